Source: an optimization exercise on an open RTL-to-GDS flow (aim: small area, a short achievable clock period and few clock cycles). Production flows keep margins and buffers that such runs may drop.
At most, simulation tests tie the RTL to the original design; equivalence was not proved.
The runs stand in the order in which they began. Some may have run side by side, so a run need not build on the results above it, and the first need not be the original design.
Some runs may be left out. An edit can pass the tests and still lose a function that they never use.
Function not checked in runs 4 to 6 and 11: the RTL went through the layout flow alone.
No activity file was given, so power comes from the tool's default toggle rates.

### flow/run.sh
#!/bin/bash
# synth_recipe.tcl (not shown) runs the flow's synth.tcl, then flattens the netlist and writes it again
# the make line also repeats each setting of config.mk as NAME=value (left out here)
make -C /OpenROAD-flow-scripts/flow DESIGN_CONFIG=/design/flow/config.mk WORK_HOME=/design/flow/orfs CLKGATE_MAP_FILE= SYNTH_SCRIPT=/design/flow/synth_recipe.tcl finish
### flow/config.mk
export PLATFORM = sky130hd
export DESIGN_NAME = tetris_top
export DESIGN_NICKNAME = tetris_top
export VERILOG_FILES = /design/flow/design.v
export SDC_FILE = /design/flow/constraint.sdc
export NUM_CORES = 4
export LEC_CHECK = 0
export CAP_MARGIN = 20
export CORE_MARGIN = 2
export CORE_UTILIZATION = 30
export SLEW_MARGIN = 20
### flow/constraint.sdc
create_clock -name core_clock -period 12.0 [get_ports {clk}]
set_input_delay 2.4000 -clock core_clock [delete_from_list [all_inputs] [get_ports {clk}]]
set_output_delay 2.4000 -clock core_clock [all_outputs]
set_load 0.01 [all_outputs]
### flow/design.v
`default_nettype none
package tetris_pkg;
    localparam int BOARD_W     = 6;
    localparam int BOARD_H     = 12;
    localparam int BOARD_H_EXT = 16;
    typedef logic [2:0] shape_t;
    typedef logic [2:0] col_t;
    typedef logic [3:0] row_t;
    typedef logic [3:0] score_t;
    typedef logic [4:0] count_t;
    typedef logic [BOARD_W*BOARD_H-1:0]     board_t;
    typedef logic [BOARD_W*BOARD_H_EXT-1:0] ext_board_t;
    typedef row_t [BOARD_W-1:0]             heights_t;
    localparam count_t PIECES_PER_GAME = 5'd16;
    localparam shape_t SHAPE_SQUARE = 3'd0;
    localparam shape_t SHAPE_BAR_V  = 3'd1;
    localparam shape_t SHAPE_BAR_H  = 3'd2;
    localparam shape_t SHAPE_J_UP   = 3'd3;
    localparam shape_t SHAPE_L_FLAT = 3'd4;
    localparam shape_t SHAPE_L_UP   = 3'd5;
    localparam shape_t SHAPE_S_V    = 3'd6;
    localparam shape_t SHAPE_Z_FLAT = 3'd7;
    typedef enum logic [2:0] {
        st_idle   = 3'b000,
        st_place  = 3'b001,
        st_clear  = 3'b100,
        st_report = 3'b011,
        st_fail   = 3'b101,
        st_over   = 3'b111
    } game_state_t;
endpackage
`default_nettype wire
`timescale 1ns/1ns
`default_nettype none
module game_ctrl (
    input  logic        clk,
    input  logic        rst_n,
    input  logic        in_valid,
    input  logic        row_full_any,
    input  logic        overflow,
    input  tetris_pkg::board_t      board_vis,
    output logic        accept,
    output tetris_pkg::game_state_t phase,
    output logic        score_valid,
    output logic        tetris_valid,
    output logic        fail,
    output tetris_pkg::score_t      score,
    output tetris_pkg::board_t      tetris
);
    tetris_pkg::game_state_t state_q;
    tetris_pkg::game_state_t state_nxt;
    tetris_pkg::count_t      count_q;
    tetris_pkg::score_t      score_q;
    assign accept = (state_q == tetris_pkg::st_idle) && in_valid;
    assign phase  = state_q;
    always_comb begin
        state_nxt = state_q;
        case (state_q)
            tetris_pkg::st_idle: begin
                if (accept) state_nxt = tetris_pkg::st_place;
            end
            tetris_pkg::st_place, tetris_pkg::st_clear: begin
                if (row_full_any)
                    state_nxt = tetris_pkg::st_clear;
                else if (overflow)
                    state_nxt = tetris_pkg::st_fail;
                else if (count_q == tetris_pkg::PIECES_PER_GAME)
                    state_nxt = tetris_pkg::st_over;
                else
                    state_nxt = tetris_pkg::st_report;
            end
            default: state_nxt = tetris_pkg::st_idle;
        endcase
    end
    always_ff @(posedge clk or negedge rst_n) begin
        if (!rst_n) begin
            state_q <= tetris_pkg::st_idle;
            count_q <= '0;
            score_q <= '0;
        end else begin
            state_q <= state_nxt;
            if (state_q == tetris_pkg::st_fail || state_q == tetris_pkg::st_over)
                count_q <= '0;
            else if (accept)
                count_q <= count_q + 5'd1;
            if (state_q == tetris_pkg::st_fail || state_q == tetris_pkg::st_over)
                score_q <= '0;
            else if (state_q == tetris_pkg::st_clear)
                score_q <= score_q + 4'd1;
        end
    end
    assign score_valid  = (state_q == tetris_pkg::st_report) || (state_q == tetris_pkg::st_fail) ||
                          (state_q == tetris_pkg::st_over);
    assign fail         = (state_q == tetris_pkg::st_fail);
    assign tetris_valid = (state_q == tetris_pkg::st_fail) || (state_q == tetris_pkg::st_over);
    assign score        = score_valid ? score_q : '0;
    assign tetris       = tetris_valid ? board_vis : '0;
endmodule
`default_nettype wire
`timescale 1ns/1ns
`default_nettype none
module column_height (
    input  tetris_pkg::ext_board_t board_ext,
    output tetris_pkg::heights_t   heights
);
    logic [4*tetris_pkg::BOARD_W-1:0] h_flat;
    logic [3:0]                       h_col;
    always_comb begin
        h_flat = '0;
        for (int c = 0; c < tetris_pkg::BOARD_W; c++) begin
            h_col = '0;
            for (int r = 0; r < tetris_pkg::BOARD_H; r++) begin
                if (board_ext[r*tetris_pkg::BOARD_W + c])
                    h_col = 4'(r + 1);
            end
            h_flat[4*c +: 4] = h_col;
        end
    end
    assign heights = h_flat;
endmodule
`default_nettype wire
`timescale 1ns/1ns
`default_nettype none
module drop_solver (
    input  logic     clk,
    input  logic     rst_n,
    input  logic     accept,
    input  tetris_pkg::shape_t   tetrominoes,
    input  tetris_pkg::col_t     position,
    input  tetris_pkg::heights_t heights,
    output tetris_pkg::row_t     land_row,
    output tetris_pkg::shape_t   shape_q,
    output tetris_pkg::col_t     col_q
);
    logic [15:0] h_win;
    logic [15:0] cand;
    logic [15:0] cand_q;
    logic [4*tetris_pkg::BOARD_W-1:0] h_flat;
    tetris_pkg::row_t       max_lo;
    tetris_pkg::row_t       max_hi;
    tetris_pkg::row_t       max_all;
    assign h_flat = heights;
    always_comb begin
        for (int k = 0; k < 4; k++) begin
            h_win[4*k +: 4] = '0;
            for (int c = 0; c < tetris_pkg::BOARD_W; c++) begin
                if (c == int'(position) + k)
                    h_win[4*k +: 4] = h_flat[4*c +: 4];
            end
        end
    end
    always_comb begin
        cand = '0;
        case (tetrominoes)
            tetris_pkg::SHAPE_SQUARE, tetris_pkg::SHAPE_L_UP: begin
                cand[4*0 +: 4] = h_win[4*0 +: 4];
                cand[4*1 +: 4] = h_win[4*1 +: 4];
            end
            tetris_pkg::SHAPE_BAR_V: cand[4*0 +: 4] = h_win[4*0 +: 4];
            tetris_pkg::SHAPE_BAR_H: cand = h_win;
            tetris_pkg::SHAPE_J_UP: begin
                cand[4*0 +: 4] = h_win[4*0 +: 4];
                cand[4*1 +: 4] = h_win[4*1 +: 4] + 4'd2;
            end
            tetris_pkg::SHAPE_S_V: begin
                cand[4*0 +: 4] = h_win[4*0 +: 4];
                cand[4*1 +: 4] = h_win[4*1 +: 4] + 4'd1;
            end
            tetris_pkg::SHAPE_L_FLAT: begin
                cand[4*0 +: 4] = h_win[4*0 +: 4] + 4'd1;
                cand[4*1 +: 4] = h_win[4*1 +: 4];
                cand[4*2 +: 4] = h_win[4*2 +: 4];
            end
            tetris_pkg::SHAPE_Z_FLAT: begin
                cand[4*0 +: 4] = h_win[4*0 +: 4] + 4'd1;
                cand[4*1 +: 4] = h_win[4*1 +: 4] + 4'd1;
                cand[4*2 +: 4] = h_win[4*2 +: 4];
            end
            default: cand = '0;
        endcase
    end
    always_ff @(posedge clk or negedge rst_n) begin
        if (!rst_n) begin
            cand_q  <= '0;
            shape_q <= '0;
            col_q   <= '0;
        end else if (accept) begin
            cand_q  <= cand;
            shape_q <= tetrominoes;
            col_q   <= position;
        end
    end
    assign max_lo  = (cand_q[4*0 +: 4] > cand_q[4*1 +: 4]) ? cand_q[4*0 +: 4] : cand_q[4*1 +: 4];
    assign max_hi  = (cand_q[4*2 +: 4] > cand_q[4*3 +: 4]) ? cand_q[4*2 +: 4] : cand_q[4*3 +: 4];
    assign max_all = (max_lo > max_hi) ? max_lo : max_hi;
    assign land_row = (shape_q == tetris_pkg::SHAPE_L_FLAT || shape_q == tetris_pkg::SHAPE_Z_FLAT) ?
                      max_all - 4'd1 : max_all;
endmodule
`default_nettype wire
`timescale 1ns/1ns
`default_nettype none
module board_store (
    input  logic        clk,
    input  logic        rst_n,
    input  tetris_pkg::game_state_t phase,
    input  tetris_pkg::row_t        land_row,
    input  tetris_pkg::shape_t      shape_q,
    input  tetris_pkg::col_t        col_q,
    output tetris_pkg::ext_board_t  board_ext,
    output tetris_pkg::board_t      board_vis,
    output logic        row_full_any,
    output logic        overflow
);
    tetris_pkg::ext_board_t         board_q;
    tetris_pkg::ext_board_t         board_nxt;
    tetris_pkg::ext_board_t         piece_mask;
    logic [tetris_pkg::BOARD_H-1:0] full_now;
    logic [tetris_pkg::BOARD_H-1:0] full_nxt;
    tetris_pkg::row_t               clr_row;
    localparam int PW = tetris_pkg::BOARD_W;
    localparam int MW = tetris_pkg::BOARD_W*(tetris_pkg::BOARD_H_EXT+2);
    logic [MW-1:0] shape_pat;
    logic [MW-1:0] shape_shl;
    logic [7:0]    shift_amt;
    always_comb begin
        shape_pat = '0;
        shape_pat[2*PW] = 1'b1;
        case (shape_q)
            tetris_pkg::SHAPE_SQUARE: begin
                shape_pat[2*PW + 1] = 1'b1;
                shape_pat[3*PW]     = 1'b1;
                shape_pat[3*PW + 1] = 1'b1;
            end
            tetris_pkg::SHAPE_BAR_V: begin
                shape_pat[3*PW] = 1'b1;
                shape_pat[4*PW] = 1'b1;
                shape_pat[5*PW] = 1'b1;
            end
            tetris_pkg::SHAPE_BAR_H: begin
                shape_pat[2*PW + 1] = 1'b1;
                shape_pat[2*PW + 2] = 1'b1;
                shape_pat[2*PW + 3] = 1'b1;
            end
            tetris_pkg::SHAPE_J_UP: begin
                shape_pat[2*PW + 1] = 1'b1;
                shape_pat[1*PW + 1] = 1'b1;
                shape_pat[0*PW + 1] = 1'b1;
            end
            tetris_pkg::SHAPE_L_FLAT: begin
                shape_pat[3*PW]     = 1'b1;
                shape_pat[3*PW + 1] = 1'b1;
                shape_pat[3*PW + 2] = 1'b1;
            end
            tetris_pkg::SHAPE_L_UP: begin
                shape_pat[3*PW]     = 1'b1;
                shape_pat[4*PW]     = 1'b1;
                shape_pat[2*PW + 1] = 1'b1;
            end
            tetris_pkg::SHAPE_S_V: begin
                shape_pat[3*PW]     = 1'b1;
                shape_pat[2*PW + 1] = 1'b1;
                shape_pat[1*PW + 1] = 1'b1;
            end
            default: begin
                shape_pat[2*PW + 1] = 1'b1;
                shape_pat[3*PW + 1] = 1'b1;
                shape_pat[3*PW + 2] = 1'b1;
            end
        endcase
    end
    assign shift_amt  = 8'(land_row) * 8'(PW) + 8'(col_q);
    assign shape_shl  = shape_pat << shift_amt;
    assign piece_mask = shape_shl[2*PW +: tetris_pkg::BOARD_W*tetris_pkg::BOARD_H_EXT];
    always_comb begin
        clr_row = '0;
        for (int r = 0; r < tetris_pkg::BOARD_H; r++) begin
            full_now[r] = &board_q[r*tetris_pkg::BOARD_W +: tetris_pkg::BOARD_W];
            if (full_now[r])
                clr_row = 4'(r);
        end
    end
    always_comb begin
        board_nxt = board_q;
        case (phase)
            tetris_pkg::st_place: board_nxt = board_q | piece_mask;
            tetris_pkg::st_clear: begin
                for (int r = 0; r < tetris_pkg::BOARD_H_EXT - 1; r++) begin
                    if (r >= int'(clr_row))
                        board_nxt[r*tetris_pkg::BOARD_W +: tetris_pkg::BOARD_W] = board_q[(r+1)*tetris_pkg::BOARD_W +: tetris_pkg::BOARD_W];
                end
                board_nxt[(tetris_pkg::BOARD_H_EXT-1)*tetris_pkg::BOARD_W +: tetris_pkg::BOARD_W] = '0;
            end
            tetris_pkg::st_fail, tetris_pkg::st_over: board_nxt = '0;
            default: board_nxt = board_q;
        endcase
    end
    always_ff @(posedge clk or negedge rst_n) begin
        if (!rst_n)
            board_q <= '0;
        else
            board_q <= board_nxt;
    end
    always_comb begin
        for (int r = 0; r < tetris_pkg::BOARD_H; r++)
            full_nxt[r] = &board_nxt[r*tetris_pkg::BOARD_W +: tetris_pkg::BOARD_W];
    end
    assign row_full_any = |full_nxt;
    assign overflow     = |board_nxt[tetris_pkg::BOARD_H_EXT*tetris_pkg::BOARD_W-1 : tetris_pkg::BOARD_H*tetris_pkg::BOARD_W];
    assign board_ext = board_q;
    assign board_vis = board_q[tetris_pkg::BOARD_H*tetris_pkg::BOARD_W-1:0];
endmodule
`default_nettype wire
`timescale 1ns/1ns
`default_nettype none
module tetris_top (
    input  logic   clk,
    input  logic   rst_n,
    input  logic   in_valid,
    input  tetris_pkg::shape_t tetrominoes,
    input  tetris_pkg::col_t   position,
    output logic   score_valid,
    output tetris_pkg::score_t score,
    output logic   fail,
    output logic   tetris_valid,
    output tetris_pkg::board_t tetris
);
    logic        accept;
    tetris_pkg::game_state_t phase;
    tetris_pkg::ext_board_t  board_ext;
    tetris_pkg::board_t      board_vis;
    logic        row_full_any;
    logic        overflow;
    tetris_pkg::heights_t    heights;
    tetris_pkg::row_t        land_row;
    tetris_pkg::shape_t      shape_q;
    tetris_pkg::col_t        col_q;
    game_ctrl u_game_ctrl (
        .clk          (clk),
        .rst_n        (rst_n),
        .in_valid     (in_valid),
        .row_full_any (row_full_any),
        .overflow     (overflow),
        .board_vis    (board_vis),
        .accept       (accept),
        .phase        (phase),
        .score_valid  (score_valid),
        .tetris_valid (tetris_valid),
        .fail         (fail),
        .score        (score),
        .tetris       (tetris)
    );
    column_height u_column_height (
        .board_ext (board_ext),
        .heights   (heights)
    );
    drop_solver u_drop_solver (
        .clk         (clk),
        .rst_n       (rst_n),
        .accept      (accept),
        .tetrominoes (tetrominoes),
        .position    (position),
        .heights     (heights),
        .land_row    (land_row),
        .shape_q     (shape_q),
        .col_q       (col_q)
    );
    board_store u_board_store (
        .clk          (clk),
        .rst_n        (rst_n),
        .phase        (phase),
        .land_row     (land_row),
        .shape_q      (shape_q),
        .col_q        (col_q),
        .board_ext    (board_ext),
        .board_vis    (board_vis),
        .row_full_any (row_full_any),
        .overflow     (overflow)
    );
endmodule
`default_nettype wire
==> flow_summary_export.csv, run 1 <==
group,metric,value,unit
outcome,status,"complete, no violations",
clock_tree,cts_buffer_depth,2,
worst_setup_path,r2r_slack,3.26,ns
layout,final_common_cell,"nor2_1",
floorplanning,start_util,30.2,%
worst_setup_path,end_kind,"flop",
detailed_routing,dr.pass1.iters,6,
worst_hold_path,hold_end,"u_drop_solver.cand_q[7]",
worst_setup_path,worstSetupPathType,"flop to flop",
place,place.port_buffers,87,
worst_setup_path,worstPathRequired,12.38,ns
timing,slew_violations,0,
timing,hold_violations,0,
layout,drive_above_1_share,6.91,%
layout,layout_common_cells,"nor2_1, o21ai_0, nand2_1",
detailed_routing,wirelength,65100,microns
timing,slew_headroom,22.9,%
timing,fin_setup_tns,0,ns
floorplanning,core,43900,sq um
detailed_routing,ant_nets,0,
floorplanning,die_h,214,microns
timing,clock_skew,0.0118,ns
layout,synthToLayoutAreaGrowth,13.3,%
clock_tree,ctsResizeCount,0,
timing,period_needed,8.74,ns
layout,n_antenna_cell,0,
logic_synthesis,synth_fp_nets,1922,
floorplanning,dieArea,46000,sq um
logic_synthesis,synthCells,1883,
clock_tree,post-cts-setup-buffer-count,0,
layout,fin_nets,1906,
timing,max_freq,114,MHz
worst_setup_path,r2r-start,"u_drop_solver.cand_q[5]",
layout,finalNonFillerCells,2472,
worst_hold_path,hold_path_class,"flop to flop",
floorplanning,die_x,214,microns
worst_setup_path,cp.arrival,9.12,ns
global_routing,antenna_found_initial,2,
worst_hold_path,hold_depth,2,
logic_synthesis,synthFlopType,"dfrtp_1",
clock_tree,cts_sinks,130,
clock_tree,numCtsBuffers,17,
clock_tree,clock_latency,0.45,ns
global_routing,grt_pass1_wl,96900,microns
global_routing,gr-total-overflow,0,
logic_synthesis,yosys_warnings,4,
detailed_routing,via_count,15611,
logic_synthesis,ys_ff_latch,130,
worst_setup_path,start_kind,"flop",
logic_synthesis,syn_area,13300,sq um
global_routing,first_global_vias,14459,
detailed_routing,vias_per_cell,6.32,
worst_setup_path,critPathMaxFanout,24,
clock_tree,clk_pin_slew,0.07,ns
detailed_routing,drt-initial-drc-count,2288,
worst_setup_path,cp_slowest_stage_delay,1.04,ns
clock_tree,cts_hold_buf,0,
worst_setup_path,reg2reg_to,"u_game_ctrl.state_q[2]",
detailed_routing,routedWlPerCell,26.3,microns
timing,period_share,72.8,%
worst_setup_path,path_buf_inv,2,
clock_tree,cts_tree,"built",
clock_tree,cts_root_buf,"clkbuf_16",
worst_hold_path,hp-start,"u_drop_solver.cand_q[7]",
floorplanning,pin_count,88,
timing,setup_viol_count_final,0,
detailed_routing,route.detailed.drc,0,
logic_synthesis,synth_edf_count,0,
worst_setup_path,slowest_stage,"fa_1",
worst_setup_path,cp_top_family,"compound AO/OA/AOI/OAI gates",
worst_setup_path,reg2reg_depth,31,
logic_synthesis,ys_types,105,
timing,rsz0062_at_grt,"no",
clock_tree,htreeDepth,4,
place,dp_hpwl,48200,microns
timing,tightestPinTransition,1.14,ns
global_routing,grt_max_degree,71,
place,dpl.cell_count,2440,
place,place_congestion,1.05,
flow_run,max-cap-violations,0,
global_routing,track_usage,27.6,%
logic_synthesis,syn_area_per_cell,7.05,sq um
logic_synthesis,seq_area_frac_synth,24.5,%
floorplanning,row_count,77,
logic_synthesis,async_flop_share,100,%
[worst reg2reg max path: cells and delay by family, from the launching register on]
family          cells  cell delay (ns)
xor+xnor            1             0.11
flops               1             0.39
fa+ha+maj           4             1.99
mux                 1             0.25
compound gates     13             3.58
buf+inv             2             0.11
simple gates       10             2.23
[synthesized netlist by cell type, types with 24 or more instances]
cell type | number | area [sq um]
nand2_1 | 184 | 691
and3_1 | 70 | 438
inv_1 | 45 | 169
nand3_1 | 50 | 250
a21oi_1 | 183 | 916
o22ai_1 | 28 | 175
clkbuf_1 | 119 | 447
nor3_1 | 44 | 220
nor2_1 | 272 | 1020
dfrtp_1 | 130 | 3250
a221oi_1 | 24 | 210
o21ai_0 | 203 | 1020
a31oi_1 | 29 | 181
ha_1 | 28 | 350
nand4_1 | 27 | 169
mux2i_1 | 32 | 320
[flip-flops by register name, summed over array words and instances, names as in the netlist]
register	count
u_game_ctrl.state_q	3
u_drop_solver.shape_q	3
u_board_store.board_q	96
u_drop_solver.col_q	3
u_game_ctrl.score_q	4
u_drop_solver.cand_q	16
u_game_ctrl.count_q	5
[cell families after synthesis]
logic type | Yosys count | synth area share [%]
AND/OR/NAND/NOR | 770 | 27.6
buffers and inverters | 200 | 6.30
XOR/XNOR | 28 | 1.90
flip-flops | 130 | 24.5
AO/OA/AOI/OAI | 673 | 32.1
multiplexers | 51 | 4.50
adder cells (fa/ha/maj) | 31 | 3.03
[worst max path at each step]
stage               depth (start not counted)                    start                     end  slack (ns)
finish                                     31  u_drop_solver.cand_q[5]  u_game_ctrl.state_q[2]        3.26
global route                               31  u_drop_solver.cand_q[5]  u_game_ctrl.state_q[2]        2.80
CTS                                        31  u_drop_solver.cand_q[5]  u_game_ctrl.state_q[2]        3.49
detailed placement                         31  u_drop_solver.cand_q[5]  u_game_ctrl.state_q[2]        3.51
global placement                           31  u_drop_solver.cand_q[5]  u_game_ctrl.state_q[2]        3.44
floorplan                                  26  u_drop_solver.cand_q[1]  u_game_ctrl.state_q[2]        5.38
[metrics by stage]
stage	hold WS, ns	area [sq um]	setup slack, ns	utilization, %
after CTS	0.499	15000	3.49	34.2
after detailed placement	0.482	14500	3.51	33.0
after global routing	0.538	15000	2.80	34.2
final	0.495	15000	3.26	34.2
after global placement	0.481	14500	3.44	33.0
after floorplan	0.450	13300	5.38	-
[final cells by class]
class | instances | area (sq um)
tap | 592 | 741
clock inverter | 11 | 81.3
multi-input combinational | 1553 | 9220
inverter | 49 | 184
sequential | 130 | 3260
timing repair buffer | 116 | 1090
clock buffer | 21 | 470
fill | 4778 | 28900
[metal layers]
| metal | track usage (%) | vias up | part of all wire, % |
|---|---|---|---|
| li1 | - | 6899 | - |
| met1 | 37.0 | 7549 | 41 |
| met2 | 42.1 | 993 | 44 |
| met3 | 6.40 | 168 | 10 |
| met4 | 12.7 | 2 | 4.7 |
| met5 | 0 | - | 0.034 |
Testbench counts, summed over its fixed seeds: cycles 10,251.
Power of run 1 is not shown: default switching activity piles up to over one toggle a cycle in this logic, so the estimate is an artifact.
==> run 2, diff against run 1 <==
==> flow/design.v (replaced) <==
`default_nettype none
package tetris_pkg;
    localparam int BOARD_W     = 6;
    localparam int BOARD_H     = 12;
    localparam int BOARD_H_EXT = 16;
    typedef logic [2:0] shape_t;
    typedef logic [2:0] col_t;
    typedef logic [3:0] row_t;
    typedef logic [3:0] score_t;
    typedef logic [4:0] count_t;
    typedef logic [BOARD_W*BOARD_H-1:0]     board_t;
    typedef logic [BOARD_W*BOARD_H_EXT-1:0] ext_board_t;
    typedef row_t [BOARD_W-1:0]             heights_t;
    localparam count_t PIECES_PER_GAME = 5'd16;
    localparam shape_t SHAPE_SQUARE = 3'd0;
    localparam shape_t SHAPE_BAR_V  = 3'd1;
    localparam shape_t SHAPE_BAR_H  = 3'd2;
    localparam shape_t SHAPE_J_UP   = 3'd3;
    localparam shape_t SHAPE_L_FLAT = 3'd4;
    localparam shape_t SHAPE_L_UP   = 3'd5;
    localparam shape_t SHAPE_S_V    = 3'd6;
    localparam shape_t SHAPE_Z_FLAT = 3'd7;
    typedef enum logic [2:0] {
        st_idle   = 3'b000,
        st_place  = 3'b001,
        st_clear  = 3'b100,
        st_report = 3'b011,
        st_fail   = 3'b101,
        st_over   = 3'b111
    } game_state_t;
endpackage
`default_nettype wire
`timescale 1ns/1ns
`default_nettype none
module tetris_top (
    input  logic   clk,
    input  logic   rst_n,
    input  logic   in_valid,
    input  tetris_pkg::shape_t tetrominoes,
    input  tetris_pkg::col_t   position,
    output logic   score_valid,
    output tetris_pkg::score_t score,
    output logic   fail,
    output logic   tetris_valid,
    output tetris_pkg::board_t tetris
);
    localparam int W  = 6;
    localparam int H  = 12;
    localparam int HE = 16;
    logic [W*HE-1:0] board_q;
    logic            busy_q;      
    logic [3:0]      count_q;     
    logic [3:0]      score_q;
    logic accept;
    assign accept = in_valid & ~busy_q;
    logic [W*H-1:0] sky;
    always_comb begin
        for (int c = 0; c < W; c++) begin
            sky[c*H + H-1] = board_q[(H-1)*W + c];
            for (int y = H-2; y >= 0; y--)
                sky[c*H + y] = sky[c*H + y+1] | board_q[y*W + c];
        end
    end
    logic [4*20-1:0] wx;
    always_comb begin
        wx = '0;
        for (int k = 0; k < 4; k++) begin
            wx[k*20 +: 4] = 4'hf;
            for (int c = 0; c < W; c++)
                if (c == int'(position) + k)
                    wx[k*20 + 4 +: H] = sky[c*H +: H];
        end
    end
    logic [14:0] lt;
    always_comb begin
        for (int x = 0; x < 15; x++) begin
            case (tetrominoes)
                3'd0, 3'd5: lt[x] = wx[0*20+4+x] | wx[1*20+4+x];
                3'd1:       lt[x] = wx[0*20+4+x];
                3'd2:       lt[x] = wx[0*20+4+x] | wx[1*20+4+x] | wx[2*20+4+x] | wx[3*20+4+x];
                3'd3:       lt[x] = wx[0*20+4+x] | wx[1*20+4+x-2];
                3'd4:       lt[x] = wx[0*20+4+x] | wx[1*20+4+x+1] | wx[2*20+4+x+1];
                3'd6:       lt[x] = wx[0*20+4+x] | wx[1*20+4+x-1];
                default:    lt[x] = wx[0*20+4+x] | wx[1*20+4+x] | wx[2*20+4+x+1];
            endcase
        end
    end
    logic [15:0] land;
    always_comb begin
        land[0] = ~lt[0];
        for (int x = 1; x < 15; x++)
            land[x] = lt[x-1] & ~lt[x];
        land[15] = 1'b0;
    end
    logic [6*W-1:0] prow;
    always_comb begin
        prow = '0;
        case (tetrominoes)
            3'd0: begin prow[2*W +: W] = 6'b000011; prow[3*W +: W] = 6'b000011; end
            3'd1: begin prow[2*W +: W] = 6'b000001; prow[3*W +: W] = 6'b000001; prow[4*W +: W] = 6'b000001; prow[5*W +: W] = 6'b000001; end
            3'd2: begin prow[2*W +: W] = 6'b001111; end
            3'd3: begin prow[2*W +: W] = 6'b000011; prow[1*W +: W] = 6'b000010; prow[0*W +: W] = 6'b000010; end
            3'd4: begin prow[2*W +: W] = 6'b000001; prow[3*W +: W] = 6'b000111; end
            3'd5: begin prow[2*W +: W] = 6'b000011; prow[3*W +: W] = 6'b000001; prow[4*W +: W] = 6'b000001; end
            3'd6: begin prow[2*W +: W] = 6'b000011; prow[3*W +: W] = 6'b000001; prow[1*W +: W] = 6'b000010; end
            default: begin prow[2*W +: W] = 6'b000011; prow[3*W +: W] = 6'b000110; end
        endcase
        for (int i = 0; i < 6; i++) prow[i*W +: W] = prow[i*W +: W] << position;
    end
    logic [W*HE-1:0] mask;
    always_comb begin
        for (int r = 0; r < HE; r++) begin
            mask[r*W +: W] = '0;
            for (int i = 0; i < 6; i++)
                if (r - (i-2) >= 0 && r - (i-2) < 16)
                    mask[r*W +: W] = mask[r*W +: W] | (land[r-(i-2)] ? prow[i*W +: W] : '0);
        end
    end
    logic [HE-1:0] full;
    logic [HE-1:0] rowany;
    logic [3*(HE+1)-1:0] below;    
    logic [W*HE-1:0] packed_b;
    logic [2:0]    nfull;
    logic          over;
    logic          last;
    logic          game_end;
    always_comb begin
        for (int r = 0; r < HE; r++) begin
            full[r]   = (r < H) ? &board_q[r*W +: W] : 1'b0;
            rowany[r] = |board_q[r*W +: W];
        end
        below[2:0] = '0;
        for (int r = 0; r < HE; r++)
            below[3*(r+1) +: 3] = below[3*r +: 3] + 3'(full[r]);
        nfull = below[3*HE +: 3];
        packed_b = '0;
        for (int j = 0; j < HE; j++)
            for (int k = 0; k < 5; k++)
                if (j + k < HE)
                    if (!full[j+k] && below[3*(j+k) +: 3] == 3'(k))
                        packed_b[j*W +: W] = packed_b[j*W +: W] | board_q[(j+k)*W +: W];
        over = |packed_b[W*HE-1:W*H];
    end
    assign last     = (count_q == 4'd15);
    assign game_end = over | last;
    always_ff @(posedge clk or negedge rst_n) begin
        if (!rst_n) begin
            board_q <= '0;
            busy_q  <= 1'b0;
            count_q <= '0;
            score_q <= '0;
        end else begin
            busy_q <= accept;
            if (busy_q) begin
                board_q <= '0;
                if (!game_end)
                    board_q[W*H-1:0] <= packed_b[W*H-1:0];
                count_q <= game_end ? 4'd0 : count_q + 4'd1;
                score_q <= game_end ? 4'd0 : score_q + 4'(nfull);
            end else if (accept) begin
                board_q <= board_q | mask;
            end
        end
    end
    assign score_valid  = busy_q;
    assign score        = busy_q ? score_q + 4'(nfull) : 4'd0;
    assign fail         = busy_q & over;
    assign tetris_valid = busy_q & game_end;
    assign tetris       = (busy_q & game_end) ? packed_b[W*H-1:0] : '0;
endmodule
`default_nettype wire
==> run 2 against run 1 <==
  * Still clean on timing, DRC and antenna
  * Count of clock-buffer cells in the layout down 9
  * Global-route usage up 8.1 points
  * Cell count grew 14%
  * Worst setup slack worse by 2.8 ns
  * Maximum frequency decreased by 24%
  * Critical path depth decreased by 9
  * Register-to-register slack gained 0.28 ns
  * Synthesized cell count is 16% higher
  * Critical endpoint is now tetris[0]
  * Highest routed layer unchanged
==> flow_summary_export.csv, run 2 <==
group,metric,value,unit
outcome,status,"complete, no violations",
timing,tightestPinTransition,1.33,ns
global_routing,antenna_found_initial,3,
timing,max_freq,86.9,MHz
layout,drive_above_1_share,8.81,%
timing,slew_headroom,11.0,%
logic_synthesis,synth_fp_nets,2219,
detailed_routing,ant_nets,0,
layout,reg_top3,"board_q: 96 flops, count_q: 4 flops, score_q: 4 flops",
global_routing,track_usage,35.7,%
logic_synthesis,synth_area_leaders,"dfrtp_1, nor2_1, nand2_1",
worst_setup_path,start_kind,"flop",
worst_setup_path,cp_cell_sequence,"and4_1 -> nand3_1 -> fa_1 -> inv_1 -> ha_1 -> ha_1 -> ha_1 -> ha_1 -> ha_1 -> ha_1 -> ha_1 -> ha_1 -> ha_1 -> xnor3_2 -> o31ai_1 -> a31o_1 -> a41oi_1 -> a31o_2 -> nand2_2 -> buf_4 -> a31oi_1 -> clkdlybuf4s50_1",
layout,largest_register,"board_q",
floorplanning,die_h,230,microns
logic_synthesis,seq_area_frac_synth,17.2,%
worst_setup_path,reg2reg_to,"board_q[15]",
worst_setup_path,crit_top_cell,"ha_1",
power,p_leak,6.12,nW
timing,clock_skew,0.0184,ns
logic_synthesis,synthCells,2175,
floorplanning,dieArea,52800,sq um
detailed_routing,wirelength,98700,microns
logic_synthesis,synth_edf_count,0,
place,place.port_buffers,87,
worst_setup_path,worstPathRequired,9.60,ns
global_routing,grt_pass1_wl,140000,microns
global_routing,first_global_vias,19756,
worst_setup_path,end_kind,"output port",
power,powerDensity,138,nW/um^2
worst_setup_path,r2r-start,"board_q[3]",
worst_setup_path,path_buf_inv,3,
layout,layout_common_cells,"nor2_1, nand2_1, a21oi_1",
global_routing,gr-total-overflow,0,
floorplanning,pin_count,88,
worst_setup_path,cp_slowest_stage_delay,0.75,ns
clock_tree,cts_sinks,105,
worst_setup_path,cp_top_family,"adder cells",
worst_setup_path,reg2reg_depth,23,
layout,largest_register_ffs,96,
timing,period_needed,11.50,ns
worst_setup_path,worstSetupPathType,"flop to output port",
worst_hold_path,hold_end,"count_q[1]",
clock_tree,numCtsBuffers,9,
worst_setup_path,critPathLaunch,"board_q[3]",
layout,fin_nets,2184,
clock_tree,post-cts-setup-buffer-count,0,
timing,setup_viol_count_final,0,
floorplanning,die_x,230,microns
place,place_congestion,1.06,
logic_synthesis,yosys_warnings,1,
timing,fin_setup_tns,0,ns
layout,fill_cells,5493,
worst_setup_path,slowest_stage,"fa_1",
timing,worst_hold_slack,0.523,ns
clock_tree,cts_buffer_depth,2,
place,dp_hpwl,70700,microns
logic_synthesis,ys_types,114,
logic_synthesis,synthTopCellsByCount,"nor2_1, nand2_1, clkbuf_1",
worst_hold_path,hold_path_class,"flop to flop",
floorplanning,core,50300,sq um
detailed_routing,drt-initial-drc-count,3929,
detailed_routing,route.detailed.drc,0,
clock_tree,clk_pin_slew,0.08,ns
clock_tree,clock_latency,0.38,ns
timing,slew_violations,0,
logic_synthesis,synth_top_area_share,17.2,%
logic_synthesis,synthFlopType,"dfrtp_1",
detailed_routing,via_count,20945,
detailed_routing,routedWlPerCell,35.0,microns
floorplanning,row_count,82,
worst_setup_path,critPathMaxFanout,37,
logic_synthesis,synth.most_common_cell,"nor2_1",
timing,period_share,95.9,%
floorplanning,start_util,30.4,%
layout,final_common_cell,"nor2_1",
logic_synthesis,async_flop_share,100,%
clock_tree,cts_root_buf,"clkbuf_16",
power,ir_drop,0.131,mV
clock_tree,htreeDepth,3,
worst_hold_path,hp-start,"count_q[1]",
worst_hold_path,hold_depth,1,
flow_run,max-cap-violations,0,
logic_synthesis,syn_area,15300,sq um
timing,rsz0062_at_grt,"no",
detailed_routing,vias_per_cell,7.43,
layout,synthToLayoutAreaGrowth,11.5,%
logic_synthesis,syn_area_per_cell,7.03,sq um
timing,hold_violations,0,
global_routing,grt_max_degree,95,
logic_synthesis,ys_ff_latch,105,
detailed_routing,dr.pass1.iters,11,
clock_tree,cts_tree,"built",
logic_synthesis,synth_top_area_cell,"dfrtp_1",
worst_setup_path,r2r_slack,3.54,ns
power,totalPowerFinal,2.36,mW
worst_setup_path,cp.arrival,9.10,ns
[run 2: cell count changes in the layout (fill, tap and decap cells not counted), sizes merged, moves of 35 or more]
| cell | change |
|---|---|
| nand2 | +59 |
| buf | +68 |
| a21oi | -37 |
| a221oi | +50 |
| a222oi | +66 |
| o221ai | +36 |
| and3 | -48 |
| o22ai | +35 |
| o21ai | -69 |
[run 2: worst max-delay path by stage]
stage | slack (ns) | depth (start not counted) | end
global route | 0.20 | 23 | tetris[0]
floorplan | 2.98 | 24 | tetris[61]
global placement | 1.19 | 22 | tetris[0]
detailed placement | 0.81 | 22 | tetris[0]
CTS | 0.41 | 22 | tetris[0]
finish | 0.50 | 22 | tetris[0]
[run 2: through the flow]
step | instance area, sq um | std cells | worst slack, ns | util [%]
floorplan | 15300 | 2175 | 2.98 | -
global placement | 16700 | 2801 | 1.19 | 33.3
detailed placement | 16700 | 2801 | 0.806 | 33.3
CTS | 17000 | 2817 | 0.412 | 33.9
global route | 17000 | 2818 | 0.200 | 33.9
finish | 17000 | 2818 | 0.497 | 33.9
[run 2: cell type report]
type	count	area (sq um)	area share [%]
sequential	105	2630	15.4
inverter	48	180	1.06
tap	672	841	4.93
timing repair buffer	181	1560	9.14
antenna	1	2.50	0.0147
clock inverter	4	58.8	0.345
clock buffer	12	256	1.50
multi-input combinational	1795	11500	67.6
[run 2: logic make-up (layout without fill, tap and decap cells)]
family	count (synthesis)	in the layout	synth area share (%)
flops	105	105	17.2
xor+xnor	26	26	2.09
mux	12	12	0.794
buf+inv	275	245	7.73
fa+ha+maj	37	37	3.15
other cells	0	1	0
simple gates	845	845	27.4
compound gates	875	875	41.7
[run 2: where the power goes]
part	switching [mW]	internal (mW)
clock	0.159	0.177
sequential	0.129	0.414
combinational	1.05	0.431
[run 2: repair_timing]
action                                  CTS  global route
endpoints found under the setup margin    0             1
gates resized for setup                   0             1
hold buffers                              0             0
[run 2: routing by layer]
| layer | global-route usage (%) | part of all wire (%) | vias up |
|---|---|---|---|
| met5 | 0 | 0.0091 | - |
| met4 | 23.3 | 8.2 | 2 |
| met3 | 10.9 | 14 | 540 |
| met2 | 53.4 | 41 | 1892 |
| met1 | 44.2 | 37 | 10044 |
| li1 | - | - | 8467 |
Testbench counts for the RTL of run 2, summed over its fixed seeds: cycles 6,392.
==> run 3, diff against run 2 <==
==> flow/design.v (replaced) <==
`default_nettype none
package tetris_pkg;
    localparam int BOARD_W     = 6;
    localparam int BOARD_H     = 12;
    localparam int BOARD_H_EXT = 16;
    typedef logic [2:0] shape_t;
    typedef logic [2:0] col_t;
    typedef logic [3:0] row_t;
    typedef logic [3:0] score_t;
    typedef logic [4:0] count_t;
    typedef logic [BOARD_W*BOARD_H-1:0]     board_t;
    typedef logic [BOARD_W*BOARD_H_EXT-1:0] ext_board_t;
    typedef row_t [BOARD_W-1:0]             heights_t;
    localparam count_t PIECES_PER_GAME = 5'd16;
    localparam shape_t SHAPE_SQUARE = 3'd0;
    localparam shape_t SHAPE_BAR_V  = 3'd1;
    localparam shape_t SHAPE_BAR_H  = 3'd2;
    localparam shape_t SHAPE_J_UP   = 3'd3;
    localparam shape_t SHAPE_L_FLAT = 3'd4;
    localparam shape_t SHAPE_L_UP   = 3'd5;
    localparam shape_t SHAPE_S_V    = 3'd6;
    localparam shape_t SHAPE_Z_FLAT = 3'd7;
    typedef enum logic [2:0] {
        st_idle   = 3'b000,
        st_place  = 3'b001,
        st_clear  = 3'b100,
        st_report = 3'b011,
        st_fail   = 3'b101,
        st_over   = 3'b111
    } game_state_t;
endpackage
`default_nettype wire
`timescale 1ns/1ns
`default_nettype none
module tetris_top (
    input  logic   clk,
    input  logic   rst_n,
    input  logic   in_valid,
    input  tetris_pkg::shape_t tetrominoes,
    input  tetris_pkg::col_t   position,
    output logic   score_valid,
    output tetris_pkg::score_t score,
    output logic   fail,
    output logic   tetris_valid,
    output tetris_pkg::board_t tetris
);
    localparam int W  = 6;
    localparam int H  = 12;
    localparam int HE = 16;
    logic [W*H-1:0] board_q;
    logic           busy_q;      
    logic           more_q;      
    logic [3:0]     count_q;     
    logic [3:0]     score_q;
    logic [3:0]     bot_q;       
    logic [2:0]     shape_q;
    logic [2:0]     col_q;
    logic [W*H-1:0] sky;
    always_comb begin
        for (int c = 0; c < W; c++) begin
            sky[c*H + H-1] = board_q[(H-1)*W + c];
            for (int y = H-2; y >= 0; y--)
                sky[c*H + y] = sky[c*H + y+1] | board_q[y*W + c];
        end
    end
    function automatic logic [3:0] t2b(input logic [H-1:0] t);
        logic [3:0] v;
        v[3] = t[7];
        v[2] = t[3] & ~t[7] | t[11];
        v[1] = t[1] & ~t[3] | t[5] & ~t[7] | t[9] & ~t[11];
        v[0] = t[0] & ~t[1] | t[2] & ~t[3] | t[4] & ~t[5] | t[6] & ~t[7] |
               t[8] & ~t[9] | t[10] & ~t[11];
        t2b = v;
    endfunction
    logic [4*W-1:0] h0;    
    logic [4*W-1:0] h1;    
    logic [4*W-1:0] h2;    
    always_comb begin
        for (int c = 0; c < W; c++) begin
            h0[4*c +: 4] = t2b(sky[c*H +: H]);
            h1[4*c +: 4] = t2b({1'b0, sky[c*H+1 +: H-1]});
            h2[4*c +: 4] = t2b({2'b0, sky[c*H+2 +: H-2]});
        end
    end
    logic [7:0] pd;      
    logic [7:0] sd;      
    always_comb begin
        pd = '0; pd[position] = 1'b1;
        sd = '0; sd[tetrominoes] = 1'b1;
    end
    logic [4*W-1:0] s0c, s1c, s2c;
    always_comb begin
        for (int c = 0; c < W; c++) begin
            s0c[4*c +: 4] = sd[3] ? h2[4*c +: 4] : sd[6] ? h1[4*c +: 4] : h0[4*c +: 4];
            s1c[4*c +: 4] = sd[4] ? h1[4*c +: 4] : h0[4*c +: 4];
            s2c[4*c +: 4] = (sd[4] | sd[7]) ? h1[4*c +: 4] : h0[4*c +: 4];
        end
    end
    logic [3:0] v0, v1, v2, v3;
    logic       u1, u2, u3;    
    always_comb begin
        v0 = '0; v1 = '0; v2 = '0; v3 = '0;
        for (int c = 0; c < W; c++) begin
            v0 = v0 | (pd[c] ? s0c[4*c +: 4] : 4'd0);
            if (c >= 1) v1 = v1 | (pd[c-1] ? s1c[4*c +: 4] : 4'd0);
            if (c >= 2) v2 = v2 | (pd[c-2] ? s2c[4*c +: 4] : 4'd0);
            if (c >= 3) v3 = v3 | (pd[c-3] ? h0[4*c +: 4] : 4'd0);
        end
        u1 = ~sd[1];
        u2 = sd[2] | sd[4] | sd[7];
        u3 = sd[2];
        v1 = u1 ? v1 : 4'd0;
        v2 = u2 ? v2 : 4'd0;
        v3 = u3 ? v3 : 4'd0;
    end
    logic [3:0] m01, m23, bot;
    assign m01 = (v0 > v1) ? v0 : v1;
    assign m23 = (v2 > v3) ? v2 : v3;
    assign bot = (m01 > m23) ? m01 : m23;
    logic [4*W-1:0] pat;     
    always_comb begin
        logic [4*W-1:0] p;
        case (shape_q)
            3'd0: p = {6'b000000, 6'b000000, 6'b000011, 6'b000011};
            3'd1: p = {6'b000001, 6'b000001, 6'b000001, 6'b000001};
            3'd2: p = {6'b000000, 6'b000000, 6'b000000, 6'b001111};
            3'd3: p = {6'b000000, 6'b000011, 6'b000010, 6'b000010};
            3'd4: p = {6'b000000, 6'b000000, 6'b000111, 6'b000001};
            3'd5: p = {6'b000000, 6'b000001, 6'b000001, 6'b000011};
            3'd6: p = {6'b000000, 6'b000001, 6'b000011, 6'b000010};
            default: p = {6'b000000, 6'b000000, 6'b000110, 6'b000011};
        endcase
        for (int i = 0; i < 4; i++)
            pat[6*i +: 6] = p[6*i +: 6] << col_q;
    end
    logic [12:0] bd;         
    logic [12:0] bdv;        
    always_comb begin
        for (int r = 0; r < 13; r++) begin
            bd[r]  = busy_q & (bot_q == 4'(r));
            bdv[r] = bd[r] & ~more_q;
        end
    end
    logic [W*HE-1:0] mrg;    
    always_comb begin
        for (int r = 0; r < HE; r++) begin
            mrg[r*W +: W] = (r < H) ? board_q[(r < H ? r : 0)*W +: W] : '0;
            for (int i = 0; i < 4; i++)
                if (r - i >= 0 && r - i <= 12)
                    mrg[r*W +: W] = mrg[r*W +: W] |
                        (((r < H) ? bdv[r-i] : bd[r-i]) ? pat[6*i +: 6] : 6'd0);
        end
    end
    logic [H-1:0] full;
    logic [H-1:0] up;
    logic         any_full, multi;
    always_comb begin
        for (int r = 0; r < H; r++)
            full[r] = &mrg[r*W +: W];
        up[0] = full[0];
        for (int r = 1; r < H; r++)
            up[r] = up[r-1] | full[r];
        any_full = up[H-1];
        multi = 1'b0;
        for (int r = 1; r < H; r++)
            multi = multi | (full[r] & up[r-1]);
    end
    logic [W*H-1:0] nb;
    always_comb begin
        for (int j = 0; j < H; j++)
            nb[j*W +: W] = up[j] ? mrg[(j+1)*W +: W] : mrg[j*W +: W];
    end
    logic ext0, ext1, over, rep, last, gend;
    always_comb begin
        ext0 = |mrg[W*HE-1 : W*H];
        ext1 = |mrg[W*HE-1 : W*(H+1)];
        rep  = busy_q & ~multi;
        over = rep & (any_full ? ext1 : ext0);
        last = rep & (count_q == 4'd15);
        gend = over | last;
    end
    always_ff @(posedge clk or negedge rst_n) begin
        if (!rst_n) begin
            board_q <= '0;
            busy_q  <= 1'b0;
            more_q  <= 1'b0;
            count_q <= '0;
            score_q <= '0;
        end else begin
            busy_q  <= busy_q ? multi : in_valid;
            more_q  <= busy_q & multi;
            board_q <= gend ? '0 : nb;
            if (rep) begin
                count_q <= gend ? 4'd0 : count_q + 4'd1;
                score_q <= gend ? 4'd0 : score_q + 4'(any_full);
            end else if (busy_q) begin
                score_q <= score_q + 4'd1;
            end
        end
    end
    always_ff @(posedge clk) begin
        if (busy_q) begin
            bot_q   <= (bot_q == 4'd0) ? 4'd0 : bot_q - 4'd1;
        end else begin
            bot_q   <= bot;
            shape_q <= tetrominoes;
            col_q   <= position;
        end
    end
    assign score_valid  = rep;
    assign score        = rep ? score_q + 4'(any_full) : 4'd0;
    assign fail         = over;
    assign tetris_valid = gend;
    assign tetris       = gend ? nb : '0;
endmodule
`default_nettype wire
==> run 3 against run 2 <==
  * Still clean on timing, DRC and antenna
  * Critical path depth is 7 lower
  * First-iteration DRC count is 52% lower
  * Clock skew decreased by 0.0078 ns
  * Wire length shrank 48%
  * Global-route usage is 8.0 points lower
  * Area after synthesis decreased by 32%
  * Clock power fell by 13%
  * Via count decreased by 41%
  * Register-to-register slack improved by 1.9 ns
==> flow_summary_export.csv, run 3 <==
group,metric,value,unit
layout,layout_common_cells,"nor2_1, nand2_1, a21oi_1",
logic_synthesis,ys_ff_latch,92,
timing,slew_violations,0,
logic_synthesis,syn_area_per_cell,7.33,sq um
floorplanning,start_util,30.3,%
clock_tree,clk_pin_slew,0.07,ns
floorplanning,row_count,68,
global_routing,grt_pass1_wl,74900,microns
logic_synthesis,synthFlopType,"dfrtp_1",
layout,largest_register,"board_q",
worst_setup_path,slowest_stage,"edfxtp_1",
layout,finalNonFillerCells,1891,
worst_setup_path,critPathMaxFanout,54,
place,place_congestion,1.01,
worst_setup_path,cp.arrival,7.28,ns
clock_tree,cts_buffer_depth,2,
timing,layout_setup_ws,2.32,ns
outcome,status,"complete, no violations",
worst_setup_path,r2r-start,"col_q[0]",
floorplanning,die_h,190,microns
worst_setup_path,cp_slowest_stage_delay,0.93,ns
timing,period_share,80.6,%
floorplanning,pin_count,88,
global_routing,track_usage,27.7,%
timing,max_freq,103,MHz
clock_tree,numCtsBuffers,9,
clock_tree,htreeDepth,3,
power,ir_drop,0.149,mV
timing,tightestPinTransition,1.12,ns
clock_tree,cts_hold_buf,0,
timing,rsz0062_at_grt,"no",
logic_synthesis,async_flop_share,89.1,%
detailed_routing,drt-initial-drc-count,1898,
worst_setup_path,end_kind,"output port",
clock_tree,ctsResizeCount,0,
layout,n_antenna_cell,0,
floorplanning,die_x,190,microns
place,place.port_buffers,87,
place,dpl.cell_count,1873,
logic_synthesis,synthCells,1420,
worst_setup_path,worstSetupPathType,"flop to output port",
timing,fin_setup_tns,0,ns
layout,synthToLayoutAreaGrowth,13.7,%
worst_setup_path,reg2reg_to,"board_q[14]",
power,powerDensity,268,nW/um^2
place,dp_hpwl,39500,microns
detailed_routing,ant_nets,0,
layout,fin_util,34.4,%
detailed_routing,via_count,12380,
clock_tree,clock_latency,0.37,ns
layout,final_common_cell,"nor2_1",
logic_synthesis,seq_area_frac_synth,22.2,%
layout,design_area,11800,sq um
clock_tree,cts_sinks,92,
logic_synthesis,synth_area_leaders,"dfrtp_1, nor2_1, a21oi_1",
detailed_routing,route.detailed.drc,0,
global_routing,first_global_vias,11514,
worst_setup_path,r2r_slack,5.47,ns
detailed_routing,wirelength,51100,microns
worst_setup_path,reg2reg_depth,14,
worst_hold_path,hold_path_class,"flop to flop",
logic_synthesis,synthTopCellsByCount,"nor2_1, a21oi_1, nand2_1",
timing,setup_viol_count_final,0,
timing,hold_violations,0,
clock_tree,post-cts-setup-buffer-count,0,
clock_tree,cts_tree,"built",
layout,largest_register_ffs,72,
detailed_routing,vias_per_cell,6.55,
floorplanning,core,34400,sq um
clock_tree,cts_root_buf,"clkbuf_16",
floorplanning,dieArea,36200,sq um
layout,drive_above_1_share,6.62,%
power,p_leak,4.52,nW
timing,clock_skew,0.0106,ns
worst_setup_path,start_kind,"flop",
logic_synthesis,synth_fp_nets,1452,
logic_synthesis,synth_top_area_share,19.7,%
global_routing,antenna_found_initial,0,
timing,slew_headroom,25.0,%
logic_synthesis,synth_top_area_cell,"dfrtp_1",
worst_setup_path,critPathLaunch,"col_q[0]",
place,place_ws,2.86,ns
logic_synthesis,synth.most_common_cell,"nor2_1",
timing,worst_hold_slack,0.484,ns
worst_setup_path,crit_end,"tetris[56]",
detailed_routing,routedWlPerCell,27.0,microns
timing,period_needed,9.68,ns
worst_setup_path,worstPathRequired,9.60,ns
worst_setup_path,cp_cell_sequence,"nor3b_1 -> o21a_1 -> nor3_1 -> o21ai_0 -> a221oi_1 -> nor4_1 -> or4_1 -> o41ai_4 -> nand2_2 -> nor2_4 -> nand2_2 -> inv_2 -> buf_4 -> and2_1 -> clkdlybuf4s50_1",
power,totalPowerFinal,3.17,mW
worst_setup_path,crit_top_cell,"nand2_2",
layout,fin_nets,1463,
global_routing,grt_max_degree,68,
logic_synthesis,synth_edf_count,6,
logic_synthesis,yosys_warnings,1,
flow_run,max-cap-violations,0,
global_routing,gr-total-overflow,0,
detailed_routing,dr.pass1.iters,6,
logic_synthesis,ys_types,93,
logic_synthesis,syn_area,10400,sq um
place,place_area,11500,sq um
[run 3: metal layers]
metal / global-route usage (%) / share of wire (%) / up-vias / wire (microns)
met5: 0 / 0 / - / 0
met4: 16.2 / 6.5 / 0 / 3320
met1: 36.7 / 41 / 5924 / 21100
met2: 41.0 / 42 / 860 / 21400
li1: - / - / 5415 / -
met3: 6.46 / 10 / 181 / 5320
[run 3: power by group]
group	leakage, nW	internal, mW	switching [mW]	total [mW]
logic	3.26	0.728	1.30	2.02
registers	1.11	0.455	0.401	0.856
clock network	0.144	0.150	0.142	0.292
total	4.52	1.33	1.84	3.17
[run 3: worst min-delay path by stage]
stage,cells past startpoint,slack [ns],endpoint,start
2_1_floorplan,1,0.44,count_q[3],count_q[3]
3_3_place_gp,1,0.47,count_q[3],count_q[3]
3_5_place_dp,1,0.48,count_q[3],count_q[3]
4_1_cts,1,0.49,count_q[3],count_q[3]
5_1_grt,1,0.51,count_q[3],count_q[3]
6_report,1,0.48,count_q[3],count_q[3]
[run 3: logic make-up (layout without fill, tap and decap cells)]
| kind of cell | count (synthesis) | in the layout | share of synthesized area (%) |
|---|---|---|---|
| AND/OR/NAND/NOR | 596 | 596 | 28.0 |
| AO/OA/AOI/OAI | 500 | 500 | 35.2 |
| buffers and inverters | 155 | 171 | 6.57 |
| flip-flops | 92 | 92 | 22.2 |
| multiplexers | 42 | 42 | 4.17 |
| adder cells (fa/ha/maj) | 24 | 24 | 2.86 |
| XOR/XNOR | 11 | 11 | 0.926 |
[run 3: final cells by class]
cell class              instances  area, sq um
well taps                     455          569
repair buffers                111         1060
clock buffers                  10          239
clock inverters                 6         52.6
flip-flops and latches         92         2310
fillers                      3674        22500
inverters                      44          165
multi-input cells            1173         7430
[run 3: worst max-delay path, delay by kind of cell, from the launching register on]
kind	cells	cell delay [ns]
and+or+nand+nor	8	2.76
buffers and inverters	3	1.41
DFF	1	0.93
AOI/OAI and AO/OA	4	1.74
Testbench counts for the RTL of run 3, summed over its fixed seeds: cycles 6,465.
==> run 4, diff against run 3 <==
--- a/flow/design.v
+++ b/flow/design.v
@@ -73,14 +73,9 @@
         t2b = v;
     endfunction
     logic [4*W-1:0] h0;    
-    logic [4*W-1:0] h1;    
-    logic [4*W-1:0] h2;    
-    always_comb begin
-        for (int c = 0; c < W; c++) begin
+    always_comb begin
+        for (int c = 0; c < W; c++)
             h0[4*c +: 4] = t2b(sky[c*H +: H]);
-            h1[4*c +: 4] = t2b({1'b0, sky[c*H+1 +: H-1]});
-            h2[4*c +: 4] = t2b({2'b0, sky[c*H+2 +: H-2]});
-        end
     end
     logic [7:0] pd;      
     logic [7:0] sd;      
@@ -88,30 +83,28 @@
         pd = '0; pd[position] = 1'b1;
         sd = '0; sd[tetrominoes] = 1'b1;
     end
-    logic [4*W-1:0] s0c, s1c, s2c;
-    always_comb begin
+    logic [3:0] w0, w1, w2, w3;      
+    always_comb begin
+        w0 = '0; w1 = '0; w2 = '0; w3 = '0;
         for (int c = 0; c < W; c++) begin
-            s0c[4*c +: 4] = sd[3] ? h2[4*c +: 4] : sd[6] ? h1[4*c +: 4] : h0[4*c +: 4];
-            s1c[4*c +: 4] = sd[4] ? h1[4*c +: 4] : h0[4*c +: 4];
-            s2c[4*c +: 4] = (sd[4] | sd[7]) ? h1[4*c +: 4] : h0[4*c +: 4];
-        end
-    end
+            w0 = w0 | (pd[c] ? h0[4*c +: 4] : 4'd0);
+            if (c >= 1) w1 = w1 | (pd[c-1] ? h0[4*c +: 4] : 4'd0);
+            if (c >= 2) w2 = w2 | (pd[c-2] ? h0[4*c +: 4] : 4'd0);
+            if (c >= 3) w3 = w3 | (pd[c-3] ? h0[4*c +: 4] : 4'd0);
+        end
+    end
+    function automatic logic [3:0] dec1(input logic [3:0] x);
+        dec1 = (x == 4'd0) ? 4'd0 : x - 4'd1;
+    endfunction
+    function automatic logic [3:0] dec2(input logic [3:0] x);
+        dec2 = (x[3:1] == 3'd0) ? 4'd0 : x - 4'd2;
+    endfunction
     logic [3:0] v0, v1, v2, v3;
-    logic       u1, u2, u3;    
-    always_comb begin
-        v0 = '0; v1 = '0; v2 = '0; v3 = '0;
-        for (int c = 0; c < W; c++) begin
-            v0 = v0 | (pd[c] ? s0c[4*c +: 4] : 4'd0);
-            if (c >= 1) v1 = v1 | (pd[c-1] ? s1c[4*c +: 4] : 4'd0);
-            if (c >= 2) v2 = v2 | (pd[c-2] ? s2c[4*c +: 4] : 4'd0);
-            if (c >= 3) v3 = v3 | (pd[c-3] ? h0[4*c +: 4] : 4'd0);
-        end
-        u1 = ~sd[1];
-        u2 = sd[2] | sd[4] | sd[7];
-        u3 = sd[2];
-        v1 = u1 ? v1 : 4'd0;
-        v2 = u2 ? v2 : 4'd0;
-        v3 = u3 ? v3 : 4'd0;
+    always_comb begin
+        v0 = sd[3] ? dec2(w0) : sd[6] ? dec1(w0) : w0;
+        v1 = sd[4] ? dec1(w1) : sd[1] ? 4'd0 : w1;
+        v2 = (sd[4] | sd[7]) ? dec1(w2) : sd[2] ? w2 : 4'd0;
+        v3 = sd[2] ? w3 : 4'd0;
     end
     logic [3:0] m01, m23, bot;
     assign m01 = (v0 > v1) ? v0 : v1;
@@ -141,15 +134,25 @@
             bdv[r] = bd[r] & ~more_q;
         end
     end
-    logic [W*HE-1:0] mrg;    
-    always_comb begin
-        for (int r = 0; r < HE; r++) begin
+    logic [W*(H+1)-1:0] mrg;    
+    always_comb begin
+        for (int r = 0; r <= H; r++) begin
             mrg[r*W +: W] = (r < H) ? board_q[(r < H ? r : 0)*W +: W] : '0;
             for (int i = 0; i < 4; i++)
                 if (r - i >= 0 && r - i <= 12)
                     mrg[r*W +: W] = mrg[r*W +: W] |
                         (((r < H) ? bdv[r-i] : bd[r-i]) ? pat[6*i +: 6] : 6'd0);
         end
+    end
+    logic [3:0] pany;
+    logic       ext13;
+    always_comb begin
+        for (int i = 0; i < 4; i++) pany[i] = |pat[6*i +: 6];
+        ext13 = 1'b0;
+        for (int r = H+1; r < HE; r++)
+            for (int i = 0; i < 4; i++)
+                if (r - i <= 12)
+                    ext13 = ext13 | (bd[r-i] & pany[i]);
     end
     logic [H-1:0] full;
     logic [H-1:0] up;
@@ -165,19 +168,19 @@
         for (int r = 1; r < H; r++)
             multi = multi | (full[r] & up[r-1]);
     end
-    logic [W*H-1:0] nb;
-    always_comb begin
-        for (int j = 0; j < H; j++)
-            nb[j*W +: W] = up[j] ? mrg[(j+1)*W +: W] : mrg[j*W +: W];
-    end
     logic ext0, ext1, over, rep, last, gend;
     always_comb begin
-        ext0 = |mrg[W*HE-1 : W*H];
-        ext1 = |mrg[W*HE-1 : W*(H+1)];
+        ext1 = ext13;
+        ext0 = ext13 | (|mrg[W*H +: W]);
         rep  = busy_q & ~multi;
         over = rep & (any_full ? ext1 : ext0);
         last = rep & (count_q == 4'd15);
         gend = over | last;
+    end
+    logic [W*H-1:0] nb;
+    always_comb begin
+        for (int j = 0; j < H; j++)
+            nb[j*W +: W] = up[j] ? mrg[(j+1)*W +: W] : mrg[j*W +: W];
     end
     always_ff @(posedge clk or negedge rst_n) begin
         if (!rst_n) begin
--- a/flow/config.mk
+++ b/flow/config.mk
@@ -8,4 +8,5 @@
 export CAP_MARGIN = 20
 export CORE_MARGIN = 2
 export CORE_UTILIZATION = 30
+export SETUP_SLACK_MARGIN = 3
 export SLEW_MARGIN = 20
==> run 4 against run 3 <==
  * First-iteration DRC count shrank 28%
  * Critical path type unchanged
  * Utilization grew 0.62 points
  * Worst hold slack gained 0.025 ns
  * Highest routed layer is now met5
  * Non-clock buffer count shrank 6
  * Global-route usage shrank 5.3 points
  * Clock skew is essentially flat
==> flow_summary_export.csv, run 4 <==
group,metric,value,unit
detailed_routing,wirelength,37700,microns
detailed_routing,vias_per_cell,6.25,
floorplanning,start_util,30.6,%
worst_setup_path,slowest_stage,"edfxtp_1",
clock_tree,cts_buffer_depth,2,
layout,design_area,10800,sq um
floorplanning,dieArea,32800,sq um
logic_synthesis,syn_area,9400,sq um
logic_synthesis,synth_area_leaders,"dfrtp_1, nor2_1, a221o_1",
power,power_frac_comb,65.3,%
timing,rsz0062_at_grt,"yes",
global_routing,gr-total-overflow,0,
worst_setup_path,cp_top_family,"simple AND/OR/NAND/NOR gates",
floorplanning,pin_count,88,
layout,n_antenna_cell,0,
worst_setup_path,cp_cell_sequence,"or3b_1 -> o21a_1 -> o221ai_2 -> a221oi_1 -> nor4b_1 -> a211o_1 -> nor4b_4 -> buf_4 -> a41oi_2 -> nand2_1 -> nand2_8 -> inv_8 -> clkdlybuf4s50_1",
timing,fin_setup_tns,0,ns
clock_tree,cts_root_buf,"clkbuf_16",
global_routing,grt_max_degree,74,
logic_synthesis,synthFlopType,"dfrtp_1",
global_routing,track_usage,22.3,%
power,ir_drop,0.0789,mV
timing,clock_skew,0.0111,ns
worst_setup_path,critPathMaxFanout,73,
place,place.port_buffers,87,
place,dp_hpwl,28000,microns
worst_setup_path,end_kind,"output port",
timing,slew_headroom,21.5,%
flow_run,max-cap-violations,0,
layout,synthToLayoutAreaGrowth,14.6,%
detailed_routing,drt-initial-drc-count,1367,
layout,fin_nets,1246,
logic_synthesis,synth_top_area_share,21.8,%
clock_tree,htreeDepth,3,
timing,worst_hold_slack,0.509,ns
logic_synthesis,synth.most_common_cell,"nor2_1",
logic_synthesis,async_flop_share,89.1,%
power,powerDensity,258,nW/um^2
place,place_congestion,1.01,
logic_synthesis,synth_top_area_cell,"dfrtp_1",
worst_setup_path,worstSetupPathType,"flop to output port",
detailed_routing,via_count,10076,
detailed_routing,routedWlPerCell,23.4,microns
logic_synthesis,ys_types,95,
worst_setup_path,cp_slowest_stage_delay,0.84,ns
layout,final_common_cell,"nor2_1",
power,seqPwrFrac,23.8,%
timing,period_share,73.8,%
global_routing,grt_pass1_wl,57300,microns
power,p_switching,1.51,mW
logic_synthesis,synthCells,1183,
layout,drive_above_1_share,9.14,%
worst_setup_path,worstPathRequired,9.60,ns
power,p_int,1.28,mW
logic_synthesis,syn_area_per_cell,7.95,sq um
floorplanning,die_h,181,microns
timing,slew_violations,0,
logic_synthesis,seq_area_frac_synth,24.6,%
layout,finalNonFillerCells,1611,
worst_setup_path,path_buf_inv,3,
logic_synthesis,yosys_warnings,1,
logic_synthesis,synthTopCellsByCount,"nor2_1, dfrtp_1, nand2_1",
floorplanning,die_x,181,microns
clock_tree,cts_sinks,92,
logic_synthesis,ys_ff_latch,92,
worst_setup_path,start_kind,"flop",
floorplanning,row_count,64,
timing,hold_violations,0,
power,totalPowerFinal,2.78,mW
detailed_routing,route.detailed.drc,0,
timing,period_needed,8.86,ns
layout,layout_common_cells,"nor2_1, clkdlybuf4s50_1, dfrtp_1",
logic_synthesis,synth_edf_count,6,
power,p_leak,4.27,nW
clock_tree,clk_pin_slew,0.08,ns
worst_setup_path,cp.arrival,6.46,ns
layout,largest_register_ffs,72,
floorplanning,core,30700,sq um
timing,max_freq,113,MHz
place,dpl.cell_count,1592,
detailed_routing,dr.pass1.iters,8,
outcome,status,"complete, no violations",
clock_tree,clock_latency,0.37,ns
logic_synthesis,synth_fp_nets,1219,
timing,tightestPinTransition,1.17,ns
clock_tree,numCtsBuffers,9,
detailed_routing,ant_nets,0,
power,swShare,54.1,%
global_routing,first_global_vias,9448,
worst_hold_path,hold_path_class,"flop to flop",
global_routing,antenna_found_initial,1,
clock_tree,cts_tree,"built",
layout,largest_register,"board_q",
place,place_area,10400,sq um
timing,setup_viol_count_final,0,
power,p_clk_share,10.9,%
-- run 4: cell count changes in the layout (fill, tap and decap cells not counted), sizes merged, moves of 13 or more --
cell,change
nand2,-38
and2,-13
mux2i,+13
o22ai,+15
o21ai,-31
nor2,-31
a21oi,-46
nor3,-13
-- run 4: cell type report --
cell class	instances	area (sq um)
Clock buffer	10	229
Clock inverter	6	68.8
Fill cell	3237	20000
Inverter	46	180
Multi-Input combinational cell	956	6480
Sequential cell	92	2310
Tap cell	396	495
Timing Repair Buffer	105	1010
-- run 4: through the flow --
stage / utilization (%) / worst slack [ns]
floorplan: - / 5.01
CTS: 34.8 / 3.03
finish: 35.0 / 3.14
global route: 35.0 / 2.94
detailed placement: 33.8 / 2.91
global placement: 33.8 / 3.09
-- run 4: path summary, 6_finish.rpt --
path | start | end | slack, ns | depth (start not counted)
hold reg to reg | count_q[3] | count_q[3] | 0.51 | 1
max in group asynchronous | rst_n | score_q[1] | 9.01 | 2
setup reg to reg | board_q[59] | bot_q[1] | 5.78 | 26
setup / recovery | col_q[2] | tetris_valid | 3.14 | 13
hold / removal | count_q[3] | count_q[3] | 0.51 | 1
min in group asynchronous | rst_n | board_q[10] | 1.95 | 1
-- run 4: logic make-up after synthesis --
family	after synthesis	share of synthesized area, %
AOI/OAI and AO/OA	373	30.2
and+or+nand+nor	483	26.5
DFF	92	24.6
muxes	64	7.08
xor gates and xnor gates	7	0.732
buffers and inverters	135	7.10
adders and majority gates	29	3.82
-- run 4: routing by layer --
metal	GRT usage [%]	vias to the layer above	share of wire (%)	wire length, microns
met5	0	-	0.029	11
met4	9.40	2	4.9	1860
met3	5.58	125	10	3810
met2	34.1	651	42	16000
met1	30.0	4770	42	16000
li1	-	4528	-	-
-- run 4: power groups by stage --
stage,sequential (mW),combinational (mW),clock (mW)
finish,0.663,1.81,0.303
global route,0.672,1.98,0.314
CTS,0.655,1.75,0.304
detailed placement,0.660,1.74,0
global placement,0.663,1.73,0
floorplan,0.533,1.31,0
-- run 4: timing repair --
action	in CTS	in global routing
setup buffers	1	2
hold endpoints to repair	0	0
hold buffers	0	0
gates cloned	0	0
gates resized for setup	2	8
endpoints found under the setup margin	5	70
-- run 4: worst reg2reg max path: cells and delay by family, from the launching register on --
family / cells / cell delay [ns]
flops: 1 / 0.42
compound gates: 13 / 2.61
mux: 1 / 0.25
fa+ha+maj: 3 / 0.99
simple gates: 9 / 1.84
==> run 5, diff against run 4 <==
--- a/flow/design.v
+++ b/flow/design.v
@@ -50,6 +50,7 @@
     logic [W*H-1:0] board_q;
     logic           busy_q;      
     logic           more_q;      
+    logic           clr_q;       
     logic [3:0]     count_q;     
     logic [3:0]     score_q;
     logic [3:0]     bot_q;       
@@ -84,13 +85,15 @@
         sd = '0; sd[tetrominoes] = 1'b1;
     end
     logic [3:0] w0, w1, w2, w3;      
-    always_comb begin
+    logic [5:0] pe;                  
+    always_comb begin
+        pe = pd[5:0] & {6{~clr_q}};
         w0 = '0; w1 = '0; w2 = '0; w3 = '0;
         for (int c = 0; c < W; c++) begin
-            w0 = w0 | (pd[c] ? h0[4*c +: 4] : 4'd0);
-            if (c >= 1) w1 = w1 | (pd[c-1] ? h0[4*c +: 4] : 4'd0);
-            if (c >= 2) w2 = w2 | (pd[c-2] ? h0[4*c +: 4] : 4'd0);
-            if (c >= 3) w3 = w3 | (pd[c-3] ? h0[4*c +: 4] : 4'd0);
+            w0 = w0 | (pe[c] ? h0[4*c +: 4] : 4'd0);
+            if (c >= 1) w1 = w1 | (pe[c-1] ? h0[4*c +: 4] : 4'd0);
+            if (c >= 2) w2 = w2 | (pe[c-2] ? h0[4*c +: 4] : 4'd0);
+            if (c >= 3) w3 = w3 | (pe[c-3] ? h0[4*c +: 4] : 4'd0);
         end
     end
     function automatic logic [3:0] dec1(input logic [3:0] x);
@@ -137,7 +140,7 @@
     logic [W*(H+1)-1:0] mrg;    
     always_comb begin
         for (int r = 0; r <= H; r++) begin
-            mrg[r*W +: W] = (r < H) ? board_q[(r < H ? r : 0)*W +: W] : '0;
+            mrg[r*W +: W] = (r < H) ? board_q[(r < H ? r : 0)*W +: W] & {W{~clr_q}} : '0;
             for (int i = 0; i < 4; i++)
                 if (r - i >= 0 && r - i <= 12)
                     mrg[r*W +: W] = mrg[r*W +: W] |
@@ -184,15 +187,15 @@
     end
     always_ff @(posedge clk or negedge rst_n) begin
         if (!rst_n) begin
-            board_q <= '0;
             busy_q  <= 1'b0;
             more_q  <= 1'b0;
+            clr_q   <= 1'b1;
             count_q <= '0;
             score_q <= '0;
         end else begin
             busy_q  <= busy_q ? multi : in_valid;
             more_q  <= busy_q & multi;
-            board_q <= gend ? '0 : nb;
+            clr_q   <= gend;
             if (rep) begin
                 count_q <= gend ? 4'd0 : count_q + 4'd1;
                 score_q <= gend ? 4'd0 : score_q + 4'(any_full);
@@ -201,6 +204,8 @@
             end
         end
     end
+    always_ff @(posedge clk)
+        board_q <= nb;
     always_ff @(posedge clk) begin
         if (busy_q) begin
             bot_q   <= (bot_q == 4'd0) ? 4'd0 : bot_q - 4'd1;
--- a/flow/config.mk
+++ b/flow/config.mk
@@ -8,5 +8,5 @@
 export CAP_MARGIN = 20
 export CORE_MARGIN = 2
 export CORE_UTILIZATION = 30
-export SETUP_SLACK_MARGIN = 3
+export SETUP_SLACK_MARGIN = 5
 export SLEW_MARGIN = 20
==> run 5 against run 4 <==
  * Sequential power shrank 3.9%
  * Synthesized cell count grew 3.5%
  * Combinational power grew about 50%
  * Wire length grew 32%
  * Register-to-register slack gained 0.48 ns
  * Total power grew 31%
  * Clock skew grew 0.0035 ns
  * Still clean
  * Critical path depth grew 4
  * Maximum frequency grew 24%
  * Largest cell class unchanged
  * Critical path type unchanged
  * Sequential share of layout area shrank 7.2 points
  * Largest power group unchanged
  * Worst setup slack gained 1.7 ns
  * Count of clock-buffer cells in the layout shrank 1
==> flow_summary_export.csv, run 5 <==
group,metric,value,unit
outcome,status,"complete, no violations",
worst_setup_path,critPathMaxFanout,11,
layout,fill_cells,3024,
clock_tree,clock_latency,0.37,ns
worst_hold_path,hp-start,"board_q[0]",
detailed_routing,route.detailed.drc,0,
global_routing,first_global_vias,11130,
floorplanning,pin_count,88,
global_routing,grt_max_degree,52,
place,place_ws,3.13,ns
floorplanning,dieArea,32500,sq um
clock_tree,cts_tree,"built",
worst_setup_path,worstPathRequired,9.60,ns
detailed_routing,dr.pass1.iters,11,
clock_tree,cts_buffer_depth,2,
floorplanning,row_count,64,
place,place.port_buffers,87,
timing,max_freq,140,MHz
logic_synthesis,yosys_warnings,1,
timing,fin_setup_tns,0,ns
timing,tightestPinTransition,0.956,ns
power,powerDensity,263,nW/um^2
clock_tree,clk_pin_slew,0.07,ns
timing,slew_headroom,35.7,%
worst_setup_path,reg2reg_depth,31,
worst_setup_path,crit_end,"tetris[10]",
clock_tree,cts_root_buf,"clkbuf_16",
logic_synthesis,synthTopCellsByCount,"nor2_1, nand2_1, nor2b_1",
clock_tree,cts_hold_buf,0,
timing,rsz0062_at_grt,"yes",
logic_synthesis,syn_area,9310,sq um
detailed_routing,vias_per_cell,6.53,
worst_setup_path,end_kind,"output port",
layout,final_common_cell,"buf_4",
place,dp_hpwl,32500,microns
floorplanning,die_x,180,microns
logic_synthesis,synth_area_leaders,"dfxtp_1, nor2b_1, nor2_1",
clock_tree,cts_sinks,93,
logic_synthesis,seq_area_frac_synth,21.3,%
timing,period_share,59.6,%
worst_setup_path,start_kind,"flop",
logic_synthesis,synth.most_common_cell,"nor2_1",
layout,synthToLayoutAreaGrowth,48.9,%
logic_synthesis,syn_area_per_cell,7.61,sq um
floorplanning,start_util,30.4,%
worst_setup_path,r2r-start,"board_q[11]",
worst_setup_path,reg2reg_to,"bot_q[1]",
detailed_routing,drt-initial-drc-count,2218,
logic_synthesis,synth_edf_count,6,
flow_run,max-cap-violations,0,
global_routing,antenna_found_initial,0,
detailed_routing,ant_nets,0,
worst_setup_path,critPathLaunch,"col_q[2]",
clock_tree,numCtsBuffers,9,
timing,layout_setup_ws,4.85,ns
detailed_routing,wirelength,49800,microns
layout,n_antenna_cell,0,
logic_synthesis,synth_top_area_share,16.3,%
timing,hold_violations,0,
layout,layout.area.seq,1980,sq um
layout,fin_nets,1481,
layout,layout_common_cells,"buf_4, nor2_1, nand2_1",
worst_setup_path,cp.arrival,4.75,ns
logic_synthesis,synth_fp_nets,1259,
layout,drive_above_1_share,31.9,%
detailed_routing,via_count,12057,
logic_synthesis,async_flop_share,11.8,%
timing,clock_skew,0.0146,ns
place,place_congestion,1.03,
worst_setup_path,worstSetupPathType,"flop to output port",
logic_synthesis,synth_top_area_cell,"dfxtp_1",
detailed_routing,routedWlPerCell,27.0,microns
logic_synthesis,synthFlopType,"dfxtp_1",
power,ir_drop,0.139,mV
global_routing,track_usage,28.2,%
logic_synthesis,ys_types,109,
floorplanning,core,30600,sq um
floorplanning,die_h,180,microns
global_routing,grt_pass1_wl,70500,microns
timing,slew_violations,0,
logic_synthesis,ys_ff_latch,93,
clock_tree,htreeDepth,3,
worst_hold_path,hold_path_class,"flop to flop",
layout,largest_register_ffs,72,
power,p_leak,6.33,nW
timing,setup_viol_count_final,0,
worst_setup_path,r2r_slack,6.26,ns
layout,largest_register,"board_q",
layout,multi_input_area,8250,sq um
global_routing,gr-total-overflow,0,
logic_synthesis,synthCells,1224,
timing,period_needed,7.15,ns
[run 5: changes by cell type after synthesis, sizes merged, moves of 18 or more]
| cell | change |
|---|---|
| nand2 | +27 |
| nor2 | -76 |
| buf | -22 |
| nor2b | +78 |
| a22oi | +21 |
| a222oi | +19 |
| a221o | -38 |
| dfxtp | +72 |
| dfrtp | -72 |
| a221oi | -18 |
[run 5: cell families after synthesis]
kind of cell,synth area share [%]
muxes,4.49
and+or+nand+nor,30.3
xor gates and xnor gates,0.659
adders and majority gates,3.71
buffers and inverters,6.01
AOI/OAI and AO/OA,33.6
DFF,21.3
[run 5: cell type report]
cell class,instances,area share (%)
clock buffers,9,1.63
flip-flops and latches,93,14.3
clock inverters,7,0.479
multi-input cells,1016,59.5
well taps,396,3.58
inverters,48,1.51
repair buffers,278,19.0
[run 5: what timing repair did]
| action | 4_1_cts | 5_1_grt |
|---|---|---|
| endpoints found under the setup margin | 83 | 83 |
| setup buffers | 112 | 59 |
| cloned | 6 | 6 |
| resized for setup | 209 | 184 |
| pin swaps | 49 | 49 |
[run 5: through the flow]
stage / hold WS [ns] / utilization, % / cell area, sq um / std cells / power, mW
after floorplan: 0.463 / - / 9340 / 1224 / 1.88
after global placement: 0.497 / 34.2 / 10500 / 1648 / 2.53
after detailed placement: 0.509 / 34.2 / 10500 / 1648 / 2.54
after CTS: 0.528 / 41.3 / 12600 / 1782 / 3.28
after global routing: 0.556 / 45.3 / 13900 / 1847 / 3.78
final: 0.532 / 45.3 / 13900 / 1847 / 3.65
[run 5: how the worst min path moves through the flow]
stage,to,slack (ns),cells past startpoint
3_3_place_gp,board_q[0],0.50,2
2_1_floorplan,board_q[0],0.46,2
5_1_grt,board_q[0],0.56,2
3_5_place_dp,board_q[0],0.51,2
4_1_cts,board_q[0],0.53,2
6_report,board_q[0],0.53,2
[run 5: worst max-delay path, cell delays in order, from the launching register on]
cell and delay (ns):
edfxtp_1 0.39, buf_4 0.15, buf_6 0.16, nor3b_2 0.19, o21a_1 0.24, nor3_1 0.61
o221ai_1 0.35, nand4_1 0.23, buf_4 0.15, nand3_4 0.15, nor4_4 0.30, buf_4 0.18
o31a_4 0.20, buf_4 0.15, buf_4 0.16, nand3_4 0.11, nor2b_1 0.13, clkdlybuf4s50_1 0.54
[run 5: power by group]
group | switching, mW | leakage [nW] | internal [mW]
logic | 1.61 | 5.37 | 1.10
registers | 0.178 | 0.825 | 0.460
clock network | 0.152 | 0.141 | 0.146
total | 1.94 | 6.33 | 1.71
[run 5: per-layer routing]
layer	GRT usage, %	routed length [microns]	vias to the layer above
met5	0	0	-
met4	15.7	3190	0
met3	7.40	6040	206
met2	42.0	20800	919
met1	37.1	19800	5774
li1	-	-	5158
==> run 6, diff against run 5 <==
--- a/flow/design.v
+++ b/flow/design.v
@@ -81,8 +81,10 @@
     logic [7:0] pd;      
     logic [7:0] sd;      
     always_comb begin
-        pd = '0; pd[position] = 1'b1;
-        sd = '0; sd[tetrominoes] = 1'b1;
+        for (int i = 0; i < 8; i++) begin
+            pd[i] = (position == 3'(i));
+            sd[i] = (tetrominoes == 3'(i));
+        end
     end
     logic [3:0] w0, w1, w2, w3;      
     logic [5:0] pe;                  
@@ -97,10 +99,26 @@
         end
     end
     function automatic logic [3:0] dec1(input logic [3:0] x);
-        dec1 = (x == 4'd0) ? 4'd0 : x - 4'd1;
+        logic nz;
+        nz = |x;
+        dec1[0] = ~x[0] & nz;
+        dec1[1] = ~(x[1] ^ x[0]) & nz;
+        dec1[2] = (x[2] ^ ~(x[1] | x[0])) & nz;
+        dec1[3] = x[3] & (x[2] | x[1] | x[0]);
     endfunction
     function automatic logic [3:0] dec2(input logic [3:0] x);
-        dec2 = (x[3:1] == 3'd0) ? 4'd0 : x - 4'd2;
+        logic nz;
+        nz = |x[3:1];
+        dec2[0] = x[0] & nz;
+        dec2[1] = ~x[1] & nz;
+        dec2[2] = (x[2] ^ ~x[1]) & nz;
+        dec2[3] = x[3] & (x[2] | x[1]);
+    endfunction
+    function automatic logic gt4(input logic [3:0] a, input logic [3:0] b);
+        logic [3:0] g, e;
+        g = a & ~b;
+        e = ~(a ^ b);
+        gt4 = g[3] | e[3] & g[2] | e[3] & e[2] & g[1] | e[3] & e[2] & e[1] & g[0];
     endfunction
     logic [3:0] v0, v1, v2, v3;
     always_comb begin
@@ -110,9 +128,9 @@
         v3 = sd[2] ? w3 : 4'd0;
     end
     logic [3:0] m01, m23, bot;
-    assign m01 = (v0 > v1) ? v0 : v1;
-    assign m23 = (v2 > v3) ? v2 : v3;
-    assign bot = (m01 > m23) ? m01 : m23;
+    assign m01 = gt4(v0, v1) ? v0 : v1;
+    assign m23 = gt4(v2, v3) ? v2 : v3;
+    assign bot = gt4(m01, m23) ? m01 : m23;
     logic [4*W-1:0] pat;     
     always_comb begin
         logic [4*W-1:0] p;
@@ -166,10 +184,12 @@
         up[0] = full[0];
         for (int r = 1; r < H; r++)
             up[r] = up[r-1] | full[r];
-        any_full = up[H-1];
+        any_full = |full;
         multi = 1'b0;
         for (int r = 1; r < H; r++)
-            multi = multi | (full[r] & up[r-1]);
+            for (int d = 1; d <= 3; d++)
+                if (r - d >= 0)
+                    multi = multi | (full[r] & full[(r - d >= 0) ? r-d : 0]);
     end
     logic ext0, ext1, over, rep, last, gend;
     always_comb begin
==> run 6 against run 5 <==
  * Register-to-register slack got worse by 0.44 ns
  * Still clean on timing, DRC and antenna
  * Critical path type unchanged
  * Cell count is 5.3% lower
  * Global-route usage fell by 0.81 points
  * Worst setup slack better by 0.089 ns
  * Die area is 0.20% higher
==> flow_summary_export.csv, run 6 <==
group,metric,value,unit
detailed_routing,vias_per_cell,6.52,
timing,setup_viol_count_final,0,
timing,max_freq,142,MHz
logic_synthesis,synth_edf_count,6,
global_routing,track_usage,27.4,%
layout,final_common_cell,"nor2_1",
worst_setup_path,cp.arrival,4.66,ns
logic_synthesis,ys_types,105,
outcome,status,"complete, no violations",
worst_setup_path,critPathMaxFanout,27,
floorplanning,die_h,180,microns
worst_setup_path,crit_top_cell,"buf_4",
timing,period_share,58.8,%
logic_synthesis,seq_area_frac_synth,21.2,%
worst_setup_path,cp_slowest_stage_delay,0.46,ns
floorplanning,dieArea,32500,sq um
logic_synthesis,async_flop_share,11.8,%
clock_tree,clock_latency,0.36,ns
power,p_leak,5.41,nW
floorplanning,pin_count,88,
worst_hold_path,hold_path_class,"flop to flop",
worst_setup_path,worstSetupPathType,"flop to output port",
layout,design_area,12600,sq um
place,place_area,10500,sq um
logic_synthesis,synth_top_area_cell,"dfxtp_1",
global_routing,grt_max_degree,54,
clock_tree,cts_hold_buf,0,
detailed_routing,dr.pass1.iters,8,
global_routing,first_global_vias,10541,
detailed_routing,ant_nets,0,
worst_setup_path,start_kind,"flop",
logic_synthesis,synth.most_common_cell,"nor2_1",
logic_synthesis,synth_area_leaders,"dfxtp_1, nor2b_1, mux2i_1",
worst_setup_path,end_kind,"output port",
detailed_routing,route.detailed.drc,0,
place,place_congestion,1.07,
layout,layout_common_cells,"nor2_1, buf_4, nor2b_1",
power,totalPowerFinal,3.32,mW
layout,largest_register,"board_q",
layout,layout.area.seq,1990,sq um
logic_synthesis,syn_area_per_cell,7.61,sq um
power,powerDensity,263,nW/um^2
clock_tree,cts_tree,"built",
logic_synthesis,yosys_warnings,1,
timing,slew_violations,0,
floorplanning,core,30600,sq um
layout,fill_cells,3080,
layout,n_antenna_cell,0,
global_routing,gr-total-overflow,0,
detailed_routing,routedWlPerCell,27.2,microns
logic_synthesis,synthCells,1225,
clock_tree,cts_buffer_depth,2,
place,place.port_buffers,87,
logic_synthesis,synthFlopType,"dfxtp_1",
worst_setup_path,worstPathRequired,9.60,ns
clock_tree,cts_sinks,93,
global_routing,grt_pass1_wl,68400,microns
logic_synthesis,syn_area,9330,sq um
layout,drive_above_1_share,27.0,%
clock_tree,cts_root_buf,"clkbuf_16",
layout,multi_input_area,7830,sq um
clock_tree,numCtsBuffers,9,
timing,period_needed,7.06,ns
detailed_routing,drt-initial-drc-count,1452,
timing,tightestPinTransition,1.08,ns
layout,fin_nets,1373,
place,dp_hpwl,34300,microns
floorplanning,row_count,64,
timing,rsz0062_at_grt,"yes",
clock_tree,clk_pin_slew,0.07,ns
clock_tree,htreeDepth,3,
detailed_routing,via_count,11408,
logic_synthesis,synth_top_area_share,16.3,%
worst_setup_path,cp_cell_sequence,"buf_12 -> xor2_2 -> o21a_1 -> or2_0 -> buf_6 -> a222oi_1 -> buf_4 -> o21ai_0 -> nand4_1 -> buf_4 -> o21bai_2 -> o2111ai_2 -> a311o_2 -> or3_4 -> bufbuf_16 -> nor2b_1 -> clkbuf_2",
timing,hold_violations,0,
logic_synthesis,synthTopCellsByCount,"nor2_1, nor2b_1, nand2_1",
flow_run,max-cap-violations,0,
logic_synthesis,ys_ff_latch,93,
global_routing,antenna_found_initial,0,
logic_synthesis,synth_fp_nets,1250,
timing,slew_headroom,27.3,%
timing,clock_skew,0.00740,ns
timing,fin_setup_tns,0,ns
layout,largest_register_ffs,72,
floorplanning,start_util,30.5,%
power,ir_drop,0.111,mV
floorplanning,die_x,180,microns
detailed_routing,wirelength,47600,microns
layout,synthToLayoutAreaGrowth,35.6,%
worst_setup_path,slowest_stage,"edfxtp_1",
==> run 6: what timing repair did <==
| action | CTS | global route |
|---|---|---|
| gates cloned | 1 | 1 |
| gates resized for setup | 176 | 176 |
| setup endpoints to repair | 83 | 83 |
| setup buffers | 57 | 32 |
| pin swaps | 29 | 26 |
| endpoints found under the hold margin | 0 | 0 |
==> run 6: area by class of cell <==
type	count	area share, %
Sequential cell	93	15.8
Timing Repair Buffer	202	14.7
Inverter	38	1.16
Clock inverter	6	0.762
Tap cell	396	3.92
Multi-Input combinational cell	1004	61.9
Clock buffer	10	1.81
==> run 6: layer usage <==
layer  part of all wire [%]  track usage (%)
met2                     43             42.3
met1                     40             36.6
met5                      0                0
met4                    6.2             14.4
met3                     10             4.73
==> run 6: cells by family after synthesis <==
| kind of cell | count (synthesis) | share of synthesized area [%] |
|---|---|---|
| simple gates | 494 | 29.3 |
| compound gates | 426 | 33.6 |
| buf+inv | 129 | 6.33 |
| flops | 93 | 21.2 |
| mux | 59 | 6.52 |
| fa+ha+maj | 16 | 2.15 |
| xor+xnor | 8 | 0.912 |
==> run 6: worst paths after layout <==
kind | slack, ns | startpoint | to | cells after the start
max | 4.94 | shape_q[1] | tetris[43] | 17
min | 0.54 | board_q[1] | board_q[1] | 2
max reg2reg | 5.82 | board_q[36] | bot_q[1] | 21
min reg2reg | 0.54 | board_q[1] | board_q[1] | 2
max in group asynchronous | 9.23 | rst_n | more_q | 1
min in group asynchronous | 2.38 | rst_n | score_q[0] | 1
==> run 6: critical path, delay by kind of cell (launching register included) <==
kind / cells / cell delay (ns)
AOI/OAI and AO/OA: 6 / 1.43
DFF: 1 / 0.46
and+or+nand+nor: 4 / 0.96
xor gates and xnor gates: 1 / 0.22
buffers and inverters: 6 / 1.20
==> run 6: power by group <==
group          internal, mW  switching [mW]  total, mW
logic                 0.909            1.43       2.34
registers             0.458           0.198      0.656
clock network         0.186           0.142      0.328
total                  1.55            1.77       3.32
==> run 6: per-stage QoR <==
| step | utilization [%] | instances | hold WS, ns | worst slack (ns) |
|---|---|---|---|---|
| 2_1_floorplan | - | 1225 | 0.467 | 5.01 |
| 3_3_place_gp | 34.2 | 1642 | 0.504 | 3.45 |
| 3_5_place_dp | 34.2 | 1642 | 0.519 | 3.34 |
| 4_1_cts | 39.6 | 1716 | 0.533 | 4.74 |
| 5_1_grt | 41.3 | 1749 | 0.547 | 4.89 |
| 6_report | 41.3 | 1749 | 0.541 | 4.94 |
==> run 7, diff against run 6 <==
==> flow/design.v (replaced) <==
`default_nettype none
package tetris_pkg;
    localparam int BOARD_W     = 6;
    localparam int BOARD_H     = 12;
    localparam int BOARD_H_EXT = 16;
    typedef logic [2:0] shape_t;
    typedef logic [2:0] col_t;
    typedef logic [3:0] row_t;
    typedef logic [3:0] score_t;
    typedef logic [4:0] count_t;
    typedef logic [BOARD_W*BOARD_H-1:0]     board_t;
    typedef logic [BOARD_W*BOARD_H_EXT-1:0] ext_board_t;
    typedef row_t [BOARD_W-1:0]             heights_t;
    localparam count_t PIECES_PER_GAME = 5'd16;
    localparam shape_t SHAPE_SQUARE = 3'd0;
    localparam shape_t SHAPE_BAR_V  = 3'd1;
    localparam shape_t SHAPE_BAR_H  = 3'd2;
    localparam shape_t SHAPE_J_UP   = 3'd3;
    localparam shape_t SHAPE_L_FLAT = 3'd4;
    localparam shape_t SHAPE_L_UP   = 3'd5;
    localparam shape_t SHAPE_S_V    = 3'd6;
    localparam shape_t SHAPE_Z_FLAT = 3'd7;
    typedef enum logic [2:0] {
        st_idle   = 3'b000,
        st_place  = 3'b001,
        st_clear  = 3'b100,
        st_report = 3'b011,
        st_fail   = 3'b101,
        st_over   = 3'b111
    } game_state_t;
endpackage
`default_nettype wire
`timescale 1ns/1ns
`default_nettype none
module tetris_top (
    input  logic   clk,
    input  logic   rst_n,
    input  logic   in_valid,
    input  tetris_pkg::shape_t tetrominoes,
    input  tetris_pkg::col_t   position,
    output logic   score_valid,
    output tetris_pkg::score_t score,
    output logic   fail,
    output logic   tetris_valid,
    output tetris_pkg::board_t tetris
);
    localparam int W  = 6;
    localparam int H  = 12;
    logic [W*H-1:0] board_q;     
    logic           busy_q;      
    logic           clr_q;       
    logic [3:0]     count_q;     
    logic [3:0]     score_q;
    logic [3:0]     bt_q;        
    logic [2:0]     shape_q;
    logic [2:0]     col_q;
    logic [W*H-1:0] sky;
    always_comb begin
        for (int c = 0; c < W; c++) begin
            sky[c*H + H-1] = board_q[(H-1)*W + c];
            for (int y = H-2; y >= 0; y--)
                sky[c*H + y] = sky[c*H + y+1] | board_q[y*W + c];
        end
    end
    logic [7:0] pd;      
    logic [7:0] sd;      
    always_comb begin
        for (int i = 0; i < 8; i++) begin
            pd[i] = (position == 3'(i)) & ~clr_q;
            sd[i] = (tetrominoes == 3'(i));
        end
    end
    logic [16*4-1:0] ws;
    always_comb begin
        ws = '0;
        for (int k = 0; k < 4; k++)
            for (int c = k; c < W; c++)
                ws[16*k +: H] = ws[16*k +: H] | (pd[c-k] ? sky[c*H +: H] : '0);
    end
    logic [12:0] tb;
    always_comb begin
        logic a0, a1, a2, a3;
        for (int x = 0; x < 13; x++) begin
            a0 = sd[3] ? ws[16*0 + x + 2] : sd[6] ? ws[16*0 + x + 1] : ws[16*0 + x];
            a1 = sd[4] ? ws[16*1 + x + 1] : sd[1] ? 1'b0 : ws[16*1 + x];
            a2 = (sd[4] | sd[7]) ? ws[16*2 + x + 1] : sd[2] ? ws[16*2 + x] : 1'b0;
            a3 = sd[2] & ws[16*3 + x];
            tb[x] = a0 | a1 | a2 | a3;
        end
    end
    function automatic logic [4*W-1:0] shape_rows(input logic [2:0] s, input logic [2:0] c);
        logic [4*W-1:0] p;
        case (s)
            3'd0: p = {6'b000000, 6'b000000, 6'b000011, 6'b000011};
            3'd1: p = {6'b000001, 6'b000001, 6'b000001, 6'b000001};
            3'd2: p = {6'b000000, 6'b000000, 6'b000000, 6'b001111};
            3'd3: p = {6'b000000, 6'b000011, 6'b000010, 6'b000010};
            3'd4: p = {6'b000000, 6'b000000, 6'b000111, 6'b000001};
            3'd5: p = {6'b000000, 6'b000001, 6'b000001, 6'b000011};
            3'd6: p = {6'b000000, 6'b000001, 6'b000011, 6'b000010};
            default: p = {6'b000000, 6'b000000, 6'b000110, 6'b000011};
        endcase
        for (int i = 0; i < 4; i++)
            shape_rows[6*i +: 6] = p[6*i +: 6] << c;
    endfunction
    logic           accept;
    logic [4*W-1:0] pin;         
    logic [12:0]    bd;          
    logic [W*H-1:0] mask;        
    always_comb begin
        accept = in_valid & ~busy_q;
        pin = shape_rows(tetrominoes, position) & {4*W{accept}};
        bd[0] = ~tb[0];
        for (int x = 1; x < 13; x++)
            bd[x] = tb[x-1] & ~tb[x];
        for (int r = 0; r < H; r++) begin
            mask[r*W +: W] = '0;
            for (int i = 0; i < 4; i++)
                if (r - i >= 0)
                    mask[r*W +: W] = mask[r*W +: W] | (bd[r-i] ? pin[6*i +: 6] : 6'd0);
        end
    end
    logic [4*W-1:0] pq;
    logic [3:0]     pany;
    logic [3:0]     bx;          
    logic [W-1:0]   row12;
    logic           ext13;
    always_comb begin
        pq = shape_rows(shape_q, col_q);
        for (int i = 0; i < 4; i++) pany[i] = |pq[6*i +: 6];
        bx[0] = bt_q[0] & ~bt_q[1];
        bx[1] = bt_q[1] & ~bt_q[2];
        bx[2] = bt_q[2] & ~bt_q[3];
        bx[3] = bt_q[3];
        row12 = '0;
        for (int i = 0; i < 4; i++)
            row12 = row12 | (bx[3-i] ? pq[6*i +: 6] : 6'd0);
        ext13 = bx[3] & (pany[1] | pany[2] | pany[3]) |
                bx[2] & (pany[2] | pany[3]) |
                bx[1] & pany[3];
    end
    logic [W*(H+1)-1:0] mrg;     
    always_comb begin
        mrg[W*H-1:0] = board_q & {W*H{~clr_q}};
        mrg[W*H +: W] = busy_q ? row12 : 6'd0;
    end
    logic [H-1:0] full;
    logic [H-1:0] up;
    logic         any_full, multi;
    always_comb begin
        for (int r = 0; r < H; r++)
            full[r] = &mrg[r*W +: W];
        up[0] = full[0];
        for (int r = 1; r < H; r++)
            up[r] = up[r-1] | full[r];
        any_full = |full;
        multi = 1'b0;
        for (int r = 1; r < H; r++)
            for (int d = 1; d <= 3; d++)
                if (r - d >= 0)
                    multi = multi | (full[r] & full[(r - d >= 0) ? r-d : 0]);
    end
    logic ext0, over, rep, last, gend;
    always_comb begin
        ext0 = ext13 | (|row12);
        rep  = busy_q & ~multi;
        over = rep & (any_full ? ext13 : ext0);
        last = rep & (count_q == 4'd15);
        gend = over | last;
    end
    logic [W*H-1:0] nb;
    always_comb begin
        for (int j = 0; j < H; j++)
            nb[j*W +: W] = up[j] ? mrg[(j+1)*W +: W] : mrg[j*W +: W];
    end
    always_ff @(posedge clk or negedge rst_n) begin
        if (!rst_n) begin
            busy_q  <= 1'b0;
            clr_q   <= 1'b1;
            count_q <= '0;
            score_q <= '0;
        end else begin
            busy_q  <= busy_q ? multi : in_valid;
            clr_q   <= gend;
            if (rep) begin
                count_q <= gend ? 4'd0 : count_q + 4'd1;
                score_q <= gend ? 4'd0 : score_q + 4'(any_full);
            end else if (busy_q) begin
                score_q <= score_q + 4'd1;
            end
        end
    end
    always_ff @(posedge clk)
        board_q <= nb | mask;
    always_ff @(posedge clk) begin
        if (busy_q) begin
            bt_q    <= {1'b0, bt_q[3:1]};
        end else begin
            bt_q    <= tb[11:8];
            shape_q <= tetrominoes;
            col_q   <= position;
        end
    end
    assign score_valid  = rep;
    assign score        = rep ? score_q + 4'(any_full) : 4'd0;
    assign fail         = over;
    assign tetris_valid = gend;
    assign tetris       = gend ? nb : '0;
endmodule
`default_nettype wire
--- a/flow/config.mk
+++ b/flow/config.mk
@@ -8,5 +8,4 @@
 export CAP_MARGIN = 20
 export CORE_MARGIN = 2
 export CORE_UTILIZATION = 30
-export SETUP_SLACK_MARGIN = 5
 export SLEW_MARGIN = 20
==> run 7 against run 6 <==
  * Final area fell by 9.7%
  * Sequential power is 15% higher
  * Count of clock-buffer cells in the layout is 3 higher
  * Area after synthesis increased by 6.7%
  * Sequential cell count shrank 1
  * Synthesized cell count rose by 16%
  * Critical endpoint is now tetris[70]
  * Highest routed layer unchanged
==> flow_summary_export.csv, run 7 <==
group,metric,value,unit
clock_tree,cts_buffer_depth,2,
logic_synthesis,synthFlopType,"dfxtp_1",
clock_tree,cts_root_buf,"clkbuf_16",
worst_hold_path,hold_path_class,"flop to flop",
detailed_routing,wirelength,49500,microns
timing,slew_violations,0,
timing,fin_setup_tns,0,ns
clock_tree,clk_pin_slew,0.07,ns
worst_setup_path,cp_num_cells,13,
logic_synthesis,seq_area_frac_synth,19.6,%
clock_tree,clock_latency,0.37,ns
worst_setup_path,cp_cell_sequence,"buf_4 -> buf_4 -> nand3b_1 -> nor4_1 -> a2111oi_0 -> o32ai_1 -> nor4_4 -> o211ai_1 -> a21o_2 -> buf_4 -> inv_1 -> and2_1 -> clkdlybuf4s50_1",
timing,clock_skew,0.0105,ns
layout,fill_cells,3487,
place,place_congestion,1.02,
flow_run,max-cap-violations,0,
worst_setup_path,cp_slowest_stage_delay,0.91,ns
logic_synthesis,synthTopCellsByCount,"nor2_1, nand2_1, a21oi_1",
timing,rsz0062_at_grt,"no",
timing,hold_violations,0,
logic_synthesis,synth_edf_count,6,
floorplanning,die_x,186,microns
layout,largest_register,"board_q",
floorplanning,die_h,186,microns
worst_setup_path,slowest_stage,"dfstp_4",
worst_setup_path,worstSetupPathType,"flop to output port",
clock_tree,ctsResizeCount,0,
worst_setup_path,crit_top_cell,"buf_4",
clock_tree,numCtsBuffers,9,
floorplanning,dieArea,34700,sq um
worst_hold_path,hold_depth,2,
global_routing,grt_pass1_wl,72800,microns
timing,period_needed,7.76,ns
detailed_routing,via_count,12539,
worst_setup_path,worstPathRequired,9.60,ns
global_routing,gr-total-overflow,0,
global_routing,first_global_vias,11429,
logic_synthesis,synth.most_common_cell,"nor2_1",
worst_setup_path,critPathMaxFanout,78,
detailed_routing,drt-initial-drc-count,2072,
timing,slew_headroom,16.7,%
place,place_area,11100,sq um
detailed_routing,vias_per_cell,6.69,
detailed_routing,routedWlPerCell,26.4,microns
logic_synthesis,yosys_warnings,1,
detailed_routing,ant_nets,0,
clock_tree,cts_tree,"built",
floorplanning,core,32600,sq um
detailed_routing,route.detailed.drc,0,
layout,synthToLayoutAreaGrowth,14.7,%
place,place.port_buffers,87,
worst_setup_path,reg2reg_depth,11,
layout,drive_above_1_share,7.27,%
logic_synthesis,synth_top_area_share,15.3,%
logic_synthesis,synth_fp_nets,1432,
timing,tightestPinTransition,1.25,ns
power,totalPowerFinal,3.01,mW
detailed_routing,dr.pass1.iters,6,
logic_synthesis,ys_types,91,
layout,design_area,11400,sq um
logic_synthesis,syn_area_per_cell,7.02,sq um
logic_synthesis,ys_ff_latch,92,
logic_synthesis,syn_area,9960,sq um
layout,largest_register_ffs,72,
power,powerDensity,264,nW/um^2
layout,fin_util,35.0,%
floorplanning,row_count,66,
worst_setup_path,cp.arrival,5.36,ns
clock_tree,htreeDepth,3,
global_routing,grt_max_degree,79,
worst_setup_path,end_kind,"output port",
logic_synthesis,synthCells,1419,
timing,max_freq,129,MHz
logic_synthesis,synth_area_leaders,"dfxtp_1, nor2_1, a21oi_1",
timing,setup_viol_count_final,0,
floorplanning,start_util,30.5,%
timing,worst_hold_slack,0.496,ns
outcome,status,"complete, no violations",
layout,fin_nets,1438,
clock_tree,cts_hold_buf,0,
layout,layout_common_cells,"nor2_1, nand2_1, a21oi_1",
power,p_leak,4.16,nW
layout,final_common_cell,"nor2_1",
global_routing,antenna_found_initial,1,
worst_setup_path,start_kind,"flop",
floorplanning,pin_count,88,
clock_tree,cts_sinks,92,
logic_synthesis,synth_top_area_cell,"dfxtp_1",
global_routing,track_usage,28.0,%
timing,period_share,64.6,%
worst_setup_path,cp_top_family,"buffers and inverters",
place,dp_hpwl,35900,microns
logic_synthesis,async_flop_share,10.9,%
power,ir_drop,0.100,mV
worst_setup_path,path_buf_inv,5,
clock_tree,post-cts-setup-buffer-count,0,
run 7: kinds of logic after synthesis:
family	synth area share (%)
flops	19.6
mux	6.41
fa+ha+maj	0.503
simple gates	31.4
xor+xnor	0.968
buf+inv	7.18
compound gates	34.0
run 7: final timing paths:
path                                to        from  slack (ns)
setup / recovery            tetris[70]       clr_q        4.24
hold / removal              count_q[1]  count_q[1]        0.50
setup reg to reg           board_q[22]       clr_q        6.84
hold reg to reg             count_q[1]  count_q[1]        0.50
max in group asynchronous        clr_q       rst_n        9.29
min in group asynchronous   score_q[3]       rst_n        2.36
run 7: layer usage:
layer	up-vias	routed length (microns)	track usage, %
met4	0	3220	16.7
met2	938	20900	41.6
met1	5924	19700	37.2
met3	204	5710	5.82
li1	5473	-	-
met5	-	0	0
run 7: metrics by stage:
| stage | setup WS, ns | instances |
|---|---|---|
| 2_1_floorplan | 6.64 | 1419 |
| 3_3_place_gp | 4.74 | 1856 |
| 3_5_place_dp | 4.70 | 1856 |
| 4_1_cts | 4.31 | 1872 |
| 5_1_grt | 4.00 | 1872 |
| 6_report | 4.24 | 1873 |
run 7: report_power, final:
part           switching (mW)  leakage [nW]  total (mW)  internal, mW
registers               0.315         0.810       0.757         0.441
logic                    1.31          3.20        1.95         0.633
clock network           0.135         0.153       0.307         0.172
total                    1.76          4.16        3.01          1.25
run 7: worst register-to-register path, stage by stage, from the launching register on:
cell and delay, ns:
dfstp_4 0.91, buf_4 0.42, or3_1 0.37, nor2_2 0.12
buf_4 0.24, a221oi_1 0.44, a21o_1 0.22, a21oi_1 0.08
a211oi_1 0.51, nor2b_1 1.03, o31ai_2 0.45, o221ai_1 0.29
run 7: area by class of cell:
| class | count | area, sq um | share of cell area, % |
|---|---|---|---|
| Clock inverter | 3 | 22.5 | 0.197 |
| Clock buffer | 13 | 293 | 2.56 |
| Timing Repair Buffer | 127 | 1170 | 10.3 |
| Sequential cell | 92 | 1960 | 17.1 |
| Tap cell | 442 | 553 | 4.84 |
| Inverter | 25 | 93.8 | 0.822 |
| Multi-Input combinational cell | 1170 | 7330 | 64.2 |
| Antenna cell | 1 | 2.50 | 0.0219 |
Testbench counts for the RTL of run 7, summed over its fixed seeds: cycles 6,465.
==> run 8, diff against run 7 <==
--- a/flow/config.mk
+++ b/flow/config.mk
@@ -8,4 +8,5 @@
 export CAP_MARGIN = 20
 export CORE_MARGIN = 2
 export CORE_UTILIZATION = 30
+export SETUP_SLACK_MARGIN = 5
 export SLEW_MARGIN = 20
==> run 8 against run 7 <==
  * Sequential cell count did not move
  * Global-route usage increased by 0.12 points
  * Still clean
  * Clock skew about the same
  * Via count increased by 1.4%
  * Largest power group unchanged
==> flow_summary_export.csv, run 8 <==
group,metric,value,unit
detailed_routing,routedWlPerCell,26.7,microns
logic_synthesis,async_flop_share,10.9,%
logic_synthesis,yosys_warnings,1,
worst_hold_path,hold_path_class,"flop to flop",
floorplanning,dieArea,34700,sq um
logic_synthesis,ys_ff_latch,92,
layout,synthToLayoutAreaGrowth,15.6,%
logic_synthesis,synthMuxAreaShare,6.41,%
logic_synthesis,syn_area,9960,sq um
detailed_routing,wirelength,50100,microns
power,p_int,1.26,mW
logic_synthesis,synthTopCellsByCount,"nor2_1, nand2_1, a21oi_1",
floorplanning,start_util,30.5,%
power,p_clk_share,10.1,%
logic_synthesis,synth_area_leaders,"dfxtp_1, nor2_1, a21oi_1",
power,p_leak,4.20,nW
logic_synthesis,syn_area_per_cell,7.02,sq um
timing,setup_viol_count_final,0,
worst_setup_path,cp.arrival,7.06,ns
detailed_routing,dr.pass1.iters,7,
logic_synthesis,synth_fp_nets,1432,
power,seqPwrFrac,24.6,%
layout,largest_register_ffs,72,
logic_synthesis,synthFlopType,"dfxtp_1",
power,power_frac_comb,65.3,%
clock_tree,clk_pin_slew,0.07,ns
layout,drive_above_1_share,7.82,%
worst_setup_path,worstSetupPathType,"input pin to flop",
worst_setup_path,start_kind,"input pin",
timing,hold_violations,0,
worst_setup_path,end_kind,"flop",
logic_synthesis,synth.most_common_cell,"nor2_1",
clock_tree,cts_hold_buf,0,
power,powerDensity,265,nW/um^2
global_routing,grt_max_degree,79,
clock_tree,numCtsBuffers,9,
power,p_switching,1.78,mW
logic_synthesis,synth_comb_area_leader,"compound AO/OA/AOI/OAI gates",
timing,period_share,56.2,%
clock_tree,cts_root_buf,"clkbuf_16",
timing,max_freq,148,MHz
global_routing,antenna_found_initial,1,
power,ir_drop,0.103,mV
clock_tree,clock_latency,0.37,ns
timing,rsz0062_at_grt,"no",
logic_synthesis,synth_xor_xnor_area_share,0.968,%
detailed_routing,via_count,12709,
floorplanning,row_count,66,
place,place_congestion,1.02,
worst_setup_path,critPathMaxFanout,25,
logic_synthesis,synth_top_area_cell,"dfxtp_1",
layout,final_common_cell,"nor2_1",
timing,slew_headroom,21.4,%
clock_tree,cts_sinks,92,
clock_tree,cts_buffer_depth,2,
floorplanning,die_x,186,microns
detailed_routing,route.detailed.drc,0,
detailed_routing,vias_per_cell,6.77,
logic_synthesis,synth_compound_area_share,34.0,%
outcome,status,"complete, no violations",
timing,period_needed,6.74,ns
clock_tree,htreeDepth,3,
global_routing,track_usage,28.1,%
clock_tree,cts_tree,"built",
logic_synthesis,seq_area_frac_synth,19.6,%
timing,fin_setup_tns,0,ns
logic_synthesis,synthSimpleGateAreaFrac,31.4,%
logic_synthesis,synth_edf_count,6,
detailed_routing,drt-initial-drc-count,2210,
place,place_area,11100,sq um
layout,design_area,11500,sq um
layout,fin_nets,1441,
logic_synthesis,synthCells,1419,
floorplanning,core,32600,sq um
timing,clock_skew,0.0106,ns
layout,largest_register,"board_q",
floorplanning,die_h,186,microns
logic_synthesis,synth_top_area_share,15.3,%
detailed_routing,ant_nets,0,
layout,layout_common_cells,"nor2_1, nand2_1, a21oi_1",
timing,tightestPinTransition,1.17,ns
flow_run,max-cap-violations,0,
global_routing,first_global_vias,11496,
place,dp_hpwl,35900,microns
logic_synthesis,synthAdderAreaFrac,0.503,%
power,swShare,58.6,%
place,place.port_buffers,87,
floorplanning,pin_count,88,
global_routing,gr-total-overflow,0,
worst_setup_path,worstPathRequired,12.32,ns
logic_synthesis,ys_types,91,
timing,slew_violations,0,
global_routing,grt_pass1_wl,73100,microns
==> run 8: cell counts after synthesis <==
No cell type changed its count.
==> run 8: logic make-up (layout without fill, tap and decap cells) <==
logic type,after synthesis,count (layout)
AND/OR/NAND/NOR,627,627
AO/OA/AOI/OAI,467,467
buffers and inverters,157,171
flip-flops,92,92
multiplexers,61,61
XOR/XNOR,11,11
adder cells (fa/ha/maj),4,4
other,0,1
==> run 8: area by class of cell <==
cell class / count / area [sq um]
fillers: 3479 / 21100
multi-input cells: 1170 / 7340
flip-flops and latches: 92 / 1960
repair buffers: 130 / 1240
well taps: 442 / 553
clock buffers: 13 / 293
inverters: 25 / 95.1
clock inverters: 3 / 22.5
diodes: 1 / 2.50
==> run 8: path summary, 6_finish.rpt <==
check	slack [ns]	cells after the start	startpoint	to
min in group asynchronous	2.36	1	rst_n	score_q[3]
worst min register to register	0.50	2	count_q[1]	count_q[1]
worst min-delay path	0.50	2	count_q[1]	count_q[1]
worst max-delay path	5.26	10	position[2]	board_q[65]
worst max register to register	7.47	9	board_q[28]	board_q[21]
max in group asynchronous	9.28	1	rst_n	clr_q
==> run 8: layer usage <==
layer,vias to the layer above,GRT usage [%],wire (microns)
met3,225,5.96,5580
met5,-,0,0
met4,0,17.2,3510
met1,6040,37.1,19900
li1,5473,-,-
met2,971,41.9,21100
==> run 8: critical path, stage by stage <==
cell and delay (ns):
clkdlybuf4s50_1 0.92, or4b_1 1.13, o22a_1 0.36, o21ai_1 0.09, o21bai_1 0.17, a211oi_1 0.11, o311ai_1 0.80, and2_1 0.72
a22o_1 0.25, a211o_1 0.10
==> run 8: timing repair <==
action,in CTS,in global routing
endpoints found under the setup margin,79,92
pin swaps,1,0
setup buffers,2,1
resized for setup,5,6
==> run 8: power groups by stage <==
stage,Clock [mW],Combinational (mW),Sequential (mW)
5_1_grt,0.320,2.10,0.755
2_1_floorplan,0,1.39,0.553
3_3_place_gp,0,1.87,0.742
3_5_place_dp,0,1.86,0.743
6_report,0.308,1.99,0.750
4_1_cts,0.307,1.89,0.731
==> run 8: per-stage QoR <==
stage	worst slack (ns)	instances	power [mW]	hold slack (ns)	utilization, %
2_1_floorplan	6.64	1419	1.95	0.465	-
3_3_place_gp	4.74	1856	2.61	0.482	34.0
3_5_place_dp	4.70	1856	2.61	0.490	34.0
4_1_cts	5.03	1874	2.93	0.502	35.1
5_1_grt	5.07	1875	3.17	0.552	35.3
6_report	5.26	1876	3.05	0.498	35.3
==> run 9, diff against run 8 <==
==> flow/flow/run.sh (new file) <==
#!/bin/bash
# The standard layout (standard.sh, standard synthesis unchanged), with
# one change: the port buffers are plain buf_2 cells instead of the delay
# buffers that buffer_ports picks by default. Every port still gets a buffer.
# make's full output goes to flow.log; ORFS keeps each step's log in orfs/logs.
set -euo pipefail
bash standard.sh "BUFFER_PORTS_ARGS=-buffer_cell sky130_fd_sc_hd__buf_2" finish > flow.log 2>&1
==> flow/standard.sh (new file) <==
#!/bin/bash
# synth_recipe.tcl (not shown) runs the flow's synth.tcl, then flattens the netlist and writes it again
# the make line also repeats each setting of config.mk as NAME=value (left out here)
make -C /OpenROAD-flow-scripts/flow DESIGN_CONFIG=/design/flow/config.mk WORK_HOME=/design/flow/orfs CLKGATE_MAP_FILE= SYNTH_SCRIPT=/design/flow/synth_recipe.tcl "${@:-finish}"
removed: flow/run.sh
==> run 9 against run 8 <==
  * Still clean
  * Non-clock buffer count is 16 lower
  * Wire length is 2.8% lower
  * Count of clock-buffer cells in the layout is 2 lower
  * Worst setup slack better by 0.088 ns
  * Cell count is 0.85% lower
  * Sequential cell count stayed put
  * Critical endpoint is now tetris[18]
  * Largest cell class unchanged
  * Largest power group unchanged
==> flow_summary_export.csv, run 9 <==
group,metric,value,unit
timing,max_freq,150,MHz
flow_run,max-cap-violations,0,
clock_tree,cts_tree,"built",
floorplanning,row_count,66,
detailed_routing,wirelength,48700,microns
timing,rsz0062_at_grt,"no",
logic_synthesis,synth_compound_area_share,34.0,%
worst_setup_path,start_kind,"flop",
timing,setup_viol_count_final,0,
detailed_routing,ant_nets,0,
logic_synthesis,synth_area_leaders,"dfxtp_1, nor2_1, a21oi_1",
layout,layout_common_cells,"nor2_1, nand2_1, a21oi_1",
timing,slew_violations,0,
timing,hold_violations,0,
layout,fin_nets,1425,
timing,period_needed,6.66,ns
logic_synthesis,synthFlopType,"dfxtp_1",
layout,synthToLayoutAreaGrowth,9.95,%
clock_tree,numCtsBuffers,9,
timing,worst_hold_slack,0.503,ns
logic_synthesis,synth_fp_nets,1432,
floorplanning,pin_count,88,
global_routing,antenna_found_initial,1,
worst_setup_path,reg2reg_depth,10,
global_routing,grt_pass1_wl,71800,microns
floorplanning,die_h,186,microns
logic_synthesis,synth_comb_area_leader,"compound AO/OA/AOI/OAI gates",
layout,fill_cells,3542,
clock_tree,clock_latency,0.37,ns
logic_synthesis,synthTopCellsByCount,"nor2_1, nand2_1, a21oi_1",
logic_synthesis,async_flop_share,10.9,%
logic_synthesis,synthMuxAreaShare,6.41,%
worst_setup_path,path_buf_inv,2,
clock_tree,cts_root_buf,"clkbuf_16",
worst_setup_path,cp_cell_sequence,"nor2b_1 -> and3_1 -> nor2_1 -> o2111a_1 -> nor3b_2 -> o211ai_1 -> a21o_2 -> buf_4 -> nor3_1 -> buf_2",
worst_setup_path,worstSetupPathType,"flop to output port",
worst_setup_path,slowest_stage,"dfstp_4",
timing,clock_skew,0.0163,ns
worst_setup_path,cp_slowest_stage_delay,0.93,ns
place,place.port_buffers,87,
worst_setup_path,critPathMaxFanout,66,
global_routing,track_usage,27.5,%
place,place_congestion,1.05,
layout,largest_register,"board_q",
layout,final_common_cell,"nor2_1",
place,place_ws,4.99,ns
floorplanning,core,32600,sq um
detailed_routing,dr.pass1.iters,9,
logic_synthesis,syn_area,9960,sq um
worst_setup_path,cp_num_cells,10,
floorplanning,dieArea,34700,sq um
logic_synthesis,seq_area_frac_synth,19.6,%
place,place_area,10600,sq um
clock_tree,cts_sinks,92,
worst_setup_path,end_kind,"output port",
layout,drive_above_1_share,12.8,%
outcome,status,"complete, no violations",
global_routing,grt_max_degree,67,
floorplanning,die_x,186,microns
detailed_routing,via_count,12542,
timing,tightestPinTransition,1.22,ns
power,ir_drop,0.115,mV
logic_synthesis,synthSimpleGateAreaFrac,31.4,%
global_routing,gr-total-overflow,0,
logic_synthesis,synth_top_area_cell,"dfxtp_1",
power,p_leak,4.29,nW
clock_tree,cts_buffer_depth,2,
timing,layout_setup_ws,5.34,ns
logic_synthesis,syn_area_per_cell,7.02,sq um
logic_synthesis,synth.most_common_cell,"nor2_1",
clock_tree,clk_pin_slew,0.07,ns
worst_setup_path,worstPathRequired,9.60,ns
detailed_routing,vias_per_cell,6.74,
logic_synthesis,synthAdderAreaFrac,0.503,%
logic_synthesis,synthCells,1419,
timing,slew_headroom,18.4,%
worst_setup_path,cp_top_family,"simple AND/OR/NAND/NOR gates",
worst_setup_path,cp.arrival,4.26,ns
worst_hold_path,hold_depth,2,
detailed_routing,route.detailed.drc,0,
logic_synthesis,yosys_warnings,1,
timing,period_share,55.5,%
timing,fin_setup_tns,0,ns
layout,layout.area.seq,1960,sq um
logic_synthesis,synth_xor_xnor_area_share,0.968,%
logic_synthesis,synth_top_area_share,15.3,%
global_routing,first_global_vias,11343,
layout,largest_register_ffs,72,
logic_synthesis,ys_ff_latch,92,
layout,multi_input_area,7340,sq um
logic_synthesis,ys_types,91,
clock_tree,htreeDepth,3,
layout,design_area,10900,sq um
detailed_routing,routedWlPerCell,26.2,microns
place,dp_hpwl,34500,microns
power,powerDensity,272,nW/um^2
detailed_routing,drt-initial-drc-count,2217,
logic_synthesis,synth_edf_count,6,
worst_hold_path,hold_path_class,"flop to flop",
floorplanning,start_util,30.5,%
-- run 9: cell count changes in the layout (fill, tap and decap cells not counted), moves of 2 or more --
cell / previous run / this run
buf_2: 0 / 87
clkdlybuf4s50_1: 87 / 0
buf_4: 38 / 26
bufinv_16: 0 / 2
buf_6: 2 / 0
-- run 9: cells by family after synthesis --
group,Yosys count
XOR/XNOR,11
multiplexers,61
adder cells (fa/ha/maj),4
AO/OA/AOI/OAI,467
AND/OR/NAND/NOR,627
buffers and inverters,157
flip-flops,92
-- run 9: path summary, 6_finish.rpt --
| path | start | to | slack, ns |
|---|---|---|---|
| max in group asynchronous | rst_n | clr_q | 9.85 |
| hold / removal | count_q[1] | count_q[1] | 0.50 |
| hold reg to reg | count_q[1] | count_q[1] | 0.50 |
| setup reg to reg | clr_q | board_q[19] | 6.68 |
| min in group asynchronous | rst_n | count_q[3] | 1.89 |
| setup / recovery | clr_q | tetris[18] | 5.34 |
-- run 9: cell type report --
type                       instances  area share [%]
antenna                            1          0.0229
inverter                          25           0.869
tap                              442            5.05
clock inverter                     5           0.732
sequential                        92            17.9
timing repair buffer             114            5.94
clock buffer                      11            2.41
multi-input combinational       1170            67.1
-- run 9: repair_timing --
action / CTS / global route
endpoints found under the setup margin: 69 / 1
setup buffers: 1 / 0
gates cloned: 0 / 0
resized for setup: 1 / 1
hold buffers: 0 / 0
-- run 9: tightest hold or removal path: cells and delay by family (launching register included) --
kind          cells  cell delay, ns
flops             1            0.36
simple gates      2            0.11
-- run 9: per-layer routing --
layer | vias up | GRT usage, % | part of all wire, %
li1 | 5436 | - | -
met1 | 5877 | 36.9 | 40
met2 | 1027 | 39.6 | 41
met3 | 202 | 6.46 | 13
met4 | 0 | 16.9 | 6.2
met5 | - | 0 | 0
-- run 9: power breakdown --
part	internal (mW)	switching [mW]	leakage, nW
clock	0.201	0.134	0.171
sequential	0.441	0.310	0.810
combinational	0.572	1.32	3.31
-- run 9: through the flow --
step	power, mW	utilization, %	std cells
after floorplan	1.95	-	1419
after global placement	2.53	32.4	1842
after detailed placement	2.53	32.4	1842
after CTS	2.87	33.5	1859
after global routing	3.12	33.6	1859
final	2.98	33.6	1860
==> run 10, diff against run 9 <==
--- a/flow/design.v
+++ b/flow/design.v
@@ -149,7 +149,7 @@
     logic         any_full, multi;
     always_comb begin
         for (int r = 0; r < H; r++)
-            full[r] = &mrg[r*W +: W];
+            full[r] = &board_q[r*W +: W];
         up[0] = full[0];
         for (int r = 1; r < H; r++)
             up[r] = up[r-1] | full[r];
==> flow/flow/run.sh (replaced) <==
#!/bin/bash
set -euo pipefail
bash standard.sh "BUFFER_PORTS_ARGS=-buffer_cell sky130_fd_sc_hd__buf_2" \
    SETUP_SLACK_MARGIN=6.5 finish > flow.log 2>&1
==> run 10 against run 9 <==
  * Worst hold slack improved by 0.028 ns
  * Utilization increased by 3.4 points
  * Via count increased by 1.5%
  * Global-route usage increased by 1.0 points
  * Synthesized cell count decreased by 1.1%
  * Wire length increased by 2.9%
  * Non-clock buffer count increased by 61
  * Total power increased by 9.0%
  * Largest cell class unchanged
  * Largest power group unchanged
  * Highest routed layer unchanged
==> flow_summary_export.csv, run 10 <==
group,metric,value,unit
outcome,status,"complete, no violations",
clock_tree,cts_hold_buf,0,
timing,period_needed,5.70,ns
worst_setup_path,r2r-start,"clr_q",
clock_tree,htreeDepth,3,
timing,slew_headroom,20.4,%
global_routing,antenna_found_initial,0,
worst_setup_path,cp_slowest_stage_delay,0.44,ns
global_routing,first_global_vias,11638,
timing,fin_setup_tns,0,ns
logic_synthesis,syn_area,9770,sq um
worst_setup_path,worstPathRequired,9.60,ns
place,place_congestion,0.993,
layout,layout_common_cells,"nor2_1, nand2_1, a21oi_1",
power,powerDensity,272,nW/um^2
timing,hold_violations,0,
logic_synthesis,seq_area_frac_synth,20.0,%
detailed_routing,vias_per_cell,6.66,
timing,slew_violations,0,
logic_synthesis,syn_area_per_cell,6.96,sq um
detailed_routing,drt-initial-drc-count,2239,
worst_setup_path,slowest_stage,"or3b_4",
floorplanning,die_h,184,microns
worst_setup_path,reg2reg_depth,11,
layout,fin_nets,1478,
detailed_routing,routedWlPerCell,26.2,microns
logic_synthesis,ys_ff_latch,92,
logic_synthesis,yosys_warnings,1,
clock_tree,numCtsBuffers,9,
logic_synthesis,synthCells,1404,
power,totalPowerFinal,3.25,mW
detailed_routing,via_count,12732,
logic_synthesis,synthTopCellsByCount,"nor2_1, nand2_1, a21oi_1",
floorplanning,core,32300,sq um
place,place.port_buffers,87,
worst_setup_path,critPathMaxFanout,6,
worst_setup_path,reg2reg_to,"board_q[33]",
detailed_routing,wirelength,50100,microns
timing,clock_skew,0.0149,ns
logic_synthesis,ys_types,94,
global_routing,track_usage,28.5,%
clock_tree,cts_sinks,92,
logic_synthesis,synth_top_area_share,15.6,%
place,dpl.cell_count,1837,
worst_hold_path,hold_end,"count_q[1]",
layout,largest_register_ffs,72,
detailed_routing,met1Wirelength,19400,microns
worst_setup_path,end_kind,"output port",
floorplanning,die_x,184,microns
global_routing,gr-total-overflow,0,
floorplanning,dieArea,34000,sq um
layout,drive_above_1_share,21.8,%
worst_setup_path,start_kind,"flop",
clock_tree,clock_latency,0.38,ns
layout,n_antenna_cell,0,
worst_hold_path,hold_path_class,"flop to flop",
layout,finalNonFillerCells,1912,
logic_synthesis,async_flop_share,10.9,%
worst_setup_path,r2r_slack,7.54,ns
worst_setup_path,cp.arrival,3.30,ns
clock_tree,cts_tree,"built",
logic_synthesis,synth_edf_count,6,
logic_synthesis,synth.most_common_cell,"nor2_1",
floorplanning,row_count,66,
timing,max_freq,175,MHz
detailed_routing,route.detailed.drc,0,
power,p_leak,4.52,nW
logic_synthesis,synth_area_leaders,"dfxtp_1, a21oi_1, nor2_1",
clock_tree,cts_root_buf,"clkbuf_16",
global_routing,grt_pass1_wl,73500,microns
layout,largest_register,"board_q",
clock_tree,clk_pin_slew,0.07,ns
flow_run,max-cap-violations,0,
place,dp_hpwl,33500,microns
timing,rsz0062_at_grt,"yes",
detailed_routing,dr_wl_met3,5680,microns
detailed_routing,dr.pass1.iters,7,
detailed_routing,ant_nets,0,
layout,final_common_cell,"nor2_1",
timing,setup_viol_count_final,0,
logic_synthesis,synth_top_area_cell,"dfxtp_1",
layout,fin_util,37.0,%
logic_synthesis,synthFlopType,"dfxtp_1",
clock_tree,cts_buffer_depth,2,
detailed_routing,top_layer_used,"met4",
worst_setup_path,worstSetupPathType,"flop to output port",
detailed_routing,dr_wl_met2,21500,microns
timing,period_share,47.5,%
logic_synthesis,synth_fp_nets,1417,
power,ir_drop,0.139,mV
timing,tightestPinTransition,1.19,ns
global_routing,grt_max_degree,83,
worst_hold_path,hold_depth,1,
worst_setup_path,cp_cell_sequence,"buf_4 -> buf_6 -> buf_4 -> o21ai_0 -> nand2_1 -> o21ai_0 -> o21ai_1 -> or3b_4 -> o31ai_4 -> a31oi_4 -> buf_12 -> buf_12 -> clkbuf_16 -> and2_4 -> buf_6",
worst_hold_path,hp-start,"count_q[1]",
layout,synthToLayoutAreaGrowth,22.1,%
floorplanning,pin_count,88,
floorplanning,start_util,30.3,%
-- run 10: cell types whose count changed after synthesis, sizes merged, moves of 12 or more --
cell    previous run  this run
nor3              97        39
o22ai             23        35
o21ai             47        78
and2              12        78
nor2             173       157
a221oi            43        55
nand2            144       156
-- run 10: critical path, delay by kind of cell, from the launching register on --
family / cells / cell delay (ns)
buffers and inverters: 7 / 1.03
AND/OR/NAND/NOR: 3 / 0.65
AO/OA/AOI/OAI: 5 / 0.85
flip-flops: 1 / 0.35
-- run 10: timing repair --
item | 4_1_cts | 5_1_grt
cloned | 4 | 2
gates resized for setup | 60 | 102
pin swaps | 10 | 20
setup buffers | 36 | 17
setup endpoints to repair | 144 | 136
-- run 10: cells by family (layout without fill, tap and decap cells) --
| logic type | Yosys count | count (layout) | share of synthesized area [%] |
|---|---|---|---|
| and+or+nand+nor | 605 | 606 | 31.9 |
| AOI/OAI and AO/OA | 483 | 483 | 34.1 |
| buffers and inverters | 153 | 218 | 6.73 |
| DFF | 92 | 92 | 20.0 |
| muxes | 57 | 57 | 5.86 |
| xor gates and xnor gates | 10 | 10 | 0.896 |
| adders and majority gates | 4 | 4 | 0.512 |
-- run 10: worst max-delay path by stage --
stage	from	end
detailed placement	position[0]	board_q[36]
CTS	shape_q[2]	tetris[50]
global route	col_q[0]	tetris[3]
global placement	position[0]	board_q[36]
finish	shape_q[2]	tetris[54]
floorplan	board_q[16]	tetris[0]
-- run 10: report_power, final --
group	switching [mW]	total [mW]	internal, mW	leakage [nW]
registers	0.279	0.725	0.446	0.817
clock network	0.147	0.302	0.156	0.146
logic	1.41	2.22	0.815	3.56
-- run 10: cell type report --
class	instances	area (sq um)
sequential	92	1970
inverter	27	111
clock buffer	11	254
fill	3391	20400
tap	442	553
timing repair buffer	175	1430
multi-input combinational	1160	7580
clock inverter	5	41.3
-- run 10: layer usage --
layer	GRT usage [%]	up-vias
li1	-	5449
met1	37.2	5992
met2	42.8	1051
met3	5.41	240
met4	18.3	0
met5	0	-
-- run 10: stage by stage --
step / hold WS (ns) / instance area (sq um) / setup WS (ns)
2_1_floorplan: 0.482 / 9770 / 6.88
3_3_place_gp: 0.502 / 10500 / 5.40
3_5_place_dp: 0.511 / 10500 / 5.36
4_1_cts: 0.532 / 11400 / 6.36
5_1_grt: 0.550 / 11900 / 6.19
6_report: 0.532 / 11900 / 6.30
Testbench counts for the RTL of run 10, summed over its fixed seeds: cycles 6,465.
==> run 11, diff against run 10 <==
--- a/flow/design.v
+++ b/flow/design.v
@@ -70,22 +70,33 @@
             sd[i] = (tetrominoes == 3'(i));
         end
     end
-    logic [16*4-1:0] ws;
-    always_comb begin
-        ws = '0;
-        for (int k = 0; k < 4; k++)
-            for (int c = k; c < W; c++)
-                ws[16*k +: H] = ws[16*k +: H] | (pd[c-k] ? sky[c*H +: H] : '0);
+    logic [W-1:0] lc0, lc1, lc2;
+    always_comb begin
+        for (int c = 0; c < W; c++) begin
+            lc2[c] = pd[c] & sd[3];
+            lc1[c] = pd[c] & sd[6];
+            lc0[c] = pd[c] & ~sd[3] & ~sd[6];
+            if (c >= 1) begin
+                lc1[c] = lc1[c] | pd[c-1] & sd[4];
+                lc0[c] = lc0[c] | pd[c-1] & ~sd[4] & ~sd[1];
+            end
+            if (c >= 2) begin
+                lc1[c] = lc1[c] | pd[c-2] & (sd[4] | sd[7]);
+                lc0[c] = lc0[c] | pd[c-2] & sd[2];
+            end
+            if (c >= 3)
+                lc0[c] = lc0[c] | pd[c-3] & sd[2];
+        end
     end
     logic [12:0] tb;
     always_comb begin
-        logic a0, a1, a2, a3;
         for (int x = 0; x < 13; x++) begin
-            a0 = sd[3] ? ws[16*0 + x + 2] : sd[6] ? ws[16*0 + x + 1] : ws[16*0 + x];
-            a1 = sd[4] ? ws[16*1 + x + 1] : sd[1] ? 1'b0 : ws[16*1 + x];
-            a2 = (sd[4] | sd[7]) ? ws[16*2 + x + 1] : sd[2] ? ws[16*2 + x] : 1'b0;
-            a3 = sd[2] & ws[16*3 + x];
-            tb[x] = a0 | a1 | a2 | a3;
+            tb[x] = 1'b0;
+            for (int c = 0; c < W; c++) begin
+                if (x < H)     tb[x] = tb[x] | lc0[c] & sky[c*H + ((x < H) ? x : 0)];
+                if (x + 1 < H) tb[x] = tb[x] | lc1[c] & sky[c*H + ((x + 1 < H) ? x + 1 : 0)];
+                if (x + 2 < H) tb[x] = tb[x] | lc2[c] & sky[c*H + ((x + 2 < H) ? x + 2 : 0)];
+            end
         end
     end
     function automatic logic [4*W-1:0] shape_rows(input logic [2:0] s, input logic [2:0] c);
==> flow/flow/run.sh (replaced) <==
#!/bin/bash
set -euo pipefail
MARGIN=6.5
rm -rf scripts_abc
cp -r "$FLOW_HOME/scripts" scripts_abc
cp flow/abc_area.script scripts_abc/abc_area.script
bash standard.sh "SCRIPTS_DIR=$PWD/scripts_abc" \
    "BUFFER_PORTS_ARGS=-buffer_cell sky130_fd_sc_hd__buf_2" \
    SETUP_SLACK_MARGIN=$MARGIN finish > flow.log 2>&1
==> flow/flow/abc_area.script (new file) <==
strash
dc2
&get -n
&dch -f
&nf
&put
buffer -c
topo
stime -c
upsize -c
dnsize -c
--- a/flow/config.mk
+++ b/flow/config.mk
@@ -5,6 +5,7 @@
 export SDC_FILE = /design/flow/constraint.sdc
 export NUM_CORES = 4
 export LEC_CHECK = 0
+export ABC_AREA = 1
 export CAP_MARGIN = 20
 export CORE_MARGIN = 2
 export CORE_UTILIZATION = 30
==> run 11 against run 10 <==
  * Global-route usage fell by 1.2 points
  * Clock power fell by 2%
  * First-iteration DRC count fell by 14%
  * Critical endpoint is now tetris[67]
  * Largest cell class unchanged
==> flow_summary_export.csv, run 11 <==
group,metric,value,unit
global_routing,first_global_vias,10256,
timing,clock_skew,0.00905,ns
worst_setup_path,cp_slowest_stage_delay,0.48,ns
worst_setup_path,path_buf_inv,5,
worst_setup_path,r2r_slack,7.71,ns
worst_setup_path,start_kind,"flop",
timing,setup_viol_count_final,0,
place,place_ws,5.47,ns
clock_tree,clock_latency,0.36,ns
timing,slew_headroom,19.0,%
logic_synthesis,syn_area_per_cell,6.78,sq um
worst_setup_path,worstSetupPathType,"flop to output port",
clock_tree,cts_tree,"built",
flow_run,max-cap-violations,0,
outcome,status,"complete, no violations",
layout,synthToLayoutAreaGrowth,28.2,%
logic_synthesis,synth_edf_count,6,
layout,n_antenna_cell,0,
clock_tree,cts_root_buf,"clkbuf_16",
logic_synthesis,synth_top_area_share,18.0,%
logic_synthesis,synth_area_leaders,"dfxtp_1, nor2_1, nand2_1",
global_routing,gr-total-overflow,0,
place,place_area,9190,sq um
timing,worst_hold_slack,0.516,ns
logic_synthesis,synth.most_common_cell,"nor2_1",
worst_setup_path,cp_num_cells,14,
worst_hold_path,hold_depth,2,
clock_tree,htreeDepth,3,
place,dp_hpwl,28900,microns
layout,layout_common_cells,"nor2_1, nand2_1, buf_4",
floorplanning,row_count,61,
detailed_routing,drt-initial-drc-count,1915,
worst_hold_path,hp-start,"bt_q[1]",
clock_tree,numCtsBuffers,9,
logic_synthesis,synth_top_area_cell,"dfxtp_1",
logic_synthesis,synthFlopType,"dfxtp_1",
logic_synthesis,ys_ff_latch,92,
clock_tree,cts_sinks,92,
floorplanning,pin_count,88,
clock_tree,cts_hold_buf,0,
timing,period_needed,6.00,ns
worst_setup_path,r2r-start,"board_q[58]",
layout,fin_nets,1359,
global_routing,antenna_found_initial,0,
logic_synthesis,syn_area,8430,sq um
power,powerDensity,279,nW/um^2
worst_setup_path,cp_cell_sequence,"buf_4 -> or3b_4 -> nand4b_1 -> buf_4 -> o311ai_0 -> o21ai_1 -> nand3_1 -> o41ai_2 -> a41o_2 -> and2_4 -> clkinvlp_4 -> clkbuf_16 -> and2_4 -> buf_6",
detailed_routing,route.detailed.drc,0,
timing,hold_violations,0,
worst_setup_path,worstPathRequired,9.60,ns
power,ir_drop,0.121,mV
timing,layout_setup_ws,6.00,ns
global_routing,grt_pass1_wl,62000,microns
logic_synthesis,synthTopCellsByCount,"nor2_1, nand2_1, nand3_1",
timing,tightestPinTransition,1.20,ns
detailed_routing,ant_nets,0,
detailed_routing,dr.pass1.iters,8,
global_routing,grt_max_degree,63,
detailed_routing,via_count,11288,
timing,rsz0062_at_grt,"yes",
layout,fill_cells,2949,
detailed_routing,vias_per_cell,6.53,
logic_synthesis,synthCells,1244,
floorplanning,dieArea,29500,sq um
global_routing,track_usage,27.3,%
worst_hold_path,hold_end,"bt_q[0]",
detailed_routing,routedWlPerCell,24.7,microns
worst_setup_path,critPathMaxFanout,5,
logic_synthesis,async_flop_share,10.9,%
worst_setup_path,reg2reg_depth,10,
timing,max_freq,167,MHz
worst_setup_path,end_kind,"output port",
timing,fin_setup_tns,0,ns
detailed_routing,wirelength,42700,microns
power,p_leak,4.27,nW
worst_setup_path,cp.arrival,3.60,ns
worst_hold_path,hold_path_class,"flop to flop",
place,place_congestion,1.00,
worst_setup_path,slowest_stage,"edfxtp_1",
layout,largest_register,"board_q",
timing,period_share,50.0,%
floorplanning,start_util,30.4,%
layout,design_area,10800,sq um
floorplanning,die_x,172,microns
logic_synthesis,seq_area_frac_synth,23.2,%
floorplanning,core,27700,sq um
place,place.port_buffers,87,
worst_setup_path,cp_top_family,"simple AND/OR/NAND/NOR gates",
clock_tree,cts_buffer_depth,2,
floorplanning,die_h,172,microns
logic_synthesis,ys_types,77,
worst_setup_path,reg2reg_to,"board_q[23]",
timing,slew_violations,0,
layout,drive_above_1_share,24.6,%
logic_synthesis,yosys_warnings,1,
clock_tree,clk_pin_slew,0.07,ns
layout,final_common_cell,"nor2_1",
layout,largest_register_ffs,72,
logic_synthesis,synth_fp_nets,1257,
-- run 11: how the worst max path moves through the flow --
stage                 endpoint  slack, ns        start
global route        tetris[67]       5.89   shape_q[2]
floorplan           tetris[15]       6.53  board_q[28]
detailed placement  tetris[15]       5.47  board_q[23]
global placement    tetris[45]       5.54  board_q[23]
CTS                 tetris[41]       6.17   shape_q[1]
finish              tetris[67]       6.00   shape_q[2]
-- run 11: per-stage QoR --
stage,power [mW],std cells,util [%]
6_report,3.02,1729,39.0
5_1_grt,3.14,1729,39.0
4_1_cts,2.71,1705,36.4
3_5_place_dp,2.20,1642,33.2
3_3_place_gp,2.22,1642,33.2
2_1_floorplan,1.70,1244,-
-- run 11: area by class of cell --
cell class	instances	area, sq um	area share [%]
sequential	92	1980	18.3
multi-input combinational	1027	6470	59.8
clock inverter	4	28.8	0.266
tap	378	473	4.37
inverter	30	120	1.11
timing repair buffer	185	1470	13.6
timing repair inverter	1	7.51	0.0694
clock buffer	12	268	2.48
-- run 11: report_power, final --
group          internal, mW  switching [mW]  leakage (nW)
registers             0.453           0.197         0.813
clock network         0.160           0.138         0.140
logic                 0.713            1.36          3.31
-- run 11: worst register-to-register path: cells and delay by family (launching register included) --
family          cells  cell delay [ns]
simple gates        6             2.63
compound gates      3             0.88
flops               1             0.37
buf+inv             1             0.27
-- run 11: metal layers --
layer	wire [microns]	global-route usage [%]
met2	18700	41.6
met4	2220	12.8
met5	0	0
met3	4520	5.52
met1	17300	36.8
-- run 11: cells by family (layout without fill, tap and decap cells) --
kind of cell               after synthesis  after routing  share of synthesized area, %
adders and majority gates                4              4                         0.593
AOI/OAI and AO/OA                      357            357                          30.1
muxes                                   14             14                          1.66
DFF                                     92             92                          23.2
xor gates and xnor gates                 8              8                         0.831
buffers and inverters                  125            232                          6.25
and+or+nand+nor                        644            644                          37.4
-- run 11: timing repair --
item | in CTS | in global routing
setup endpoints to repair | 140 | 140
cloned | 2 | 5
setup buffers | 45 | 19
pin swaps | 14 | 28
gates resized for setup | 66 | 112
==> run 12, diff against run 11 <==
--- a/flow/design.v
+++ b/flow/design.v
@@ -70,33 +70,22 @@
             sd[i] = (tetrominoes == 3'(i));
         end
     end
-    logic [W-1:0] lc0, lc1, lc2;
-    always_comb begin
-        for (int c = 0; c < W; c++) begin
-            lc2[c] = pd[c] & sd[3];
-            lc1[c] = pd[c] & sd[6];
-            lc0[c] = pd[c] & ~sd[3] & ~sd[6];
-            if (c >= 1) begin
-                lc1[c] = lc1[c] | pd[c-1] & sd[4];
-                lc0[c] = lc0[c] | pd[c-1] & ~sd[4] & ~sd[1];
-            end
-            if (c >= 2) begin
-                lc1[c] = lc1[c] | pd[c-2] & (sd[4] | sd[7]);
-                lc0[c] = lc0[c] | pd[c-2] & sd[2];
-            end
-            if (c >= 3)
-                lc0[c] = lc0[c] | pd[c-3] & sd[2];
-        end
+    logic [16*4-1:0] ws;
+    always_comb begin
+        ws = '0;
+        for (int k = 0; k < 4; k++)
+            for (int c = k; c < W; c++)
+                ws[16*k +: H] = ws[16*k +: H] | (pd[c-k] ? sky[c*H +: H] : '0);
     end
     logic [12:0] tb;
     always_comb begin
+        logic a0, a1, a2, a3;
         for (int x = 0; x < 13; x++) begin
-            tb[x] = 1'b0;
-            for (int c = 0; c < W; c++) begin
-                if (x < H)     tb[x] = tb[x] | lc0[c] & sky[c*H + ((x < H) ? x : 0)];
-                if (x + 1 < H) tb[x] = tb[x] | lc1[c] & sky[c*H + ((x + 1 < H) ? x + 1 : 0)];
-                if (x + 2 < H) tb[x] = tb[x] | lc2[c] & sky[c*H + ((x + 2 < H) ? x + 2 : 0)];
-            end
+            a0 = sd[3] ? ws[16*0 + x + 2] : sd[6] ? ws[16*0 + x + 1] : ws[16*0 + x];
+            a1 = sd[4] ? ws[16*1 + x + 1] : sd[1] ? 1'b0 : ws[16*1 + x];
+            a2 = (sd[4] | sd[7]) ? ws[16*2 + x + 1] : sd[2] ? ws[16*2 + x] : 1'b0;
+            a3 = sd[2] & ws[16*3 + x];
+            tb[x] = a0 | a1 | a2 | a3;
         end
     end
     function automatic logic [4*W-1:0] shape_rows(input logic [2:0] s, input logic [2:0] c);
==> flow/flow/run.sh (replaced) <==
#!/bin/bash
set -euo pipefail
rm -rf scripts_abc
cp -r "$FLOW_HOME/scripts" scripts_abc
cp flow/abc_area.script scripts_abc/abc_area.script
bash standard.sh "SCRIPTS_DIR=$PWD/scripts_abc" \
    "BUFFER_PORTS_ARGS=-buffer_cell sky130_fd_sc_hd__buf_2" finish > flow.log 2>&1
==> run 12 against run 11 <==
  * Count of clock-buffer cells in the layout down 2
  * Clock power down 5%
  * Worst setup slack lost 0.53 ns
  * Non-clock buffer count down 75
  * Wire length fell by 9.3%
  * Still clean on timing, DRC and antenna
  * Area after synthesis up 2.6%
  * First-iteration DRC count is 18% lower
  * Final area decreased by 11%
  * Cell count decreased by 2.9%
  * Worst hold slack lost 0.0091 ns
  * Utilization fell by 5.3 points
  * Critical path type unchanged
==> flow_summary_export.csv, run 12 <==
group,metric,value,unit
timing,rsz0062_at_grt,"no",
layout,largest_register,"board_q",
layout,design_area,9640,sq um
place,place.port_buffers,87,
clock_tree,clock_latency,0.37,ns
detailed_routing,ant_nets,0,
timing,period_share,54.4,%
worst_setup_path,worstSetupPathType,"flop to output port",
detailed_routing,vias_per_cell,6.41,
logic_synthesis,synth_top_area_share,17.6,%
layout,final_common_cell,"nor2_1",
layout,fin_nets,1303,
worst_setup_path,cp_slowest_stage_delay,0.54,ns
clock_tree,cts_sinks,92,
clock_tree,cts_tree,"built",
worst_hold_path,hold_path_class,"flop to flop",
detailed_routing,dr.pass1.iters,11,
timing,period_needed,6.52,ns
worst_setup_path,slowest_stage,"edfxtp_1",
detailed_routing,route.detailed.drc,0,
logic_synthesis,ys_types,69,
floorplanning,die_h,174,microns
global_routing,grt_pass1_wl,58900,microns
worst_setup_path,worstPathRequired,9.60,ns
floorplanning,pin_count,88,
logic_synthesis,synthCells,1281,
worst_setup_path,reg2reg_to,"board_q[8]",
logic_synthesis,synth_edf_count,6,
worst_setup_path,end_kind,"output port",
place,place_congestion,0.957,
logic_synthesis,yosys_warnings,1,
global_routing,antenna_found_initial,0,
logic_synthesis,synthFlopType,"dfxtp_1",
logic_synthesis,ys_ff_latch,92,
layout,synthToLayoutAreaGrowth,11.4,%
worst_hold_path,hold_depth,1,
layout,layout_common_cells,"nor2_1, nand2_1, o21ai_0",
outcome,status,"complete, no violations",
logic_synthesis,synth.most_common_cell,"nor2_1",
global_routing,grt_max_degree,75,
logic_synthesis,syn_area,8650,sq um
logic_synthesis,synth_fp_nets,1294,
logic_synthesis,synth_area_leaders,"dfxtp_1, nor2_1, a222oi_1",
global_routing,track_usage,24.7,%
worst_hold_path,hold_end,"count_q[0]",
worst_setup_path,crit_top_cell,"a2111oi_0",
worst_setup_path,r2r-start,"board_q[57]",
floorplanning,die_x,174,microns
detailed_routing,routedWlPerCell,23.0,microns
logic_synthesis,seq_area_frac_synth,22.6,%
logic_synthesis,synthTopCellsByCount,"nor2_1, nand2_1, o21ai_0",
timing,slew_headroom,18.1,%
timing,fin_setup_tns,0,ns
timing,setup_viol_count_final,0,
detailed_routing,wirelength,38700,microns
logic_synthesis,synth_top_area_cell,"dfxtp_1",
place,place_area,9320,sq um
power,ir_drop,0.129,mV
timing,max_freq,153,MHz
worst_setup_path,start_kind,"flop",
detailed_routing,via_count,10767,
flow_run,max-cap-violations,0,
floorplanning,core,28500,sq um
timing,layout_setup_ws,5.48,ns
clock_tree,cts_buffer_depth,2,
timing,slew_violations,0,
detailed_routing,drt-initial-drc-count,1564,
floorplanning,start_util,30.3,%
floorplanning,dieArea,30200,sq um
clock_tree,numCtsBuffers,9,
worst_setup_path,critPathMaxFanout,74,
logic_synthesis,async_flop_share,10.9,%
clock_tree,clk_pin_slew,0.07,ns
global_routing,first_global_vias,9809,
timing,tightestPinTransition,1.22,ns
logic_synthesis,syn_area_per_cell,6.76,sq um
floorplanning,row_count,62,
clock_tree,cts_root_buf,"clkbuf_16",
worst_setup_path,cp_cell_sequence,"xor2_1 -> a211oi_2 -> a2111oi_0 -> nor3b_1 -> a2111oi_0 -> a31oi_1 -> o31ai_4 -> and2_2 -> buf_6 -> nor2_1 -> buf_2",
timing,hold_violations,0,
place,dp_hpwl,26600,microns
power,powerDensity,248,nW/um^2
worst_setup_path,reg2reg_depth,10,
layout,n_antenna_cell,0,
worst_setup_path,cp.arrival,4.12,ns
clock_tree,htreeDepth,3,
timing,clock_skew,0.0166,ns
power,p_leak,3.76,nW
layout,largest_register_ffs,72,
worst_setup_path,r2r_slack,6.80,ns
layout,drive_above_1_share,12.3,%
global_routing,gr-total-overflow,0,
place,place_ws,5.13,ns
worst_hold_path,hp-start,"count_q[0]",
[run 12: cell type report]
type                       instances  area [sq um]
clock buffer                      10           229
clock inverter                     6          46.3
fill                            3189         18900
inverter                          24          90.1
multi-input combinational       1053          6230
sequential                        92          1950
tap                              384           480
timing repair buffer             110           613
[run 12: cells by family after synthesis]
group / Yosys count / share of synthesized area [%]
AOI/OAI and AO/OA: 386 / 31.2
adders and majority gates: 4 / 0.578
DFF: 92 / 22.6
and+or+nand+nor: 635 / 36.1
xor gates and xnor gates: 9 / 0.911
muxes: 19 / 2.23
buffers and inverters: 136 / 6.43
[run 12: worst max-delay path, delay by kind of cell (launching register included)]
family	cells	cell delay (ns)
compound gates	5	1.85
xor+xnor	1	0.22
buf+inv	2	0.54
flops	1	0.54
simple gates	3	0.54
[run 12: what timing repair did]
action / in CTS / in global routing
resized for setup: 2 / 5
endpoints found under the setup margin: 73 / 73
setup buffers: 0 / 0
hold buffers: 0 / 0
[run 12: how the worst max path moves through the flow]
stage               startpoint            to  slack [ns]  depth (start not counted)
finish              shape_q[1]    tetris[11]        5.48                         11
global route        shape_q[1]    tetris[28]        5.11                         11
CTS                 shape_q[1]     tetris[2]        5.12                         11
detailed placement  shape_q[1]     tetris[2]        5.13                         11
global placement    shape_q[2]  tetris_valid        5.32                         11
floorplan           shape_q[0]  tetris_valid        6.17                         12
[run 12: stage by stage]
step | total power [mW] | cells | utilization (%) | hold slack (ns)
CTS | 2.33 | 1679 | 33.7 | 0.511
detailed placement | 2.05 | 1663 | 32.7 | 0.502
floorplan | 1.63 | 1281 | - | 0.469
global route | 2.54 | 1679 | 33.8 | 0.539
finish | 2.39 | 1679 | 33.8 | 0.507
global placement | 2.04 | 1661 | 32.6 | 0.496
[run 12: power breakdown]
group / switching [mW] / internal, mW / leakage (nW) / total (mW)
registers: 0.204 / 0.442 / 0.807 / 0.646
clock network: 0.141 / 0.142 / 0.126 / 0.283
logic: 1.01 / 0.449 / 2.83 / 1.46
total: 1.36 / 1.03 / 3.76 / 2.39
[run 12: layer usage]
| metal | vias to the layer above | global-route usage (%) | routed length [microns] | part of all wire [%] |
|---|---|---|---|---|
| li1 | 4848 | - | - | - |
| met1 | 5058 | 32.7 | 15600 | 40 |
| met2 | 715 | 37.4 | 16800 | 43 |
| met3 | 146 | 5.70 | 4180 | 11 |
| met4 | 0 | 12.5 | 2100 | 5.4 |
| met5 | - | 0 | 0 | 0 |
Testbench counts for the RTL of run 12, summed over its fixed seeds: cycles 6,465.
==> run 13, diff against run 12 <==
--- a/flow/design.v
+++ b/flow/design.v
@@ -54,6 +54,7 @@
     logic [3:0]     bt_q;        
     logic [2:0]     shape_q;
     logic [2:0]     col_q;
+    logic [3:0]     pany_q;      
     logic [W*H-1:0] sky;
     always_comb begin
         for (int c = 0; c < W; c++) begin
@@ -70,22 +71,33 @@
             sd[i] = (tetrominoes == 3'(i));
         end
     end
-    logic [16*4-1:0] ws;
-    always_comb begin
-        ws = '0;
-        for (int k = 0; k < 4; k++)
-            for (int c = k; c < W; c++)
-                ws[16*k +: H] = ws[16*k +: H] | (pd[c-k] ? sky[c*H +: H] : '0);
+    logic [W-1:0] lc0, lc1, lc2;
+    always_comb begin
+        for (int c = 0; c < W; c++) begin
+            lc2[c] = pd[c] & sd[3];
+            lc1[c] = pd[c] & sd[6];
+            lc0[c] = pd[c] & ~sd[3] & ~sd[6];
+            if (c >= 1) begin
+                lc1[c] = lc1[c] | pd[c-1] & sd[4];
+                lc0[c] = lc0[c] | pd[c-1] & ~sd[4] & ~sd[1];
+            end
+            if (c >= 2) begin
+                lc1[c] = lc1[c] | pd[c-2] & (sd[4] | sd[7]);
+                lc0[c] = lc0[c] | pd[c-2] & sd[2];
+            end
+            if (c >= 3)
+                lc0[c] = lc0[c] | pd[c-3] & sd[2];
+        end
     end
     logic [12:0] tb;
     always_comb begin
-        logic a0, a1, a2, a3;
         for (int x = 0; x < 13; x++) begin
-            a0 = sd[3] ? ws[16*0 + x + 2] : sd[6] ? ws[16*0 + x + 1] : ws[16*0 + x];
-            a1 = sd[4] ? ws[16*1 + x + 1] : sd[1] ? 1'b0 : ws[16*1 + x];
-            a2 = (sd[4] | sd[7]) ? ws[16*2 + x + 1] : sd[2] ? ws[16*2 + x] : 1'b0;
-            a3 = sd[2] & ws[16*3 + x];
-            tb[x] = a0 | a1 | a2 | a3;
+            tb[x] = 1'b0;
+            for (int c = 0; c < W; c++) begin
+                if (x < H)     tb[x] = tb[x] | lc0[c] & sky[c*H + ((x < H) ? x : 0)];
+                if (x + 1 < H) tb[x] = tb[x] | lc1[c] & sky[c*H + ((x + 1 < H) ? x + 1 : 0)];
+                if (x + 2 < H) tb[x] = tb[x] | lc2[c] & sky[c*H + ((x + 2 < H) ? x + 2 : 0)];
+            end
         end
     end
     function automatic logic [4*W-1:0] shape_rows(input logic [2:0] s, input logic [2:0] c);
@@ -127,7 +139,7 @@
     logic           ext13;
     always_comb begin
         pq = shape_rows(shape_q, col_q);
-        for (int i = 0; i < 4; i++) pany[i] = |pq[6*i +: 6];
+        pany = pany_q;
         bx[0] = bt_q[0] & ~bt_q[1];
         bx[1] = bt_q[1] & ~bt_q[2];
         bx[2] = bt_q[2] & ~bt_q[3];
@@ -198,6 +210,7 @@
         end else begin
             bt_q    <= tb[11:8];
             shape_q <= tetrominoes;
+            pany_q  <= {sd[1], sd[1] | sd[3] | sd[5] | sd[6], ~sd[2], 1'b1};
             col_q   <= position;
         end
     end
==> flow/flow/run.sh (replaced) <==
#!/bin/bash
set -euo pipefail
MARGIN=5
rm -rf scripts_abc
cp -r "$FLOW_HOME/scripts" scripts_abc
cp flow/abc_area.script scripts_abc/abc_area.script
bash standard.sh "SCRIPTS_DIR=$PWD/scripts_abc" \
    "BUFFER_PORTS_ARGS=-buffer_cell sky130_fd_sc_hd__buf_2" \
    SETUP_SLACK_MARGIN=$MARGIN finish > flow.log 2>&1
==> flow/flow/abc_area.script (replaced) <==
strash
dc2
balance
rewrite
refactor
balance
rewrite
rewrite -z
balance
refactor -z
rewrite -z
balance
dc2
&get -n
&dch -f
&nf
&put
buffer -c
topo
stime -c
upsize -c
dnsize -c
--- a/flow/config.mk
+++ b/flow/config.mk
@@ -8,6 +8,6 @@
 export ABC_AREA = 1
 export CAP_MARGIN = 20
 export CORE_MARGIN = 2
-export CORE_UTILIZATION = 30
+export CORE_UTILIZATION = 45
 export SETUP_SLACK_MARGIN = 5
 export SLEW_MARGIN = 20
==> run 13 against run 12 <==
  * Non-clock buffer count increased by 8
  * Cell count fell by 11%
  * Clock power is 19% higher
  * Worst hold slack worse by 0.0041 ns
  * Critical path depth grew 3
  * Global-route usage is 14 points higher
  * Combinational power fell by 13%
  * Wire length rose by 2.3%
  * Maximum frequency increased by 0.46%
  * Highest routed layer unchanged
  * Die area fell by 33%
==> flow_summary_export.csv, run 13 <==
group,metric,value,unit
timing,period_share,54.1,%
power,ir_drop,0.130,mV
floorplanning,row_count,50,
logic_synthesis,syn_area,8550,sq um
logic_synthesis,synth_top_area_cell,"dfxtp_1",
global_routing,grt_max_degree,67,
worst_setup_path,end_kind,"output port",
logic_synthesis,synth_top_area_share,17.8,%
global_routing,track_usage,38.5,%
logic_synthesis,ys_types,80,
layout,synthToLayoutAreaGrowth,11.3,%
timing,slew_violations,0,
timing,fin_setup_tns,0,ns
detailed_routing,top_layer_used,"met4",
logic_synthesis,yosys_warnings,1,
floorplanning,start_util,45.8,%
layout,n_antenna_cell,0,
detailed_routing,dr_wl_met3,5240,microns
logic_synthesis,ys_ff_latch,95,
global_routing,first_global_vias,9648,
place,place_congestion,1.03,
layout,drive_above_1_share,13.9,%
detailed_routing,wirelength,39600,microns
power,p_leak,3.79,nW
floorplanning,core,18600,sq um
detailed_routing,ant_nets,0,
floorplanning,dieArea,20100,sq um
clock_tree,htreeDepth,3,
global_routing,gr-total-overflow,0,
logic_synthesis,synth_fp_nets,1241,
logic_synthesis,syn_area_per_cell,6.96,sq um
layout,fin_nets,1270,
detailed_routing,route.detailed.drc,0,
flow_run,max-cap-violations,0,
clock_tree,post-cts-setup-buffer-count,0,
logic_synthesis,synthFlopType,"dfxtp_1",
layout,fill_cells,1937,
power,powerDensity,232,nW/um^2
clock_tree,cts_root_buf,"clkbuf_16",
global_routing,grt_pass1_wl,58800,microns
timing,clock_skew,0.0118,ns
logic_synthesis,synth_edf_count,9,
detailed_routing,via_count,10568,
layout,largest_register,"board_q",
detailed_routing,met1Wirelength,15700,microns
worst_setup_path,worstPathRequired,9.60,ns
clock_tree,clk_pin_slew,0.07,ns
detailed_routing,routedWlPerCell,26.5,microns
place,dp_hpwl,28100,microns
layout,final_common_cell,"nor2_1",
worst_setup_path,start_kind,"flop",
timing,worst_hold_slack,0.503,ns
logic_synthesis,synth_area_leaders,"dfxtp_1, nor2_1, nand3_1",
layout,largest_register_ffs,72,
logic_synthesis,seq_area_frac_synth,23.9,%
floorplanning,die_x,142,microns
logic_synthesis,synthCells,1228,
timing,period_needed,6.49,ns
detailed_routing,dr_wl_met2,16200,microns
worst_setup_path,critPathMaxFanout,66,
floorplanning,die_h,142,microns
global_routing,antenna_found_initial,0,
clock_tree,numCtsBuffers,9,
clock_tree,clock_latency,0.37,ns
logic_synthesis,synthTopCellsByCount,"nor2_1, nand2_1, nand3_1",
floorplanning,pin_count,88,
clock_tree,cts_tree,"built",
clock_tree,cts_buffer_depth,2,
logic_synthesis,async_flop_share,10.5,%
timing,max_freq,154,MHz
timing,rsz0062_at_grt,"no",
timing,setup_viol_count_final,0,
worst_setup_path,cp.arrival,4.09,ns
power,totalPowerFinal,2.21,mW
detailed_routing,drt-initial-drc-count,1549,
logic_synthesis,synth.most_common_cell,"nor2_1",
layout,layout_common_cells,"nor2_1, nand2_1, nand3_1",
worst_hold_path,hold_path_class,"flop to flop",
timing,tightestPinTransition,1.20,ns
outcome,status,"complete, no violations",
timing,hold_violations,0,
timing,slew_headroom,19.3,%
detailed_routing,dr.pass1.iters,8,
place,place.port_buffers,87,
worst_setup_path,worstSetupPathType,"flop to output port",
clock_tree,cts_sinks,95,
detailed_routing,vias_per_cell,7.06,
==> run 13: final timing paths <==
path                              from          end  slack (ns)  depth (start not counted)
min in group asynchronous        rst_n   score_q[2]        1.94                          1
max                        board_q[46]   tetris[39]        5.51                         14
min                         count_q[1]   count_q[1]        0.50                          2
max in group asynchronous        rst_n        clr_q        9.75                          1
min reg2reg                 count_q[1]   count_q[1]        0.50                          2
max reg2reg                      clr_q  board_q[43]        7.26                         10
==> run 13: cell type report <==
cell class              count  area (sq um)  area share [%]
inverters                  29           109            1.14
multi-input cells        1004          6060            63.7
flip-flops and latches     95          2040            21.5
well taps                 234           293            3.08
repair buffers            118           669            7.04
clock inverters             4          76.3           0.803
clock buffers              12           256            2.70
==> run 13: logic make-up (layout without fill, tap and decap cells) <==
kind of cell / Yosys count / in the layout / synth area share (%)
compound gates: 359 / 359 / 30.0
xor+xnor: 8 / 8 / 0.820
fa+ha+maj: 4 / 4 / 0.586
buf+inv: 129 / 163 / 6.28
flops: 95 / 95 / 23.9
mux: 18 / 18 / 2.14
simple gates: 615 / 615 / 36.3
==> run 13: per-layer routing <==
layer  up-vias  track usage (%)
met5         -                0
met4         0             21.3
met3       145             12.3
met2       782             54.3
met1      4955             51.9
li1       4686                -
==> run 13: per-stage QoR <==
step,util (%),setup WS (ns),area [sq um],cells
6_report,51.0,5.51,9510,1496
3_3_place_gp,49.1,5.69,9150,1479
3_5_place_dp,49.1,5.62,9160,1479
2_1_floorplan,-,6.59,8550,1228
5_1_grt,51.0,5.20,9510,1496
4_1_cts,50.9,5.16,9490,1495
==> run 13: timing repair <==
item / in CTS / in global routing
setup endpoints to repair: 0 / 5
gates resized for setup: 0 / 1
hold buffers: 0 / 0
==> run 13: worst max-delay path, stage by stage, from the launching register on <==
cell	delay, ns
dfxtp_1	0.42
nand3_1	0.13
nor2_1	0.12
nor4_1	0.54
o22ai_1	0.18
nor3_1	0.22
buf_4	0.19
nand2_1	0.16
inv_1	0.31
nand4_1	0.29
and2_2	0.30
buf_6	0.23
inv_1	0.30
and2_1	0.18
buf_2	0.12
==> run 13: power by group <==
group          switching (mW)  leakage (nW)  total, mW  internal [mW]
logic                   0.891          2.79       1.27          0.376
clock network           0.141         0.159      0.337          0.195
registers               0.168         0.842      0.604          0.437
Testbench counts for the RTL of run 13, summed over its fixed seeds: cycles 6,465.
==> run 14, diff against run 13 <==
--- a/flow/flow/run.sh
+++ b/flow/flow/run.sh
@@ -1,6 +1,6 @@
 #!/bin/bash
 set -euo pipefail
-MARGIN=5
+MARGIN=6
 rm -rf scripts_abc
 cp -r "$FLOW_HOME/scripts" scripts_abc
 cp flow/abc_area.script scripts_abc/abc_area.script
==> flow/flow/abc_area.script (replaced) <==
strash
dc2
&get -n
&dch -f
&nf
&put
buffer -c
topo
stime -c
upsize -c
dnsize -c
--- a/flow/config.mk
+++ b/flow/config.mk
@@ -6,8 +6,9 @@
 export NUM_CORES = 4
 export LEC_CHECK = 0
 export ABC_AREA = 1
+export ABC_CLOCK_PERIOD_IN_PS = 5500
 export CAP_MARGIN = 20
 export CORE_MARGIN = 2
-export CORE_UTILIZATION = 45
+export CORE_UTILIZATION = 30
 export SETUP_SLACK_MARGIN = 5
 export SLEW_MARGIN = 20
==> run 14 against run 13 <==
  * Count of clock-buffer cells in the layout fell by 2
  * Critical endpoint is now tetris[67]
  * Via count rose by 4.7%
  * Utilization fell by 16 points
  * Sequential cell count did not move
  * Still clean on timing, DRC and antenna
  * Cell count rose by 11%
  * Largest power group unchanged
  * Non-clock buffer count rose by 16
==> flow_summary_export.csv, run 14 <==
group,metric,value,unit
layout,fin_nets,1279,
global_routing,gr-usage-met3,5.83,%
detailed_routing,ant_nets,0,
detailed_routing,via_count,11065,
floorplanning,die_h,174,microns
layout,layout_common_cells,"nor2_1, nand2_1, buf_2",
logic_synthesis,synth_edf_count,9,
global_routing,track_usage,26.8,%
global_routing,gr-total-overflow,0,
clock_tree,cts_buffer_depth,2,
timing,hold_violations,0,
floorplanning,pin_count,88,
floorplanning,dieArea,30200,sq um
worst_setup_path,critPathMaxFanout,34,
global_routing,first_global_vias,10333,
clock_tree,numCtsBuffers,9,
timing,rsz0062_at_grt,"yes",
place,place.port_buffers,87,
logic_synthesis,ys_ff_latch,95,
worst_setup_path,worstPathRequired,9.60,ns
global_routing,grt.busiest_layer,"met2",
detailed_routing,routedWlPerCell,25.4,microns
floorplanning,start_util,30.3,%
logic_synthesis,synthCells,1224,
logic_synthesis,synth_area_leaders,"dfxtp_1, nor2_1, nand2_1",
timing,slew_headroom,24.1,%
layout,finalNonFillerCells,1656,
clock_tree,clock_latency,0.37,ns
power,ir_drop,0.114,mV
clock_tree,htreeDepth,3,
logic_synthesis,synth.most_common_cell,"nor2_1",
clock_tree,cts_tree,"built",
logic_synthesis,ys_types,87,
timing,period_share,49.2,%
floorplanning,core,28500,sq um
clock_tree,clk_pin_slew,0.08,ns
detailed_routing,drt-initial-drc-count,1716,
place,dp_hpwl,29800,microns
timing,slew_violations,0,
layout,synthToLayoutAreaGrowth,16.4,%
layout,final_common_cell,"nor2_1",
layout,multi_input_area,6260,sq um
logic_synthesis,synth_top_area_share,17.6,%
place,dpl.cell_count,1614,
detailed_routing,vias_per_cell,6.68,
layout,largest_register,"board_q",
worst_setup_path,worstSetupPathType,"flop to output port",
layout,layout.area.seq,2040,sq um
flow_run,max-cap-violations,0,
global_routing,use_met2,40.8,%
power,powerDensity,277,nW/um^2
logic_synthesis,syn_area,8640,sq um
global_routing,antenna_found_initial,0,
logic_synthesis,yosys_warnings,1,
outcome,status,"complete, no violations",
global_routing,grt_pass1_wl,63500,microns
place,place_area,9320,sq um
detailed_routing,route.detailed.drc,0,
power,p_leak,3.96,nW
timing,setup_viol_count_final,0,
clock_tree,cts_sinks,95,
worst_setup_path,end_kind,"output port",
clock_tree,cts_root_buf,"clkbuf_16",
place,place_congestion,0.996,
timing,worst_hold_slack,0.506,ns
timing,period_needed,5.90,ns
floorplanning,row_count,62,
worst_setup_path,cp.arrival,3.50,ns
layout,largest_register_ffs,72,
worst_setup_path,start_kind,"flop",
timing,clock_skew,0.0180,ns
detailed_routing,wirelength,42100,microns
logic_synthesis,synth_fp_nets,1237,
timing,max_freq,169,MHz
layout,design_area,10100,sq um
logic_synthesis,synthTopCellsByCount,"nor2_1, nand2_1, clkbuf_1",
detailed_routing,dr.pass1.iters,10,
worst_setup_path,cp_slowest_stage_delay,0.55,ns
timing,tightestPinTransition,1.13,ns
logic_synthesis,async_flop_share,10.5,%
logic_synthesis,synth_top_area_cell,"dfxtp_1",
global_routing,met1_usage,35.9,%
layout,drive_above_1_share,16.4,%
worst_setup_path,slowest_stage,"or4_4",
worst_hold_path,hold_path_class,"flop to flop",
global_routing,grt_max_degree,56,
logic_synthesis,seq_area_frac_synth,23.6,%
logic_synthesis,syn_area_per_cell,7.06,sq um
logic_synthesis,synthFlopType,"dfxtp_1",
layout,fill_cells,3128,
layout,fin_util,35.2,%
floorplanning,die_x,174,microns
timing,fin_setup_tns,0,ns
worst_setup_path,cp_cell_sequence,"and3_1 -> and4_4 -> or4_4 -> nor4b_4 -> nand3_4 -> nor2_4 -> a21o_1 -> a21oi_4 -> buf_12 -> bufbuf_16 -> nor2_1 -> buf_2",
[run 14: cell count changes in the layout (fill, tap and decap cells not counted), sizes merged, moves of 8 or more]
| cell | delta |
|---|---|
| nand2 | -19 |
| inv | -11 |
| nand3 | -30 |
| nor2 | +18 |
| a22oi | -9 |
| o21ai | +8 |
| nor2b | +8 |
| and3 | +10 |
| a21oi | +9 |
| buf | +15 |
[run 14: power by group]
group	leakage [nW]	internal, mW	switching [mW]
sequential	0.839	0.459	0.210
clock	0.155	0.185	0.149
combinational	2.97	0.577	1.20
total	3.96	1.22	1.56
[run 14: cells by family after synthesis]
group           Yosys count  synth area share [%]
flops                    95                  23.6
xor+xnor                  7                 0.710
buf+inv                 121                  5.86
simple gates            586                  34.3
mux                      19                  2.23
compound gates          392                  32.7
fa+ha+maj                 4                 0.579
[run 14: critical path: cells and delay by family, from the launching register on]
| family | cells | cell delay, ns |
|---|---|---|
| simple gates | 7 | 1.89 |
| flops | 1 | 0.33 |
| buf+inv | 3 | 0.60 |
| compound gates | 2 | 0.29 |
[run 14: layer usage]
metal,up-vias,share of wire [%],wire length [microns]
met2,834,43,18000
met1,5271,40,17000
met5,-,0,0
met3,183,11,4630
met4,0,5.9,2480
li1,4777,-,-
[run 14: final timing paths]
| path | startpoint | endpoint | slack, ns | depth (start not counted) |
|---|---|---|---|---|
| min reg2reg | bt_q[1] | bt_q[0] | 0.51 | 2 |
| max in group asynchronous | rst_n | clr_q | 9.86 | 1 |
| min | bt_q[1] | bt_q[0] | 0.51 | 2 |
| max | board_q[4] | tetris[67] | 6.10 | 12 |
| max reg2reg | clr_q | board_q[42] | 7.55 | 11 |
| min in group asynchronous | rst_n | score_q[3] | 1.88 | 1 |
[run 14: repair_timing]
item	CTS	global route
hold endpoints to repair	0	0
setup buffers	11	12
pin swaps	4	12
gates cloned	2	0
setup endpoints to repair	107	102
resized for setup	26	12
hold buffers	0	0
[run 14: cell type report]
class | instances | area share [%]
antenna | 1 | 0.0249
clock buffer | 10 | 2.28
clock inverter | 6 | 0.921
inverter | 18 | 0.709
multi-input combinational | 1008 | 62.3
sequential | 95 | 20.3
tap | 384 | 4.78
timing repair buffer | 134 | 8.71
[run 14: metrics by stage]
stage / worst slack, ns / total power [mW]
final: 6.10 / 2.78
after global routing: 5.99 / 2.90
after CTS: 6.00 / 2.65
after detailed placement: 4.96 / 2.21
after global placement: 5.08 / 2.24
after floorplan: 6.10 / 1.71
==> run 15, diff against run 14 <==
--- a/flow/config.mk
+++ b/flow/config.mk
@@ -6,9 +6,9 @@
 export NUM_CORES = 4
 export LEC_CHECK = 0
 export ABC_AREA = 1
-export ABC_CLOCK_PERIOD_IN_PS = 5500
 export CAP_MARGIN = 20
 export CORE_MARGIN = 2
 export CORE_UTILIZATION = 30
+export CTS_BUF_LIST = sky130_fd_sc_hd__clkbuf_4 sky130_fd_sc_hd__clkbuf_8
 export SETUP_SLACK_MARGIN = 5
 export SLEW_MARGIN = 20
==> run 15 against run 14 <==
  * Critical endpoint unchanged
  * Area after synthesis unchanged
  * Worst hold slack worse by 0.0036 ns
  * Highest routed layer unchanged
  * First-iteration DRC count down 2.7%
  * Combinational power about the same
  * Critical path type unchanged
  * Non-clock buffer count up 5
  * Worst setup slack worse by 0.021 ns
  * Via count down 0.63%
  * Clock power down 22%
  * Largest cell class unchanged
  * Utilization down 0.13 points
  * Die area unchanged
  * Synthesized cell count unchanged
==> flow_summary_export.csv, run 15 <==
group,metric,value,unit
place,place_ws,4.96,ns
logic_synthesis,ys_ff_latch,95,
detailed_routing,ant_nets,0,
worst_setup_path,worstSetupPathType,"flop to output port",
worst_setup_path,cp.arrival,3.52,ns
global_routing,grt_pass1_wl,63200,microns
floorplanning,row_count,62,
timing,tightestPinTransition,1.09,ns
logic_synthesis,synth_top_area_cell,"dfxtp_1",
layout,drive_above_1_share,17.0,%
timing,setup_viol_count_final,0,
logic_synthesis,async_flop_share,10.5,%
worst_setup_path,r2r_slack,7.54,ns
timing,slew_violations,0,
clock_tree,cts_hold_buf,0,
place,place.port_buffers,87,
power,powerDensity,271,nW/um^2
clock_tree,htreeDepth,3,
worst_hold_path,hold_path_class,"flop to flop",
timing,worst_hold_slack,0.503,ns
layout,largest_register_ffs,72,
clock_tree,cts_tree,"built",
clock_tree,numCtsBuffers,9,
worst_setup_path,path_buf_inv,3,
power,ir_drop,0.104,mV
floorplanning,die_h,174,microns
worst_setup_path,cp_cell_sequence,"and3_1 -> and4_4 -> or4_4 -> nor4b_4 -> nand3_4 -> nor2_4 -> a21o_1 -> a21oi_4 -> buf_12 -> bufbuf_16 -> nor2_1 -> buf_2",
floorplanning,core,28500,sq um
clock_tree,clk_pin_slew,0.12,ns
detailed_routing,wirelength,41900,microns
clock_tree,clock_latency,0.41,ns
flow_run,max-cap-violations,0,
detailed_routing,vias_per_cell,6.62,
global_routing,antenna_found_initial,0,
worst_setup_path,worstPathRequired,9.60,ns
timing,max_freq,169,MHz
detailed_routing,routedWlPerCell,25.2,microns
logic_synthesis,synthTopCellsByCount,"nor2_1, nand2_1, clkbuf_1",
worst_hold_path,hold_depth,2,
detailed_routing,via_count,10995,
timing,clock_skew,0.0251,ns
floorplanning,die_x,174,microns
logic_synthesis,synth.most_common_cell,"nor2_1",
logic_synthesis,ys_types,87,
logic_synthesis,synthFlopType,"dfxtp_1",
worst_setup_path,reg2reg_depth,11,
place,place_congestion,0.996,
timing,layout_setup_ws,6.08,ns
worst_setup_path,start_kind,"flop",
worst_setup_path,critPathMaxFanout,34,
clock_tree,cts_sinks,95,
power,totalPowerFinal,2.72,mW
global_routing,track_usage,26.8,%
layout,n_antenna_cell,0,
layout,fill_cells,3134,
timing,slew_headroom,27.2,%
logic_synthesis,syn_area_per_cell,7.06,sq um
logic_synthesis,synth_edf_count,9,
detailed_routing,route.detailed.drc,0,
logic_synthesis,yosys_warnings,1,
timing,period_share,49.4,%
detailed_routing,drt-initial-drc-count,1670,
place,dp_hpwl,29800,microns
worst_setup_path,slowest_stage,"or4_4",
layout,layout_common_cells,"nor2_1, nand2_1, buf_2",
logic_synthesis,synth_area_leaders,"dfxtp_1, nor2_1, nand2_1",
global_routing,grt_max_degree,56,
clock_tree,cts_buffer_depth,2,
floorplanning,dieArea,30200,sq um
logic_synthesis,synth_fp_nets,1237,
timing,rsz0062_at_grt,"yes",
outcome,status,"complete, no violations",
layout,largest_register,"board_q",
logic_synthesis,synth_top_area_share,17.6,%
logic_synthesis,synthCells,1224,
timing,hold_violations,0,
layout,synthToLayoutAreaGrowth,16.0,%
worst_hold_path,hp-start,"bt_q[2]",
power,p_leak,3.95,nW
logic_synthesis,syn_area,8640,sq um
floorplanning,pin_count,88,
worst_hold_path,hold_end,"bt_q[1]",
worst_setup_path,cp_slowest_stage_delay,0.55,ns
worst_setup_path,reg2reg_to,"board_q[45]",
floorplanning,start_util,30.3,%
worst_setup_path,cp_top_family,"simple AND/OR/NAND/NOR gates",
place,place_area,9320,sq um
layout,design_area,10000,sq um
logic_synthesis,seq_area_frac_synth,23.6,%
timing,fin_setup_tns,0,ns
clock_tree,cts_root_buf,"clkbuf_8",
worst_setup_path,end_kind,"output port",
detailed_routing,dr.pass1.iters,9,
global_routing,first_global_vias,10314,
worst_setup_path,r2r-start,"clr_q",
layout,final_common_cell,"nor2_1",
layout,fin_util,35.1,%
place,dpl.cell_count,1614,
layout,fin_nets,1284,
global_routing,gr-total-overflow,0,
layout,finalNonFillerCells,1660,
timing,period_needed,5.92,ns
==> run 15: repair_timing <==
item                       4_1_cts  5_1_grt
pin swaps                        4       15
setup buffers                   12       16
cloned                           2        0
setup endpoints to repair      104       97
resized for setup               27       18
==> run 15: cell families (layout without fill, tap and decap cells) <==
family	after synthesis	count (layout)	share of synthesized area, %
xor+xnor	7	7	0.710
simple gates	586	586	34.3
buf+inv	121	173	5.86
mux	19	19	2.23
flops	95	95	23.6
compound gates	392	392	32.7
fa+ha+maj	4	4	0.579
==> run 15: power by group <==
part           leakage [nW]  internal (mW)  total [mW]  switching [mW]
Sequential            0.839          0.458       0.667           0.208
Combinational          3.00          0.584        1.79            1.20
Clock                 0.112          0.121       0.260           0.139
==> run 15: tightest hold or removal path: cells and delay by family, from the launching register on <==
| kind | cells | cell delay, ns |
|---|---|---|
| AO/OA/AOI/OAI | 1 | 0.07 |
| flip-flops | 1 | 0.35 |
| AND/OR/NAND/NOR | 1 | 0.07 |
==> run 15: worst max path at each step <==
stage	from	end	slack (ns)	depth (start not counted)
after floorplan	board_q[4]	score[2]	6.10	14
after global placement	board_q[4]	tetris[41]	5.08	12
after detailed placement	board_q[4]	tetris[49]	4.96	12
after CTS	board_q[4]	tetris[67]	6.01	12
after global routing	board_q[4]	tetris[67]	5.97	12
final	board_q[4]	tetris[67]	6.08	12
==> run 15: area by class of cell <==
| class | count | area, sq um | area share, % |
|---|---|---|---|
| clock inverter | 6 | 92.6 | 0.924 |
| sequential | 95 | 2040 | 20.4 |
| multi-input combinational | 1008 | 6280 | 62.7 |
| timing repair buffer | 139 | 917 | 9.15 |
| tap | 384 | 480 | 4.79 |
| inverter | 18 | 71.3 | 0.712 |
| clock buffer | 10 | 131 | 1.31 |
==> run 15: metal layers <==
layer  routed length (microns)  up-vias  track usage (%)
li1                          -     4779                -
met2                     18000      806             40.5
met1                     16800     5229             35.7
met3                      4770      181             5.64
met5                         0        -                0
met4                      2310        0             14.4
==> run 16, diff against run 15 <==
--- a/flow/config.mk
+++ b/flow/config.mk
@@ -9,6 +9,5 @@
 export CAP_MARGIN = 20
 export CORE_MARGIN = 2
 export CORE_UTILIZATION = 30
-export CTS_BUF_LIST = sky130_fd_sc_hd__clkbuf_4 sky130_fd_sc_hd__clkbuf_8
 export SETUP_SLACK_MARGIN = 5
 export SLEW_MARGIN = 20
==> run 16 against run 15 <==
  * Still clean
  * Clock power increased by 28%
  * First-iteration DRC count up 2.8%
  * Combinational power is essentially flat
  * Via count up 0.64%
  * Worst setup slack better by 0.021 ns
  * Sequential cell count unchanged
  * Largest cell class unchanged
==> flow_summary_export.csv, run 16 <==
group,metric,value,unit
detailed_routing,dr.pass1.iters,10,
power,ir_drop,0.114,mV
worst_setup_path,cp_top_family,"simple AND/OR/NAND/NOR gates",
timing,clock_skew,0.0180,ns
timing,rsz0062_at_grt,"yes",
floorplanning,start_util,30.3,%
timing,slew_violations,0,
layout,largest_register,"board_q",
detailed_routing,vias_per_cell,6.68,
floorplanning,row_count,62,
logic_synthesis,synth_top_area_share,17.6,%
layout,largest_register_ffs,72,
logic_synthesis,synth_edf_count,9,
global_routing,track_usage,26.8,%
logic_synthesis,syn_area_per_cell,7.06,sq um
worst_setup_path,cp_cell_sequence,"and3_1 -> and4_4 -> or4_4 -> nor4b_4 -> nand3_4 -> nor2_4 -> a21o_1 -> a21oi_4 -> buf_12 -> bufbuf_16 -> nor2_1 -> buf_2",
clock_tree,numCtsBuffers,9,
power,powerDensity,277,nW/um^2
layout,final_common_cell,"nor2_1",
detailed_routing,route.detailed.drc,0,
detailed_routing,ant_nets,0,
floorplanning,die_h,174,microns
logic_synthesis,synthCells,1224,
global_routing,first_global_vias,10333,
detailed_routing,via_count,11065,
timing,tightestPinTransition,1.13,ns
timing,period_share,49.2,%
logic_synthesis,synth_top_area_cell,"dfxtp_1",
worst_hold_path,hold_depth,2,
worst_setup_path,r2r_slack,7.55,ns
logic_synthesis,ys_types,87,
clock_tree,clock_latency,0.37,ns
detailed_routing,drt-initial-drc-count,1716,
worst_setup_path,start_kind,"flop",
logic_synthesis,syn_area,8640,sq um
clock_tree,cts_root_buf,"clkbuf_16",
logic_synthesis,synth.most_common_cell,"nor2_1",
place,place_area,9320,sq um
timing,period_needed,5.90,ns
clock_tree,cts_sinks,95,
clock_tree,htreeDepth,3,
clock_tree,cts_hold_buf,0,
worst_hold_path,hold_path_class,"flop to flop",
layout,fin_util,35.2,%
layout,synthToLayoutAreaGrowth,16.4,%
layout,design_area,10100,sq um
floorplanning,pin_count,88,
clock_tree,cts_buffer_depth,2,
detailed_routing,wirelength,42100,microns
global_routing,antenna_found_initial,0,
floorplanning,die_x,174,microns
worst_setup_path,cp.arrival,3.50,ns
worst_setup_path,r2r-start,"clr_q",
worst_setup_path,critPathMaxFanout,34,
layout,drive_above_1_share,16.4,%
global_routing,gr-total-overflow,0,
outcome,status,"complete, no violations",
timing,slew_headroom,24.1,%
timing,setup_viol_count_final,0,
global_routing,grt_pass1_wl,63500,microns
place,place.port_buffers,87,
logic_synthesis,synth_fp_nets,1237,
floorplanning,core,28500,sq um
worst_setup_path,worstPathRequired,9.60,ns
logic_synthesis,yosys_warnings,1,
global_routing,grt_max_degree,56,
layout,fill_cells,3128,
logic_synthesis,synthTopCellsByCount,"nor2_1, nand2_1, clkbuf_1",
worst_setup_path,worstSetupPathType,"flop to output port",
place,dp_hpwl,29800,microns
power,p_leak,3.96,nW
flow_run,max-cap-violations,0,
timing,hold_violations,0,
worst_setup_path,reg2reg_to,"board_q[42]",
worst_hold_path,hp-start,"bt_q[1]",
worst_setup_path,cp_slowest_stage_delay,0.55,ns
worst_setup_path,end_kind,"output port",
logic_synthesis,async_flop_share,10.5,%
timing,fin_setup_tns,0,ns
place,dpl.cell_count,1614,
logic_synthesis,ys_ff_latch,95,
floorplanning,dieArea,30200,sq um
timing,max_freq,169,MHz
place,place_congestion,0.996,
clock_tree,cts_tree,"built",
worst_setup_path,path_buf_inv,3,
detailed_routing,routedWlPerCell,25.4,microns
worst_setup_path,slowest_stage,"or4_4",
worst_hold_path,hold_end,"bt_q[0]",
layout,finalNonFillerCells,1656,
worst_setup_path,reg2reg_depth,11,
clock_tree,clk_pin_slew,0.08,ns
logic_synthesis,synthFlopType,"dfxtp_1",
layout,layout_common_cells,"nor2_1, nand2_1, buf_2",
layout,fin_nets,1279,
logic_synthesis,synth_area_leaders,"dfxtp_1, nor2_1, nand2_1",
logic_synthesis,seq_area_frac_synth,23.6,%
[run 16: logic make-up after synthesis]
kind of cell / after synthesis / synth area share (%)
flops: 95 / 23.6
simple gates: 586 / 34.3
xor+xnor: 7 / 0.710
fa+ha+maj: 4 / 0.579
mux: 19 / 2.23
buf+inv: 121 / 5.86
compound gates: 392 / 32.7
[run 16: timing repair]
item,4_1_cts,5_1_grt
gates resized for setup,26,12
endpoints found under the setup margin,107,102
gates cloned,2,0
pin swaps,4,12
setup buffers,11,12
hold endpoints to repair,0,0
[run 16: area by class of cell]
type / count / area [sq um] / share of cell area, %
tap: 384 / 480 / 4.78
clock buffer: 10 / 229 / 2.28
timing repair buffer: 134 / 876 / 8.71
antenna: 1 / 2.50 / 0.0249
clock inverter: 6 / 92.6 / 0.921
sequential: 95 / 2040 / 20.3
multi-input combinational: 1008 / 6260 / 62.3
inverter: 18 / 71.3 / 0.709
[run 16: report_power, final]
part,internal (mW),switching (mW),total (mW)
sequential,0.459,0.210,0.669
clock,0.185,0.149,0.334
combinational,0.577,1.20,1.78
[run 16: through the flow]
step	setup WS, ns	total power [mW]	hold slack (ns)
floorplan	6.10	1.71	0.456
global placement	5.08	2.24	0.489
detailed placement	4.96	2.21	0.496
CTS	6.00	2.65	0.510
global route	5.99	2.90	0.531
finish	6.10	2.78	0.506
[run 16: worst register-to-register path: cells and delay by family, from the launching register on]
| kind | cells | cell delay (ns) |
|---|---|---|
| flip-flops | 1 | 0.52 |
| AND/OR/NAND/NOR | 5 | 1.66 |
| buffers and inverters | 2 | 0.75 |
| AO/OA/AOI/OAI | 4 | 1.39 |
[run 16: worst max-delay path by stage]
stage                startpoint         end  slack, ns  cells after the start
finish               board_q[4]  tetris[67]       6.10                     12
global route         shape_q[0]  tetris[35]       5.99                     15
CTS                 board_q[71]  tetris[49]       6.00                     14
detailed placement   board_q[4]  tetris[49]       4.96                     12
global placement     board_q[4]  tetris[41]       5.08                     12
floorplan            board_q[4]    score[2]       6.10                     14
[run 16: routing by layer]
layer  vias up  GRT usage [%]  wire length, microns
met5         -              0                     0
met4         0           13.4                  2480
met3       183           5.83                  4630
met2       834           40.8                 18000
met1      5271           35.9                 17000
li1       4777              -                     -
==> run 17, diff against run 16 <==
--- a/flow/config.mk
+++ b/flow/config.mk
@@ -6,8 +6,8 @@
 export NUM_CORES = 4
 export LEC_CHECK = 0
 export ABC_AREA = 1
-export CAP_MARGIN = 20
+export CAP_MARGIN = 10
 export CORE_MARGIN = 2
 export CORE_UTILIZATION = 30
 export SETUP_SLACK_MARGIN = 5
-export SLEW_MARGIN = 20
+export SLEW_MARGIN = 10
==> run 17 against run 16 <==
  * Sequential share of layout area decreased by 0.065 points
  * Maximum frequency about the same
  * Worst hold slack about the same
  * Clock power decreased by 1%
  * Global-route usage decreased by 0.71 points
  * Largest power group unchanged
==> flow_summary_export.csv, run 17 <==
group,metric,value,unit
outcome,status,"complete, no violations",
clock_tree,clk_pin_slew,0.08,ns
logic_synthesis,synth_fp_nets,1237,
logic_synthesis,ys_types,87,
timing,tightestPinTransition,1.14,ns
timing,slew_violations,0,
clock_tree,htreeDepth,3,
place,dp_hpwl,29700,microns
layout,final_common_cell,"nor2_1",
place,place.port_buffers,87,
timing,period_needed,5.90,ns
logic_synthesis,synth_top_area_cell,"dfxtp_1",
timing,max_freq,169,MHz
floorplanning,die_x,174,microns
detailed_routing,wirelength,41500,microns
worst_setup_path,worstSetupPathType,"flop to output port",
floorplanning,start_util,30.3,%
detailed_routing,routedWlPerCell,24.9,microns
timing,fin_setup_tns,0,ns
place,place_area,9300,sq um
layout,layout_common_cells,"nor2_1, nand2_1, buf_2",
logic_synthesis,synth_area_leaders,"dfxtp_1, nor2_1, nand2_1",
worst_setup_path,cp_cell_sequence,"and3_1 -> and4_4 -> or4_4 -> nor4b_4 -> nand3_2 -> nor2_4 -> inv_1 -> ha_1 -> ha_1 -> xor2_1 -> and3_1 -> buf_2",
logic_synthesis,async_flop_share,10.5,%
flow_run,max-cap-violations,0,
layout,n_antenna_cell,0,
logic_synthesis,seq_area_frac_synth,23.6,%
floorplanning,core,28500,sq um
power,ir_drop,0.126,mV
floorplanning,die_h,174,microns
worst_setup_path,path_buf_inv,2,
floorplanning,pin_count,88,
detailed_routing,via_count,10958,
clock_tree,cts_buffer_depth,2,
layout,design_area,10100,sq um
worst_setup_path,worstPathRequired,9.60,ns
worst_setup_path,start_kind,"flop",
worst_setup_path,cp_top_family,"simple AND/OR/NAND/NOR gates",
layout,largest_register_ffs,72,
detailed_routing,ant_nets,0,
logic_synthesis,syn_area,8640,sq um
logic_synthesis,synth_edf_count,9,
layout,synthToLayoutAreaGrowth,16.8,%
layout,fin_util,35.3,%
timing,hold_violations,0,
worst_setup_path,end_kind,"output port",
global_routing,gr-total-overflow,0,
logic_synthesis,synthTopCellsByCount,"nor2_1, nand2_1, clkbuf_1",
global_routing,grt_max_degree,56,
global_routing,grt_pass1_wl,62100,microns
detailed_routing,vias_per_cell,6.59,
power,totalPowerFinal,2.74,mW
worst_setup_path,r2r_slack,7.52,ns
timing,slew_headroom,23.9,%
clock_tree,clock_latency,0.37,ns
power,p_leak,3.98,nW
clock_tree,numCtsBuffers,9,
detailed_routing,dr.pass1.iters,9,
global_routing,antenna_found_initial,0,
clock_tree,cts_hold_buf,0,
logic_synthesis,synthCells,1224,
worst_hold_path,hold_path_class,"flop to flop",
global_routing,track_usage,26.1,%
timing,rsz0062_at_grt,"no",
logic_synthesis,syn_area_per_cell,7.06,sq um
detailed_routing,route.detailed.drc,0,
worst_setup_path,critPathMaxFanout,10,
clock_tree,cts_root_buf,"clkbuf_16",
layout,finalNonFillerCells,1664,
place,place_ws,4.98,ns
place,place_congestion,0.996,
layout,largest_register,"board_q",
worst_setup_path,cp_slowest_stage_delay,0.62,ns
logic_synthesis,synth_top_area_share,17.6,%
clock_tree,cts_tree,"built",
timing,worst_hold_slack,0.507,ns
logic_synthesis,yosys_warnings,1,
global_routing,first_global_vias,10113,
power,powerDensity,272,nW/um^2
logic_synthesis,synth.most_common_cell,"nor2_1",
detailed_routing,drt-initial-drc-count,1616,
floorplanning,dieArea,30200,sq um
timing,setup_viol_count_final,0,
layout,drive_above_1_share,17.0,%
timing,period_share,49.2,%
timing,clock_skew,0.0179,ns
logic_synthesis,synthFlopType,"dfxtp_1",
place,dpl.cell_count,1613,
timing,layout_setup_ws,6.10,ns
clock_tree,cts_sinks,95,
worst_setup_path,cp.arrival,3.50,ns
logic_synthesis,ys_ff_latch,95,
layout,fin_nets,1288,
floorplanning,row_count,62,
worst_setup_path,slowest_stage,"or4_4",
[run 17: worst min-delay path, delay by kind of cell, from the launching register on]
| kind | cells | cell delay [ns] |
|---|---|---|
| DFF | 1 | 0.34 |
| and+or+nand+nor | 1 | 0.06 |
| AOI/OAI and AO/OA | 1 | 0.06 |
[run 17: where the power goes]
part | switching (mW) | internal (mW) | leakage (nW) | total [mW]
registers | 0.209 | 0.459 | 0.839 | 0.668
clock network | 0.145 | 0.185 | 0.155 | 0.330
logic | 1.18 | 0.560 | 2.99 | 1.74
total | 1.54 | 1.20 | 3.98 | 2.74
[run 17: metal layers]
metal | vias to the layer above | GRT usage [%] | wire length, microns | share of wire, %
li1 | 4776 | - | - | -
met1 | 5170 | 35.2 | 16800 | 40
met2 | 836 | 39.6 | 17800 | 43
met3 | 176 | 5.15 | 4620 | 11
met4 | 0 | 13.3 | 2330 | 5.6
met5 | - | 0 | 0 | 0
[run 17: cell families (layout without fill, tap and decap cells)]
| logic type | after synthesis | after routing | share of synthesized area (%) |
|---|---|---|---|
| buffers and inverters | 121 | 177 | 5.86 |
| XOR/XNOR | 7 | 7 | 0.710 |
| multiplexers | 19 | 19 | 2.23 |
| adder cells (fa/ha/maj) | 4 | 4 | 0.579 |
| AO/OA/AOI/OAI | 392 | 392 | 32.7 |
| AND/OR/NAND/NOR | 586 | 586 | 34.3 |
| flip-flops | 95 | 95 | 23.6 |
[run 17: repair_timing]
item	CTS	global route
setup buffers	13	19
pin swaps	4	9
gates resized for setup	23	16
setup endpoints to repair	107	102
gates cloned	1	1
[run 17: area by class of cell]
cell class,count,area (sq um)
Timing Repair Buffer,143,915
Fill cell,3127,18500
Clock buffer,10,229
Sequential cell,95,2040
Multi-Input combinational cell,1008,6260
Inverter,18,71.3
Clock inverter,6,92.6
Tap cell,384,480
[run 17: final timing paths]
| check | from | end | cells past startpoint |
|---|---|---|---|
| min reg2reg | bt_q[1] | bt_q[0] | 2 |
| max | board_q[4] | score[2] | 12 |
| min | bt_q[1] | bt_q[0] | 2 |
| min in group asynchronous | rst_n | score_q[2] | 1 |
| max reg2reg | clr_q | board_q[47] | 11 |
| max in group asynchronous | rst_n | clr_q | 1 |
==> run 18, diff against run 17 <==
==> flow/flow/abc_area.script (replaced) <==
strash
dc2
balance
rewrite
refactor
balance
rewrite
rewrite -z
balance
refactor -z
rewrite -z
balance
dc2
&get -n
&dch -f
&nf
&put
buffer -c
topo
stime -c
upsize -c
dnsize -c
--- a/flow/config.mk
+++ b/flow/config.mk
@@ -6,8 +6,8 @@
 export NUM_CORES = 4
 export LEC_CHECK = 0
 export ABC_AREA = 1
-export CAP_MARGIN = 10
+export CAP_MARGIN = 20
 export CORE_MARGIN = 2
 export CORE_UTILIZATION = 30
 export SETUP_SLACK_MARGIN = 5
-export SLEW_MARGIN = 10
+export SLEW_MARGIN = 20
==> run 18 against run 17 <==
  * Critical path depth up 2
  * Critical path type unchanged
  * Sequential power down 9.4%
  * Final area down 2.0%
  * Count of clock-buffer cells in the layout up 1
  * Still clean
  * Utilization about the same
  * Sequential cell count unchanged
==> flow_summary_export.csv, run 18 <==
group,metric,value,unit
layout,largest_register,"board_q",
layout,synthToLayoutAreaGrowth,15.7,%
layout,drive_above_1_share,16.2,%
clock_tree,cts_hold_buf,0,
layout,layout_common_cells,"nor2_1, nand2_1, nand3_1",
logic_synthesis,ys_ff_latch,95,
global_routing,grt_max_degree,64,
timing,period_needed,5.91,ns
logic_synthesis,synth_fp_nets,1241,
outcome,status,"complete, no violations",
worst_hold_path,hold_path_class,"flop to flop",
floorplanning,pin_count,88,
global_routing,grt_pass1_wl,62700,microns
place,place.port_buffers,87,
worst_setup_path,worstSetupPathType,"flop to output port",
layout,layout.area.seq,2040,sq um
logic_synthesis,synth_area_leaders,"dfxtp_1, nor2_1, nand3_1",
clock_tree,numCtsBuffers,9,
logic_synthesis,synth_top_area_share,17.8,%
floorplanning,die_h,173,microns
global_routing,antenna_found_initial,0,
detailed_routing,drt-initial-drc-count,1899,
worst_setup_path,start_kind,"flop",
clock_tree,clk_pin_slew,0.08,ns
layout,multi_input_area,6150,sq um
place,dp_hpwl,29400,microns
power,powerDensity,228,nW/um^2
clock_tree,cts_buffer_depth,2,
detailed_routing,vias_per_cell,6.62,
timing,max_freq,169,MHz
layout,largest_register_ffs,72,
layout,finalNonFillerCells,1650,
floorplanning,core,27900,sq um
layout,fill_cells,3124,
logic_synthesis,synthTopCellsByCount,"nor2_1, nand2_1, nand3_1",
clock_tree,clock_latency,0.38,ns
power,p_leak,3.86,nW
power,ir_drop,0.0984,mV
logic_synthesis,ys_types,80,
worst_setup_path,end_kind,"output port",
detailed_routing,via_count,10915,
timing,rsz0062_at_grt,"yes",
global_routing,gr-total-overflow,0,
timing,slew_violations,0,
logic_synthesis,async_flop_share,10.5,%
layout,n_antenna_cell,0,
global_routing,first_global_vias,10115,
global_routing,track_usage,27.0,%
place,place_congestion,1.00,
worst_setup_path,critPathMaxFanout,14,
timing,setup_viol_count_final,0,
floorplanning,dieArea,29900,sq um
place,dpl.cell_count,1619,
clock_tree,cts_tree,"built",
logic_synthesis,syn_area,8550,sq um
flow_run,max-cap-violations,0,
detailed_routing,ant_nets,0,
clock_tree,cts_root_buf,"clkbuf_16",
worst_setup_path,r2r-start,"clr_q",
detailed_routing,dr.pass1.iters,9,
logic_synthesis,synth.most_common_cell,"nor2_1",
detailed_routing,wirelength,42400,microns
timing,fin_setup_tns,0,ns
logic_synthesis,syn_area_per_cell,6.96,sq um
clock_tree,htreeDepth,3,
floorplanning,row_count,61,
logic_synthesis,synth_edf_count,9,
logic_synthesis,synthCells,1228,
logic_synthesis,yosys_warnings,1,
logic_synthesis,synthFlopType,"dfxtp_1",
floorplanning,start_util,30.6,%
timing,clock_skew,0.0221,ns
logic_synthesis,synth_top_area_cell,"dfxtp_1",
floorplanning,die_x,173,microns
detailed_routing,routedWlPerCell,25.7,microns
timing,tightestPinTransition,1.24,ns
detailed_routing,route.detailed.drc,0,
layout,final_common_cell,"nor2_1",
worst_setup_path,worstPathRequired,9.60,ns
timing,hold_violations,0,
logic_synthesis,seq_area_frac_synth,23.9,%
worst_setup_path,cp.arrival,3.51,ns
clock_tree,cts_sinks,95,
worst_hold_path,hp-start,"count_q[1]",
worst_setup_path,critPathLaunch,"board_q[23]",
timing,period_share,49.2,%
timing,slew_headroom,17.1,%
layout,fin_nets,1280,
run 18: cell types whose count changed in the layout (fill, tap and decap cells not counted), moves of 9 or more:
cell,before,now
buf_4,52,36
and3_1,17,6
nor2_1,186,168
a21oi_1,61,52
nand3_1,66,97
inv_1,14,23
a22oi_1,46,57
nand2_1,100,117
run 18: area by class of cell:
| class | count | area share (%) |
|---|---|---|
| clock buffer | 11 | 2.46 |
| clock inverter | 5 | 0.671 |
| inverter | 29 | 1.14 |
| multi-input combinational | 1005 | 62.3 |
| sequential | 95 | 20.7 |
| tap | 378 | 4.78 |
| timing repair buffer | 127 | 8.02 |
run 18: metal layers:
| metal | GRT usage [%] | routed length, microns | up-vias |
|---|---|---|---|
| met5 | 0.801 | 0 | - |
| met2 | 40.2 | 18000 | 845 |
| li1 | - | - | 4725 |
| met4 | 13.2 | 2090 | 0 |
| met1 | 35.8 | 17000 | 5186 |
| met3 | 7.28 | 5280 | 159 |
run 18: kinds of logic (layout without fill, tap and decap cells):
family                     after synthesis  in the layout  synth area share [%]
and+or+nand+nor                        615            616                  36.3
AOI/OAI and AO/OA                      359            359                  30.0
buffers and inverters                  129            172                  6.28
DFF                                     95             95                  23.9
muxes                                   18             18                  2.14
xor gates and xnor gates                 8              8                 0.820
adders and majority gates                4              4                 0.586
run 18: what timing repair did:
item | 4_1_cts | 5_1_grt
setup endpoints to repair | 73 | 109
gates resized for setup | 16 | 14
gates cloned | 1 | 1
setup buffers | 11 | 2
pin swaps | 2 | 5
run 18: metrics by stage:
| stage | util, % | cell area [sq um] | worst slack (ns) | hold WS, ns | total power [mW] |
|---|---|---|---|---|---|
| after floorplan | - | 8550 | 6.59 | 0.465 | 1.44 |
| after global placement | 33.3 | 9310 | 5.73 | 0.486 | 1.84 |
| after detailed placement | 33.4 | 9320 | 5.83 | 0.494 | 1.82 |
| after CTS | 35.1 | 9810 | 6.04 | 0.509 | 2.17 |
| after global routing | 35.4 | 9890 | 5.98 | 0.546 | 2.35 |
| final | 35.4 | 9890 | 6.09 | 0.504 | 2.25 |
run 18: worst paths after layout:
check	cells after the start	endpoint	slack [ns]
setup / recovery	14	tetris[64]	6.09
hold / removal	2	count_q[1]	0.50
setup reg to reg	11	board_q[71]	7.51
hold reg to reg	2	count_q[1]	0.50
max in group asynchronous	1	clr_q	9.86
min in group asynchronous	1	score_q[2]	1.89
run 18: where the power goes:
group          internal, mW  total [mW]  switching (mW)
clock                 0.170       0.317           0.147
combinational         0.406        1.33           0.925
sequential            0.437       0.605           0.168
total                  1.01        2.25            1.24
run 18: critical path: stages (launching register included):
cell     delay (ns)
dfxtp_1        0.39
nand3_1        0.14
nor2_2         0.09
nor4_2         0.27
buf_4          0.24
nor4b_2        0.22
buf_4          0.25
nor3b_1        0.22
buf_4          0.22
o21ai_0        0.10
buf_4          0.19
nor2_4         0.24
mux2i_1        0.32
nor2_1         0.07
buf_2          0.14

[afterwards: timing with drivers on the ports]
Ports are ideal in the flow. The routed layouts listed here were re-timed in OpenROAD.
Step 1: set_driving_cell puts a clkbuf_16 on clk and a buf_2 on each other input, an assumption about the parent block.
Step 2, shift: input delay + t, output delay - t, t = (earliest + latest rising clock arrival at the registers) / 2. This alone moves slack from input paths to output paths.
Slacks: no drivers / after step 1 / after step 2; pairs: no drivers / after step 1.
run | shift t [ns] | slack for setup (ns) | worst setup path at the end | latest minus earliest clock arrival (ns)
run 1 | 0.498 | 3.263 / 3.263 / 3.263 | register to register | 0.012 / 0.011
run 2 | 0.425 | 0.497 / 0.442 / 0.867 | register to output | 0.019 / 0.018
run 3 | 0.413 | 2.323 / 2.272 / 2.685 | register to output | 0.010 / 0.010
run 4 | 0.407 | 3.139 / 3.092 / 3.484 | input to register | 0.011 / 0.011
run 5 | 0.414 | 4.851 / 4.800 / 4.699 | input to register | 0.015 / 0.015
run 6 | 0.405 | 4.939 / 4.893 / 4.778 | input to register | 0.008 / 0.007
run 7 | 0.415 | 4.242 / 4.195 / 4.543 | input to register | 0.011 / 0.011
run 8 | 0.414 | 5.257 / 5.224 / 4.846 | input to register | 0.010 / 0.011
run 9 | 0.408 | 5.345 / 5.299 / 5.063 | input to register | 0.017 / 0.017
run 10 | 0.419 | 6.295 / 6.247 / 6.183 | input to register | 0.015 / 0.014
run 11 | 0.402 | 6.003 / 5.957 / 6.204 | input to register | 0.009 / 0.009
run 12 | 0.410 | 5.476 / 5.430 / 5.456 | input to register | 0.017 / 0.017
run 13 | 0.405 | 5.506 / 5.460 / 5.654 | input to register | 0.012 / 0.012
run 14 | 0.415 | 6.099 / 6.048 / 5.746 | input to register | 0.018 / 0.019
run 15 | 0.441 | 6.078 / 6.038 / 5.692 | input to register | 0.025 / 0.026
run 16 | 0.415 | 6.099 / 6.048 / 5.746 | input to register | 0.018 / 0.019
run 17 | 0.406 | 6.098 / 6.049 / 5.733 | input to register | 0.019 / 0.019
run 18 | 0.423 | 6.091 / 6.039 / 5.732 | input to register | 0.022 / 0.022
After both steps every run listed still meets setup and hold. For run 8, which loses most, drivers alone change the setup slack by -0.033 ns; drivers and shift together by -0.411 ns.
